Background: an optimization exercise with open tools, aiming at small area, a short achievable clock period and few clock cycles per item. Do not read the settings as production practice. RTL that was checked went through simulation tests only; none was proved equivalent to the original. Runs are listed by start time; runs that overlapped did not see each other's results, and the first one shown may already differ from the original design. Some runs may be left out. An edit can pass the tests and still lose a function that they never use. Only the layout flow was run in runs 3 and 4; the RTL was not checked for function there.

`flow/run.sh`:
```
#!/bin/bash
# synth_recipe.tcl (not shown) runs the flow's synth.tcl, then flattens the netlist and writes it again
# the make line also repeats each setting of config.mk as NAME=value (left out here)
make -C /OpenROAD-flow-scripts/flow DESIGN_CONFIG=/design/flow/config.mk WORK_HOME=/design/flow/orfs CLKGATE_MAP_FILE= SYNTH_SCRIPT=/design/flow/synth_recipe.tcl finish
```
`flow/config.mk`:
```
export PLATFORM = sky130hd
export DESIGN_NAME = round_robin_task_scheduler_top
export DESIGN_NICKNAME = round_robin_task_scheduler_top
export VERILOG_FILES = /design/flow/design.v
export SDC_FILE = /design/flow/constraint.sdc
export NUM_CORES = 4
export LEC_CHECK = 0
export CAP_MARGIN = 20
export CORE_MARGIN = 2
export CORE_UTILIZATION = 40
export PLACE_DENSITY = 0.6
export SLEW_MARGIN = 20
```
`flow/constraint.sdc`:
```
create_clock -name core_clock -period 6.5 [get_ports {clk}]
set_input_delay 1.3000 -clock core_clock [delete_from_list [all_inputs] [get_ports {clk}]]
set_output_delay 1.3000 -clock core_clock [all_outputs]
set_load 0.01 [all_outputs]
```
`flow/design.v`:
```
package rrts_pkg;
    localparam int TASK_ID_W = 4;
    localparam int SLEEP_MS_W = 31;
    localparam int TICK_MS_W = 10;
    localparam int NUM_IDS = 1 << TASK_ID_W;
    typedef logic [1:0]            cmd_t;
    typedef logic [TASK_ID_W-1:0]  task_id_t;
    typedef logic [SLEEP_MS_W-1:0] sleep_ms_t;
    typedef logic [TICK_MS_W-1:0]  tick_ms_t;
    localparam cmd_t CMD_TICK  = 2'd0;
    localparam cmd_t CMD_SPAWN = 2'd1;
    localparam cmd_t CMD_YIELD = 2'd2;
    localparam cmd_t CMD_SLEEP = 2'd3;
    localparam tick_ms_t MS_PER_TICK_RESET = 10'd10;
    typedef struct packed {
        logic      wake;
        sleep_ms_t left;
    } tick_res_t;
endpackage
module rrts_ram #(
    parameter int WIDTH = 4,
    parameter int DEPTH = 16
) (
    input  logic                                   clk,
    input  logic                                   we,
    input  logic [((DEPTH > 1) ? $clog2(DEPTH) : 1)-1:0] waddr,
    input  logic [WIDTH-1:0]                       wdata,
    input  logic [((DEPTH > 1) ? $clog2(DEPTH) : 1)-1:0] raddr,
    output logic [WIDTH-1:0]                       rdata
);
    logic [WIDTH-1:0] mem_reg [DEPTH];
    logic [WIDTH-1:0] rdata_reg;
    always_ff @(posedge clk)
    begin
        if (we)
        begin
            mem_reg[waddr] <= wdata;
        end
        rdata_reg <= mem_reg[raddr];
    end
    assign rdata = rdata_reg;
endmodule
module rrts_tick_alu (
    input  rrts_pkg::sleep_ms_t remaining,
    input  rrts_pkg::tick_ms_t  step,
    output rrts_pkg::tick_res_t res
);
    logic [rrts_pkg::SLEEP_MS_W:0] diff;
    assign diff = {1'b0, remaining} - {1'b0, rrts_pkg::SLEEP_MS_W'(step)};
    assign res.wake = diff[rrts_pkg::SLEEP_MS_W] || (diff[rrts_pkg::SLEEP_MS_W-1:0] == '0);
    assign res.left = diff[rrts_pkg::SLEEP_MS_W-1:0];
endmodule
module round_robin_task_scheduler_top #(
    parameter int MAX_TASKS = 16
) (
    input  logic                  clk,
    input  logic                  rst_n,
    input  logic                  cmd_valid,
    output logic                  cmd_ready,
    input  logic [1:0]            cmd_op,
    input  logic [rrts_pkg::TASK_ID_W-1:0]  cmd_task_id,
    input  logic [rrts_pkg::SLEEP_MS_W-1:0] cmd_sleep_ms,
    output logic                  res_valid,
    input  logic                  res_ready,
    output logic [rrts_pkg::TASK_ID_W-1:0]  res_running_task,
    output logic                  res_idle,
    input  logic                  cfg_valid,
    output logic                  cfg_ready,
    input  logic [rrts_pkg::TICK_MS_W-1:0]  cfg_ms_per_tick
);
    localparam int AW = (MAX_TASKS > 1) ? $clog2(MAX_TASKS) : 1;
    localparam int CW = $clog2(MAX_TASKS + 1);
    localparam int SW = AW + 1;
    localparam logic [2:0] ST_IDLE    = 3'd0;
    localparam logic [2:0] ST_RS_READ = 3'd1;
    localparam logic [2:0] ST_RS_ROT  = 3'd2;
    localparam logic [2:0] ST_SL_SCAN = 3'd3;
    localparam logic [2:0] ST_TK_WALK = 3'd4;
    localparam logic [2:0] ST_DONE    = 3'd5;
    function automatic logic [AW-1:0] wrap_add(input logic [AW-1:0] base, input logic [CW-1:0] off);
        logic [SW-1:0] s;
        s = SW'(base) + SW'(off);
        if (s >= SW'(MAX_TASKS))
        begin
            s = s - SW'(MAX_TASKS);
        end
        wrap_add = s[AW-1:0];
    endfunction
    logic [2:0]         state_reg, state_next;
    logic [AW-1:0]      rd_head_reg, rd_head_next;
    logic [CW-1:0]      rd_count_reg, rd_count_next;
    logic [CW-1:0]      sl_count_reg, sl_count_next;
    logic [rrts_pkg::NUM_IDS-1:0] rdy_flags_reg, rdy_flags_next;
    logic [rrts_pkg::NUM_IDS-1:0] slp_flags_reg, slp_flags_next;
    rrts_pkg::task_id_t           run_id_reg, run_id_next;
    logic               run_idle_reg, run_idle_next;
    rrts_pkg::tick_ms_t           mpt_reg, mpt_next;
    logic [AW-1:0]      idx_reg, idx_next;
    logic [CW-1:0]      kept_reg, kept_next;
    logic               found_reg, found_next;
    logic               res_valid_reg, res_valid_next;
    rrts_pkg::task_id_t           res_task_reg;
    logic               res_idle_reg;
    logic               res_load;
    rrts_pkg::sleep_ms_t          rem_reg [rrts_pkg::NUM_IDS];
    logic               rem_we;
    rrts_pkg::task_id_t           rem_waddr;
    rrts_pkg::sleep_ms_t          rem_wdata;
    logic               rq_we;
    logic [AW-1:0]      rq_waddr, rq_raddr;
    rrts_pkg::task_id_t           rq_wdata, rq_rdata;
    logic               sq_we;
    logic [AW-1:0]      sq_waddr, sq_raddr;
    rrts_pkg::task_id_t           sq_wdata, sq_rdata;
    logic [AW-1:0]      rq_tail;
    logic               rq_room;
    logic               sq_room;
    logic               cmd_acc;
    logic               id_ok;
    logic               hit;
    rrts_pkg::tick_res_t          alu_res;
    rrts_ram #(.WIDTH(rrts_pkg::TASK_ID_W), .DEPTH(MAX_TASKS)) u_ready_ram (
        .clk   (clk),
        .we    (rq_we),
        .waddr (rq_waddr),
        .wdata (rq_wdata),
        .raddr (rq_raddr),
        .rdata (rq_rdata)
    );
    rrts_ram #(.WIDTH(rrts_pkg::TASK_ID_W), .DEPTH(MAX_TASKS)) u_sleep_ram (
        .clk   (clk),
        .we    (sq_we),
        .waddr (sq_waddr),
        .wdata (sq_wdata),
        .raddr (sq_raddr),
        .rdata (sq_rdata)
    );
    rrts_tick_alu u_alu (
        .remaining (rem_reg[sq_rdata]),
        .step      (mpt_reg),
        .res       (alu_res)
    );
    assign rq_tail = wrap_add(rd_head_reg, rd_count_reg);
    assign rq_room = (rd_count_reg != CW'(MAX_TASKS));
    assign sq_room = (sl_count_reg != CW'(MAX_TASKS));
    assign cmd_acc = cmd_valid && (state_reg == ST_IDLE);
    assign id_ok   = (32'(cmd_task_id) < MAX_TASKS);
    assign hit     = (rq_rdata == run_id_reg);
    assign cmd_ready     = (state_reg == ST_IDLE);
    assign res_valid     = res_valid_reg;
    assign res_running_task = res_task_reg;
    assign res_idle      = res_idle_reg;
    assign cfg_ready           = 1'b1;
    always_comb
    begin
        state_next     = state_reg;
        rd_head_next   = rd_head_reg;
        rd_count_next  = rd_count_reg;
        sl_count_next  = sl_count_reg;
        rdy_flags_next = rdy_flags_reg;
        slp_flags_next = slp_flags_reg;
        run_id_next    = run_id_reg;
        run_idle_next  = run_idle_reg;
        idx_next       = idx_reg;
        kept_next      = kept_reg;
        found_next     = found_reg;
        mpt_next       = cfg_valid ? cfg_ms_per_tick : mpt_reg;
        res_load       = 1'b0;
        rq_we     = 1'b0;
        rq_waddr  = rq_tail;
        rq_wdata  = cmd_task_id;
        rq_raddr  = rd_head_reg;
        sq_we     = 1'b0;
        sq_waddr  = sl_count_reg[AW-1:0];
        sq_wdata  = run_id_reg;
        sq_raddr  = '0;
        rem_we    = 1'b0;
        rem_waddr = run_id_reg;
        rem_wdata = cmd_sleep_ms;
        unique case (state_reg)
            ST_IDLE:
            begin
                if (cmd_acc)
                begin
                    unique case (cmd_op)
                        rrts_pkg::CMD_TICK:
                        begin
                            if (sl_count_reg == '0)
                            begin
                                state_next = ST_RS_ROT;
                            end
                            else
                            begin
                                idx_next   = '0;
                                kept_next  = '0;
                                state_next = ST_TK_WALK;
                            end
                        end
                        rrts_pkg::CMD_SPAWN:
                        begin
                            if (id_ok && !rdy_flags_reg[cmd_task_id]
                                && !slp_flags_reg[cmd_task_id] && rq_room)
                            begin
                                rq_we = 1'b1;
                                rd_count_next = rd_count_reg + CW'(1);
                                rdy_flags_next[cmd_task_id] = 1'b1;
                            end
                            state_next = ST_DONE;
                        end
                        rrts_pkg::CMD_YIELD:
                        begin
                            state_next = ST_RS_ROT;
                        end
                        rrts_pkg::CMD_SLEEP:
                        begin
                            if (run_idle_reg)
                            begin
                                state_next = ST_DONE;
                            end
                            else
                            begin
                                rem_we = 1'b1;
                                if (!slp_flags_reg[run_id_reg] && sq_room)
                                begin
                                    sq_we = 1'b1;
                                    sl_count_next = sl_count_reg + CW'(1);
                                    slp_flags_next[run_id_reg] = 1'b1;
                                end
                                rdy_flags_next[run_id_reg] = 1'b0;
                                idx_next   = '0;
                                found_next = 1'b0;
                                state_next = rdy_flags_reg[run_id_reg] ? ST_SL_SCAN
                                                                       : ST_RS_READ;
                            end
                        end
                    endcase
                end
            end
            ST_SL_SCAN:
            begin
                rq_raddr = wrap_add(rd_head_reg, CW'(idx_reg) + CW'(1));
                if (found_reg)
                begin
                    rq_we    = 1'b1;
                    rq_waddr = wrap_add(rd_head_reg, CW'(idx_reg - 1'b1));
                    rq_wdata = rq_rdata;
                end
                else if (hit)
                begin
                    found_next = 1'b1;
                end
                if (CW'(idx_reg) + CW'(1) == rd_count_reg)
                begin
                    if (found_reg || hit)
                    begin
                        rd_count_next = rd_count_reg - CW'(1);
                    end
                    state_next = ST_RS_READ;
                end
                else
                begin
                    idx_next = idx_reg + 1'b1;
                end
            end
            ST_TK_WALK:
            begin
                sq_raddr = idx_reg + 1'b1;
                if (alu_res.wake)
                begin
                    if (rq_room)
                    begin
                        rq_we    = 1'b1;
                        rq_wdata = sq_rdata;
                        rd_count_next = rd_count_reg + CW'(1);
                        rdy_flags_next[sq_rdata] = 1'b1;
                    end
                    slp_flags_next[sq_rdata] = 1'b0;
                end
                else
                begin
                    rem_we    = 1'b1;
                    rem_waddr = sq_rdata;
                    rem_wdata = alu_res.left;
                    sq_we     = 1'b1;
                    sq_waddr  = kept_reg[AW-1:0];
                    sq_wdata  = sq_rdata;
                    kept_next = kept_reg + CW'(1);
                end
                if (CW'(idx_reg) + CW'(1) == sl_count_reg)
                begin
                    sl_count_next = kept_next;
                    state_next    = ST_RS_READ;
                end
                else
                begin
                    idx_next = idx_reg + 1'b1;
                end
            end
            ST_RS_READ:
            begin
                state_next = ST_RS_ROT;
            end
            ST_RS_ROT:
            begin
                if (rd_count_reg == '0)
                begin
                    run_idle_next = 1'b1;
                    run_id_next   = '0;
                end
                else
                begin
                    rq_we         = 1'b1;
                    rq_wdata      = rq_rdata;
                    rd_head_next  = wrap_add(rd_head_reg, CW'(1));
                    run_id_next   = rq_rdata;
                    run_idle_next = 1'b0;
                end
                state_next = ST_DONE;
            end
            ST_DONE:
            begin
                if (!res_valid_reg || res_ready)
                begin
                    res_load   = 1'b1;
                    state_next = ST_IDLE;
                end
            end
            default:
            begin
                state_next = ST_IDLE;
            end
        endcase
        res_valid_next = res_load || (res_valid_reg && !res_ready);
    end
    always_ff @(posedge clk or negedge rst_n)
    begin
        if (!rst_n)
        begin
            state_reg     <= ST_IDLE;
            rd_head_reg   <= '0;
            rd_count_reg  <= '0;
            sl_count_reg  <= '0;
            rdy_flags_reg <= '0;
            slp_flags_reg <= '0;
            run_id_reg    <= '0;
            run_idle_reg  <= 1'b1;
            mpt_reg       <= rrts_pkg::MS_PER_TICK_RESET;
            idx_reg       <= '0;
            kept_reg      <= '0;
            found_reg     <= 1'b0;
            res_valid_reg <= 1'b0;
        end
        else
        begin
            state_reg     <= state_next;
            rd_head_reg   <= rd_head_next;
            rd_count_reg  <= rd_count_next;
            sl_count_reg  <= sl_count_next;
            rdy_flags_reg <= rdy_flags_next;
            slp_flags_reg <= slp_flags_next;
            run_id_reg    <= run_id_next;
            run_idle_reg  <= run_idle_next;
            mpt_reg       <= mpt_next;
            idx_reg       <= idx_next;
            kept_reg      <= kept_next;
            found_reg     <= found_next;
            res_valid_reg <= res_valid_next;
        end
    end
    always_ff @(posedge clk)
    begin
        if (rem_we)
        begin
            rem_reg[rem_waddr] <= rem_wdata;
        end
        if (res_load)
        begin
            res_task_reg <= run_id_reg;
            res_idle_reg <= run_idle_reg;
        end
    end
endmodule
```
==> run notes, run 1 <==
status complete, no violations; #FFs+latches synth 712; synthesized area per cell 15.26 sq um; Max Root-Sink Buffers 3; largest family of logic cells by synthesized area multiplexers; Clock Skew 0.05427 ns; DRT Pass-1 Iters 5; core area 79000 sq um; sequential fraction of the synthesis area 0.6558; root buffer cell clkbuf_16; die area 82050 sq um; Final ANT Viol Nets 0; post-synthesis compound-gate area fraction 0.08955; Final #Nets 2335; synthesized instance count 2091; Final Cycle Share 0.9706; Post-DP HPWL 54.59 mm; CTS buffer count 77; Yosys warning total 2; ys async rst share 0.1053; top post-synthesis cells by area edfxtp_1, mux4_2, dfrtp_1; CP Launch Type flip-flop; I/O Buffers 58; Highest Clock Rate 158.5 MHz; chip width 286.5 um; crit-path max FO 12; Clock Latency Late Sink 0.65 ns; critical path class reg2reg; Starting DRT DRC Count 2068; Critical Path RT 6.84 ns; top_reg_cell synth edfxtp_1; vias in the first global route 19620; area grow syn2layout 17.08%; syn_nets 2192; clock sinks 712; Residual DRC 0; synth unique cells 87; mux contribution to synthesized area 0.1255; global-route wire length before repair 125.9 mm; Hold Slack 0.4808 ns; setup TNS 0 ns; CTS tree done; Routed wire per std cell 25.12 um; global route overflow 0; Setup Viol. Count Final 0; final hold vios 0; Adder-Cell Fraction of Synth Area 0.02039; share of the synthesized area in the top cell type 0.5919; gr usage total 0.2044; dominant cell type by area after synthesis edfxtp_1; DR vias/cell 5.867; share of cells above drive strength 1 0.2020; Final Max Tran Viols 0; final core occ 0.4729; CTS clk-pin slew, worst paths 0.06 ns; Largest register FFs 496; largest net degree at the start of global routing 75; RSZ-0062 raised after global routing false; RD Place Congestion 0.8900; H-tree levels 3; site row count 103; XOR/XNOR Fraction of Synth Area 0.01592; ant diodes 0; final wirelength 84.07 mm; Slew @ Worst Pin 1.149 ns; IO Pins 60; Starting Density 0.4040; Simple-Gate Fraction of Synth Area 0.06865; Mapped Area 31910 sq um; routed vias 19640; Slew HR 0.2302; crit path time final 6.309 ns; Worst Setup End Kind flip-flop; arrival time worst endpoint 6.65 ns; worst min path class in2async; initial antenna violation count 0; Post-synth EDFFs 629; Die Span Y 286.5 um; max_cap viols 0
[layout make-up]
class / instances / area [sq um]
well taps: 1050 / 1314
flip-flops and latches: 712 / 20940
multi-input cells: 1205 / 10650
fillers: 6716 / 41640
inverters: 60 / 225.2
repair buffers: 178 / 1817
clock buffers: 93 / 2017
clock inverters: 49 / 399.1
[cell families (layout without fill, tap and decap cells)]
logic type	count (synthesis)	in the layout
AO/OA/AOI/OAI	414	414
XOR/XNOR	58	58
adder cells (fa/ha/maj)	49	49
buffers and inverters	174	380
flip-flops	712	712
multiplexers	233	233
other	1	1
AND/OR/NAND/NOR	450	450
[final timing paths]
kind	startpoint	cells past startpoint	slack, ns	end
worst max-delay path	u_sleep_ram.rdata_reg[0]	18	0.19	rem_reg[11][8]
worst min-delay path	rst_n	1	0.48	rd_head_reg[3]
worst max register to register	u_sleep_ram.rdata_reg[0]	18	0.19	rem_reg[11][8]
worst min register to register	u_ready_ram.rdata_reg[2]	2	0.55	run_id_reg[2]
max in group asynchronous	rst_n	2	4.79	slp_flags_reg[14]
min in group core_clock	u_ready_ram.rdata_reg[2]	2	0.55	run_id_reg[2]
[worst max-delay path, cell delays in order (launching register included)]
cell and delay [ns]:
dfxtp_4 0.45, buf_12 0.18, mux4_2 0.50, a221oi_1 0.46
ha_1 0.28, fa_1 0.23, nor2b_1 0.07, o31a_1 0.29
o211ai_1 0.22, nand3_1 0.12, or4b_2 0.70, a2111o_1 0.31
a2111o_1 0.40, or4_4 0.61, nand3_4 0.15, buf_12 0.15
mux2i_4 0.26, and2_4 0.38, buf_12 0.20
[Yosys cell counts (12+ instances only)]
cell,n
xnor2_1,37
mux2_2,22
inv_1,56
nor2b_1,20
mux2i_1,80
buf_1,12
a221oi_1,28
nor3_1,38
and2_1,21
dfrtp_1,72
o22ai_1,16
o21ai_0,92
a22oi_1,54
nand2_1,166
xor2_1,21
buf_2,15
and3_1,12
mux4_2,121
a31oi_1,30
nor2_1,85
a21oi_1,56
ha_1,44
nand3_1,27
clkbuf_1,72
a22o_1,13
edfxtp_1,629
nor4_1,14
[cells in the final DEF (no fill, tap or decap), types with 10 or more instances in the layout]
master / count
edfxtp_1: 629
nand2_1: 166
mux4_2: 121
buf_4: 94
o21ai_0: 81
nor2_1: 77
clkbuf_16: 77
mux2i_1: 72
dfrtp_1: 72
clkdlybuf4s50_1: 57
inv_1: 56
a21oi_1: 55
a22oi_1: 54
ha_1: 44
xnor2_1: 37
nor3_1: 35
a31oi_1: 30
a221oi_1: 28
clkinv_1: 27
nand3_1: 27
buf_12: 27
mux2_2: 22
xor2_1: 20
o22ai_1: 16
nor2b_1: 13
and2_1: 13
clkbuf_1: 13
and3_1: 12
a22o_1: 12
nand4_1: 11
a211oi_1: 11
a21o_1: 10
o31ai_1: 10
o21ai_2: 10
clkinv_2: 10
[metal layers]
layer,vias up,routed length [um],track usage
met5,-,0,0
met4,0,1822,0.05432
met3,124,5086,0.03013
met2,742,40040,0.3284
met1,10170,37120,0.2922
li1,8603,-,-
[metrics by stage]
step,setup slack [ns],cells,cell area [sq um]
after detailed placement,-0.001020,3193,34700
after CTS,-0.03145,3335,37140
final,0.1912,3347,37360
after global placement,-0.01826,3193,34700
after floorplan,0.007288,2091,32300
after global routing,0.04550,3347,37360
[repair_timing]
item,in CTS,in global routing
setup buffers,0,12
hold buffers,0,0
endpoints found under the setup margin,42,775
gates resized for setup,3,20
pin swaps,0,11
Testbench counts, summed over its fixed seeds: cycles 90,320, items 12,800.
Power of run 1 is not shown: the default activity estimate is doubtful for this run.
==> run 2, diff against run 1 <==
==> flow/design.v (replaced) <==
package rrts_pkg;
    localparam int TASK_ID_W = 4;
    localparam int SLEEP_MS_W = 31;
    localparam int TICK_MS_W = 10;
    localparam int NUM_IDS = 1 << TASK_ID_W;
    localparam logic [1:0] CMD_TICK  = 2'd0;
    localparam logic [1:0] CMD_SPAWN = 2'd1;
    localparam logic [1:0] CMD_YIELD = 2'd2;
    localparam logic [1:0] CMD_SLEEP = 2'd3;
    localparam logic [TICK_MS_W-1:0] MS_PER_TICK_RESET = 10'd10;
endpackage
module round_robin_task_scheduler_top #(
    parameter int MAX_TASKS = 16
) (
    input  logic                  clk,
    input  logic                  rst_n,
    input  logic                  cmd_valid,
    output logic                  cmd_ready,
    input  logic [1:0]            cmd_op,
    input  logic [rrts_pkg::TASK_ID_W-1:0]  cmd_task_id,
    input  logic [rrts_pkg::SLEEP_MS_W-1:0] cmd_sleep_ms,
    output logic                  res_valid,
    input  logic                  res_ready,
    output logic [rrts_pkg::TASK_ID_W-1:0]  res_running_task,
    output logic                  res_idle,
    input  logic                  cfg_valid,
    output logic                  cfg_ready,
    input  logic [rrts_pkg::TICK_MS_W-1:0]  cfg_ms_per_tick
);
    localparam int N  = 16;
    localparam int MW = rrts_pkg::SLEEP_MS_W;
    localparam int TW = rrts_pkg::TICK_MS_W;
    localparam int KW = TW + 3;
    logic           a_valid;
    logic [1:0]     a_op;
    logic [3:0]     a_id;
    logic [MW-1:0]  a_ms;
    logic [N-1:0]   rdy, slp, run_oh;
    logic [3:0]     run_id;
    logic [N-1:0]   ex;
    logic [2:0]     cnt [N];
    logic [N-1:0]   bef_q [N];       
    logic [MW-1:0]  elapsed;
    logic [MW-1:0]  ring [N];
    logic [3:0]     ph;
    logic [TW-1:0]  mpt;
    logic [1:0]     f_cnt;
    logic [4:0]     f0, f1;
    logic [KW-1:0]  mul [1:7];
    always_comb
    begin
        mul[1] = KW'(mpt);
        mul[2] = KW'(mpt) << 1;
        mul[3] = (KW'(mpt) << 1) + KW'(mpt);
        mul[4] = KW'(mpt) << 2;
        mul[5] = (KW'(mpt) << 2) + KW'(mpt);
        mul[6] = mul[3] << 1;
        mul[7] = (KW'(mpt) << 3) - KW'(mpt);
    end
    function automatic logic [2:0] ticks_of(input logic [MW-1:0] r,
                                            input logic [KW-1:0] m1, input logic [KW-1:0] m2,
                                            input logic [KW-1:0] m3, input logic [KW-1:0] m4,
                                            input logic [KW-1:0] m5, input logic [KW-1:0] m6,
                                            input logic [KW-1:0] m7);
        logic hi0;
        hi0 = (r[MW-1:KW] == '0);
        if (hi0 && r[KW-1:0] <= m1)      ticks_of = 3'd1;
        else if (hi0 && r[KW-1:0] <= m2) ticks_of = 3'd2;
        else if (hi0 && r[KW-1:0] <= m3) ticks_of = 3'd3;
        else if (hi0 && r[KW-1:0] <= m4) ticks_of = 3'd4;
        else if (hi0 && r[KW-1:0] <= m5) ticks_of = 3'd5;
        else if (hi0 && r[KW-1:0] <= m6) ticks_of = 3'd6;
        else if (hi0 && r[KW-1:0] <= m7) ticks_of = 3'd7;
        else                             ticks_of = 3'd0;
    endfunction
    logic           is_tick, is_spawn, is_yield, is_sleep;
    logic           idle;
    logic [N-1:0]   id_oh;
    logic [N-1:0]   c_one;
    logic           amb;
    logic           fire;
    logic           f_pop;
    logic [N-1:0]   wake;
    logic           spawn_ok, sleep_ok, rot;
    logic [N-1:0]   q;
    logic [N-1:0]   head;
    logic [3:0]     head_id;
    logic [N-1:0]   m1, m2;
    logic           tk;
    assign is_tick  = (a_op == rrts_pkg::CMD_TICK);
    assign is_spawn = (a_op == rrts_pkg::CMD_SPAWN);
    assign is_yield = (a_op == rrts_pkg::CMD_YIELD);
    assign is_sleep = (a_op == rrts_pkg::CMD_SLEEP);
    assign idle     = (run_oh == '0);
    always_comb
    begin
        for (int i = 0; i < N; i++)
        begin
            id_oh[i] = (a_id == 4'(i));
            c_one[i] = (cnt[i] == 3'd1);
        end
    end
    assign amb   = |(slp & ~ex & c_one);
    assign fire  = a_valid && (f_cnt != 2'd2) && !(is_tick && amb);
    assign cmd_ready = !a_valid || fire;
    assign tk       = fire && is_tick;
    assign wake     = slp & ex & c_one;
    assign spawn_ok = fire && is_spawn && !(|(id_oh & (rdy | slp)));
    assign sleep_ok = fire && is_sleep && !idle;
    assign rot      = fire && (is_tick || is_yield || (is_sleep && !idle));
    always_comb
    begin
        if (is_tick)
            q = (rdy != '0) ? rdy : wake;
        else if (is_sleep)
            q = rdy & ~run_oh;
        else
            q = rdy;
    end
    function automatic logic bef(input int i, input int j);
        if (i < j)      bef = bef_q[i][j];
        else if (i > j) bef = !bef_q[j][i];
        else            bef = 1'b0;
    endfunction
    always_comb
    begin
        for (int i = 0; i < N; i++)
        begin
            head[i] = q[i];
            for (int j = 0; j < N; j++)
            begin
                if (j != i)
                begin
                    head[i] = head[i] & (!q[j] || bef(i, j));
                end
            end
        end
        head_id = '0;
        for (int i = 0; i < N; i++)
        begin
            if (head[i]) head_id = head_id | 4'(i);
        end
    end
    assign m1 = spawn_ok ? id_oh : (sleep_ok ? run_oh : '0);
    assign m2 = rot ? head : '0;
    logic [MW-1:0]  rem;
    logic [2:0]     k_eng, k_ms;
    logic [N-1:0]   ph_oh;
    logic [3:0]     wpos;
    logic           cfg_chg;
    assign rem   = ring[0] - elapsed;
    assign k_eng = ticks_of(rem, mul[1], mul[2], mul[3], mul[4], mul[5], mul[6], mul[7]);
    assign k_ms  = ticks_of(a_ms, mul[1], mul[2], mul[3], mul[4], mul[5], mul[6], mul[7]);
    assign wpos  = run_id - ph - 4'd1;
    assign cfg_chg = cfg_valid && (cfg_ms_per_tick != mpt);
    always_comb
    begin
        for (int i = 0; i < N; i++)
        begin
            ph_oh[i] = (ph == 4'(i));
        end
    end
    logic [4:0]     res_new;
    logic [1:0]     f_wpos;
    assign f_pop   = (f_cnt != 2'd0) && res_ready;
    assign res_new = rot ? {(head == '0), head_id} : {idle, run_id};
    assign f_wpos  = f_cnt - {1'b0, f_pop};
    assign res_valid        = (f_cnt != 2'd0);
    assign res_running_task = f0[3:0];
    assign res_idle         = f0[4];
    assign cfg_ready        = 1'b1;
    always_ff @(posedge clk or negedge rst_n)
    begin
        if (!rst_n)
        begin
            a_valid <= 1'b0;
            rdy     <= '0;
            slp     <= '0;
            run_oh  <= '0;
            run_id  <= '0;
            ph      <= '0;
            mpt     <= rrts_pkg::MS_PER_TICK_RESET;
            f_cnt   <= '0;
        end
        else
        begin
            if (cmd_ready)
            begin
                a_valid <= cmd_valid;
            end
            if (spawn_ok)
            begin
                rdy <= rdy | id_oh;
            end
            else if (sleep_ok)
            begin
                rdy <= rdy & ~run_oh;
                slp <= slp | run_oh;
            end
            else if (tk)
            begin
                rdy <= rdy | wake;
                slp <= slp & ~wake;
            end
            if (rot)
            begin
                run_oh <= head;
                run_id <= head_id;
            end
            ph <= ph + 4'd1;
            if (cfg_valid)
            begin
                mpt <= cfg_ms_per_tick;
            end
            f_cnt <= f_cnt + {1'b0, fire} - {1'b0, f_pop};
        end
    end
    always_ff @(posedge clk)
    begin
        if (cmd_ready)
        begin
            a_op <= cmd_op;
            a_id <= cmd_task_id;
            a_ms <= cmd_sleep_ms;
        end
        if (tk)
        begin
            elapsed <= elapsed + MW'(mpt);
        end
        for (int p = 0; p < N; p++)
        begin
            if (sleep_ok && wpos == 4'(p))
                ring[p] <= elapsed + a_ms;
            else
                ring[p] <= ring[(p + 1) % N];
        end
        for (int i = 0; i < N; i++)
        begin
            if (sleep_ok && run_oh[i])
            begin
                cnt[i] <= (k_ms == 3'd0) ? 3'd7 : k_ms;
                ex[i]  <= (k_ms != 3'd0);
            end
            else if (cfg_chg)
            begin
                cnt[i] <= 3'd1;
                ex[i]  <= 1'b0;
            end
            else if (ph_oh[i] && slp[i] && !(tk && wake[i]))
            begin
                if (k_eng == 3'd0)
                begin
                    cnt[i] <= 3'd7;
                    ex[i]  <= 1'b0;
                end
                else
                begin
                    cnt[i] <= tk ? (k_eng - 3'd1) : k_eng;
                    ex[i]  <= 1'b1;
                end
            end
            else if (tk && slp[i])
            begin
                cnt[i] <= cnt[i] - 3'd1;
            end
        end
        for (int i = 0; i < N; i++)
        begin
            for (int j = i + 1; j < N; j++)
            begin
                if (m2[j])
                    bef_q[i][j] <= 1'b1;
                else if (m2[i])
                    bef_q[i][j] <= 1'b0;
                else if (m1[j])
                    bef_q[i][j] <= 1'b1;
                else if (m1[i])
                    bef_q[i][j] <= 1'b0;
                else if (tk && rdy[i] && wake[j])
                    bef_q[i][j] <= 1'b1;
                else if (tk && rdy[j] && wake[i])
                    bef_q[i][j] <= 1'b0;
            end
        end
        if (fire && f_wpos == 2'd0)
            f0 <= res_new;
        else if (f_pop)
            f0 <= f1;
        if (fire && f_wpos == 2'd1)
            f1 <= res_new;
    end
endmodule
==> run 2 against run 1 <==
Hold slack lost 0.069 ns; sequential share of layout area shrank 17 points; utilization shrank 1.7 points; still clean on timing, DRC and antenna; critical endpoint is now cnt[0][1]; highest routed layer unchanged.
==> run notes, run 2 <==
IO Pins 60 (unchanged); clock sinks 827 (was 712); top cells by count, synth nand2_1, o21ai_0, dfxtp_1 (was edfxtp_1, nand2_1, mux4_2); most common cell in the netlist nand2_1 (was edfxtp_1); share of the synthesized area in the top cell type 0.2945 (was 0.5919); largest net degree at the start of global routing 61 (was 75); final wirelength 141.4 mm (was 84.07 mm); max_cap viols 0 (unchanged); Final Max Tran Viols 0 (unchanged); ys async rst share 0.08343 (was 0.1053); Die Span Y 327.5 um (was 286.5 um); final hold vios 0 (unchanged); worst min-delay path startpoint ring[11][5]; Post-synth EDFFs 142 (was 629); routed vias 36920 (was 19640); Setup Viol. Count Final 0 (unchanged); global-route wire length before repair 215.2 mm (was 125.9 mm); worst min path class reg2reg (was in2async); Residual DRC 0 (unchanged); CP Launch Type flip-flop (unchanged); Adder-Cell Fraction of Synth Area 0.08732 (was 0.02039); synth unique cells 98 (was 87); Hold Path Depth 2; RSZ-0062 raised after global routing false (unchanged); CTS buffer count 89 (was 77); Yosys warning total 5 (was 2); Post-DP HPWL 97.68 mm (was 54.59 mm); most common cell after layout, fill and taps aside nand2_1 (was edfxtp_1); Starting DRT DRC Count 3619 (was 2068); Worst R2R Setup Slack 0.36 ns (was 0.19 ns); Highest Clock Rate 162.9 MHz (was 158.5 MHz); crit-path max FO 16 (was 12); Clock Skew 0.04020 ns (was 0.05427 ns); ant diodes 0 (unchanged); area grow syn2layout 12.86% (was 17.08%); Worst Setup End Kind flip-flop (unchanged); DR vias/cell 5.854 (was 5.867); chip width 327.5 um (was 286.5 um); status complete, no violations (unchanged); H-tree levels 3 (unchanged); post-synthesis compound-gate area fraction 0.2320 (was 0.08955); site row count 118 (was 103); global route overflow 0 (unchanged); Max Root-Sink Buffers 3 (unchanged); #FFs+latches synth 827 (was 712); share of cells above drive strength 1 0.08323 (was 0.2020); largest family of logic cells by synthesized area compound AO/OA/AOI/OAI gates (was multiplexers); vias in the first global route 35300 (was 19620); worst reg2reg endpoint cnt[0][1] (was rem_reg[11][8]); Final ANT Viol Nets 0 (unchanged); Endpoint, Worst Hold ring[10][5]; Slew HR 0.1678 (was 0.2302); Final Cycle Share 0.9444 (was 0.9706); RD Place Congestion 1.024 (was 0.8900); die area 107300 sq um (was 82050 sq um); DRT Pass-1 Iters 9 (was 5); XOR/XNOR Fraction of Synth Area 0.02863 (was 0.01592); reg2reg start mpt[1] (was u_sleep_ram.rdata_reg[0]); commonest non-fill, non-tap cells in the layout nand2_1, o21ai_0, dfxtp_1, ha_1, a21oi_1 (was edfxtp_1, nand2_1, mux4_2, buf_4, o21ai_0); CTS clk-pin slew, worst paths 0.06 ns (about the same); top post-synthesis cells by area dfxtp_1, edfxtp_1, o21ai_0 (was edfxtp_1, mux4_2, dfrtp_1); dominant cell type by area after synthesis dfxtp_1 (was edfxtp_1); Starting Density 0.4040 (about the same); Mapped Area 41870 sq um (was 31910 sq um); arrival time worst endpoint 6.55 ns (was 6.65 ns); mux contribution to synthesized area 0.01315 (was 0.1255); critical path class reg2reg (unchanged); Largest register FFs 496 (unchanged); gr usage total 0.2588 (was 0.2044); synthesized instance count 4859 (was 2091); initial antenna violation count 1 (was 0); crit path time final 6.139 ns (was 6.309 ns); sequential fraction of the synthesis area 0.4377 (was 0.6558); Slew @ Worst Pin 1.248 ns (was 1.149 ns); Simple-Gate Fraction of Synth Area 0.1604 (was 0.06865); Clock Latency Late Sink 0.68 ns (was 0.65 ns); Routed wire per std cell 22.42 um (was 25.12 um); CTS tree done (unchanged); Critical Path RT 6.91 ns (was 6.84 ns); Final #Nets 5191 (was 2335); syn_nets 5197 (was 2192); setup TNS 0 ns (unchanged); synthesized area per cell 8.617 sq um (was 15.26 sq um); cts hold-fix bufs 0 (unchanged); core area 103600 sq um (was 79000 sq um); top_reg_cell synth dfxtp_1 (was edfxtp_1); I/O Buffers 58 (unchanged); root buffer cell clkbuf_16 (unchanged); Worst Reg2Reg Path Length in Cells 22 (was 18)
## run 2: cell types whose count changed in the layout (fill, tap and decap cells not counted), moves of 121 or more
cell	delta
nand2_1	+659
o21ai_0	+649
dfxtp_1	+610
edfxtp_1	-487
ha_1	+236
a21oi_1	+223
nor2_1	+148
mux4_2	-121
## run 2: metal layers
metal  global-route usage  vias to the layer above  part of all wire  wire, um
met3              0.04239                      394             0.073     10350
met1               0.3418                    17620              0.43     60680
met2               0.4181                     1555              0.45     63740
met5                    0                        -                 0         0
li1                     -                    17340                 -         -
met4               0.1114                        0             0.047      6599
## run 2: final cells by class
class | count | area, sq um
Fill cell | 10280 | 56390
Multi-Input combinational cell | 3584 | 22080
Tap cell | 1380 | 1727
Inverter | 161 | 604.3
Clock buffer | 128 | 2597
Timing Repair Buffer | 190 | 1567
Sequential cell | 827 | 18330
Clock inverter | 36 | 359.1
## run 2: timing repair
| item | CTS | global route |
|---|---|---|
| gates resized for setup | 0 | 3 |
| setup buffers | 0 | 3 |
| setup endpoints to repair | 0 | 48 |
## run 2: stage by stage
| step | hold slack (ns) | std cells | setup WS, ns | cell area [sq um] | util |
|---|---|---|---|---|---|
| 2_1_floorplan | 0.4014 | 4859 | 0.9906 | 41870 | - |
| 3_3_place_gp | 0.4028 | 6138 | 0.2012 | 44210 | 0.4265 |
| 3_5_place_dp | 0.4108 | 6138 | 0.05695 | 44220 | 0.4267 |
| 4_1_cts | 0.4046 | 6302 | 0.02472 | 47180 | 0.4552 |
| 5_1_grt | 0.4383 | 6306 | 0.02364 | 47260 | 0.4559 |
| 6_report | 0.4123 | 6306 | 0.3613 | 47260 | 0.4559 |
## run 2: logic make-up after synthesis
group / count (synthesis)
other: 1
multiplexers: 50
AND/OR/NAND/NOR: 1521
XOR/XNOR: 136
AO/OA/AOI/OAI: 1587
adder cells (fa/ha/maj): 289
flip-flops: 827
buffers and inverters: 448
## run 2: worst max-delay path by stage
stage | from | to | slack [ns]
final | mpt[1] | cnt[0][1] | 0.36
after global routing | elapsed[0] | cnt[0][1] | 0.02
after CTS | elapsed[0] | cnt[7][0] | 0.02
after detailed placement | elapsed[0] | cnt[8][0] | 0.06
after global placement | elapsed[0] | cnt[11][0] | 0.20
after floorplan | elapsed[0] | cnt[8][1] | 0.99
## run 2: critical path: stages (launching register included)
cell	delay, ns
dfstp_2	0.69
ha_1	0.25
inv_1	0.06
fa_1	0.41
nor2b_1	0.18
o211ai_1	0.16
a32oi_1	0.33
xnor2_1	0.14
ha_1	0.31
nand4_1	0.09
nor3_1	0.33
or3b_2	0.48
a32oi_1	0.20
a311oi_1	0.14
a21oi_1	0.36
o22a_1	0.27
nand2_1	0.11
ha_1	0.28
a21boi_1	0.17
a311oi_4	0.27
buf_4	0.32
mux2i_1	0.13
a22o_1	0.21
Testbench counts for the RTL of run 2, summed over its fixed seeds: cycles 13,027, items 12,800.
Power of run 2 is not shown: the default activity estimate is doubtful for this run.
==> run 3, diff against run 2 <==
--- a/flow/design.v
+++ b/flow/design.v
@@ -31,5 +31,40 @@
     localparam int MW = rrts_pkg::SLEEP_MS_W;
     localparam int TW = rrts_pkg::TICK_MS_W;
-    localparam int KW = TW + 3;
+    localparam int KW = TW + 2;
+    function automatic logic [MW-1:0] add_ms(input logic [MW-1:0] x, input logic [MW-1:0] y,
+                                             input logic cin);
+        logic [MW-1:0] g, p, gg, pp;
+        g  = x & y;
+        p  = x ^ y;
+        gg = g;
+        gg[0] = g[0] | (p[0] & cin);
+        pp = p;
+        for (int d = 1; d < MW; d = d * 2)
+        begin
+            for (int i = MW - 1; i >= 0; i--)
+            begin
+                if (((i / d) % 2) == 1)
+                begin
+                    gg[i] = gg[i] | (pp[i] & gg[(i / d) * d - 1]);
+                    pp[i] = pp[i] & pp[(i / d) * d - 1];
+                end
+            end
+        end
+        add_ms = p ^ {gg[MW-2:0], cin};
+    endfunction
+    function automatic logic le_k(input logic [KW-1:0] a, input logic [KW-1:0] b);
+        logic [15:0] gt, eq;
+        gt = 16'(a & ~b);
+        eq = {{(16 - KW){1'b1}}, ~(a ^ b)};
+        for (int d = 1; d < 16; d = d * 2)
+        begin
+            for (int i = 0; i < 16; i = i + 2 * d)
+            begin
+                gt[i] = gt[i + d] | (eq[i + d] & gt[i]);
+                eq[i] = eq[i + d] & eq[i];
+            end
+        end
+        le_k = !gt[0];
+    endfunction
     logic           a_valid;
     logic [1:0]     a_op;
@@ -45,38 +80,17 @@
     logic [3:0]     ph;
     logic [TW-1:0]  mpt;
+    logic [KW-1:0]  mul3;
+    logic           cfg_q;
+    logic [TW-1:0]  cfg_val_q;
+    logic           amb_q;
+    logic           e1_v, e1_t, e1_hi0;
+    logic [3:0]     e1_id;
+    logic [KW-1:0]  e1_lo;
     logic [1:0]     f_cnt;
     logic [4:0]     f0, f1;
-    logic [KW-1:0]  mul [1:7];
-    always_comb
-    begin
-        mul[1] = KW'(mpt);
-        mul[2] = KW'(mpt) << 1;
-        mul[3] = (KW'(mpt) << 1) + KW'(mpt);
-        mul[4] = KW'(mpt) << 2;
-        mul[5] = (KW'(mpt) << 2) + KW'(mpt);
-        mul[6] = mul[3] << 1;
-        mul[7] = (KW'(mpt) << 3) - KW'(mpt);
-    end
-    function automatic logic [2:0] ticks_of(input logic [MW-1:0] r,
-                                            input logic [KW-1:0] m1, input logic [KW-1:0] m2,
-                                            input logic [KW-1:0] m3, input logic [KW-1:0] m4,
-                                            input logic [KW-1:0] m5, input logic [KW-1:0] m6,
-                                            input logic [KW-1:0] m7);
-        logic hi0;
-        hi0 = (r[MW-1:KW] == '0);
-        if (hi0 && r[KW-1:0] <= m1)      ticks_of = 3'd1;
-        else if (hi0 && r[KW-1:0] <= m2) ticks_of = 3'd2;
-        else if (hi0 && r[KW-1:0] <= m3) ticks_of = 3'd3;
-        else if (hi0 && r[KW-1:0] <= m4) ticks_of = 3'd4;
-        else if (hi0 && r[KW-1:0] <= m5) ticks_of = 3'd5;
-        else if (hi0 && r[KW-1:0] <= m6) ticks_of = 3'd6;
-        else if (hi0 && r[KW-1:0] <= m7) ticks_of = 3'd7;
-        else                             ticks_of = 3'd0;
-    endfunction
     logic           is_tick, is_spawn, is_yield, is_sleep;
     logic           idle;
     logic [N-1:0]   id_oh;
-    logic [N-1:0]   c_one;
-    logic           amb;
+    logic [N-1:0]   c_one, c_two;
     logic           fire;
     logic           f_pop;
@@ -86,5 +100,5 @@
     logic [N-1:0]   head;
     logic [3:0]     head_id;
-    logic [N-1:0]   m1, m2;
+    logic [N-1:0]   mv, m2;
     logic           tk;
     assign is_tick  = (a_op == rrts_pkg::CMD_TICK);
@@ -99,8 +113,8 @@
             id_oh[i] = (a_id == 4'(i));
             c_one[i] = (cnt[i] == 3'd1);
+            c_two[i] = (cnt[i] == 3'd2);
         end
     end
-    assign amb   = |(slp & ~ex & c_one);
-    assign fire  = a_valid && (f_cnt != 2'd2) && !(is_tick && amb);
+    assign fire  = a_valid && (f_cnt != 2'd2) && !(is_tick && amb_q);
     assign cmd_ready = !a_valid || fire;
     assign tk       = fire && is_tick;
@@ -142,23 +156,44 @@
         end
     end
-    assign m1 = spawn_ok ? id_oh : (sleep_ok ? run_oh : '0);
+    assign mv = spawn_ok ? id_oh : (sleep_ok ? run_oh : (tk ? wake : '0));
     assign m2 = rot ? head : '0;
     logic [MW-1:0]  rem;
-    logic [2:0]     k_eng, k_ms;
-    logic [N-1:0]   ph_oh;
+    logic [KW-1:0]  mul1, mul2, mul4;
+    logic           le1, le2, le3, le4;
+    logic [2:0]     e2_base, e2_cnt;
+    logic           e2_ex;
+    logic [N-1:0]   e1_oh;
+    logic [N-1:0]   e2_we;
+    logic [N-1:0]   amb_n;
+    logic           ms_le1;
     logic [3:0]     wpos;
     logic           cfg_chg;
-    assign rem   = ring[0] - elapsed;
-    assign k_eng = ticks_of(rem, mul[1], mul[2], mul[3], mul[4], mul[5], mul[6], mul[7]);
-    assign k_ms  = ticks_of(a_ms, mul[1], mul[2], mul[3], mul[4], mul[5], mul[6], mul[7]);
-    assign wpos  = run_id - ph - 4'd1;
-    assign cfg_chg = cfg_valid && (cfg_ms_per_tick != mpt);
+    logic [MW-1:0]  dl_new;
+    assign mul1 = KW'(mpt);
+    assign mul2 = KW'(mpt) << 1;
+    assign mul4 = KW'(mpt) << 2;
+    assign rem    = add_ms(ring[0], ~elapsed, 1'b1);
+    assign le1    = e1_hi0 && le_k(e1_lo, mul1);
+    assign le2    = e1_hi0 && le_k(e1_lo, mul2);
+    assign le3    = e1_hi0 && le_k(e1_lo, mul3);
+    assign le4    = e1_hi0 && le_k(e1_lo, mul4);
+    assign e2_ex  = le4;
+    assign e2_base = (le1 ? 3'd1 : le2 ? 3'd2 : le3 ? 3'd3 : le4 ? 3'd4 : 3'd5)
+                     - {2'b0, e1_t};
+    assign e2_cnt = tk ? (e2_base - 3'd1) : e2_base;
+    assign ms_le1  = (a_ms[MW-1:TW] == '0) && (a_ms[TW-1:0] <= mpt);
+    assign wpos    = run_id - ph - 4'd1;
+    assign dl_new  = add_ms(elapsed, a_ms, 1'b0);
+    assign cfg_chg = cfg_q && (cfg_val_q != mpt);
     always_comb
     begin
         for (int i = 0; i < N; i++)
         begin
-            ph_oh[i] = (ph == 4'(i));
+            e1_oh[i] = (e1_id == 4'(i));
         end
     end
+    assign e2_we = {N{e1_v}} & e1_oh & slp & ~(wake & {N{tk}});
+    assign amb_n = ({N{cfg_chg}} & slp)
+                 | (slp & ~ex & ~e2_we & (tk ? c_two : c_one));
     logic [4:0]     res_new;
     logic [1:0]     f_wpos;
@@ -181,4 +216,8 @@
             ph      <= '0;
             mpt     <= rrts_pkg::MS_PER_TICK_RESET;
+            mul3    <= KW'(3 * rrts_pkg::MS_PER_TICK_RESET);
+            cfg_q   <= 1'b0;
+            amb_q   <= 1'b0;
+            e1_v    <= 1'b0;
             f_cnt   <= '0;
         end
@@ -209,8 +248,12 @@
             end
             ph <= ph + 4'd1;
-            if (cfg_valid)
+            cfg_q <= cfg_valid;
+            if (cfg_q)
             begin
-                mpt <= cfg_ms_per_tick;
+                mpt  <= cfg_val_q;
+                mul3 <= (KW'(cfg_val_q) << 1) + KW'(cfg_val_q);
             end
+            amb_q <= |amb_n;
+            e1_v  <= sleep_ok || (slp[ph] && !(tk && wake[ph]));
             f_cnt <= f_cnt + {1'b0, fire} - {1'b0, f_pop};
         end
@@ -224,12 +267,26 @@
             a_ms <= cmd_sleep_ms;
         end
+        cfg_val_q <= cfg_ms_per_tick;
         if (tk)
         begin
-            elapsed <= elapsed + MW'(mpt);
+            elapsed <= add_ms(elapsed, MW'(mpt), 1'b0);
+        end
+        e1_t <= tk;
+        if (sleep_ok)
+        begin
+            e1_id  <= run_id;
+            e1_hi0 <= (a_ms[MW-1:KW] == '0);
+            e1_lo  <= a_ms[KW-1:0];
+        end
+        else
+        begin
+            e1_id  <= ph;
+            e1_hi0 <= (rem[MW-1:KW] == '0);
+            e1_lo  <= rem[KW-1:0];
         end
         for (int p = 0; p < N; p++)
         begin
             if (sleep_ok && wpos == 4'(p))
-                ring[p] <= elapsed + a_ms;
+                ring[p] <= dl_new;
             else
                 ring[p] <= ring[(p + 1) % N];
@@ -239,6 +296,6 @@
             if (sleep_ok && run_oh[i])
             begin
-                cnt[i] <= (k_ms == 3'd0) ? 3'd7 : k_ms;
-                ex[i]  <= (k_ms != 3'd0);
+                cnt[i] <= ms_le1 ? 3'd1 : 3'd2;
+                ex[i]  <= ms_le1;
             end
             else if (cfg_chg)
@@ -247,16 +304,8 @@
                 ex[i]  <= 1'b0;
             end
-            else if (ph_oh[i] && slp[i] && !(tk && wake[i]))
+            else if (e2_we[i])
             begin
-                if (k_eng == 3'd0)
-                begin
-                    cnt[i] <= 3'd7;
-                    ex[i]  <= 1'b0;
-                end
-                else
-                begin
-                    cnt[i] <= tk ? (k_eng - 3'd1) : k_eng;
-                    ex[i]  <= 1'b1;
-                end
+                cnt[i] <= e2_cnt;
+                ex[i]  <= e2_ex;
             end
             else if (tk && slp[i])
@@ -273,11 +322,7 @@
                 else if (m2[i])
                     bef_q[i][j] <= 1'b0;
-                else if (m1[j])
-                    bef_q[i][j] <= 1'b1;
-                else if (m1[i])
-                    bef_q[i][j] <= 1'b0;
-                else if (tk && rdy[i] && wake[j])
+                else if (mv[j] && !mv[i])
                     bef_q[i][j] <= 1'b1;
-                else if (tk && rdy[j] && wake[i])
+                else if (mv[i] && !mv[j])
                     bef_q[i][j] <= 1'b0;
             end
--- a/flow/config.mk
+++ b/flow/config.mk
@@ -10,3 +10,4 @@
 export CORE_UTILIZATION = 40
 export PLACE_DENSITY = 0.6
+export SETUP_SLACK_MARGIN = 3.8
 export SLEW_MARGIN = 20
==> run 3 against run 2 <==
The layout now fails its checks (max-capacitance violations, max-slew violations); routed wire length grew 17%; fmax is 53% higher; cell count fell by 4.6%; sequential cell count is 42 higher; non-clock buffer count grew 439; area after synthesis is 5.9% lower.
==> run notes, run 3 <==
sequential fraction of the synthesis area 0.4885 (was 0.4377); CTS clk-pin slew, worst paths 0.06 ns (about the same); worst min-delay path startpoint ring[6][10] (was ring[11][5]); routed vias 36660 (was 36920); CP Launch Type flip-flop (unchanged); global-route wire length before repair 215.6 mm (was 215.2 mm); synthesized instance count 4150 (was 4859); area grow syn2layout 41.52% (was 12.86%); synth unique cells 99 (was 98); Critical-path top delay cell edfxtp_1 (was dfstp_2); synthesized area per cell 9.490 sq um (was 8.617 sq um); DR vias/cell 6.095 (was 5.854); most common cell in the netlist nand2_1 (unchanged); Post-DP HPWL 79.58 mm (was 97.68 mm); arrival time worst endpoint 4.62 ns (was 6.55 ns); RSZ-0062 raised after global routing true (was false); RD Place Congestion 1.029 (was 1.024); share of the synthesized area in the top cell type 0.3273 (was 0.2945); Slew HR -0.02397 (was 0.1678); chip width 317.8 um (was 327.5 um); setup TNS 0 ns (unchanged); area post-placement 41610 sq um (was 44220 sq um); most common cell after layout, fill and taps aside nand2_1 (unchanged); Worst Setup End Kind flip-flop (unchanged); top_reg_cell synth dfxtp_1 (unchanged); initial antenna violation count 2 (was 1); core area 97990 sq um (was 103600 sq um); syn_nets 4405 (was 5197); Final #Nets 4906 (was 5191); top cells by count, synth nand2_1, dfxtp_1, o21ai_0 (was nand2_1, o21ai_0, dfxtp_1); Starting Density 0.4019 (was 0.4040); Worst Reg2Reg Path Length in Cells 16 (was 22); reg2reg start elapsed[11] (was mpt[1]); status failed layout checks (was complete, no violations); crit path time final 4.014 ns (was 6.139 ns); clock sinks 869 (was 827); cts hold-fix bufs 0 (unchanged); Slew @ Worst Pin 1.530 ns (was 1.248 ns); Highest Clock Rate 249.1 MHz (was 162.9 MHz); Yosys warning total 4 (was 5); commonest non-fill, non-tap cells in the layout nand2_1, dfxtp_1, buf_4, o21ai_2, ha_1 (was nand2_1, o21ai_0, dfxtp_1, ha_1, a21oi_1); Endpoint, Worst Hold ring[5][10] (was ring[10][5]); crit-path max FO 6 (was 16); Max stage delay on crit path 0.49 ns (was 0.69 ns); Hold Path Depth 2 (unchanged); share of cells above drive strength 1 0.3544 (was 0.08323); top post-synthesis cells by area dfxtp_1, edfxtp_1, nand2_1 (was dfxtp_1, edfxtp_1, o21ai_0); max_cap viols 1 (was 0); root buffer cell clkbuf_16 (unchanged); die area 101000 sq um (was 107300 sq um); gr busiest metal met2 (unchanged); Clock Latency Late Sink 0.71 ns (was 0.68 ns); Final Max Tran Viols 11 (was 0); vias in the first global route 33170 (was 35300); crit-path cells inv_1 -> ha_1 -> or2_2 -> o31ai_1 -> nand2b_1 -> o21ai_2 -> a21o_1 -> fa_1 -> xnor2_1 -> o21ai_0 -> nor4_1 -> o21ai_1 -> nor3_1 -> o211ai_1 -> or4_4 -> o31ai_2 (was ha_1 -> inv_1 -> fa_1 -> nor2b_1 -> o211ai_1 -> a32oi_1 -> xnor2_1 -> ha_1 -> nand4_1 -> nor3_1 -> or3b_2 -> a32oi_1 -> a311oi_1 -> a21oi_1 -> o22a_1 -> nand2_1 -> ha_1 -> a21boi_1 -> a311oi_4 -> buf_4 -> mux2i_1 -> a22o_1); IO Pins 60 (unchanged); met2 Track Usage GR 0.4397 (was 0.4181); critical path class reg2reg (unchanged); Global Route met3 Usage 0.06483 (was 0.04239); fillers 7919 (was 10280); Routed wire per std cell 27.58 um (was 22.42 um); Max Root-Sink Buffers 3 (unchanged); GR Util met1 0.3611 (was 0.3418); final non-filler cell area 55740 sq um (was 47260 sq um); Residual DRC 0 (unchanged); largest net degree at the start of global routing 57 (was 61); Setup Viol. Count Final 0 (unchanged); final hold vios 0 (unchanged); dominant cell type by area after synthesis dfxtp_1 (unchanged); I/O Buffers 58 (unchanged); DRT Pass-1 Iters 13 (was 9); Critical Path RT 7.10 ns (was 6.91 ns); worst min path class reg2reg (unchanged); CTS buffer count 91 (was 89); SO Faults max-capacitance violations, max-slew violations; gr usage total 0.2789 (was 0.2588); Largest register FFs 496 (unchanged); Post-synth EDFFs 142 (unchanged); global route overflow 0 (unchanged); final wirelength 165.9 mm (was 141.4 mm); Die Span Y 317.8 um (was 327.5 um); Final ANT Viol Nets 0 (unchanged); H-tree levels 3 (unchanged); CTS tree done (unchanged); Mapped Area 39390 sq um (was 41870 sq um); Clock Skew 0.05332 ns (was 0.04020 ns); worst reg2reg endpoint e1_hi0 (was cnt[0][1]); Starting DRT DRC Count 4727 (was 3619); site row count 115 (was 118); ys async rst share 0.09551 (was 0.08343); Final Cycle Share 0.6176 (was 0.9444); #FFs+latches synth 869 (was 827); Worst R2R Setup Slack 2.49 ns (was 0.36 ns)
==> run 3: repair_timing <==
| item | in CTS | in global routing |
|---|---|---|
| setup buffers | 303 | 152 |
| hold endpoints to repair | 0 | 0 |
| resized for setup | 886 | 605 |
| setup endpoints to repair | 873 | 776 |
| pin swaps | 333 | 318 |
| gates cloned | 58 | 45 |
==> run 3: kinds of logic (layout without fill, tap and decap cells) <==
group                    after synthesis  in the layout  synth area share
AND/OR/NAND/NOR                     1255           1280            0.1398
AO/OA/AOI/OAI                       1061           1064            0.1691
flip-flops                           869            869            0.4885
buffers and inverters                401            945           0.04022
adder cells (fa/ha/maj)              323            323           0.09804
multiplexers                         138            138           0.04155
XOR/XNOR                             102            106           0.02268
other                                  1              2        0.00009521
==> run 3: cell type report <==
class	instances	area, sq um	area share
timing repair buffer	629	7660	0.1374
antenna	1	2.502	0.00004490
clock inverter	30	391.6	0.007026
clock buffer	138	2798	0.05019
inverter	148	595.6	0.01069
multi-input combinational	2912	23390	0.4197
sequential	869	19290	0.3461
tap	1287	1610	0.02889
==> run 3: how the worst max path moves through the flow <==
stage / startpoint / to / slack [ns] / cells after the start
final: elapsed[11] / e1_hi0 / 2.49 / 16
after global routing: elapsed[11] / e1_hi0 / 2.39 / 16
after CTS: mul3[0] / cnt[3][1] / 2.54 / 20
after detailed placement: mul3[0] / cnt[1][2] / 1.87 / 19
after global placement: mul3[0] / cnt[5][2] / 1.87 / 19
after floorplan: mul3[0] / cnt[10][2] / 2.83 / 20
==> run 3: routing by layer <==
| layer | vias up | routed length [um] |
|---|---|---|
| met5 | - | 57 |
| met2 | 2456 | 72850 |
| met4 | 2 | 13440 |
| met3 | 840 | 18520 |
| met1 | 17550 | 61020 |
| li1 | 15810 | - |
==> run 3: stage by stage <==
step / util / setup slack [ns] / hold WS (ns) / std cells
final: 0.5688 / 2.486 / 0.4069 / 6014
after global routing: 0.5688 / 2.388 / 0.4328 / 6014
after CTS: 0.5257 / 2.539 / 0.4104 / 5816
after detailed placement: 0.4246 / 1.865 / 0.4099 / 5287
after global placement: 0.4245 / 1.873 / 0.4030 / 5287
after floorplan: - / 2.829 / 0.4014 / 4150
==> run 3: worst max-delay path: cells and delay by family, from the launching register on <==
family | cells | cell delay (ns)
AO/OA/AOI/OAI | 7 | 1.00
XOR/XNOR | 1 | 0.17
flip-flops | 1 | 0.49
adder cells (fa/ha/maj) | 2 | 0.73
buffers and inverters | 1 | 0.13
AND/OR/NAND/NOR | 5 | 1.40
Power of run 3 is not shown: the default activity estimate is doubtful for this run.
==> run 4, diff against run 3 <==
--- a/flow/config.mk
+++ b/flow/config.mk
@@ -10,4 +10,4 @@
 export CORE_UTILIZATION = 40
 export PLACE_DENSITY = 0.6
-export SETUP_SLACK_MARGIN = 3.8
+export SETUP_SLACK_MARGIN = 3.0
 export SLEW_MARGIN = 20
==> run 4 against run 3 <==
The run now finishes clean; utilization fell by 8.6 points; highest routed layer is now met4; hold slack worse by 0.0037 ns; first-iteration DRC count decreased by 32%; via count is 13% lower; non-clock buffer count is 335 lower.
==> run notes, run 4 <==
Slew HR 0.2170 (was -0.02397); site row count 115 (unchanged); CP Launch Type flip-flop (unchanged); area of the multi-input gates 20030 sq um (was 23390 sq um); Worst Setup End Kind flip-flop (unchanged); most common cell in the netlist nand2_1 (unchanged); area post-placement 41300 sq um (was 41610 sq um); Mapped Area 39390 sq um (unchanged); dominant cell type by area after synthesis dfxtp_1 (unchanged); global route overflow 0 (unchanged); Final ANT Viol Nets 0 (unchanged); commonest non-fill, non-tap cells in the layout nand2_1, dfxtp_1, o21ai_0, buf_4, ha_1 (was nand2_1, dfxtp_1, buf_4, o21ai_2, ha_1); vias in the first global route 30180 (was 33170); area grow syn2layout 20.14% (was 41.52%); CTS clk-pin slew, worst paths 0.06 ns (about the same); H-tree levels 3 (unchanged); Max Root-Sink Buffers 3 (unchanged); CTS buffer count 90 (was 91); routed vias 31800 (was 36660); RD Place Congestion 1.032 (was 1.029); share of the synthesized area in the top cell type 0.3273 (unchanged); worst min-delay path startpoint ring[6][11] (was ring[6][10]); largest net degree at the start of global routing 76 (was 57); root buffer cell clkbuf_16 (unchanged); mux contribution to synthesized area 0.04155 (unchanged); IO Pins 60 (unchanged); Final #Nets 4543 (was 4906); DRT Pass-1 Iters 6 (was 13); critical path class reg2reg (unchanged); Clock Skew 0.04806 ns (was 0.05332 ns); Largest register FFs 496 (unchanged); worst min path class reg2reg (unchanged); Worst R2R Setup Slack 2.53 ns (was 2.49 ns); gr usage total 0.2419 (was 0.2789); post-synthesis compound-gate area fraction 0.1691 (unchanged); Final Cycle Share 0.6106 (was 0.6176); #FFs+latches synth 869 (unchanged); Post-DP HPWL 81.70 mm (was 79.58 mm); Critical Path RT 6.94 ns (was 7.10 ns); DR vias/cell 5.626 (was 6.095); final wirelength 126.1 mm (was 165.9 mm); most common cell after layout, fill and taps aside nand2_1 (unchanged); XOR/XNOR Fraction of Synth Area 0.02268 (unchanged); largest family of logic cells by synthesized area compound AO/OA/AOI/OAI gates (unchanged); Setup Viol. Count Final 0 (unchanged); syn_nets 4405 (unchanged); core area 97990 sq um (unchanged); sequential fraction of the synthesis area 0.4885 (unchanged); storage element area 19270 sq um (was 19290 sq um); status complete, no violations (was failed layout checks); top post-synthesis cells by area dfxtp_1, edfxtp_1, nand2_1 (unchanged); max_cap viols 0 (was 1); top_reg_cell synth dfxtp_1 (unchanged); global-route wire length before repair 189.6 mm (was 215.6 mm); Simple-Gate Fraction of Synth Area 0.1398 (unchanged); Final Max Tran Viols 0 (was 11); Clock Latency Late Sink 0.69 ns (was 0.71 ns); clock sinks 869 (unchanged); synth unique cells 99 (unchanged); CTS tree done (unchanged); synthesized instance count 4150 (unchanged); arrival time worst endpoint 4.41 ns (was 4.62 ns); Worst Reg2Reg Path Length in Cells 19 (was 16); worst reg2reg endpoint cnt[9][1] (was e1_hi0); Yosys warning total 4 (unchanged); fillers 9174 (was 7919); final non-filler cell area 47320 sq um (was 55740 sq um); setup TNS 0 ns (unchanged); chip width 317.8 um (unchanged); reg2reg start mpt[1] (was elapsed[11]); Adder-Cell Fraction of Synth Area 0.09804 (unchanged); synthesized area per cell 9.490 sq um (unchanged); I/O Buffers 58 (unchanged); crit-path max FO 8 (was 6); die area 101000 sq um (unchanged); crit path capture cnt[9][1] (was e1_hi0); Slew @ Worst Pin 1.175 ns (was 1.530 ns); share of cells above drive strength 1 0.1749 (was 0.3544); crit path launch mpt[1] (was elapsed[11]); Die Span Y 317.8 um (unchanged); Residual DRC 0 (unchanged); Post-synth EDFFs 142 (unchanged); final cell count without fillers 5652 (was 6014); Routed wire per std cell 22.31 um (was 27.58 um); Highest Clock Rate 252.0 MHz (was 249.1 MHz); initial antenna violation count 0 (was 2); crit path time final 3.969 ns (was 4.014 ns); top cells by count, synth nand2_1, dfxtp_1, o21ai_0 (unchanged); # placed instances 5301 (was 5287); final hold vios 0 (unchanged); Starting DRT DRC Count 3233 (was 4727); ys async rst share 0.09551 (unchanged); RSZ-0062 raised after global routing true (unchanged); Starting Density 0.4019 (unchanged)
run 4: repair_timing:
item                       CTS  global route
setup endpoints to repair  530           403
hold buffers                 0             0
pin swaps                   50            58
cloned                       6             5
resized for setup          155           135
setup buffers               87            83
run 4: critical path, cell delays in order (launching register included):
cell and delay, ns:
dfstp_2 0.55, inv_4 0.06, ha_4 0.23, o21a_1 0.10, o21a_1 0.18, o21a_1 0.17, o21a_1 0.18, o21ai_2 0.15
a21oi_2 0.08, nor4bb_2 0.34, o21ai_1 0.17, a21boi_2 0.21, ha_4 0.16, ha_4 0.21, ha_4 0.27, mux2i_4 0.11
clkbuf_16 0.23, nand2_1 0.06, o21ai_1 0.07, a32o_1 0.20
run 4: layer usage:
metal  track usage  part of all wire
met4        0.1069             0.051
met5             0                 0
met3       0.05108             0.077
met1        0.3208              0.43
met2        0.3800              0.44
run 4: worst min path at each step:
stage             endpoint  slack, ns  cells past startpoint
3_5_place_dp   ring[3][18]       0.41                      2
3_3_place_gp   ring[7][12]       0.40                      2
2_1_floorplan  ring[0][10]       0.40                      2
6_report       ring[5][11]       0.40                      2
5_1_grt        ring[6][10]       0.43                      2
4_1_cts        ring[5][13]       0.41                      2
run 4: cells by family (layout without fill, tap and decap cells):
group	count (synthesis)	count (layout)
buf+inv	401	609
fa+ha+maj	323	323
other cells	1	3
simple gates	1255	1260
flops	869	869
mux	138	138
compound gates	1061	1061
xor+xnor	102	102
run 4: area by class of cell:
| class | count | area share |
|---|---|---|
| Multi-Input combinational cell | 2885 | 0.4232 |
| Sequential cell | 869 | 0.4073 |
| Timing Repair Buffer | 294 | 0.05767 |
| Clock buffer | 130 | 0.05587 |
| Tap cell | 1287 | 0.03403 |
| Inverter | 148 | 0.01179 |
| Clock inverter | 37 | 0.009996 |
| Antenna cell | 2 | 0.0001058 |
run 4: per-stage QoR:
step / hold WS [ns] / setup slack [ns] / util
2_1_floorplan: 0.4014 / 2.784 / -
3_3_place_gp: 0.4037 / 2.072 / 0.4215
3_5_place_dp: 0.4099 / 1.955 / 0.4215
4_1_cts: 0.4086 / 2.557 / 0.4689
5_1_grt: 0.4276 / 2.348 / 0.4828
6_report: 0.4032 / 2.531 / 0.4829
Power of run 4 is not shown: the default activity estimate is doubtful for this run.
==> run 5, diff against run 4 <==
--- a/flow/design.v
+++ b/flow/design.v
@@ -68,5 +68,7 @@
     endfunction
     logic           a_valid;
-    logic [1:0]     a_op;
+    logic           a_tick, a_spawn, a_yield, a_sleep;
+    logic           cmd_rdy_q;
+    logic           rdy_nz;
     logic [3:0]     a_id;
     logic [MW-1:0]  a_ms;
@@ -87,5 +89,5 @@
     logic [3:0]     e1_id;
     logic [KW-1:0]  e1_lo;
-    logic [1:0]     f_cnt;
+    logic           f_v0, f_v1;
     logic [4:0]     f0, f1;
     logic           is_tick, is_spawn, is_yield, is_sleep;
@@ -102,8 +104,8 @@
     logic [N-1:0]   mv, m2;
     logic           tk;
-    assign is_tick  = (a_op == rrts_pkg::CMD_TICK);
-    assign is_spawn = (a_op == rrts_pkg::CMD_SPAWN);
-    assign is_yield = (a_op == rrts_pkg::CMD_YIELD);
-    assign is_sleep = (a_op == rrts_pkg::CMD_SLEEP);
+    assign is_tick  = a_tick;
+    assign is_spawn = a_spawn;
+    assign is_yield = a_yield;
+    assign is_sleep = a_sleep;
     assign idle     = (run_oh == '0);
     always_comb
@@ -116,6 +118,6 @@
         end
     end
-    assign fire  = a_valid && (f_cnt != 2'd2) && !(is_tick && amb_q);
-    assign cmd_ready = !a_valid || fire;
+    assign fire  = a_valid && !f_v1 && !(is_tick && amb_q);
+    assign cmd_ready = cmd_rdy_q;
     assign tk       = fire && is_tick;
     assign wake     = slp & ex & c_one;
@@ -126,5 +128,5 @@
     begin
         if (is_tick)
-            q = (rdy != '0) ? rdy : wake;
+            q = rdy_nz ? rdy : wake;
         else if (is_sleep)
             q = rdy & ~run_oh;
@@ -158,8 +160,10 @@
     assign mv = spawn_ok ? id_oh : (sleep_ok ? run_oh : (tk ? wake : '0));
     assign m2 = rot ? head : '0;
-    logic [MW-1:0]  rem;
+    logic [KW:0]    rem_lo;
+    logic [MW-KW-1:0] el_hi1;
+    logic           rem_hi0;
     logic [KW-1:0]  mul1, mul2, mul4;
     logic           le1, le2, le3, le4;
-    logic [2:0]     e2_base, e2_cnt;
+    logic [2:0]     e2_c0, e2_c1, e2_c2, e2_cnt;
     logic           e2_ex;
     logic [N-1:0]   e1_oh;
@@ -173,5 +177,8 @@
     assign mul2 = KW'(mpt) << 1;
     assign mul4 = KW'(mpt) << 2;
-    assign rem    = add_ms(ring[0], ~elapsed, 1'b1);
+    assign rem_lo  = {1'b0, ring[0][KW-1:0]} - {1'b0, elapsed[KW-1:0]};
+    assign el_hi1  = elapsed[MW-1:KW] + 1'b1;
+    assign rem_hi0 = rem_lo[KW] ? (ring[0][MW-1:KW] == el_hi1)
+                                : (ring[0][MW-1:KW] == elapsed[MW-1:KW]);
     assign le1    = e1_hi0 && le_k(e1_lo, mul1);
     assign le2    = e1_hi0 && le_k(e1_lo, mul2);
@@ -179,7 +186,8 @@
     assign le4    = e1_hi0 && le_k(e1_lo, mul4);
     assign e2_ex  = le4;
-    assign e2_base = (le1 ? 3'd1 : le2 ? 3'd2 : le3 ? 3'd3 : le4 ? 3'd4 : 3'd5)
-                     - {2'b0, e1_t};
-    assign e2_cnt = tk ? (e2_base - 3'd1) : e2_base;
+    assign e2_c0  = le1 ? 3'd1 : le2 ? 3'd2 : le3 ? 3'd3 : le4 ? 3'd4 : 3'd5;
+    assign e2_c1  = le1 ? 3'd0 : le2 ? 3'd1 : le3 ? 3'd2 : le4 ? 3'd3 : 3'd4;
+    assign e2_c2  = le2 ? 3'd0 : le3 ? 3'd1 : le4 ? 3'd2 : 3'd3;
+    assign e2_cnt = tk ? (e1_t ? e2_c2 : e2_c1) : (e1_t ? e2_c1 : e2_c0);
     assign ms_le1  = (a_ms[MW-1:TW] == '0) && (a_ms[TW-1:0] <= mpt);
     assign wpos    = run_id - ph - 4'd1;
@@ -197,9 +205,33 @@
                  | (slp & ~ex & ~e2_we & (tk ? c_two : c_one));
     logic [4:0]     res_new;
-    logic [1:0]     f_wpos;
-    assign f_pop   = (f_cnt != 2'd0) && res_ready;
-    assign res_new = rot ? {(head == '0), head_id} : {idle, run_id};
-    assign f_wpos  = f_cnt - {1'b0, f_pop};
-    assign res_valid        = (f_cnt != 2'd0);
+    logic           f_v0_n, f_v1_n;
+    logic           a_valid_n, a_tick_n;
+    logic [N-1:0]   rdy_n, slp_n;
+    assign f_pop   = f_v0 && res_ready;
+    assign res_new = rot ? {(q == '0), head_id} : {idle, run_id};
+    assign f_v0_n  = fire || f_v1 || (f_v0 && !f_pop);
+    assign f_v1_n  = (f_v1 && !f_pop) || (fire && f_v0 && !f_pop);
+    assign a_valid_n = cmd_rdy_q ? cmd_valid : a_valid;
+    assign a_tick_n  = cmd_rdy_q ? (cmd_op == rrts_pkg::CMD_TICK) : a_tick;
+    always_comb
+    begin
+        rdy_n = rdy;
+        slp_n = slp;
+        if (spawn_ok)
+        begin
+            rdy_n = rdy | id_oh;
+        end
+        else if (sleep_ok)
+        begin
+            rdy_n = rdy & ~run_oh;
+            slp_n = slp | run_oh;
+        end
+        else if (tk)
+        begin
+            rdy_n = rdy | wake;
+            slp_n = slp & ~wake;
+        end
+    end
+    assign res_valid        = f_v0;
     assign res_running_task = f0[3:0];
     assign res_idle         = f0[4];
@@ -220,26 +252,15 @@
             amb_q   <= 1'b0;
             e1_v    <= 1'b0;
-            f_cnt   <= '0;
+            f_v0    <= 1'b0;
+            f_v1    <= 1'b0;
+            cmd_rdy_q <= 1'b1;
+            rdy_nz  <= 1'b0;
         end
         else
         begin
-            if (cmd_ready)
-            begin
-                a_valid <= cmd_valid;
-            end
-            if (spawn_ok)
-            begin
-                rdy <= rdy | id_oh;
-            end
-            else if (sleep_ok)
-            begin
-                rdy <= rdy & ~run_oh;
-                slp <= slp | run_oh;
-            end
-            else if (tk)
-            begin
-                rdy <= rdy | wake;
-                slp <= slp & ~wake;
-            end
+            a_valid <= a_valid_n;
+            rdy     <= rdy_n;
+            slp     <= slp_n;
+            rdy_nz  <= (rdy_n != '0);
             if (rot)
             begin
@@ -256,5 +277,7 @@
             amb_q <= |amb_n;
             e1_v  <= sleep_ok || (slp[ph] && !(tk && wake[ph]));
-            f_cnt <= f_cnt + {1'b0, fire} - {1'b0, f_pop};
+            f_v0  <= f_v0_n;
+            f_v1  <= f_v1_n;
+            cmd_rdy_q <= !a_valid_n || (!f_v1_n && !(a_tick_n && (|amb_n)));
         end
     end
@@ -263,5 +286,8 @@
         if (cmd_ready)
         begin
-            a_op <= cmd_op;
+            a_tick  <= (cmd_op == rrts_pkg::CMD_TICK);
+            a_spawn <= (cmd_op == rrts_pkg::CMD_SPAWN);
+            a_yield <= (cmd_op == rrts_pkg::CMD_YIELD);
+            a_sleep <= (cmd_op == rrts_pkg::CMD_SLEEP);
             a_id <= cmd_task_id;
             a_ms <= cmd_sleep_ms;
@@ -282,6 +308,6 @@
         begin
             e1_id  <= ph;
-            e1_hi0 <= (rem[MW-1:KW] == '0);
-            e1_lo  <= rem[KW-1:0];
+            e1_hi0 <= rem_hi0;
+            e1_lo  <= rem_lo[KW-1:0];
         end
         for (int p = 0; p < N; p++)
@@ -328,9 +354,9 @@
             end
         end
-        if (fire && f_wpos == 2'd0)
+        if (fire && (!f_v0 || f_pop))
             f0 <= res_new;
-        else if (f_pop)
+        else if (f_pop && f_v1)
             f0 <= f1;
-        if (fire && f_wpos == 2'd1)
+        if (fire && f_v0 && !f_pop)
             f1 <= res_new;
     end
==> run 5 against run 4 <==
Via count is 1.1% lower; register-to-register slack improved by 0.41 ns; clock skew down 0.023 ns; routed wire length decreased by 5.2%; sequential share of layout area rose by 1.5 points; global-route usage fell by 0.90 points; sequential cell count rose by 4; count of clock-buffer cells in the layout increased by 3; hold slack improved by 0.0080 ns; first-iteration DRC count fell by 2.6%; highest routed layer unchanged.
==> run notes, run 5 <==
status complete, no violations (unchanged); Post-synth EDFFs 143 (was 142); Final Max Tran Viols 0 (unchanged); share of cells above drive strength 1 0.1291 (was 0.1749); Clock Skew 0.02527 ns (was 0.04806 ns); die area 100600 sq um (was 101000 sq um); worst min path class reg2reg (unchanged); Slew @ Worst Pin 0.9106 ns (was 1.175 ns); initial antenna violation count 0 (unchanged); Largest register FFs 496 (unchanged); global-route wire length before repair 181.9 mm (was 189.6 mm); final hold vios 0 (unchanged); Residual DRC 0 (unchanged); Die Span Y 317.1 um (was 317.8 um); global route overflow 0 (unchanged); Post-DP HPWL 78.39 mm (was 81.70 mm); crit-path max FO 36 (was 8); synthesized instance count 4274 (was 4150); vias in the first global route 29700 (was 30180); critical path class reg2reg (unchanged); area grow syn2layout 16.84% (was 20.14%); CTS clk-pin slew, worst paths 0.06 ns (about the same); most common cell after layout, fill and taps aside nand2_1 (unchanged); routed vias 31440 (was 31800); RD Place Congestion 0.9462 (was 1.032); DRT Pass-1 Iters 6 (unchanged); final wirelength 119.6 mm (was 126.1 mm); Worst Setup End Kind flip-flop (unchanged); Mapped Area 39220 sq um (was 39390 sq um); Slew HR 0.3929 (was 0.2170); site row count 114 (was 115); CTS buffer count 90 (unchanged); most common cell in the netlist nand2_1 (unchanged); top_reg_cell synth dfxtp_1 (unchanged); IO Pins 60 (unchanged); core area 96990 sq um (was 97990 sq um); commonest non-fill, non-tap cells in the layout nand2_1, dfxtp_1, o21ai_0, nor2_1, ha_1 (was nand2_1, dfxtp_1, o21ai_0, buf_4, ha_1); Routed wire per std cell 20.98 um (was 22.31 um); # placed instances 5429 (was 5301); H-tree levels 3 (unchanged); syn_nets 4504 (was 4405); crit path time final 3.557 ns (was 3.969 ns); Starting DRT DRC Count 3149 (was 3233); chip width 317.1 um (was 317.8 um); largest net degree at the start of global routing 63 (was 76); arrival time worst endpoint 4.09 ns (was 4.41 ns); Hold Slack 0.4112 ns (was 0.4032 ns); sequential fraction of the synthesis area 0.4932 (was 0.4885); final cell count without fillers 5698 (was 5652); Final Cycle Share 0.5472 (was 0.6106); #FFs+latches synth 873 (was 869); synth unique cells 94 (was 99); final core occ 0.4724 (was 0.4829); root buffer cell clkbuf_16 (unchanged); top post-synthesis cells by area dfxtp_1, edfxtp_1, nand2_1 (unchanged); gr usage total 0.2329 (was 0.2419); CP Launch Type flip-flop (unchanged); share of the synthesized area in the top cell type 0.3292 (was 0.3273); clock sinks 873 (was 869); ant diodes 0 (was 2); RSZ-0062 raised after global routing true (unchanged); Setup Viol. Count Final 0 (unchanged); max_cap viols 0 (unchanged); I/O Buffers 58 (unchanged); Starting Density 0.4043 (was 0.4019); Final ANT Viol Nets 0 (unchanged); Max Root-Sink Buffers 3 (unchanged); DR vias/cell 5.518 (was 5.626); CTS tree done (unchanged); ys async rst share 0.09737 (was 0.09551); top cells by count, synth nand2_1, dfxtp_1, o21ai_0 (unchanged); Final #Nets 4577 (was 4543); Highest Clock Rate 281.2 MHz (was 252.0 MHz); Clock Latency Late Sink 0.67 ns (was 0.69 ns); synthesized area per cell 9.176 sq um (was 9.490 sq um); dominant cell type by area after synthesis dfxtp_1 (unchanged); setup TNS 0 ns (unchanged); Yosys warning total 4 (unchanged); Critical Path RT 7.03 ns (was 6.94 ns)
run 5: cell types whose count changed in the layout (fill, tap and decap cells not counted), moves of 22 or more:
cell	before	now
mux2_2	102	51
buf_4	189	131
nor2_1	145	222
nand2_2	32	7
nand3_1	71	93
nand2_1	774	901
maj3_2	0	31
o211ai_1	7	31
maj3_1	120	67
run 5: layout make-up:
class,instances,area [sq um]
repair buffers,220,2043
clock buffers,133,2785
clock inverters,34,310.3
fillers,9073,51170
well taps,1276,1597
inverters,133,509.2
flip-flops and latches,873,19350
multi-input cells,3029,19230
run 5: cells by family (layout without fill, tap and decap cells):
| family | Yosys count | after routing | synth area share |
|---|---|---|---|
| adder cells (fa/ha/maj) | 276 | 276 | 0.08509 |
| XOR/XNOR | 117 | 117 | 0.02613 |
| multiplexers | 98 | 98 | 0.02986 |
| AO/OA/AOI/OAI | 996 | 997 | 0.1545 |
| flip-flops | 873 | 873 | 0.4932 |
| buffers and inverters | 379 | 520 | 0.03905 |
| other | 1 | 1 | 0.00009562 |
| AND/OR/NAND/NOR | 1534 | 1540 | 0.1721 |
run 5: metrics by stage:
stage,area [sq um],setup slack [ns]
3_3_place_gp,40930,2.357
2_1_floorplan,39220,3.176
3_5_place_dp,40960,2.163
5_1_grt,45820,2.790
4_1_cts,44900,2.868
6_report,45820,2.943
run 5: worst paths after layout:
| check | startpoint | endpoint | slack (ns) | cells after the start |
|---|---|---|---|---|
| max | run_oh[8] | rdy_nz | 2.94 | 11 |
| min | ring[7][21] | ring[6][21] | 0.41 | 2 |
| max reg2reg | run_oh[8] | rdy_nz | 2.94 | 11 |
| min reg2reg | ring[7][21] | ring[6][21] | 0.41 | 2 |
| max in group asynchronous | rst_n | mul3[0] | 4.71 | 2 |
| min in group asynchronous | rst_n | amb_q | 0.66 | 1 |
run 5: worst max-delay path, cell delays in order, from the launching register on:
cell and delay, ns:
dfrtp_1 0.68, nor4_1 0.13, nand4_1 0.24, nand2_4 0.17, nor2_4 0.10, buf_4 0.42
buf_6 0.33, and3_1 0.26, o22ai_1 0.11, nor4_1 0.35, nand4b_1 0.17, or4_1 0.43
run 5: metal layers:
metal	global-route usage	vias to the layer above	share of wire
met3	0.03939	254	0.075
met1	0.3390	14920	0.46
met2	0.3498	1200	0.43
met5	0	-	0
li1	-	15070	-
met4	0.07682	0	0.033
run 5: repair_timing:
item	CTS	global route
cloned	5	4
setup endpoints to repair	471	412
pin swaps	16	20
resized for setup	73	92
hold buffers	0	0
setup buffers	47	45
Testbench counts for the RTL of run 5, summed over its fixed seeds: cycles 13,137, items 12,800.
Power of run 5 is not shown: the default activity estimate is doubtful for this run.
==> run 6, diff against run 5 <==
--- a/flow/design.v
+++ b/flow/design.v
@@ -70,4 +70,9 @@
     logic           a_tick, a_spawn, a_yield, a_sleep;
     logic           cmd_rdy_q;
+    logic           fire_q;
+    logic           a_inlist;        
+    logic           a_le1;           
+    logic           a_le2;           
+    logic           idle_q;
     logic           rdy_nz;
     logic [3:0]     a_id;
@@ -76,4 +81,5 @@
     logic [3:0]     run_id;
     logic [N-1:0]   ex;
+    logic [N-1:0]   due;             
     logic [2:0]     cnt [N];
     logic [N-1:0]   bef_q [N];       
@@ -81,12 +87,18 @@
     logic [MW-1:0]  ring [N];
     logic [3:0]     ph;
+    logic           w_v;             
+    logic [3:0]     w_pos;
+    logic [MW-1:0]  w_dl;
     logic [TW-1:0]  mpt;
     logic [KW-1:0]  mul3;
-    logic           cfg_q;
-    logic [TW-1:0]  cfg_val_q;
+    logic           cfg_chg;         
     logic           amb_q;
     logic           e1_v, e1_t, e1_hi0;
     logic [3:0]     e1_id;
     logic [KW-1:0]  e1_lo;
+    logic           e2_v;
+    logic [1:0]     e2_t;
+    logic [3:0]     e2_id;
+    logic [4:1]     e2_le;
     logic           f_v0, f_v1;
     logic [4:0]     f0, f1;
@@ -108,5 +120,5 @@
     assign is_yield = a_yield;
     assign is_sleep = a_sleep;
-    assign idle     = (run_oh == '0);
+    assign idle     = idle_q;
     always_comb
     begin
@@ -118,9 +130,9 @@
         end
     end
-    assign fire  = a_valid && !f_v1 && !(is_tick && amb_q);
+    assign fire  = fire_q;
     assign cmd_ready = cmd_rdy_q;
     assign tk       = fire && is_tick;
-    assign wake     = slp & ex & c_one;
-    assign spawn_ok = fire && is_spawn && !(|(id_oh & (rdy | slp)));
+    assign wake     = slp & due;
+    assign spawn_ok = fire && is_spawn && !a_inlist;
     assign sleep_ok = fire && is_sleep && !idle;
     assign rot      = fire && (is_tick || is_yield || (is_sleep && !idle));
@@ -166,5 +178,5 @@
     logic           le1, le2, le3, le4;
     logic [2:0]     e2_c0, e2_c1, e2_c2, e2_cnt;
-    logic           e2_ex;
+    logic           e2_ex, e2_due;
     logic [N-1:0]   e1_oh;
     logic [N-1:0]   e2_we;
@@ -172,5 +184,4 @@
     logic           ms_le1;
     logic [3:0]     wpos;
-    logic           cfg_chg;
     logic [MW-1:0]  dl_new;
     assign mul1 = KW'(mpt);
@@ -185,26 +196,44 @@
     assign le3    = e1_hi0 && le_k(e1_lo, mul3);
     assign le4    = e1_hi0 && le_k(e1_lo, mul4);
-    assign e2_ex  = le4;
-    assign e2_c0  = le1 ? 3'd1 : le2 ? 3'd2 : le3 ? 3'd3 : le4 ? 3'd4 : 3'd5;
-    assign e2_c1  = le1 ? 3'd0 : le2 ? 3'd1 : le3 ? 3'd2 : le4 ? 3'd3 : 3'd4;
-    assign e2_c2  = le2 ? 3'd0 : le3 ? 3'd1 : le4 ? 3'd2 : 3'd3;
-    assign e2_cnt = tk ? (e1_t ? e2_c2 : e2_c1) : (e1_t ? e2_c1 : e2_c0);
-    assign ms_le1  = (a_ms[MW-1:TW] == '0) && (a_ms[TW-1:0] <= mpt);
-    assign wpos    = run_id - ph - 4'd1;
+    assign e2_ex  = e2_le[4];
+    logic [2:0]     e3_c [4];
+    logic [3:0]     e3_due;
+    logic [2:0]     e3_ca, e3_cb;
+    logic           e3_da, e3_db;
+    always_comb
+    begin
+        for (int d = 0; d < 4; d++)
+        begin
+            if (e2_le[1])      e3_c[d] = 3'(1 - d);
+            else if (e2_le[2]) e3_c[d] = 3'(2 - d);
+            else if (e2_le[3]) e3_c[d] = 3'(3 - d);
+            else if (e2_le[4]) e3_c[d] = 3'(4 - d);
+            else               e3_c[d] = 3'(5 - d);
+            e3_due[d] = e2_le[d + 1] && ((d == 0) || !e2_le[d]);
+        end
+    end
+    assign e3_ca  = e3_c[e2_t];
+    assign e3_cb  = e3_c[e2_t + 2'd1];
+    assign e3_da  = e3_due[e2_t];
+    assign e3_db  = e3_due[e2_t + 2'd1];
+    assign e2_cnt = tk ? e3_cb : e3_ca;
+    assign e2_due = tk ? e3_db : e3_da;
+    assign ms_le1  = a_le1;
+    assign wpos    = run_id - ph - 4'd2;
     assign dl_new  = add_ms(elapsed, a_ms, 1'b0);
-    assign cfg_chg = cfg_q && (cfg_val_q != mpt);
     always_comb
     begin
         for (int i = 0; i < N; i++)
         begin
-            e1_oh[i] = (e1_id == 4'(i));
+            e1_oh[i] = (e2_id == 4'(i));
         end
     end
-    assign e2_we = {N{e1_v}} & e1_oh & slp & ~(wake & {N{tk}});
+    assign e2_we = {N{e2_v}} & e1_oh & slp & ~(wake & {N{tk}});
     assign amb_n = ({N{cfg_chg}} & slp)
                  | (slp & ~ex & ~e2_we & (tk ? c_two : c_one));
     logic [4:0]     res_new;
     logic           f_v0_n, f_v1_n;
-    logic           a_valid_n, a_tick_n;
+    logic           a_valid_n, a_tick_n, amb_any, fire_n;
+    logic [N-1:0]   cid_oh;
     logic [N-1:0]   rdy_n, slp_n;
     assign f_pop   = f_v0 && res_ready;
@@ -214,4 +243,13 @@
     assign a_valid_n = cmd_rdy_q ? cmd_valid : a_valid;
     assign a_tick_n  = cmd_rdy_q ? (cmd_op == rrts_pkg::CMD_TICK) : a_tick;
+    assign amb_any   = |amb_n;
+    assign fire_n    = a_valid_n && !f_v1_n && !(a_tick_n && amb_any);
+    always_comb
+    begin
+        for (int i = 0; i < N; i++)
+        begin
+            cid_oh[i] = (cmd_task_id == 4'(i));
+        end
+    end
     always_comb
     begin
@@ -249,10 +287,14 @@
             mpt     <= rrts_pkg::MS_PER_TICK_RESET;
             mul3    <= KW'(3 * rrts_pkg::MS_PER_TICK_RESET);
-            cfg_q   <= 1'b0;
+            cfg_chg <= 1'b0;
             amb_q   <= 1'b0;
             e1_v    <= 1'b0;
+            e2_v    <= 1'b0;
+            w_v     <= 1'b0;
             f_v0    <= 1'b0;
             f_v1    <= 1'b0;
             cmd_rdy_q <= 1'b1;
+            fire_q  <= 1'b0;
+            idle_q  <= 1'b1;
             rdy_nz  <= 1'b0;
         end
@@ -267,17 +309,21 @@
                 run_oh <= head;
                 run_id <= head_id;
+                idle_q <= (q == '0);
             end
             ph <= ph + 4'd1;
-            cfg_q <= cfg_valid;
-            if (cfg_q)
+            cfg_chg <= cfg_valid && (cfg_ms_per_tick != mpt);
+            if (cfg_valid)
             begin
-                mpt  <= cfg_val_q;
-                mul3 <= (KW'(cfg_val_q) << 1) + KW'(cfg_val_q);
+                mpt  <= cfg_ms_per_tick;
+                mul3 <= (KW'(cfg_ms_per_tick) << 1) + KW'(cfg_ms_per_tick);
             end
             amb_q <= |amb_n;
-            e1_v  <= sleep_ok || (slp[ph] && !(tk && wake[ph]));
+            e1_v  <= sleep_ok || (slp[ph] && !(tk && wake[ph]) && !(w_v && w_pos == 4'd15));
+            w_v   <= sleep_ok;
+            e2_v  <= e1_v;
             f_v0  <= f_v0_n;
             f_v1  <= f_v1_n;
-            cmd_rdy_q <= !a_valid_n || (!f_v1_n && !(a_tick_n && (|amb_n)));
+            cmd_rdy_q <= !a_valid_n || fire_n;
+            fire_q  <= fire_n;
         end
     end
@@ -290,8 +336,10 @@
             a_yield <= (cmd_op == rrts_pkg::CMD_YIELD);
             a_sleep <= (cmd_op == rrts_pkg::CMD_SLEEP);
+            a_inlist <= |(cid_oh & (rdy_n | slp_n));
+            a_le1   <= (cmd_sleep_ms[MW-1:TW] == '0) && (cmd_sleep_ms[TW-1:0] <= mpt);
+            a_le2   <= (cmd_sleep_ms[MW-1:TW+1] == '0) && (cmd_sleep_ms[TW:0] <= {mpt, 1'b0});
             a_id <= cmd_task_id;
             a_ms <= cmd_sleep_ms;
         end
-        cfg_val_q <= cfg_ms_per_tick;
         if (tk)
         begin
@@ -299,4 +347,7 @@
         end
         e1_t <= tk;
+        e2_t  <= {1'b0, e1_t} + {1'b0, tk};
+        e2_id <= e1_id;
+        e2_le <= {le4, le3, le2, le1};
         if (sleep_ok)
         begin
@@ -311,8 +362,10 @@
             e1_lo  <= rem_lo[KW-1:0];
         end
+        w_pos <= wpos;
+        w_dl  <= dl_new;
         for (int p = 0; p < N; p++)
         begin
-            if (sleep_ok && wpos == 4'(p))
-                ring[p] <= dl_new;
+            if (w_v && w_pos == 4'(p))
+                ring[p] <= w_dl;
             else
                 ring[p] <= ring[(p + 1) % N];
@@ -322,6 +375,7 @@
             if (sleep_ok && run_oh[i])
             begin
-                cnt[i] <= ms_le1 ? 3'd1 : 3'd2;
-                ex[i]  <= ms_le1;
+                cnt[i] <= ms_le1 ? 3'd1 : (a_le2 ? 3'd2 : 3'd3);
+                ex[i]  <= a_le2;
+                due[i] <= ms_le1;
             end
             else if (cfg_chg)
@@ -329,4 +383,5 @@
                 cnt[i] <= 3'd1;
                 ex[i]  <= 1'b0;
+                due[i] <= 1'b0;
             end
             else if (e2_we[i])
@@ -334,8 +389,10 @@
                 cnt[i] <= e2_cnt;
                 ex[i]  <= e2_ex;
+                due[i] <= e2_due;
             end
             else if (tk && slp[i])
             begin
                 cnt[i] <= cnt[i] - 3'd1;
+                due[i] <= ex[i] && c_two[i];
             end
         end
--- a/flow/config.mk
+++ b/flow/config.mk
@@ -6,8 +6,11 @@
 export NUM_CORES = 4
 export LEC_CHECK = 0
+export ABC_AREA = 1
 export CAP_MARGIN = 20
 export CORE_MARGIN = 2
-export CORE_UTILIZATION = 40
-export PLACE_DENSITY = 0.6
-export SETUP_SLACK_MARGIN = 3.0
+export CORE_UTILIZATION = 45
+export CTS_CLUSTER_DIAMETER = 60
+export CTS_CLUSTER_SIZE = 24
+export PLACE_DENSITY = 0.65
+export SETUP_SLACK_MARGIN = 3.9
 export SLEW_MARGIN = 20
==> run 6 against run 5 <==
Still clean; register-to-register slack better by 0.86 ns; design area is 7.8% higher; sequential cell count grew 57; routed wire length rose by 12%; first-iteration DRC count increased by 21%; area after synthesis up 10%; cell count is 19% higher; synthesized cell count grew 27%; sequential share of layout area fell by 0.33 points; critical endpoint is now cmd_ready; largest cell class unchanged; highest routed layer is now met5.
==> run notes, run 6 <==
status complete, no violations (unchanged); Residual DRC 0 (unchanged); core area 95010 sq um (was 96990 sq um); pre-CTS worst setup slack 2.691 ns (was 2.163 ns); Critical-path top delay cell dfstp_2 (was dfrtp_1); largest net degree at the start of global routing 63 (unchanged); chip width 313.9 um (was 317.1 um); crit path time final 2.752 ns (was 3.557 ns); RSZ-0062 raised after global routing true (unchanged); max_cap viols 0 (unchanged); root buffer cell clkbuf_16 (unchanged); share of the synthesized area in the top cell type 0.3151 (was 0.3292); IO Pins 60 (unchanged); Slew HR 0.3931 (was 0.3929); synth unique cells 57 (was 94); final worst setup slack 3.748 ns (was 2.943 ns); syn_nets 5679 (was 4504); area grow syn2layout 14.33% (was 16.84%); final non-filler cell area 49400 sq um (was 45820 sq um); Final ANT Viol Nets 0 (unchanged); gr usage total 0.2627 (was 0.2329); Highest Clock Rate 363.4 MHz (was 281.2 MHz); Post-synth EDFFs 162 (was 143); final core occ 0.5199 (was 0.4724); Critical Path RT 5.20 ns (was 7.03 ns); top post-synthesis cells by area dfxtp_1, nand2_1, edfxtp_1 (was dfxtp_1, edfxtp_1, nand2_1); crit path buf inv count 2 (unchanged); DR vias/cell 5.511 (was 5.518); arrival time worst endpoint 1.45 ns (was 4.09 ns); final hold vios 0 (unchanged); Final #Nets 5712 (was 4577); Clock Latency Late Sink 0.68 ns (was 0.67 ns); Starting DRT DRC Count 3814 (was 3149); WP depth 2 (was 11); Worst Reg2Reg Path Length in Cells 18 (was 11); CP top delay family flip-flops (was simple AND/OR/NAND/NOR gates); final wirelength 134.3 mm (was 119.6 mm); Final Cycle Share 0.4234 (was 0.5472); most common cell after layout, fill and taps aside nand2_1 (unchanged); Worst Setup End Kind output port (was flip-flop); Starting Density 0.4547 (was 0.4043); RD Place Congestion 1.060 (was 0.9462); DRT Pass-1 Iters 6 (unchanged); Die Span Y 313.9 um (was 317.1 um); crit-path max FO 2 (was 36); Clock Skew 0.03104 ns (was 0.02527 ns); top_reg_cell synth dfxtp_1 (unchanged); Slew @ Worst Pin 0.9104 ns (was 0.9106 ns); Final Max Tran Viols 0 (unchanged); share of cells above drive strength 1 0.1033 (was 0.1291); site row count 113 (was 114); synthesized instance count 5433 (was 4274); commonest non-fill, non-tap cells in the layout nand2_1, dfxtp_1, o21ai_0, inv_1, nor2_1 (was nand2_1, dfxtp_1, o21ai_0, nor2_1, ha_1); Routed wire per std cell 19.77 um (was 20.98 um); Yosys warning total 6 (was 4); critical path class reg2out (was reg2reg); CTS clk-pin slew, worst paths 0.08 ns (was 0.06 ns); crit-path cells buf_12 -> buf_6 (was nor4_1 -> nand4_1 -> nand2_4 -> nor2_4 -> buf_4 -> buf_6 -> and3_1 -> o22ai_1 -> nor4_1 -> nand4b_1 -> or4_1); worst min path class reg2reg (unchanged); clock sinks 930 (was 873); Largest register FFs 496 (unchanged); top cells by count, synth nand2_1, dfxtp_1, o21ai_0 (unchanged); dominant cell type by area after synthesis dfxtp_1 (unchanged); CTS tree done (unchanged); synthesized area per cell 7.952 sq um (was 9.176 sq um); Post-DP HPWL 87.68 mm (was 78.39 mm); sequential fraction of the synthesis area 0.4789 (was 0.4932); global-route wire length before repair 202.1 mm (was 181.9 mm); Max Root-Sink Buffers 3 (unchanged); Mapped Area 43210 sq um (was 39220 sq um); area post-placement 44640 sq um (was 40960 sq um); global route overflow 0 (unchanged); routed vias 37440 (was 31440); #FFs+latches synth 930 (was 873); setup TNS 0 ns (unchanged); vias in the first global route 34420 (was 29700); CTS buffer count 78 (was 90); most common cell in the netlist nand2_1 (unchanged); initial antenna violation count 4 (was 0); I/O Buffers 58 (unchanged); Hold Path Depth 0 (was 2); ys async rst share 0.09462 (was 0.09737); H-tree levels 3 (unchanged); die area 98510 sq um (was 100600 sq um); Max stage delay on crit path 0.56 ns (was 0.68 ns); fillers 8986 (was 9073); Setup Viol. Count Final 0 (unchanged); CP Launch Type flip-flop (unchanged); ant diodes 0 (unchanged)
## run 6: what timing repair did
action / CTS / global route
setup endpoints to repair: 325 / 225
hold buffers: 0 / 0
cloned: 5 / 8
resized for setup: 159 / 160
setup buffers: 51 / 54
pin swaps: 14 / 34
## run 6: layer usage
layer,up-vias,global-route usage,part of all wire
met5,-,0,0.00016
met4,2,0.1028,0.046
met3,389,0.04638,0.079
met2,1564,0.4224,0.45
met1,17460,0.3517,0.43
li1,18020,-,-
## run 6: stage by stage
step           hold slack [ns]  cells
3_3_place_gp            0.3139   6532
3_5_place_dp            0.3161   6533
4_1_cts                 0.3140   6731
6_report                0.3207   6793
2_1_floorplan           0.3096   5433
5_1_grt                 0.3219   6793
## run 6: final cells by class
class	count	area (sq um)	share of cell area
clock buffer	84	2016	0.04081
clock inverter	58	686.9	0.01391
inverter	605	2327	0.04711
multi-input combinational	3647	20200	0.4089
sequential	930	20700	0.4190
tap	1265	1583	0.03204
timing repair buffer	204	1887	0.03820
## run 6: final timing paths
| check | startpoint | slack [ns] | to |
|---|---|---|---|
| setup / recovery | cmd_rdy_q | 3.75 | cmd_ready |
| hold / removal | e1_id[3] | 0.32 | e2_id[3] |
| setup reg to reg | elapsed[0] | 3.80 | elapsed[6] |
| min in group asynchronous | rst_n | 0.73 | mpt[2] |
| max in group asynchronous | rst_n | 4.69 | f_v0 |
| hold reg to reg | e1_id[3] | 0.32 | e2_id[3] |
## run 6: kinds of logic (layout without fill, tap and decap cells)
group | after synthesis | in the layout | share of synthesized area
simple gates | 2162 | 2170 | 0.2112
fa+ha+maj | 207 | 207 | 0.06128
other cells | 1 | 1 | 0.00008680
buf+inv | 866 | 951 | 0.07958
compound gates | 1182 | 1184 | 0.1517
mux | 1 | 1 | 0.0002606
xor+xnor | 84 | 84 | 0.01703
flops | 930 | 930 | 0.4789
Testbench counts for the RTL of run 6, summed over its fixed seeds: cycles 13,116, items 12,800.
Power of run 6 is not shown: the default activity estimate is doubtful for this run.
==> run 7, diff against run 6 <==
--- a/flow/design.v
+++ b/flow/design.v
@@ -71,5 +71,6 @@
     logic           cmd_rdy_q;
     logic           fire_q;
-    logic           a_inlist;        
+    logic           a_hold_q;        
+    logic           tk_q, sp_q, sl_q, rot_q;
     logic           a_le1;           
     logic           a_le2;           
@@ -132,9 +133,9 @@
     assign fire  = fire_q;
     assign cmd_ready = cmd_rdy_q;
-    assign tk       = fire && is_tick;
+    assign tk       = tk_q;
     assign wake     = slp & due;
-    assign spawn_ok = fire && is_spawn && !a_inlist;
-    assign sleep_ok = fire && is_sleep && !idle;
-    assign rot      = fire && (is_tick || is_yield || (is_sleep && !idle));
+    assign spawn_ok = sp_q;
+    assign sleep_ok = sl_q;
+    assign rot      = rot_q;
     always_comb
     begin
@@ -235,5 +236,6 @@
     logic           f_v0_n, f_v1_n;
     logic           a_valid_n, a_tick_n, amb_any, fire_n;
-    logic [N-1:0]   cid_oh;
+    logic           a_spawn_n, a_yield_n, a_sleep_n, inlist_n, idle_n;
+    logic [3:0]     id_n;
     logic [N-1:0]   rdy_n, slp_n;
     assign f_pop   = f_v0 && res_ready;
@@ -241,17 +243,16 @@
     assign f_v0_n  = fire || f_v1 || (f_v0 && !f_pop);
     assign f_v1_n  = (f_v1 && !f_pop) || (fire && f_v0 && !f_pop);
-    assign a_valid_n = cmd_rdy_q ? cmd_valid : a_valid;
-    assign a_tick_n  = cmd_rdy_q ? (cmd_op == rrts_pkg::CMD_TICK) : a_tick;
+    assign a_valid_n = !a_hold_q ? cmd_valid : a_valid;
+    assign a_tick_n  = !a_hold_q ? (cmd_op == rrts_pkg::CMD_TICK) : a_tick;
+    assign a_spawn_n = !a_hold_q ? (cmd_op == rrts_pkg::CMD_SPAWN) : a_spawn;
+    assign a_yield_n = !a_hold_q ? (cmd_op == rrts_pkg::CMD_YIELD) : a_yield;
+    assign a_sleep_n = !a_hold_q ? (cmd_op == rrts_pkg::CMD_SLEEP) : a_sleep;
+    assign id_n      = !a_hold_q ? cmd_task_id : a_id;
+    assign inlist_n  = rdy_n[id_n] || slp_n[id_n];
+    assign idle_n    = rot ? (q == '0) : idle_q;
     assign amb_any   = |amb_n;
     assign fire_n    = a_valid_n && !f_v1_n && !(a_tick_n && amb_any);
     always_comb
     begin
-        for (int i = 0; i < N; i++)
-        begin
-            cid_oh[i] = (cmd_task_id == 4'(i));
-        end
-    end
-    always_comb
-    begin
         rdy_n = rdy;
         slp_n = slp;
@@ -296,4 +297,9 @@
             cmd_rdy_q <= 1'b1;
             fire_q  <= 1'b0;
+            a_hold_q <= 1'b0;
+            tk_q    <= 1'b0;
+            sp_q    <= 1'b0;
+            sl_q    <= 1'b0;
+            rot_q   <= 1'b0;
             idle_q  <= 1'b1;
             rdy_nz  <= 1'b0;
@@ -309,6 +315,6 @@
                 run_oh <= head;
                 run_id <= head_id;
-                idle_q <= (q == '0);
             end
+            idle_q  <= idle_n;
             ph <= ph + 4'd1;
             cfg_chg <= cfg_valid && (cfg_ms_per_tick != mpt);
@@ -326,9 +332,14 @@
             cmd_rdy_q <= !a_valid_n || fire_n;
             fire_q  <= fire_n;
+            a_hold_q <= a_valid_n && !fire_n;
+            tk_q    <= fire_n && a_tick_n;
+            sp_q    <= fire_n && a_spawn_n && !inlist_n;
+            sl_q    <= fire_n && a_sleep_n && !idle_n;
+            rot_q   <= fire_n && (a_tick_n || a_yield_n || (a_sleep_n && !idle_n));
         end
     end
     always_ff @(posedge clk)
     begin
-        if (cmd_ready)
+        if (!a_hold_q)
         begin
             a_tick  <= (cmd_op == rrts_pkg::CMD_TICK);
@@ -336,5 +347,4 @@
             a_yield <= (cmd_op == rrts_pkg::CMD_YIELD);
             a_sleep <= (cmd_op == rrts_pkg::CMD_SLEEP);
-            a_inlist <= |(cid_oh & (rdy_n | slp_n));
             a_le1   <= (cmd_sleep_ms[MW-1:TW] == '0) && (cmd_sleep_ms[TW-1:0] <= mpt);
             a_le2   <= (cmd_sleep_ms[MW-1:TW+1] == '0) && (cmd_sleep_ms[TW:0] <= {mpt, 1'b0});
==> run 7 against run 6 <==
Still clean on timing, DRC and antenna; hold slack better by 0.0032 ns; register-to-register slack better by 0.06 ns; synthesized cell count up 1.1%; first-iteration DRC count up 11%; count of clock-buffer cells in the layout unchanged; die area up 0.43%; clock skew about the same; design area up 0.24%; fmax down 2.4%.
==> run notes, run 7 <==
setup TNS 0 ns (unchanged); DRT Pass-1 Iters 7 (was 6); Adder-Cell Fraction of Synth Area 0.05825 (was 0.06128); CTS clk-pin slew, worst paths 0.08 ns (about the same); crit path buf inv count 1 (was 2); Critical Path RT 5.20 ns (about the same); initial antenna violation count 2 (was 4); crit-path cells buf_6 (was buf_12 -> buf_6); synth unique cells 62 (was 57); I/O Buffers 58 (unchanged); H-tree levels 3 (unchanged); root buffer cell clkbuf_16 (unchanged); Starting DRT DRC Count 4249 (was 3814); share of cells above drive strength 1 0.1042 (was 0.1033); most common cell after layout, fill and taps aside nand2_1 (unchanged); crit path time final 2.819 ns (was 2.752 ns); dominant cell type by area after synthesis dfxtp_1 (unchanged); core area 95290 sq um (was 95010 sq um); cts hold-fix bufs 0 (unchanged); largest family of logic cells by synthesized area simple AND/OR/NAND/NOR gates (unchanged); Clock Skew 0.03058 ns (was 0.03104 ns); Worst Setup End Kind output port (unchanged); die area 98930 sq um (was 98510 sq um); Max Root-Sink Buffers 3 (unchanged); Yosys warning total 6 (unchanged); clock sinks 934 (was 930); post-synthesis compound-gate area fraction 0.1500 (was 0.1517); ant diodes 0 (unchanged); CP top delay family flip-flops (unchanged); Simple-Gate Fraction of Synth Area 0.2217 (was 0.2112); chip width 314.5 um (was 313.9 um); final wirelength 135.5 mm (was 134.3 mm); mux contribution to synthesized area 0.0003172 (was 0.0002606); Routed wire per std cell 19.78 um (was 19.77 um); status complete, no violations (unchanged); Final #Nets 5771 (was 5712); sequential fraction of the synthesis area 0.4774 (was 0.4789); Slew @ Worst Pin 1.135 ns (was 0.9104 ns); max_cap viols 0 (unchanged); final core occ 0.5196 (was 0.5199); Residual DRC 0 (unchanged); global route overflow 0 (unchanged); vias in the first global route 35000 (was 34420); ys async rst share 0.09957 (was 0.09462); XOR/XNOR Fraction of Synth Area 0.01554 (was 0.01703); Die Span Y 314.5 um (was 313.9 um); Final ANT Viol Nets 0 (unchanged); Slew HR 0.2434 (was 0.3931); critical path class reg2out (unchanged); Highest Clock Rate 354.8 MHz (was 363.4 MHz); RSZ-0062 raised after global routing true (unchanged); Final Cycle Share 0.4337 (was 0.4234); IO Pins 60 (unchanged); crit-path max FO 1 (was 2); Largest register FFs 496 (unchanged); CTS buffer count 77 (was 78); final hold vios 0 (unchanged); gr usage total 0.2649 (was 0.2627); top post-synthesis cells by area dfxtp_1, nand2_1, edfxtp_1 (unchanged); synthesized area per cell 7.899 sq um (was 7.952 sq um); RD Place Congestion 0.9786 (was 1.060); Final Max Tran Viols 0 (unchanged); share of the synthesized area in the top cell type 0.3170 (was 0.3151); commonest non-fill, non-tap cells in the layout nand2_1, dfxtp_1, o21ai_0, inv_1, nor2_1 (unchanged); CP Launch Type flip-flop (unchanged); arrival time worst endpoint 1.52 ns (was 1.45 ns); Mapped Area 43390 sq um (was 43210 sq um); routed vias 38140 (was 37440); site row count 113 (unchanged); final non-filler cell area 49520 sq um (was 49400 sq um); area grow syn2layout 14.11% (was 14.33%); top cells by count, synth nand2_1, dfxtp_1, o21ai_0 (unchanged); syn_nets 5739 (was 5679); Clock Latency Late Sink 0.67 ns (was 0.68 ns); CTS tree done (unchanged); largest net degree at the start of global routing 63 (unchanged); top_reg_cell synth dfxtp_1 (unchanged); area post-placement 44720 sq um (was 44640 sq um); Post-DP HPWL 88.08 mm (was 87.68 mm); most common cell in the netlist nand2_1 (unchanged); synthesized instance count 5493 (was 5433); Max stage delay on crit path 0.71 ns (was 0.56 ns); #FFs+latches synth 934 (was 930); global-route wire length before repair 205.6 mm (was 202.1 mm); Post-synth EDFFs 154 (was 162); worst min path class reg2reg (unchanged); Critical-path top delay cell dfstp_2 (unchanged); DR vias/cell 5.568 (was 5.511); Starting Density 0.4553 (was 0.4547); Setup Viol. Count Final 0 (unchanged)
run 7: changes by cell type in the layout (fill, tap and decap cells not counted), sizes merged, moves of 7 or more:
cell      before   now
nor2         392   432
o211ai        89   104
inv          632   553
nand4         61    87
edfxtp       162   154
or2            2    14
nand3        325   298
maj3          13     1
clkinvlp       7    28
nand2       1322  1415
dfxtp        680   687
o22ai         59    42
run 7: per-layer routing:
| metal | up-vias | track usage | wire length (um) | part of all wire |
|---|---|---|---|---|
| li1 | 18230 | - | - | - |
| met1 | 17890 | 0.3541 | 57420 | 0.42 |
| met2 | 1611 | 0.4214 | 60380 | 0.45 |
| met3 | 411 | 0.05053 | 11410 | 0.084 |
| met4 | 4 | 0.1075 | 6252 | 0.046 |
| met5 | - | 0 | 24 | 0.00018 |
run 7: cells by family after synthesis:
| logic type | Yosys count |
|---|---|
| xor gates and xnor gates | 77 |
| and+or+nand+nor | 2306 |
| AOI/OAI and AO/OA | 1168 |
| DFF | 934 |
| muxes | 1 |
| adders and majority gates | 195 |
| other | 1 |
| buffers and inverters | 811 |
run 7: what timing repair did:
action | 4_1_cts | 5_1_grt
setup buffers | 45 | 67
pin swaps | 15 | 23
setup endpoints to repair | 294 | 217
gates cloned | 7 | 5
resized for setup | 175 | 133
run 7: layout make-up:
class / instances / area [sq um]
clock buffer: 84 / 2057
clock inverter: 55 / 638.1
fill: 9171 / 45780
inverter: 544 / 2131
multi-input combinational: 3751 / 20390
sequential: 934 / 20740
tap: 1265 / 1583
timing repair buffer: 211 / 1937
timing repair inverter: 6 / 41.29
run 7: stage by stage:
stage	cells	hold slack, ns	worst slack [ns]
floorplan	5493	0.3096	3.814
global placement	6587	0.3111	2.976
detailed placement	6587	0.3135	2.926
CTS	6778	0.3286	3.692
global route	6850	0.3395	3.693
finish	6850	0.3238	3.681
run 7: final timing paths:
kind	slack, ns	to	from	cells after the start
worst min-delay path	0.32	e2_id[1]	e1_id[1]	0
max in group asynchronous	4.56	cfg_chg	rst_n	2
worst max-delay path	3.68	cmd_ready	cmd_rdy_q	1
worst max register to register	3.86	e1_hi0	elapsed[0]	16
min in group asynchronous	0.65	f_v1	rst_n	1
worst min register to register	0.32	e2_id[1]	e1_id[1]	0
Testbench counts for the RTL of run 7, summed over its fixed seeds: cycles 13,116, items 12,800.
Power of run 7 is not shown: the default activity estimate is doubtful for this run.
==> run 8, diff against run 7 <==
--- a/flow/design.v
+++ b/flow/design.v
@@ -222,5 +222,5 @@
     assign ms_le1  = a_le1;
     assign wpos    = run_id - ph - 4'd2;
-    assign dl_new  = add_ms(elapsed, a_ms, 1'b0);
+    assign dl_new  = elapsed + a_ms;
     always_comb
     begin
@@ -289,4 +289,5 @@
             mul3    <= KW'(3 * rrts_pkg::MS_PER_TICK_RESET);
             cfg_chg <= 1'b0;
+            elapsed <= '0;
             amb_q   <= 1'b0;
             e1_v    <= 1'b0;
@@ -318,4 +319,8 @@
             idle_q  <= idle_n;
             ph <= ph + 4'd1;
+            if (tk)
+            begin
+                elapsed <= elapsed + MW'(mpt);
+            end
             cfg_chg <= cfg_valid && (cfg_ms_per_tick != mpt);
             if (cfg_valid)
@@ -352,8 +357,4 @@
             a_ms <= cmd_sleep_ms;
         end
-        if (tk)
-        begin
-            elapsed <= add_ms(elapsed, MW'(mpt), 1'b0);
-        end
         e1_t <= tk;
         e2_t  <= {1'b0, e1_t} + {1'b0, tk};
==> run 8 against run 7 <==
Still clean on timing, DRC and antenna; synthesized cell count is 2.7% higher; area after synthesis rose by 1.4%; non-clock buffer count is 21 lower; utilization down 0.26 points; sequential cell count unchanged; critical path type unchanged.
==> run notes, run 8 <==
share of cells above drive strength 1 0.09550 (was 0.1042); Critical-path top delay cell edfxtp_1 (was dfstp_2); Starting Density 0.4542 (was 0.4553); CP Launch Type flip-flop (unchanged); area grow syn2layout 13.82% (was 14.11%); Worst Setup End Kind output port (unchanged); sequential fraction of the synthesis area 0.4673 (was 0.4774); Slew HR 0.4215 (was 0.2434); global-route wire length before repair 214.6 mm (was 205.6 mm); Final Max Tran Viols 0 (unchanged); Die Span Y 316.7 um (was 314.5 um); Final Cycle Share 0.4159 (was 0.4337); crit path capture res_idle (was cmd_ready); gr usage total 0.2768 (was 0.2649); final wirelength 141.7 mm (was 135.5 mm); arrival time worst endpoint 1.40 ns (was 1.52 ns); max_cap viols 0 (unchanged); Max stage delay on crit path 0.54 ns (was 0.71 ns); H-tree levels 3 (unchanged); die area 100300 sq um (was 98930 sq um); CP top delay family flip-flops (unchanged); #FFs+latches synth 934 (unchanged); Yosys warning total 6 (unchanged); initial antenna violation count 3 (was 2); Critical Path RT 5.20 ns (about the same); largest net degree at the start of global routing 77 (was 63); ys async rst share 0.1328 (was 0.09957); share of the synthesized area in the top cell type 0.3126 (was 0.3170); crit path launch f0[4] (was cmd_rdy_q); Highest Clock Rate 369.9 MHz (was 354.8 MHz); final cell count without fillers 6984 (was 6850); fillers 9334 (was 9171); root buffer cell clkbuf_16 (unchanged); Post-synth EDFFs 123 (was 154); DRT Pass-1 Iters 8 (was 7); site row count 114 (was 113); synthesized instance count 5641 (was 5493); Slew @ Worst Pin 0.8677 ns (was 1.135 ns); crit-path cells buf_2 (was buf_6); synthesized area per cell 7.799 sq um (was 7.899 sq um); CTS clk-pin slew, worst paths 0.09 ns (was 0.08 ns); crit path buf inv count 1 (unchanged); synth unique cells 63 (was 62); vias in the first global route 36590 (was 35000); commonest non-fill, non-tap cells in the layout nand2_1, dfxtp_1, o21ai_0, inv_1, nor2_1 (unchanged); crit-path max FO 1 (unchanged); top cells by count, synth nand2_1, o21ai_0, dfxtp_1 (was nand2_1, dfxtp_1, o21ai_0); Starting DRT DRC Count 3967 (was 4249); Setup Viol. Count Final 0 (unchanged); WP depth 1 (unchanged); CTS tree done (unchanged); crit path time final 2.703 ns (was 2.819 ns); Final #Nets 5883 (was 5771); critical path class reg2out (unchanged); routed vias 38880 (was 38140); Post-DP HPWL 95.97 mm (was 88.08 mm); Clock Latency Late Sink 0.68 ns (was 0.67 ns); final hold vios 0 (unchanged); most common cell in the netlist nand2_1 (unchanged); clock sinks 934 (unchanged); Worst Reg2Reg Path Length in Cells 10 (was 16); Worst R2R Setup Slack 3.95 ns (was 3.86 ns); dominant cell type by area after synthesis dfxtp_1 (unchanged); syn_nets 5880 (was 5739); status complete, no violations (unchanged); worst reg2reg endpoint due[12] (was e1_hi0); Residual DRC 0 (unchanged); CTS buffer count 77 (unchanged); top post-synthesis cells by area dfxtp_1, nand2_1, edfxtp_1 (unchanged); RD Place Congestion 0.9670 (was 0.9786); Final ANT Viol Nets 0 (unchanged); Mapped Area 43990 sq um (was 43390 sq um); top_reg_cell synth dfxtp_1 (unchanged); Max Root-Sink Buffers 3 (unchanged); core area 96850 sq um (was 95290 sq um); I/O Buffers 58 (unchanged); worst min path class reg2reg (unchanged); RSZ-0062 raised after global routing true (unchanged); Largest register FFs 496 (unchanged); DR vias/cell 5.567 (was 5.568); Clock Skew 0.03862 ns (was 0.03058 ns); global route overflow 0 (unchanged); reg2reg start tk_q (was elapsed[0]); Routed wire per std cell 20.28 um (was 19.78 um); chip width 316.7 um (was 314.5 um); # placed instances 6748 (was 6587); most common cell after layout, fill and taps aside nand2_1 (unchanged); setup TNS 0 ns (unchanged); IO Pins 60 (unchanged); cts hold-fix bufs 0 (unchanged)
## run 8: cell count changes after synthesis, moves of 29 or more
cell	before	now
dfrtp_1	85	116
edfxtp_1	154	123
inv_1	537	566
nand2_1	1400	1494
nor2_1	422	368
o21ai_0	644	689
## run 8: worst min path at each step
stage	slack (ns)	depth (start not counted)	from	to
2_1_floorplan	0.31	0	e1_id[0]	e2_id[0]
3_3_place_gp	0.31	0	e1_id[0]	e2_id[0]
3_5_place_dp	0.32	0	e1_id[1]	e2_id[1]
4_1_cts	0.33	0	e1_id[2]	e2_id[2]
5_1_grt	0.33	0	e1_id[2]	e2_id[2]
6_report	0.33	0	e1_id[2]	e2_id[2]
## run 8: per-stage QoR
stage	worst slack (ns)	cell area, sq um	hold slack (ns)	util
CTS	3.745	49200	0.3287	0.5080
global placement	2.869	45350	0.3132	0.4682
global route	3.787	50070	0.3260	0.5170
floorplan	3.796	44020	0.3096	-
finish	3.797	50070	0.3262	0.5170
detailed placement	2.836	45350	0.3157	0.4682
## run 8: what timing repair did
item,CTS,global route
setup buffers,50,34
hold endpoints to repair,0,0
pin swaps,9,16
endpoints found under the setup margin,252,184
gates cloned,6,3
gates resized for setup,173,126
## run 8: logic make-up after synthesis
| logic type | Yosys count | synth area share |
|---|---|---|
| xor+xnor | 92 | 0.01832 |
| fa+ha+maj | 215 | 0.06041 |
| buf+inv | 847 | 0.07773 |
| compound gates | 1212 | 0.1538 |
| simple gates | 2340 | 0.2224 |
| other cells | 1 | 0.00008524 |
| flops | 934 | 0.4673 |
## run 8: final cells by class
class	instances	area [sq um]	area share
flip-flops and latches	934	20580	0.4110
repair buffers	190	1849	0.03693
repair inverters	1	7.507	0.0001499
multi-input cells	3862	21050	0.4203
clock buffers	90	2102	0.04198
clock inverters	52	650.6	0.01299
well taps	1276	1597	0.03189
inverters	578	2236	0.04465
diodes	1	2.502	0.00004998
## run 8: worst reg2reg max path: stages, from the launching register on
cell and delay [ns]:
dfrtp_2 0.39, buf_12 0.17, clkinvlp_4 0.18, buf_4 0.18
buf_4 0.14, bufbuf_16 0.29, o21ai_4 0.19, nand2_1 0.13
o22ai_4 0.25, buf_4 0.23, o221ai_1 0.12
## run 8: layer usage
| layer | wire, um | part of all wire | track usage |
|---|---|---|---|
| met1 | 61030 | 0.43 | 0.3736 |
| met3 | 11410 | 0.081 | 0.04657 |
| met4 | 6038 | 0.043 | 0.1088 |
| met2 | 63170 | 0.45 | 0.4429 |
| met5 | 0 | 0 | 0 |
Testbench counts for the RTL of run 8, summed over its fixed seeds: cycles 13,116, items 12,800.
Power of run 8 is not shown: the default activity estimate is doubtful for this run.
==> run 9, diff against run 8 <==
--- a/flow/design.v
+++ b/flow/design.v
@@ -96,4 +96,5 @@
     logic           amb_q;
     logic           e1_v, e1_t, e1_hi0;
+    logic           e1_eq0, e1_eq1, e1_bw;
     logic [3:0]     e1_id;
     logic [KW-1:0]  e1_lo;
@@ -175,5 +176,5 @@
     logic [KW:0]    rem_lo;
     logic [MW-KW-1:0] el_hi1;
-    logic           rem_hi0;
+    logic           rem_eq0, rem_eq1;
     logic [KW-1:0]  mul1, mul2, mul4;
     logic           le1, le2, le3, le4;
@@ -191,6 +192,7 @@
     assign rem_lo  = {1'b0, ring[0][KW-1:0]} - {1'b0, elapsed[KW-1:0]};
     assign el_hi1  = elapsed[MW-1:KW] + 1'b1;
-    assign rem_hi0 = rem_lo[KW] ? (ring[0][MW-1:KW] == el_hi1)
-                                : (ring[0][MW-1:KW] == elapsed[MW-1:KW]);
+    assign rem_eq1 = (ring[0][MW-1:KW] == el_hi1);
+    assign rem_eq0 = (ring[0][MW-1:KW] == elapsed[MW-1:KW]);
+    assign e1_hi0  = e1_bw ? e1_eq1 : e1_eq0;
     assign le1    = e1_hi0 && le_k(e1_lo, mul1);
     assign le2    = e1_hi0 && le_k(e1_lo, mul2);
@@ -295,8 +297,9 @@
             w_v     <= 1'b0;
             f_v0    <= 1'b0;
+            f0      <= '0;
             f_v1    <= 1'b0;
-            cmd_rdy_q <= 1'b1;
+            cmd_rdy_q <= 1'b0;       
             fire_q  <= 1'b0;
-            a_hold_q <= 1'b0;
+            a_hold_q <= 1'b1;
             tk_q    <= 1'b0;
             sp_q    <= 1'b0;
@@ -334,4 +337,8 @@
             e2_v  <= e1_v;
             f_v0  <= f_v0_n;
+            if (fire && (!f_v0 || f_pop))
+                f0 <= res_new;
+            else if (f_pop && f_v1)
+                f0 <= f1;
             f_v1  <= f_v1_n;
             cmd_rdy_q <= !a_valid_n || fire_n;
@@ -364,5 +371,7 @@
         begin
             e1_id  <= run_id;
-            e1_hi0 <= (a_ms[MW-1:KW] == '0);
+            e1_eq0 <= (a_ms[MW-1:KW] == '0);
+            e1_eq1 <= (a_ms[MW-1:KW] == '0);
+            e1_bw  <= 1'b0;
             e1_lo  <= a_ms[KW-1:0];
         end
@@ -370,5 +379,7 @@
         begin
             e1_id  <= ph;
-            e1_hi0 <= rem_hi0;
+            e1_eq0 <= rem_eq0;
+            e1_eq1 <= rem_eq1;
+            e1_bw  <= rem_lo[KW];
             e1_lo  <= rem_lo[KW-1:0];
         end
@@ -422,8 +433,4 @@
             end
         end
-        if (fire && (!f_v0 || f_pop))
-            f0 <= res_new;
-        else if (f_pop && f_v1)
-            f0 <= f1;
         if (fire && f_v0 && !f_pop)
             f1 <= res_new;
--- a/flow/config.mk
+++ b/flow/config.mk
@@ -12,5 +12,5 @@
 export CTS_CLUSTER_DIAMETER = 60
 export CTS_CLUSTER_SIZE = 24
-export PLACE_DENSITY = 0.65
+export PLACE_DENSITY = 0.66
 export SETUP_SLACK_MARGIN = 3.9
 export SLEW_MARGIN = 20
==> run 9 against run 8 <==
Still clean; global-route usage is 1.5 points lower; hold slack better by 0.0010 ns; sequential share of layout area rose by 1.1 points; utilization decreased by 0.54 points; synthesized cell count fell by 3.3%; non-clock buffer count down 52; fmax rose by 4.4%; cell count fell by 3.4%; critical path depth grew 10; worst setup slack improved by 0.11 ns; critical path type is now reg2reg.
==> run notes, run 9 <==
status complete, no violations (unchanged); site row count 113 (was 114); Final Cycle Share 0.3984 (was 0.4159); synthesized area per cell 7.957 sq um (was 7.799 sq um); chip width 314.6 um (was 316.7 um); crit path launch sl_q (was f0[4]); I/O Buffers 58 (unchanged); WP depth 11 (was 1); worst min path class reg2reg (unchanged); Largest register FFs 496 (unchanged); global-route wire length before repair 202.9 mm (was 214.6 mm); Post-synth EDFFs 118 (was 123); synthesized instance count 5457 (was 5641); post-synthesis compound-gate area fraction 0.1657 (was 0.1538); core area 95290 sq um (was 96850 sq um); Worst Setup End Kind flip-flop (was output port); crit path capture bef_q[14][15] (was res_idle); crit path time final 2.590 ns (was 2.703 ns); most common cell in the netlist nand2_1 (unchanged); RD Place Congestion 0.9988 (was 0.9670); vias in the first global route 35410 (was 36590); clock sinks 936 (was 934); Slew @ Worst Pin 0.9963 ns (was 0.8677 ns); Starting DRT DRC Count 3650 (was 3967); area grow syn2layout 12.28% (was 13.82%); share of cells above drive strength 1 0.08735 (was 0.09550); largest net degree at the start of global routing 87 (was 77); final hold vios 0 (unchanged); top post-synthesis cells by area dfxtp_1, nand2_1, edfxtp_1 (unchanged); largest family of logic cells by synthesized area simple AND/OR/NAND/NOR gates (unchanged); root buffer cell clkbuf_16 (unchanged); Adder-Cell Fraction of Synth Area 0.05475 (was 0.06041); Max stage delay on crit path 0.42 ns (was 0.54 ns); ant diodes 0 (was 1); Hold Slack 0.3272 ns (was 0.3262 ns); Global Route met3 Usage 0.04750 (was 0.04657); syn_nets 5696 (was 5880); fillers 9227 (was 9334); cts hold-fix bufs 0 (unchanged); Residual DRC 0 (unchanged); area post-placement 44830 sq um (was 45350 sq um); Worst R2R Setup Slack 3.91 ns (was 3.95 ns); crit path buf inv count 5 (was 1); crit-path cells buf_12 -> inv_2 -> nand2_1 -> buf_6 -> o211ai_1 -> nand2_4 -> clkinvlp_4 -> buf_4 -> nor2_1 -> o211ai_1 -> nand2_1 (was buf_2); Die Span Y 314.6 um (was 316.7 um); Clock Skew 0.02922 ns (was 0.03862 ns); Final #Nets 5665 (was 5883); DR vias/cell 5.559 (was 5.567); GR Util met1 0.3506 (was 0.3736); XOR/XNOR Fraction of Synth Area 0.02279 (was 0.01832); synth unique cells 65 (was 63); worst reg2reg endpoint bef_q[14][15] (was due[12]); CP Launch Type flip-flop (unchanged); #FFs+latches synth 936 (was 934); CTS tree done (unchanged); gr usage total 0.2617 (was 0.2768); DRT Pass-1 Iters 6 (was 8); top cells by count, synth nand2_1, dfxtp_1, o21ai_0 (was nand2_1, o21ai_0, dfxtp_1); share of the synthesized area in the top cell type 0.3177 (was 0.3126); Slew HR 0.3313 (was 0.4215); gr busiest metal met2 (unchanged); reg2reg start sl_q (was tk_q); crit-path max FO 48 (was 1); CTS buffer count 77 (unchanged); commonest non-fill, non-tap cells in the layout nand2_1, dfxtp_1, o21ai_0, inv_1, nor2_1 (unchanged); arrival time worst endpoint 3.13 ns (was 1.40 ns); setup TNS 0 ns (unchanged); CP top delay family buffers and inverters (was flip-flops); H-tree levels 3 (unchanged); Critical-path top delay cell dfrtp_2 (was edfxtp_1); Post-DP HPWL 89.72 mm (was 95.97 mm); mux contribution to synthesized area 0.0002305 (was 0); Routed wire per std cell 19.58 um (was 20.28 um); Mapped Area 43420 sq um (was 43990 sq um); ys async rst share 0.1378 (was 0.1328); Yosys warning total 6 (unchanged); Simple-Gate Fraction of Synth Area 0.2092 (was 0.2224); Max Root-Sink Buffers 3 (unchanged); Final Max Tran Viols 0 (unchanged); sequential fraction of the synthesis area 0.4738 (was 0.4673); IO Pins 60 (unchanged); max_cap viols 0 (unchanged); global route overflow 0 (unchanged); dominant cell type by area after synthesis dfxtp_1 (unchanged); final wirelength 132.2 mm (was 141.7 mm); RSZ-0062 raised after global routing true (unchanged); final non-filler cell area 48750 sq um (was 50070 sq um); Setup Viol. Count Final 0 (unchanged); Clock Latency Late Sink 0.65 ns (was 0.68 ns); Worst Reg2Reg Path Length in Cells 11 (was 10); Critical Path RT 7.04 ns (was 5.20 ns); initial antenna violation count 1 (was 3); routed vias 37520 (was 38880); Final ANT Viol Nets 0 (unchanged); CTS clk-pin slew, worst paths 0.08 ns (was 0.09 ns); top_reg_cell synth dfxtp_1 (unchanged); Highest Clock Rate 386.2 MHz (was 369.9 MHz); most common cell after layout, fill and taps aside nand2_1 (unchanged); critical path class reg2reg (was reg2out); Starting Density 0.4556 (was 0.4542); final core occ 0.5116 (was 0.5170); met2 Track Usage GR 0.4100 (was 0.4429); die area 98990 sq um (was 100300 sq um)
## run 9: cell types whose count changed after synthesis, moves of 23 or more
cell	previous run	this run
nand3_1	257	186
nand2_1	1494	1393
xor2_1	47	70
o21ai_0	689	646
maj3_1	28	0
inv_1	566	525
## run 9: stage by stage
stage	setup slack (ns)	std cells
3_5_place_dp	2.910	6564
6_report	3.910	6749
3_3_place_gp	2.910	6564
2_1_floorplan	3.724	5457
5_1_grt	3.849	6749
4_1_cts	3.851	6738
## run 9: what timing repair did
action,4_1_cts,5_1_grt
pin swaps,3,18
gates resized for setup,141,91
setup endpoints to repair,240,179
setup buffers,33,9
cloned,4,2
## run 9: kinds of logic (layout without fill, tap and decap cells)
family | after synthesis | after routing
flops | 936 | 936
simple gates | 2176 | 2178
fa+ha+maj | 187 | 187
buf+inv | 794 | 819
compound gates | 1249 | 1249
other cells | 1 | 1
mux | 1 | 1
xor+xnor | 113 | 113
## run 9: worst min path at each step
stage	slack (ns)	depth (start not counted)	start	to
after floorplan	0.31	0	e1_id[0]	e2_id[0]
after global placement	0.31	0	e1_id[0]	e2_id[0]
after detailed placement	0.31	0	e1_id[3]	e2_id[3]
after CTS	0.33	0	e1_id[3]	e2_id[3]
after global routing	0.34	0	e1_id[3]	e2_id[3]
final	0.33	0	e1_id[0]	e2_id[0]
## run 9: per-layer routing
layer  wire (um)  up-vias
met1       57380    17550
met3       10190      400
li1            -    18070
met2       58200     1500
met4        6401        2
met5          13        -
## run 9: final cells by class
type	instances	area, sq um	area share
clock buffers	86	2088	0.04283
multi-input cells	3729	20400	0.4184
flip-flops and latches	936	20580	0.4222
repair buffers	138	1267	0.02600
inverters	541	2117	0.04342
well taps	1265	1583	0.03247
repair inverters	3	22.52	0.0004620
clock inverters	51	689.4	0.01414
Testbench counts for the RTL of run 9, summed over its fixed seeds: cycles 13,116, items 12,800.
Power of run 9 is not shown: the default activity estimate is doubtful for this run.
==> run 10, diff against run 9 <==
--- a/flow/config.mk
+++ b/flow/config.mk
@@ -9,8 +9,8 @@
 export CAP_MARGIN = 20
 export CORE_MARGIN = 2
-export CORE_UTILIZATION = 45
+export CORE_UTILIZATION = 50
 export CTS_CLUSTER_DIAMETER = 60
 export CTS_CLUSTER_SIZE = 24
-export PLACE_DENSITY = 0.66
+export PLACE_DENSITY = 0.7
 export SETUP_SLACK_MARGIN = 3.9
 export SLEW_MARGIN = 20
==> run 10 against run 9 <==
Register-to-register slack got worse by 0.03 ns; via count rose by 0.92%; non-clock buffer count increased by 21; largest cell class unchanged; critical path type unchanged; clock skew is 0.00066 ns lower; first-iteration DRC count up 0.44%; routed wire length rose by 0.14%; sequential share of layout area up 0.24 points; still clean; hold slack improved by 0.0036 ns.
==> run notes, run 10 <==
DRT Pass-1 Iters 8 (was 6); Final Max Tran Viols 0 (unchanged); initial antenna violation count 2 (was 1); Final #Nets 5680 (was 5665); Final Cycle Share 0.4023 (was 0.3984); area grow syn2layout 11.71% (was 12.28%); Clock Latency Late Sink 0.66 ns (was 0.65 ns); top_reg_cell synth dfxtp_1 (unchanged); # placed instances 6455 (was 6564); IO Pins 60 (unchanged); Starting Density 0.5029 (was 0.4556); top post-synthesis cells by area dfxtp_1, nand2_1, edfxtp_1 (unchanged); synth unique cells 65 (unchanged); routed vias 37860 (was 37520); Crit path top cell by count nand2_1; final cell count without fillers 6649 (was 6749); Worst Setup End Kind flip-flop (unchanged); max_cap viols 0 (unchanged); CTS clk-pin slew, worst paths 0.07 ns (was 0.08 ns); arrival time worst endpoint 3.03 ns (was 3.13 ns); Starting DRT DRC Count 3666 (was 3650); global route overflow 0 (unchanged); most common cell in the netlist nand2_1 (unchanged); gr usage total 0.2892 (was 0.2617); Max stage delay on crit path 0.55 ns (was 0.42 ns); DR vias/cell 5.695 (was 5.559); final wirelength 132.4 mm (was 132.2 mm); largest net degree at the start of global routing 71 (was 87); commonest non-fill, non-tap cells in the layout nand2_1, dfxtp_1, o21ai_0, inv_1, nor2_1 (unchanged); RD Place Congestion 1.069 (was 0.9988); share of cells above drive strength 1 0.08846 (was 0.08735); sequential fraction of the synthesis area 0.4738 (unchanged); Die Span Y 298.7 um (was 314.6 um); I/O Buffers 58 (unchanged); Setup Viol. Count Final 0 (unchanged); Critical Path RT 6.91 ns (was 7.04 ns); dominant cell type by area after synthesis dfxtp_1 (unchanged); die area 89210 sq um (was 98990 sq um); final hold vios 0 (unchanged); core area 86350 sq um (was 95290 sq um); vias in the first global route 35600 (was 35410); Final ANT Viol Nets 0 (unchanged); synthesized instance count 5457 (unchanged); share of the synthesized area in the top cell type 0.3177 (unchanged); most common cell after layout, fill and taps aside nand2_1 (unchanged); ys async rst share 0.1378 (unchanged); Critical-path top delay cell dfrtp_4 (was dfrtp_2); crit-path cells buf_4 -> nand2_1 -> nand3_1 -> nand2_4 -> nand2_1 -> nand4_1 -> nor2_1 -> nand2_1 -> nand3_1 -> nor2_1 -> nand2_1 -> nand2_1 -> inv_1 (was buf_12 -> inv_2 -> nand2_1 -> buf_6 -> o211ai_1 -> nand2_4 -> clkinvlp_4 -> buf_4 -> nor2_1 -> o211ai_1 -> nand2_1); critical path class reg2reg (unchanged); Clock Skew 0.02857 ns (was 0.02922 ns); Mapped Area 43420 sq um (unchanged); synthesized area per cell 7.957 sq um (unchanged); Routed wire per std cell 19.91 um (was 19.58 um); CP Launch Type flip-flop (unchanged); CTS tree done (unchanged); Highest Clock Rate 382.5 MHz (was 386.2 MHz); top cells by count, synth nand2_1, dfxtp_1, o21ai_0 (unchanged); crit path buf inv count 2 (was 5); global-route wire length before repair 202.9 mm (about the same); Yosys warning total 6 (unchanged); chip width 298.7 um (was 314.6 um); site row count 108 (was 113); Largest register FFs 496 (unchanged); Max Root-Sink Buffers 3 (unchanged); H-tree levels 3 (unchanged); CTS buffer count 73 (was 77); Slew @ Worst Pin 1.001 ns (was 0.9963 ns); crit-path max FO 11 (was 48); CP top delay family simple AND/OR/NAND/NOR gates (was buffers and inverters); #FFs+latches synth 936 (unchanged); worst min path class reg2reg (unchanged); RSZ-0062 raised after global routing true (unchanged); Post-synth EDFFs 118 (unchanged); syn_nets 5696 (unchanged); root buffer cell clkbuf_16 (unchanged); status complete, no violations (unchanged); ant diodes 0 (unchanged); clock sinks 936 (unchanged); setup TNS 0 ns (unchanged); crit path time final 2.615 ns (was 2.590 ns); Slew HR 0.3328 (was 0.3313); Post-DP HPWL 90.34 mm (was 89.72 mm); Residual DRC 0 (unchanged)
==> run 10: cell count changes in the layout (fill, tap and decap cells not counted), moves of 4 or more <==
cell | previous run | this run
a21oi_1 | 264 | 268
a21oi_2 | 10 | 6
buf_4 | 68 | 89
clkbuf_8 | 0 | 4
clkinv_1 | 5 | 1
inv_6 | 6 | 13
nand2_2 | 22 | 29
nand2_4 | 36 | 25
nand3_1 | 171 | 175
nand3_2 | 20 | 13
o21ai_1 | 20 | 15
==> run 10: layout make-up <==
cell class / count / area [sq um]
Clock inverter: 41 / 501.7
Tap cell: 1155 / 1445
Fill cell: 8014 / 37840
Inverter: 541 / 2122
Sequential cell: 936 / 20590
Timing Repair inverter: 3 / 22.52
Multi-Input combinational cell: 3727 / 20350
Clock buffer: 87 / 2047
Timing Repair Buffer: 159 / 1425
==> run 10: kinds of logic after synthesis <==
kind of cell | count (synthesis) | share of synthesized area
AND/OR/NAND/NOR | 2176 | 0.2092
AO/OA/AOI/OAI | 1249 | 0.1657
flip-flops | 936 | 0.4738
buffers and inverters | 794 | 0.07342
adder cells (fa/ha/maj) | 187 | 0.05475
XOR/XNOR | 113 | 0.02279
other | 1 | 0.00008636
multiplexers | 1 | 0.0002305
==> run 10: per-stage QoR <==
| step | setup WS, ns | hold slack (ns) | utilization | cell area (sq um) |
|---|---|---|---|---|
| floorplan | 3.724 | 0.3096 | - | 43460 |
| global placement | 2.963 | 0.3120 | 0.5177 | 44700 |
| detailed placement | 2.891 | 0.3154 | 0.5177 | 44700 |
| CTS | 3.899 | 0.3325 | 0.5557 | 47990 |
| global route | 3.811 | 0.3353 | 0.5617 | 48510 |
| finish | 3.885 | 0.3308 | 0.5617 | 48510 |
==> run 10: repair_timing <==
item / in CTS / in global routing
hold buffers: 0 / 0
pin swaps: 3 / 13
setup buffers: 40 / 22
gates cloned: 3 / 1
endpoints found under the setup margin: 229 / 225
gates resized for setup: 134 / 86
==> run 10: path summary, 6_finish.rpt <==
kind / start / depth (start not counted) / slack (ns) / to
setup / recovery: rdy_nz / 13 / 3.89 / f1[0]
hold / removal: e1_id[0] / 0 / 0.33 / e2_id[0]
setup reg to reg: rdy_nz / 13 / 3.89 / f1[0]
hold reg to reg: e1_id[0] / 0 / 0.33 / e2_id[0]
max in group asynchronous: rst_n / 2 / 4.58 / cfg_chg
min in group asynchronous: rst_n / 1 / 0.52 / run_oh[13]
==> run 10: layer usage <==
| layer | track usage | share of wire | vias to the layer above |
|---|---|---|---|
| met3 | 0.05082 | 0.086 | 479 |
| met2 | 0.4540 | 0.44 | 1699 |
| met4 | 0.1395 | 0.055 | 2 |
| met5 | 0 | 0.000091 | - |
| li1 | - | - | 18090 |
| met1 | 0.3871 | 0.42 | 17600 |
Power of run 10 is not shown: the default activity estimate is doubtful for this run.
==> run 11, diff against run 10 <==
==> flow/flow/run.sh (new file) <==
#!/bin/bash
# The standard layout (standard.sh, unchanged synthesis and steps), except that clock
# tree synthesis adds no dummy loads to the clock tree. The whole ORFS run's output goes
# to standard.log here; ORFS keeps each step's own log under orfs/logs/.
set -euo pipefail
export CTS_ARGS="-sink_clustering_enable -repair_clock_nets -sink_clustering_size 24 -sink_clustering_max_diameter 60 -dont_use_dummy_load"
bash standard.sh > standard.log 2>&1
==> flow/standard.sh (new file) <==
#!/bin/bash
# synth_recipe.tcl (not shown) runs the flow's synth.tcl, then flattens the netlist and writes it again
# the make line also repeats each setting of config.mk as NAME=value (left out here)
make -C /OpenROAD-flow-scripts/flow DESIGN_CONFIG=/design/flow/config.mk WORK_HOME=/design/flow/orfs CLKGATE_MAP_FILE= SYNTH_SCRIPT=/design/flow/synth_recipe.tcl "${@:-finish}"
--- a/flow/config.mk
+++ b/flow/config.mk
@@ -9,8 +9,8 @@
 export CAP_MARGIN = 20
 export CORE_MARGIN = 2
-export CORE_UTILIZATION = 50
+export CORE_UTILIZATION = 45
 export CTS_CLUSTER_DIAMETER = 60
 export CTS_CLUSTER_SIZE = 24
-export PLACE_DENSITY = 0.7
+export PLACE_DENSITY = 0.65
 export SETUP_SLACK_MARGIN = 3.9
 export SLEW_MARGIN = 20
removed: flow/run.sh
==> run 11 against run 10 <==
Non-clock buffer count is 5 lower; utilization is 5.9 points lower; critical path depth stayed put; sequential share of layout area is 0.47 points higher; fmax is 0.45% higher; register-to-register slack hardly changed; design area is 1.1% lower; area after synthesis stayed put; synthesized cell count stayed put; critical path type unchanged; highest routed layer unchanged.
==> run notes, run 11 <==
synth unique cells 65 (unchanged); final wirelength 134.3 mm (was 132.4 mm); setup TNS 0 ns (unchanged); Routed wire per std cell 20.03 um (was 19.91 um); Yosys warning total 6 (unchanged); syn_nets 5696 (unchanged); Setup Viol. Count Final 0 (unchanged); crit path time final 2.603 ns (was 2.615 ns); CTS buffer count 78 (was 73); H-tree levels 3 (unchanged); core area 95290 sq um (was 86350 sq um); Die Span Y 314.6 um (was 298.7 um); Hold Slack 0.3347 ns (was 0.3308 ns); synthesized instance count 5457 (unchanged); worst min path class reg2reg (unchanged); site row count 113 (was 108); most common cell in the netlist nand2_1 (unchanged); Final #Nets 5681 (was 5680); Endpoint, Worst Hold e2_id[2] (was e2_id[0]); final cell count without fillers 6706 (was 6649); DRT Pass-1 Iters 6 (was 8); Hold Path Depth 0 (unchanged); Residual DRC 0 (unchanged); reg2reg start a_tick (was rdy_nz); die area 98990 sq um (was 89210 sq um); pre-CTS worst setup slack 2.918 ns (was 2.891 ns); top_reg_cell synth dfxtp_1 (unchanged); RSZ-0062 raised after global routing true (unchanged); cts hold-fix bufs 0 (unchanged); critical path class reg2reg (unchanged); vias in the first global route 35270 (was 35600); final worst setup slack 3.897 ns (was 3.885 ns); sequential fraction of the synthesis area 0.4738 (unchanged); initial antenna violation count 1 (was 2); DR vias/cell 5.603 (was 5.695); CTS tree done (unchanged); final hold vios 0 (unchanged); Max Root-Sink Buffers 3 (unchanged); IO Pins 60 (unchanged); Slew HR 0.3915 (was 0.3328); share of cells above drive strength 1 0.07923 (was 0.08846); dominant cell type by area after synthesis dfxtp_1 (unchanged); Post-synth EDFFs 118 (unchanged); # placed instances 6564 (was 6455); I/O Buffers 58 (unchanged); global-route wire length before repair 205.6 mm (was 202.9 mm); most common cell after layout, fill and taps aside nand2_1 (unchanged); ys async rst share 0.1378 (unchanged); crit-path max FO 26 (was 11); chip width 314.6 um (was 298.7 um); routed vias 37570 (was 37860); largest net degree at the start of global routing 79 (was 71); Clock Skew 0.08285 ns (was 0.02857 ns); clock sinks 936 (unchanged); arrival time worst endpoint 3.01 ns (was 3.03 ns); Worst Setup End Kind flip-flop (unchanged); Critical Path RT 6.91 ns (about the same); share of the synthesized area in the top cell type 0.3177 (unchanged); top post-synthesis cells by area dfxtp_1, nand2_1, edfxtp_1 (unchanged); Worst R2R Setup Slack 3.90 ns (was 3.89 ns); worst reg2reg endpoint f1[1] (was f1[0]); status complete, no violations (unchanged); CTS clk-pin slew, worst paths 0.08 ns (was 0.07 ns); top cells by count, synth nand2_1, dfxtp_1, o21ai_0 (unchanged); CP Launch Type flip-flop (unchanged); Starting DRT DRC Count 3881 (was 3666); Final ANT Viol Nets 0 (unchanged); Clock Latency Late Sink 0.66 ns (about the same); commonest non-fill, non-tap cells in the layout nand2_1, dfxtp_1, o21ai_0, inv_1, nor2_1 (unchanged); Largest register FFs 496 (unchanged); Worst Reg2Reg Path Length in Cells 13 (unchanged); global route overflow 0 (unchanged); Post-DP HPWL 91.53 mm (was 90.34 mm); worst min-delay path startpoint e1_id[2] (was e1_id[0]); root buffer cell clkbuf_16 (unchanged); Final Cycle Share 0.4004 (was 0.4023); Mapped Area 43420 sq um (unchanged); #FFs+latches synth 936 (unchanged); synthesized area per cell 7.957 sq um (unchanged); RD Place Congestion 1.015 (was 1.069); max_cap viols 0 (unchanged); Starting Density 0.4556 (was 0.5029); gr usage total 0.2650 (was 0.2892); area grow syn2layout 10.44% (was 11.71%); Slew @ Worst Pin 0.9127 ns (was 1.001 ns); Final Max Tran Viols 0 (unchanged); Highest Clock Rate 384.2 MHz (was 382.5 MHz)
[run 11: per-stage QoR]
step	instance area (sq um)	util
after detailed placement	44830	0.4705
after floorplan	43460	-
after global routing	47950	0.5032
after global placement	44830	0.4705
final	47950	0.5032
after CTS	47300	0.4963
[run 11: area by class of cell]
cell class | count | area (sq um)
Timing Repair Buffer | 154 | 1421
Timing Repair inverter | 3 | 22.52
Clock buffer | 78 | 1952
Inverter | 541 | 2111
Fill cell | 9252 | 47340
Sequential cell | 936 | 20590
Tap cell | 1265 | 1583
Multi-Input combinational cell | 3728 | 20270
Antenna cell | 1 | 2.502
[run 11: logic make-up (layout without fill, tap and decap cells)]
kind of cell	count (synthesis)	in the layout	synth area share
other	1	2	0.00008636
buffers and inverters	794	776	0.07342
multiplexers	1	1	0.0002305
AO/OA/AOI/OAI	1249	1249	0.1657
AND/OR/NAND/NOR	2176	2177	0.2092
XOR/XNOR	113	113	0.02279
adder cells (fa/ha/maj)	187	187	0.05475
flip-flops	936	936	0.4738
[run 11: worst max-delay path by stage]
stage | slack, ns | endpoint | depth (start not counted) | startpoint
floorplan | 3.72 | mul3[9] | 14 | cfg_ms_per_tick[0]
global route | 3.77 | bef_q[8][12] | 12 | slp[7]
detailed placement | 2.92 | mul3[9] | 15 | cfg_ms_per_tick[1]
global placement | 2.92 | bef_q[7][14] | 8 | sl_q
finish | 3.90 | f1[1] | 13 | a_tick
CTS | 3.85 | bef_q[4][7] | 9 | sp_q
[run 11: repair_timing]
| item | in CTS | in global routing |
|---|---|---|
| setup buffers | 22 | 35 |
| gates cloned | 3 | 3 |
| gates resized for setup | 120 | 79 |
| setup endpoints to repair | 241 | 176 |
| pin swaps | 2 | 10 |
[run 11: worst max-delay path: stages, from the launching register on]
cell     delay [ns]
dfxtp_1        0.31
buf_6          0.17
inv_8          0.21
nor2_4         0.08
nand2_2        0.19
nand3_4        0.20
or2_0          0.29
nand4_1        0.13
nor2_1         0.07
nand3_1        0.14
nand2_1        0.09
nor2_1         0.10
nand3_1        0.16
and2_1         0.20
[run 11: routing by layer]
metal  wire length, um  GRT usage  share of wire
met1             58310     0.3595           0.43
met2             59520     0.4203           0.44
met5                 8          0       0.000060
met4              5857     0.1055          0.044
met3             10600    0.04545          0.079
Power of run 11 is not shown: the default activity estimate is doubtful for this run.
==> run 12, diff against run 11 <==
==> flow/flow/run.sh (replaced) <==
#!/bin/bash
# The standard layout (standard.sh, unchanged synthesis and steps), except that clock
# tree synthesis adds no dummy loads to the clock tree and the port buffers are buf_2 cells.
# The whole ORFS run's output goes to standard.log here; ORFS keeps each step's own log
# under orfs/logs/.
set -euo pipefail
export CTS_ARGS="-sink_clustering_enable -repair_clock_nets -sink_clustering_size 24 -sink_clustering_max_diameter 60 -dont_use_dummy_load"
export BUFFER_PORTS_ARGS="-buffer_cell sky130_fd_sc_hd__buf_2"
bash standard.sh > standard.log 2>&1
==> run 12 against run 11 <==
Non-clock buffer count fell by 2; critical path depth is the same; cell count hardly changed; clock skew shrank 0.025 ns; sequential share of layout area rose by 0.11 points; area after synthesis unchanged; utilization fell by 0.12 points; still clean; synthesized cell count did not move; fmax fell by 0.76%; global-route usage up 0.12 points; critical path type unchanged.
==> run notes, run 12 <==
initial antenna violation count 2 (was 1); reg2reg start a_tick (unchanged); Die Span Y 314.6 um (unchanged); Post-DP HPWL 90.98 mm (was 91.53 mm); commonest non-fill, non-tap cells in the layout nand2_1, dfxtp_1, o21ai_0, inv_1, nor2_1 (unchanged); fillers 9300 (was 9252); core area 95290 sq um (unchanged); Clock Latency Late Sink 0.68 ns (was 0.66 ns); gr usage total 0.2662 (was 0.2650); Critical-path top delay cell nand2_2 (was dfxtp_1); synthesized instance count 5457 (unchanged); Final Cycle Share 0.4035 (was 0.4004); post-synthesis compound-gate area fraction 0.1657 (unchanged); most common cell after layout, fill and taps aside nand2_1 (unchanged); arrival time worst endpoint 3.01 ns (about the same); final core occ 0.5020 (was 0.5032); Starting DRT DRC Count 3525 (was 3881); most common cell in the netlist nand2_1 (unchanged); CTS clk-pin slew, worst paths 0.07 ns (was 0.08 ns); Slew HR 0.3261 (was 0.3915); RD Place Congestion 1.001 (was 1.015); Worst Setup End Kind flip-flop (unchanged); crit-path max FO 26 (unchanged); Highest Clock Rate 381.3 MHz (was 384.2 MHz); share of the synthesized area in the top cell type 0.3177 (unchanged); #FFs+latches synth 936 (unchanged); crit path launch a_tick (unchanged); I/O Buffers 58 (unchanged); share of cells above drive strength 1 0.08728 (was 0.07923); Starting Density 0.4556 (unchanged); max_cap viols 0 (unchanged); largest family of logic cells by synthesized area simple AND/OR/NAND/NOR gates (unchanged); Residual DRC 0 (unchanged); synth unique cells 65 (unchanged); Max Root-Sink Buffers 3 (unchanged); critical path class reg2reg (unchanged); Final Max Tran Viols 0 (unchanged); H-tree levels 3 (unchanged); mux contribution to synthesized area 0.0002305 (unchanged); top cells by count, synth nand2_1, dfxtp_1, o21ai_0 (unchanged); final wirelength 132.9 mm (was 134.3 mm); CTS buffer count 83 (was 78); crit path buf inv count 3 (was 2); Setup Viol. Count Final 0 (unchanged); Hold Slack 0.3166 ns (was 0.3347 ns); ant diodes 0 (was 1); chip width 314.6 um (unchanged); clock sinks 936 (unchanged); top post-synthesis cells by area dfxtp_1, nand2_1, edfxtp_1 (unchanged); Post-synth EDFFs 118 (unchanged); die area 98990 sq um (unchanged); worst min path class reg2reg (unchanged); largest net degree at the start of global routing 89 (was 79); global route overflow 0 (unchanged); synthesized area per cell 7.957 sq um (unchanged); root buffer cell clkbuf_16 (unchanged); syn_nets 5696 (unchanged); CP Launch Type flip-flop (unchanged); crit path time final 2.623 ns (was 2.603 ns); Max stage delay on crit path 0.36 ns (was 0.31 ns); worst min-delay path startpoint e1_v (was e1_id[2]); status complete, no violations (unchanged); setup TNS 0 ns (unchanged); site row count 113 (unchanged); XOR/XNOR Fraction of Synth Area 0.02279 (unchanged); Clock Skew 0.05823 ns (was 0.08285 ns); sequential fraction of the synthesis area 0.4738 (unchanged); routed vias 37380 (was 37570); Adder-Cell Fraction of Synth Area 0.05475 (unchanged); Mapped Area 43420 sq um (unchanged); CP top delay family simple AND/OR/NAND/NOR gates (unchanged); Crit path top cell by count nand2_1; DRT Pass-1 Iters 6 (unchanged); vias in the first global route 35450 (was 35270); Largest register FFs 496 (unchanged); CTS tree done (unchanged); Final #Nets 5683 (was 5681); DR vias/cell 5.574 (was 5.603); Critical Path RT 6.89 ns (was 6.91 ns); dominant cell type by area after synthesis dfxtp_1 (unchanged); IO Pins 60 (unchanged); crit-path cells buf_6 -> inv_8 -> nand2_2 -> nand2_2 -> o21ai_1 -> inv_1 -> nand2_1 -> nor2_1 -> nand2_1 -> nand2_1 -> nor2_1 -> nand3_2 -> and2_1 (was buf_6 -> inv_8 -> nor2_4 -> nand2_2 -> nand3_4 -> or2_0 -> nand4_1 -> nor2_1 -> nand3_1 -> nand2_1 -> nor2_1 -> nand3_1 -> and2_1); global-route wire length before repair 206.5 mm (was 205.6 mm); area grow syn2layout 10.17% (was 10.44%); final hold vios 0 (unchanged); RSZ-0062 raised after global routing true (unchanged); ys async rst share 0.1378 (unchanged); top_reg_cell synth dfxtp_1 (unchanged); Simple-Gate Fraction of Synth Area 0.2092 (unchanged); Yosys warning total 6 (unchanged); Final ANT Viol Nets 0 (unchanged); Slew @ Worst Pin 1.011 ns (was 0.9127 ns); Routed wire per std cell 19.81 um (was 20.03 um)
==> run 12: changes by cell type in the layout (fill, tap and decap cells not counted), moves of 5 or more <==
cell and delta:
buf_2 +51, clkdlybuf4s50_1 -37, nand2_2 -7, dlymetal6s2s_1 -6, clkbuf_16 +5
==> run 12: kinds of logic after synthesis <==
group           Yosys count
simple gates           2176
compound gates         1249
flops                   936
buf+inv                 794
fa+ha+maj               187
xor+xnor                113
other cells               1
mux                       1
==> run 12: cell type report <==
class                   instances  area, sq um  area share
repair buffers                152         1181     0.02469
clock buffers                  83         2077     0.04342
flip-flops and latches        936        20590      0.4304
repair inverters                3        22.52   0.0004708
multi-input cells            3727        20270      0.4237
well taps                    1265         1583     0.03309
inverters                     541         2117     0.04426
==> run 12: stage by stage <==
| step | instances | worst slack (ns) | instance area [sq um] |
|---|---|---|---|
| 6_report | 6707 | 3.877 | 47840 |
| 5_1_grt | 6707 | 3.787 | 47840 |
| 4_1_cts | 6685 | 3.908 | 47280 |
| 3_5_place_dp | 6566 | 3.254 | 44560 |
| 3_3_place_gp | 6566 | 3.299 | 44560 |
| 2_1_floorplan | 5457 | 3.724 | 43460 |
==> run 12: what timing repair did <==
item                       4_1_cts  5_1_grt
pin swaps                        5       15
hold buffers                     0        0
setup buffers                   33       20
setup endpoints to repair      238      202
cloned                           3        2
resized for setup               86       75
==> run 12: path summary, 6_finish.rpt <==
check                      cells past startpoint  slack, ns   endpoint
setup / recovery                              13       3.88      f1[1]
min in group asynchronous                      1       0.79  run_oh[9]
max in group asynchronous                      2       4.50       sl_q
setup reg to reg                              13       3.88      f1[1]
hold / removal                                 0       0.32       e2_v
hold reg to reg                                0       0.32       e2_v
==> run 12: per-layer routing <==
layer,vias to the layer above,part of all wire,track usage
li1,18050,-,-
met1,17480,0.44,0.3630
met2,1473,0.44,0.4209
met3,374,0.077,0.04170
met4,4,0.046,0.1103
met5,-,0.00022,0
Power of run 12 is not shown: the default activity estimate is doubtful for this run.
==> run 13, diff against run 12 <==
--- a/flow/config.mk
+++ b/flow/config.mk
@@ -9,8 +9,8 @@
 export CAP_MARGIN = 20
 export CORE_MARGIN = 2
-export CORE_UTILIZATION = 45
+export CORE_UTILIZATION = 60
 export CTS_CLUSTER_DIAMETER = 60
 export CTS_CLUSTER_SIZE = 24
-export PLACE_DENSITY = 0.65
+export PLACE_DENSITY = 0.75
 export SETUP_SLACK_MARGIN = 3.9
 export SLEW_MARGIN = 20
==> run 13 against run 12 <==
Sequential share of layout area is 1.0 points higher; sequential cell count stayed put; utilization is 15 points higher; worst setup slack better by 0.030 ns; count of clock-buffer cells in the layout is 15 lower; fmax is 1.2% higher; register-to-register slack better by 0.03 ns; still clean; die area is 25% lower; global-route usage is 7.0 points higher; clock skew is 0.019 ns higher; hold slack better by 0.0018 ns.
==> run notes, run 13 <==
status complete, no violations (unchanged); DRT Pass-1 Iters 6 (unchanged); Simple-Gate Fraction of Synth Area 0.2092 (unchanged); IO Pins 60 (unchanged); XOR/XNOR Fraction of Synth Area 0.02279 (unchanged); area grow syn2layout 7.607% (was 10.17%); syn_nets 5696 (unchanged); final hold vios 0 (unchanged); CTS buffer count 68 (was 83); ant diodes 0 (unchanged); Slew HR 0.3870 (was 0.3261); largest net degree at the start of global routing 73 (was 89); critical path class reg2reg (unchanged); top post-synthesis cells by area dfxtp_1, nand2_1, edfxtp_1 (unchanged); die area 74530 sq um (was 98990 sq um); H-tree levels 3 (unchanged); I/O Buffers 58 (unchanged); Worst Setup End Kind flip-flop (unchanged); Slew @ Worst Pin 0.9185 ns (was 1.011 ns); commonest non-fill, non-tap cells in the layout nand2_1, dfxtp_1, o21ai_0, inv_1, nor2_1 (unchanged); Starting Density 0.6064 (was 0.4556); dominant cell type by area after synthesis dfxtp_1 (unchanged); # placed instances 6246 (was 6566); Critical Path RT 7.05 ns (was 6.89 ns); gr usage total 0.3365 (was 0.2662); share of the synthesized area in the top cell type 0.3177 (unchanged); max_cap viols 0 (unchanged); clock sinks 936 (unchanged); share of cells above drive strength 1 0.07903 (was 0.08728); worst min path class reg2reg (unchanged); Final #Nets 5644 (was 5683); synth unique cells 65 (unchanged); Critical-path top delay cell dfrtp_4 (was nand2_2); RSZ-0062 raised after global routing true (unchanged); largest family of logic cells by synthesized area simple AND/OR/NAND/NOR gates (unchanged); global route overflow 0 (unchanged); Residual DRC 0 (unchanged); Max stage delay on crit path 0.59 ns (was 0.36 ns); setup TNS 0 ns (unchanged); Yosys warning total 6 (unchanged); Final Cycle Share 0.3989 (was 0.4035); routed vias 37360 (was 37380); CTS clk-pin slew, worst paths 0.09 ns (was 0.07 ns); chip width 273.0 um (was 314.6 um); Max Root-Sink Buffers 3 (unchanged); Crit path top cell by count nand2_1 (unchanged); Highest Clock Rate 385.7 MHz (was 381.3 MHz); Hold Slack 0.3184 ns (was 0.3166 ns); crit-path cells nand2_1 -> buf_4 -> o211ai_1 -> nand2_2 -> clkinvlp_4 -> o21ai_0 -> o211ai_2 -> nand2_1 (was buf_6 -> inv_8 -> nand2_2 -> nand2_2 -> o21ai_1 -> inv_1 -> nand2_1 -> nor2_1 -> nand2_1 -> nand2_1 -> nor2_1 -> nand3_2 -> and2_1); Final ANT Viol Nets 0 (unchanged); global-route wire length before repair 196.6 mm (was 206.5 mm); Starting DRT DRC Count 3792 (was 3525); post-synthesis compound-gate area fraction 0.1657 (unchanged); synthesized area per cell 7.957 sq um (unchanged); Adder-Cell Fraction of Synth Area 0.05475 (unchanged); mux contribution to synthesized area 0.0002305 (unchanged); vias in the first global route 35320 (was 35450); final cell count without fillers 6353 (was 6707); crit-path max FO 29 (was 26); Clock Latency Late Sink 0.64 ns (was 0.68 ns); Setup Viol. Count Final 0 (unchanged); site row count 98 (was 113); arrival time worst endpoint 3.14 ns (was 3.01 ns); CP Launch Type flip-flop (unchanged); Clock Skew 0.07697 ns (was 0.05823 ns); Final Max Tran Viols 0 (unchanged); most common cell after layout, fill and taps aside nand2_1 (unchanged); most common cell in the netlist nand2_1 (unchanged); Mapped Area 43420 sq um (unchanged); Post-synth EDFFs 118 (unchanged); synthesized instance count 5457 (unchanged); DR vias/cell 5.881 (was 5.574); #FFs+latches synth 936 (unchanged); CTS tree done (unchanged); Routed wire per std cell 19.96 um (was 19.81 um); core area 71610 sq um (was 95290 sq um); crit path time final 2.593 ns (was 2.623 ns); Die Span Y 273.0 um (was 314.6 um); Post-DP HPWL 86.20 mm (was 90.98 mm); top cells by count, synth nand2_1, dfxtp_1, o21ai_0 (unchanged); ys async rst share 0.1378 (unchanged); initial antenna violation count 1 (was 2); sequential fraction of the synthesis area 0.4738 (unchanged); RD Place Congestion 1.035 (was 1.001); Largest register FFs 496 (unchanged); final wirelength 126.8 mm (was 132.9 mm); root buffer cell clkbuf_16 (unchanged); top_reg_cell synth dfxtp_1 (unchanged)
run 13: through the flow:
stage	cell area, sq um	util	setup slack, ns
2_1_floorplan	43460	-	3.724
3_3_place_gp	44130	0.6163	3.220
3_5_place_dp	44140	0.6165	3.204
4_1_cts	46260	0.6460	3.900
5_1_grt	46720	0.6525	3.813
6_report	46720	0.6525	3.907
run 13: cell type report:
cell class | count | area [sq um]
clock buffer | 68 | 1702
sequential | 936 | 20580
timing repair buffer | 128 | 922.1
timing repair inverter | 2 | 15.01
multi-input combinational | 3728 | 20200
fill | 6245 | 24890
inverter | 541 | 2110
tap | 950 | 1189
run 13: critical path, delay by kind of cell, from the launching register on:
family                 cells  cell delay (ns)
flip-flops                 1             0.59
buffers and inverters      2             0.78
AO/OA/AOI/OAI              3             0.62
AND/OR/NAND/NOR            3             0.51
run 13: timing repair:
action | in CTS | in global routing
pin swaps | 3 | 11
gates cloned | 2 | 2
hold buffers | 0 | 0
resized for setup | 75 | 63
setup buffers | 14 | 21
setup endpoints to repair | 209 | 181
hold endpoints to repair | 0 | 0
run 13: logic make-up after synthesis:
group | count (synthesis)
AOI/OAI and AO/OA | 1249
xor gates and xnor gates | 113
adders and majority gates | 187
buffers and inverters | 794
DFF | 936
muxes | 1
other | 1
and+or+nand+nor | 2176
run 13: layer usage:
layer | global-route usage | vias to the layer above | wire length [um]
met5 | 0 | - | 12
met4 | 0.1704 | 2 | 7165
met3 | 0.05746 | 462 | 10790
met2 | 0.5458 | 1646 | 57580
met1 | 0.4344 | 17310 | 51290
li1 | - | 17940 | -
run 13: final timing paths:
check | startpoint | to | slack [ns] | cells past startpoint
setup reg to reg | tk_q | bef_q[4][8] | 3.91 | 8
min in group asynchronous | rst_n | f0[2] | 0.69 | 1
hold reg to reg | e1_id[3] | e2_id[3] | 0.32 | 0
hold / removal | e1_id[3] | e2_id[3] | 0.32 | 0
setup / recovery | tk_q | bef_q[4][8] | 3.91 | 8
max in group asynchronous | rst_n | cfg_chg | 4.34 | 2
Power of run 13 is not shown: the default activity estimate is doubtful for this run.
==> run 14, diff against run 13 <==
--- a/flow/config.mk
+++ b/flow/config.mk
@@ -9,8 +9,8 @@
 export CAP_MARGIN = 20
 export CORE_MARGIN = 2
-export CORE_UTILIZATION = 60
+export CORE_UTILIZATION = 68
 export CTS_CLUSTER_DIAMETER = 60
 export CTS_CLUSTER_SIZE = 24
-export PLACE_DENSITY = 0.75
+export PLACE_DENSITY = 0.8
 export SETUP_SLACK_MARGIN = 3.9
 export SLEW_MARGIN = 20
==> run 14 against run 13 <==
Sequential cell count is the same; non-clock buffer count up 10; routed wire length grew 0.60%; hold slack improved by 0.0060 ns; utilization increased by 8.4 points; critical endpoint is now res_running_task[0]; synthesized cell count stayed put; worst setup slack worse by 0.017 ns; still clean on timing, DRC and antenna; critical path type is now reg2out; first-iteration DRC count is 14% higher; largest cell class unchanged; area after synthesis stayed put; design area shrank 0.58%; count of clock-buffer cells in the layout down 11; sequential share of layout area up 0.26 points.
==> run notes, run 14 <==
crit-path max FO 2 (was 29); WP depth 1 (was 8); share of the synthesized area in the top cell type 0.3177 (unchanged); syn_nets 5696 (unchanged); CP Launch Type flip-flop (unchanged); share of cells above drive strength 1 0.07920 (was 0.07903); CTS clk-pin slew, worst paths 0.08 ns (was 0.09 ns); Clock Skew 0.05873 ns (was 0.07697 ns); CTS tree done (unchanged); largest net degree at the start of global routing 89 (was 73); setup TNS 0 ns (unchanged); Final Max Tran Viols 0 (unchanged); final non-filler cell area 46450 sq um (was 46720 sq um); crit path time final 2.610 ns (was 2.593 ns); root buffer cell clkbuf_16 (unchanged); commonest non-fill, non-tap cells in the layout nand2_1, dfxtp_1, o21ai_0, inv_1, nor2_1 (unchanged); Endpoint, Worst Hold e2_id[2] (was e2_id[3]); global route overflow 0 (unchanged); synthesized area per cell 7.957 sq um (unchanged); Clock Latency Late Sink 0.66 ns (was 0.64 ns); Worst Setup End Kind output port (was flip-flop); XOR/XNOR Fraction of Synth Area 0.02279 (unchanged); top cells by count, synth nand2_1, dfxtp_1, o21ai_0 (unchanged); Critical Path RT 5.20 ns (was 7.05 ns); Simple-Gate Fraction of Synth Area 0.2092 (unchanged); IO Pins 60 (unchanged); chip width 256.7 um (was 273.0 um); worst min path class reg2reg (unchanged); Final ANT Viol Nets 0 (unchanged); Hold Path Depth 0 (unchanged); area post-placement 43960 sq um (was 44140 sq um); mux contribution to synthesized area 0.0002305 (unchanged); Yosys warning total 6 (unchanged); crit-path cells buf_6 (was nand2_1 -> buf_4 -> o211ai_1 -> nand2_2 -> clkinvlp_4 -> o21ai_0 -> o211ai_2 -> nand2_1); critical path class reg2out (was reg2reg); Slew HR 0.3485 (was 0.3870); Slew @ Worst Pin 0.9773 ns (was 0.9185 ns); worst min-delay path startpoint e1_id[2] (was e1_id[3]); cts hold-fix bufs 0 (unchanged); post-synthesis compound-gate area fraction 0.1657 (unchanged); Max stage delay on crit path 0.50 ns (was 0.59 ns); metal3 WL 12.04 mm (was 10.79 mm); wire length on met1 50.62 mm (was 51.29 mm); status complete, no violations (unchanged); crit path buf inv count 1 (was 2); dominant cell type by area after synthesis dfxtp_1 (unchanged); arrival time worst endpoint 1.31 ns (was 3.14 ns); top_reg_cell synth dfxtp_1 (unchanged); global-route wire length before repair 198.4 mm (was 196.6 mm); Final Cycle Share 0.4015 (was 0.3989); DR vias/cell 6.121 (was 5.881); # placed instances 6137 (was 6246); final cell count without fillers 6250 (was 6353); CTS buffer count 57 (was 68); #FFs+latches synth 936 (unchanged); RSZ-0062 raised after global routing true (unchanged); Starting Density 0.6883 (was 0.6064); RD Place Congestion 1.101 (was 1.035); I/O Buffers 58 (unchanged); final wirelength 127.6 mm (was 126.8 mm); core area 63080 sq um (was 71610 sq um); final hold vios 0 (unchanged); Worst R2R Setup Slack 3.91 ns (about the same); ys async rst share 0.1378 (unchanged); Starting DRT DRC Count 4321 (was 3792); site row count 92 (was 98); Final #Nets 5645 (was 5644); gr usage total 0.3783 (was 0.3365); Mapped Area 43420 sq um (unchanged); Die Span Y 256.7 um (was 273.0 um); Max Root-Sink Buffers 3 (unchanged); synthesized instance count 5457 (unchanged); synth unique cells 65 (unchanged); Largest register FFs 496 (unchanged); most common cell after layout, fill and taps aside nand2_1 (unchanged); Setup Viol. Count Final 0 (unchanged); Post-DP HPWL 86.59 mm (was 86.20 mm); most common cell in the netlist nand2_1 (unchanged); Worst Reg2Reg Path Length in Cells 12 (was 8); sequential fraction of the synthesis area 0.4738 (unchanged); top post-synthesis cells by area dfxtp_1, nand2_1, edfxtp_1 (unchanged); Highest Clock Rate 383.2 MHz (was 385.7 MHz); Critical-path top delay cell dfrtp_2 (was dfrtp_4); routed vias 38260 (was 37360); ant diodes 0 (unchanged); Adder-Cell Fraction of Synth Area 0.05475 (unchanged); largest family of logic cells by synthesized area simple AND/OR/NAND/NOR gates (unchanged); H-tree levels 2 (was 3); Top Layer Used met5 (unchanged); area grow syn2layout 6.988% (was 7.607%); final core occ 0.7364 (was 0.6525); met2 WL 57.29 mm (was 57.58 mm); initial antenna violation count 1 (unchanged); Routed wire per std cell 20.42 um (was 19.96 um); die area 65890 sq um (was 74530 sq um); worst reg2reg endpoint bef_q[4][12] (was bef_q[4][8]); CP top delay family flip-flops (was buffers and inverters); reg2reg start rdy_nz (was tk_q); vias in the first global route 36100 (was 35320); Residual DRC 0 (unchanged); max_cap viols 0 (unchanged); Post-synth EDFFs 118 (unchanged); DRT Pass-1 Iters 7 (was 6); clock sinks 936 (unchanged)
[run 14: cell counts after synthesis]
No cell type changed its count.
[run 14: timing repair]
item | in CTS | in global routing
gates resized for setup | 88 | 64
setup buffers | 26 | 24
pin swaps | 2 | 10
endpoints found under the setup margin | 228 | 260
gates cloned | 5 | 1
[run 14: cell families after synthesis]
logic type               after synthesis
AND/OR/NAND/NOR                     2176
AO/OA/AOI/OAI                       1249
flip-flops                           936
buffers and inverters                794
adder cells (fa/ha/maj)              187
XOR/XNOR                             113
other                                  1
multiplexers                           1
[run 14: worst max path at each step]
stage	from	to	slack (ns)
after global placement	sl_q	bef_q[5][12]	3.13
after floorplan	cfg_ms_per_tick[0]	mul3[9]	3.72
after global routing	elapsed[0]	e1_lo[10]	3.87
after detailed placement	tk_q	bef_q[12][14]	3.08
final	f0[0]	res_running_task[0]	3.89
after CTS	w_v	e1_v	3.76
[run 14: through the flow]
stage               hold slack [ns]  worst slack [ns]
finish                       0.3243             3.890
global route                 0.3309             3.868
CTS                          0.3235             3.760
detailed placement           0.3132             3.084
global placement             0.3104             3.127
floorplan                    0.3096             3.724
[run 14: cell type report]
cell class	count	area [sq um]
flip-flops and latches	936	20590
well taps	846	1059
multi-input cells	3728	20230
clock buffers	57	1426
repair buffers	138	1008
fillers	4972	16630
inverters	541	2112
repair inverters	4	27.53
[run 14: per-layer routing]
metal | global-route usage | vias to the layer above
li1 | - | 17950
met1 | 0.4977 | 17770
met2 | 0.6079 | 2006
met3 | 0.05892 | 529
met4 | 0.1920 | 2
met5 | 0 | -
Power of run 14 is not shown: the default activity estimate is doubtful for this run.
==> run 15, diff against run 14 <==
--- a/flow/config.mk
+++ b/flow/config.mk
@@ -9,8 +9,8 @@
 export CAP_MARGIN = 20
 export CORE_MARGIN = 2
-export CORE_UTILIZATION = 68
+export CORE_UTILIZATION = 75
 export CTS_CLUSTER_DIAMETER = 60
 export CTS_CLUSTER_SIZE = 24
-export PLACE_DENSITY = 0.8
+export PLACE_DENSITY = 0.85
 export SETUP_SLACK_MARGIN = 3.9
 export SLEW_MARGIN = 20
==> run 15 against run 14 <==
Still clean on timing, DRC and antenna; cell count decreased by 1.2%; die area decreased by 9.2%; register-to-register slack got worse by 0.04 ns; sequential share of layout area increased by 0.11 points; routed wire length increased by 2.4%; synthesized cell count unchanged; utilization increased by 7.0 points; count of clock-buffer cells in the layout decreased by 4; fmax decreased by 0.71%; sequential cell count unchanged; first-iteration DRC count increased by 17%.
==> run notes, run 15 <==
status complete, no violations (unchanged); final wirelength 130.6 mm (was 127.6 mm); max_cap viols 0 (unchanged); crit path buf inv count 5 (was 1); top cells by count, synth nand2_1, dfxtp_1, o21ai_0 (unchanged); syn_nets 5696 (unchanged); Largest register FFs 496 (unchanged); Final Max Tran Viols 0 (unchanged); most common cell in the netlist nand2_1 (unchanged); IO Pins 60 (unchanged); arrival time worst endpoint 3.20 ns (was 1.31 ns); Critical Path RT 7.07 ns (was 5.20 ns); crit-path max FO 26 (was 2); ant diodes 0 (unchanged); worst min path class reg2reg (unchanged); Final ANT Viol Nets 0 (unchanged); cts hold-fix bufs 0 (unchanged); Post-DP HPWL 86.37 mm (was 86.59 mm); share of the synthesized area in the top cell type 0.3177 (unchanged); global route overflow 0 (unchanged); critical path class reg2reg (was reg2out); share of cells above drive strength 1 0.08113 (was 0.07920); Residual DRC 0 (unchanged); setup TNS 0 ns (unchanged); DR vias/cell 6.378 (was 6.121); Clock Latency Late Sink 0.66 ns (about the same); Max Root-Sink Buffers 3 (unchanged); Starting Density 0.7555 (was 0.6883); CP top delay family simple AND/OR/NAND/NOR gates (was flip-flops); vias in the first global route 37450 (was 36100); Starting DRT DRC Count 5047 (was 4321); global-route wire length before repair 200.9 mm (was 198.4 mm); Worst Setup End Kind flip-flop (was output port); synthesized area per cell 7.957 sq um (unchanged); Mapped Area 43420 sq um (unchanged); root buffer cell clkbuf_16 (unchanged); synthesized instance count 5457 (unchanged); I/O Buffers 58 (unchanged); ys async rst share 0.1378 (unchanged); H-tree levels 2 (unchanged); crit path time final 2.628 ns (was 2.610 ns); Highest Clock Rate 380.5 MHz (was 383.2 MHz); worst reg2reg endpoint run_oh[9] (was bef_q[4][12]); dominant cell type by area after synthesis dfxtp_1 (unchanged); gr usage total 0.4251 (was 0.3783); initial antenna violation count 2 (was 1); Yosys warning total 6 (unchanged); Routed wire per std cell 21.15 um (was 20.42 um); clock sinks 936 (unchanged); Final #Nets 5652 (was 5645); reg2reg start a_tick (was rdy_nz); core area 57480 sq um (was 63080 sq um); top post-synthesis cells by area dfxtp_1, nand2_1, edfxtp_1 (unchanged); site row count 88 (was 92); crit-path cells buf_6 -> inv_8 -> nor2_4 -> nand2_2 -> nand3_2 -> inv_1 -> nand2_1 -> nand3_1 -> nor2_1 -> nand3_4 -> buf_4 -> buf_4 -> nand2_1 (was buf_6); Worst R2R Setup Slack 3.87 ns (was 3.91 ns); die area 59830 sq um (was 65890 sq um); top_reg_cell synth dfxtp_1 (unchanged); CTS tree done (unchanged); Slew @ Worst Pin 0.9840 ns (was 0.9773 ns); RD Place Congestion 1.076 (was 1.101); Hold Path Depth 0 (unchanged); DRT Pass-1 Iters 8 (was 7); Final Cycle Share 0.4044 (was 0.4015); Endpoint, Worst Hold e2_id[1] (was e2_id[2]); CTS buffer count 53 (was 57); area grow syn2layout 6.714% (was 6.988%); Setup Viol. Count Final 0 (unchanged); most common cell after layout, fill and taps aside nand2_1 (unchanged); CTS clk-pin slew, worst paths 0.09 ns (was 0.08 ns); commonest non-fill, non-tap cells in the layout nand2_1, dfxtp_1, o21ai_0, inv_1, nor2_1 (unchanged); synth unique cells 65 (unchanged); final hold vios 0 (unchanged); Worst Reg2Reg Path Length in Cells 13 (was 12); worst min-delay path startpoint e1_id[1] (was e1_id[2]); sequential fraction of the synthesis area 0.4738 (unchanged); Clock Skew 0.07239 ns (was 0.05873 ns); Post-synth EDFFs 118 (unchanged); Critical-path top delay cell dfxtp_1 (was dfrtp_2); #FFs+latches synth 936 (unchanged); RSZ-0062 raised after global routing true (unchanged); routed vias 39390 (was 38260); CP Launch Type flip-flop (unchanged); chip width 244.6 um (was 256.7 um); largest net degree at the start of global routing 89 (unchanged); Die Span Y 244.6 um (was 256.7 um); Max stage delay on crit path 0.33 ns (was 0.50 ns); Slew HR 0.3440 (was 0.3485)
-- run 15: worst reg2reg max path, cell delays in order (launching register included) --
cell     delay, ns
dfxtp_1       0.33
buf_6         0.24
inv_8         0.16
nor2_4        0.16
nand2_2       0.23
nand3_2       0.23
inv_1         0.11
nand2_1       0.07
nand3_1       0.07
nor2_1        0.25
nand3_4       0.26
buf_4         0.29
buf_4         0.15
nand2_1       0.05
-- run 15: cells by family after synthesis --
logic type | after synthesis | synth area share
simple gates | 2176 | 0.2092
compound gates | 1249 | 0.1657
flops | 936 | 0.4738
buf+inv | 794 | 0.07342
fa+ha+maj | 187 | 0.05475
xor+xnor | 113 | 0.02279
other cells | 1 | 0.00008636
mux | 1 | 0.0002305
-- run 15: repair_timing --
action	in CTS	in global routing
setup buffers	31	32
pin swaps	4	12
endpoints found under the hold margin	0	0
resized for setup	87	76
gates cloned	4	1
endpoints found under the setup margin	199	270
-- run 15: cell type report --
cell class	instances	area, sq um
Timing Repair inverter	3	22.52
Timing Repair Buffer	149	1059
Fill cell	3910	11140
Multi-Input combinational cell	3729	20270
Clock buffer	53	1326
Inverter	541	2112
Tap cell	765	957.2
Sequential cell	936	20590
-- run 15: routing by layer --
layer | share of wire | wire length (um) | vias up | GRT usage
met5 | 0.000084 | 11 | - | 0
met4 | 0.070 | 9155 | 2 | 0.2478
met3 | 0.11 | 14170 | 693 | 0.07446
met2 | 0.45 | 58660 | 2441 | 0.6844
met1 | 0.37 | 48650 | 18270 | 0.5413
li1 | - | - | 17980 | -
-- run 15: how the worst max path moves through the flow --
stage	startpoint	end	slack, ns	cells after the start
finish	a_tick	run_oh[9]	3.87	13
global route	elapsed[0]	e1_lo[10]	3.82	13
global placement	sl_q	bef_q[2][11]	3.01	11
floorplan	cfg_ms_per_tick[0]	mul3[9]	3.72	14
detailed placement	rdy_nz	bef_q[14][15]	3.01	10
CTS	w_v	e1_v	3.80	5
-- run 15: per-stage QoR --
stage            util  cell area (sq um)  hold WS, ns  worst slack, ns  std cells
6_report       0.8062              46340       0.3274            3.872       6176
5_1_grt        0.8062              46340       0.3239            3.825       6176
2_1_floorplan       -              43460       0.3096            3.724       5457
3_3_place_gp   0.7630              43850       0.3105            3.010       6055
4_1_cts        0.7963              45770       0.3268            3.802       6143
3_5_place_dp   0.7630              43850       0.3160            3.010       6055
Power of run 15 is not shown: the default activity estimate is doubtful for this run.

separate check: timing with driven ports:
In the flow no input, the clock included, has a driving cell. The finished layouts below were timed again as built, in two steps.
Step 1 sets driving cells, clkbuf_16 on the clock port and buf_2 on the other inputs (assumed; they add their load-dependent delay and slew).
Step 2 adds t to the input delays and takes it off the output delays; t is the mean of the earliest and latest rising clock arrival at the registers after step 1. Input paths then give back, and output paths get back, about the clock's delay inside the block.
Slacks: ideal / step 1 / step 2; pairs: ideal / step 1.
run | shift t [ns] | slack for setup (ns) | worst data-port slew with drivers (ns)
run 1 | 0.689 | 0.191 / 0.191 / 0.191 | 0.05
run 2 | 0.726 | 0.361 / 0.361 / 0.361 | 0.05
run 3 | 0.750 | 2.486 / 2.486 / 2.486 | 0.04
run 4 | 0.733 | 2.531 / 2.531 / 2.531 | 0.04
run 5 | 0.723 | 2.943 / 2.943 / 2.943 | 0.07
run 6 | 0.737 | 3.748 / 3.674 / 3.258 | 0.18
run 7 | 0.720 | 3.681 / 3.615 / 3.253 | 0.17
run 8 | 0.726 | 3.797 / 3.728 / 3.309 | 0.04
run 9 | 0.710 | 3.910 / 3.876 / 3.294 | 0.04
run 10 | 0.712 | 3.885 / 3.840 / 3.313 | 0.04
run 11 | 0.688 | 3.897 / 3.869 / 3.313 | 0.04
run 12 | 0.719 | 3.877 / 3.877 / 3.376 | 0.04
run 13 | 0.669 | 3.907 / 3.907 / 3.379 | 0.04
run 14 | 0.703 | 3.890 / 3.823 / 3.352 | 0.04
run 15 | 0.691 | 3.872 / 3.846 / 3.399 | 0.04
The setup slack of run 9, which loses most, moves by -0.034 ns with the drivers and by -0.616 ns with both steps.
